What follows belongs to an exercise in optimizing a design on an open flow for small area, a short achievable clock period and few clock cycles per item; a production flow would make more cautious choices.
Only simulation tests tie the RTL to the original design; equivalence was not proved.
Order is by start time. A run may have started before the one above it ended, and the first run may already hold edits.
Not every run is shown, and edits may drop behaviour that the tests do not exercise.

`flow/run.sh`:
```
#!/bin/bash
# synth_recipe.tcl (not shown) runs the flow's synth.tcl, then flattens the netlist and writes it again
# the make line also repeats each setting of config.mk as NAME=value (left out here)
make -C /OpenROAD-flow-scripts/flow DESIGN_CONFIG=/design/flow/config.mk WORK_HOME=/design/flow/orfs CLKGATE_MAP_FILE= SYNTH_SCRIPT=/design/flow/synth_recipe.tcl finish
```
`flow/config.mk`:
```
export PLATFORM = sky130hd
export DESIGN_NAME = lens_undistort_pixel
export DESIGN_NICKNAME = lens_undistort_pixel
export VERILOG_FILES = /design/flow/design.v
export SDC_FILE = /design/flow/constraint.sdc
export NUM_CORES = 4
export LEC_CHECK = 0
export CAP_MARGIN = 20
export CORE_MARGIN = 2
export CORE_UTILIZATION = 30
export SLEW_MARGIN = 20
```
`flow/constraint.sdc`:
```
create_clock -name core_clock -period 12.0 [get_ports {clk}]
set_input_delay 2.4000 -clock core_clock [delete_from_list [all_inputs] [get_ports {clk}]]
set_output_delay 2.4000 -clock core_clock [all_outputs]
set_load 0.01 [all_outputs]
```
`flow/design.v`:
```
package lup_pkg;
    localparam int MAX_ITERATIONS = 20;
endpackage
module lup_div #(
    parameter bit SAT_Y = 1'b0       
) (
    input  logic               clk,
    input  logic               load,      
    input  logic [15:0]        pix,
    input  logic [15:0]        c,
    input  logic               setup,     
    input  logic               step,      
    input  logic               fin,       
    input  logic               clr,       
    input  logic [23:0]        d,
    input  logic [1:0]         in_bits,
    output logic [1:0]         q_bits,
    output logic signed [24:0] res
);
    logic [23:0] rem;
    logic [24:0] quo;
    logic        ovf;
    logic        sgn;
    logic [16:0] num_mag;
    logic [19:0] a16;
    logic [24:0] t1, t2;
    logic [25:0] d1, d2;
    logic [23:0] r1, r2;
    logic [24:0] q_fin;
    logic [24:0] res_fin;
    assign num_mag = rem[16] ? 17'(-rem[16:0]) : rem[16:0];
    assign a16     = {num_mag[15:0], 4'b0};
    assign t1        = {rem, in_bits[1]};
    assign d1        = {1'b0, t1} - {2'b0, d};
    assign q_bits[1] = ~d1[25];
    assign r1        = q_bits[1] ? d1[23:0] : t1[23:0];
    assign t2        = {r1, in_bits[0]};
    assign d2        = {1'b0, t2} - {2'b0, d};
    assign q_bits[0] = ~d2[25];
    assign r2        = q_bits[0] ? d2[23:0] : t2[23:0];
    always_comb
    begin
        q_fin = ovf ? 25'h1000000 : {1'b0, quo[23:0]};
        if (SAT_Y)
        begin
            if (sgn)
                res_fin = (q_fin > 25'h0800000) ? 25'h1800000 : 25'(-q_fin);
            else
                res_fin = (q_fin > 25'h07FFFFF) ? 25'h07FFFFF : q_fin;
        end
        else
        begin
            if (sgn)
                res_fin = 25'(-q_fin);
            else
                res_fin = (q_fin > 25'h0FFFFFF) ? 25'h0FFFFFF : q_fin;
        end
    end
    always_ff @(posedge clk)
    begin
        if (load)
            rem <= {7'd0, 17'({1'b0, pix} - {1'b0, c})};
        else if (clr)
            rem <= '0;
        else if (setup)
            rem <= {4'd0, a16};
        else if (step)
            rem <= r2;
        if (setup)
        begin
            sgn <= rem[16];
            ovf <= ({4'd0, a16} >= d);
        end
        if (setup)
            quo <= '0;
        else if (step)
            quo <= {quo[22:0], q_bits};
        else if (fin)
            quo <= res_fin;
    end
    assign res = quo;
endmodule
module lup_mul (
    input  logic signed [24:0] a,
    input  logic signed [24:0] b,
    input  logic               rc16,    
    input  logic               rc20,    
    input  logic               rc28,    
    output logic [49:0]        ps,      
    output logic [49:0]        pc
);
    logic [26:0] bx;
    logic [25:0] ax;
    logic [12:0] neg, one, two;
    logic [25:0] pp [13];
    assign bx = {b[24], b, 1'b0};
    assign ax = {a[24], a};
    always_comb
    begin
        for (int j = 0; j < 13; j++)
        begin
            neg[j] = bx[2*j+2];
            one[j] = bx[2*j+1] ^ bx[2*j];
            two[j] = (bx[2*j+2] & ~bx[2*j+1] & ~bx[2*j]) | (~bx[2*j+2] & bx[2*j+1] & bx[2*j]);
            pp[j][0] = (one[j] & ax[0]) ^ neg[j];
            for (int i = 1; i < 26; i++)
                pp[j][i] = ((one[j] & ax[i]) | (two[j] & ax[i-1])) ^ neg[j];
        end
    end
    logic s1;
    logic c2;
    logic s3;
    logic c4;
    logic s5;
    logic c6;
    logic s7;
    logic c8;
    logic s9;
    logic c10;
    logic s11;
    logic c12;
    logic s13;
    logic c14;
    logic s15;
    logic c16;
    logic s17;
    logic c18;
    logic s19;
    logic c20;
    logic s21;
    logic c22;
    logic s23;
    logic c24;
    logic s25;
    logic c26;
    logic s27;
    logic c28;
    logic s29;
    logic c30;
    logic s31;
    logic c32;
    logic s33;
    logic c34;
    logic s35;
    logic c36;
    logic s37;
    logic c38;
    logic s39;
    logic c40;
    logic s41;
    logic c42;
    logic s43;
    logic c44;
    logic s45;
    logic c46;
    logic s47;
    logic c48;
    logic s49;
    logic c50;
    logic s51;
    logic c52;
    logic s53;
    logic c54;
    logic s55;
    logic c56;
    logic s57;
    logic c58;
    logic s59;
    logic c60;
    logic s61;
    logic c62;
    logic s63;
    logic c64;
    logic s65;
    logic c66;
    logic s67;
    logic c68;
    logic s69;
    logic c70;
    logic s71;
    logic c72;
    logic s73;
    logic c74;
    logic s75;
    logic c76;
    logic s77;
    logic c78;
    logic s79;
    logic c80;
    logic s81;
    logic c82;
    logic s83;
    logic c84;
    logic s85;
    logic c86;
    logic s87;
    logic c88;
    logic s89;
    logic c90;
    logic s91;
    logic c92;
    logic s93;
    logic c94;
    logic s95;
    logic c96;
    logic s97;
    logic c98;
    logic s99;
    logic c100;
    logic s101;
    logic c102;
    logic s103;
    logic c104;
    logic s105;
    logic c106;
    logic s107;
    logic c108;
    logic s109;
    logic c110;
    logic s111;
    logic c112;
    logic s113;
    logic c114;
    logic s115;
    logic c116;
    logic s117;
    logic c118;
    logic s119;
    logic c120;
    logic s121;
    logic c122;
    logic s123;
    logic c124;
    logic s125;
    logic c126;
    logic s127;
    logic c128;
    logic s129;
    logic c130;
    logic s131;
    logic c132;
    logic s133;
    logic c134;
    logic s135;
    logic c136;
    logic s137;
    logic c138;
    logic s139;
    logic c140;
    logic s141;
    logic c142;
    logic s143;
    logic c144;
    logic s145;
    logic c146;
    logic s147;
    logic c148;
    logic s149;
    logic c150;
    logic s151;
    logic c152;
    logic s153;
    logic c154;
    logic s155;
    logic c156;
    logic s157;
    logic c158;
    logic s159;
    logic c160;
    logic s161;
    logic c162;
    logic s163;
    logic c164;
    logic s165;
    logic c166;
    logic s167;
    logic c168;
    logic s169;
    logic c170;
    logic s171;
    logic c172;
    logic s173;
    logic c174;
    logic s175;
    logic c176;
    logic s177;
    logic c178;
    logic s179;
    logic c180;
    logic s181;
    logic c182;
    logic s183;
    logic c184;
    logic s185;
    logic c186;
    logic s187;
    logic c188;
    logic s189;
    logic c190;
    logic s191;
    logic c192;
    logic s193;
    logic c194;
    logic s195;
    logic c196;
    logic s197;
    logic c198;
    logic s199;
    logic c200;
    logic s201;
    logic c202;
    logic s203;
    logic c204;
    logic s205;
    logic c206;
    logic s207;
    logic c208;
    logic s209;
    logic c210;
    logic s211;
    logic c212;
    logic s213;
    logic c214;
    logic s215;
    logic c216;
    logic s217;
    logic c218;
    logic s219;
    logic c220;
    logic s221;
    logic c222;
    logic s223;
    logic c224;
    logic s225;
    logic c226;
    logic s227;
    logic c228;
    logic s229;
    logic c230;
    logic s231;
    logic c232;
    logic s233;
    logic c234;
    logic s235;
    logic c236;
    logic s237;
    logic c238;
    logic s239;
    logic c240;
    logic s241;
    logic c242;
    logic s243;
    logic c244;
    logic s245;
    logic c246;
    logic s247;
    logic c248;
    logic s249;
    logic c250;
    logic s251;
    logic c252;
    logic s253;
    logic c254;
    logic s255;
    logic c256;
    logic s257;
    logic c258;
    logic s259;
    logic c260;
    logic s261;
    logic c262;
    logic s263;
    logic c264;
    logic s265;
    logic c266;
    logic s267;
    logic c268;
    logic s269;
    logic c270;
    logic s271;
    logic c272;
    logic s273;
    logic c274;
    logic s275;
    logic c276;
    logic s277;
    logic c278;
    logic s279;
    logic c280;
    logic s281;
    logic c282;
    logic s283;
    logic c284;
    logic s285;
    logic c286;
    logic s287;
    logic c288;
    logic s289;
    logic c290;
    logic s291;
    logic c292;
    logic s293;
    logic c294;
    logic s295;
    logic c296;
    logic s297;
    logic c298;
    logic s299;
    logic c300;
    logic s301;
    logic c302;
    logic s303;
    logic c304;
    logic s305;
    logic c306;
    logic s307;
    logic c308;
    logic s309;
    logic c310;
    logic s311;
    logic c312;
    logic s313;
    logic c314;
    logic s315;
    logic c316;
    logic s317;
    logic c318;
    logic s319;
    logic c320;
    logic s321;
    logic c322;
    logic s323;
    logic c324;
    logic s325;
    logic c326;
    logic s327;
    logic c328;
    logic s329;
    logic c330;
    logic s331;
    logic c332;
    logic s333;
    logic c334;
    logic s335;
    logic c336;
    logic s337;
    logic c338;
    logic s339;
    logic c340;
    logic s341;
    logic c342;
    logic s343;
    logic c344;
    logic s345;
    logic c346;
    logic s347;
    logic c348;
    logic s349;
    logic c350;
    logic s351;
    logic c352;
    logic s353;
    logic c354;
    logic s355;
    logic c356;
    logic s357;
    logic c358;
    logic s359;
    logic c360;
    logic s361;
    logic c362;
    logic s363;
    logic c364;
    logic s365;
    logic c366;
    logic s367;
    logic c368;
    logic s369;
    logic c370;
    logic s371;
    logic c372;
    logic s373;
    logic c374;
    logic s375;
    logic c376;
    logic s377;
    logic c378;
    logic s379;
    logic c380;
    logic s381;
    logic c382;
    logic s383;
    logic c384;
    logic s385;
    logic c386;
    logic s387;
    logic c388;
    logic s389;
    logic c390;
    logic s391;
    logic c392;
    logic s393;
    logic c394;
    logic s395;
    logic c396;
    logic s397;
    logic c398;
    logic s399;
    logic c400;
    logic s401;
    logic c402;
    logic s403;
    logic c404;
    logic s405;
    logic c406;
    logic s407;
    logic c408;
    logic s409;
    logic c410;
    logic s411;
    logic c412;
    logic s413;
    logic c414;
    logic s415;
    logic c416;
    logic s417;
    logic c418;
    logic s419;
    logic c420;
    logic s421;
    logic c422;
    logic s423;
    logic c424;
    logic s425;
    logic c426;
    logic s427;
    logic c428;
    logic s429;
    logic c430;
    logic s431;
    logic c432;
    logic s433;
    logic c434;
    logic s435;
    logic c436;
    logic s437;
    logic c438;
    logic s439;
    logic c440;
    logic s441;
    logic c442;
    logic s443;
    logic c444;
    logic s445;
    logic c446;
    logic s447;
    logic c448;
    logic s449;
    logic c450;
    logic s451;
    logic c452;
    logic s453;
    logic c454;
    logic s455;
    logic c456;
    logic s457;
    logic c458;
    logic s459;
    logic c460;
    logic s461;
    logic c462;
    logic s463;
    logic c464;
    logic s465;
    logic c466;
    logic s467;
    logic c468;
    logic s469;
    logic c470;
    logic s471;
    logic c472;
    logic s473;
    logic c474;
    logic s475;
    logic c476;
    logic s477;
    logic c478;
    logic s479;
    logic c480;
    logic s481;
    logic c482;
    logic s483;
    logic c484;
    logic s485;
    logic c486;
    logic s487;
    logic c488;
    logic s489;
    logic c490;
    logic s491;
    logic c492;
    logic s493;
    logic c494;
    logic s495;
    logic c496;
    logic s497;
    logic c498;
    logic s499;
    logic c500;
    logic s501;
    logic c502;
    logic s503;
    logic c504;
    logic s505;
    logic c506;
    logic s507;
    logic c508;
    logic s509;
    logic c510;
    logic s511;
    logic c512;
    logic s513;
    logic c514;
    logic s515;
    logic c516;
    logic s517;
    logic c518;
    logic s519;
    logic c520;
    logic s521;
    logic c522;
    logic s523;
    logic c524;
    logic s525;
    logic c526;
    logic s527;
    logic c528;
    logic s529;
    logic c530;
    logic s531;
    logic c532;
    logic s533;
    logic c534;
    logic s535;
    logic c536;
    logic s537;
    logic c538;
    logic s539;
    logic c540;
    logic s541;
    logic c542;
    logic s543;
    logic c544;
    logic s545;
    logic c546;
    logic s547;
    logic c548;
    logic s549;
    logic c550;
    logic s551;
    logic c552;
    logic s553;
    logic c554;
    logic s555;
    logic c556;
    logic s557;
    logic c558;
    logic s559;
    logic c560;
    logic s561;
    logic c562;
    logic s563;
    logic c564;
    logic s565;
    logic c566;
    logic s567;
    logic c568;
    logic s569;
    logic c570;
    logic s571;
    logic c572;
    logic s573;
    logic c574;
    logic s575;
    logic c576;
    logic s577;
    logic c578;
    logic s579;
    logic c580;
    logic s581;
    logic c582;
    logic s583;
    logic c584;
    logic s585;
    logic c586;
    logic s587;
    logic c588;
    logic s589;
    logic c590;
    logic s591;
    logic c592;
    logic s593;
    logic c594;
    logic s595;
    logic c596;
    logic s597;
    logic c598;
    logic s599;
    logic c600;
    logic s601;
    logic c602;
    assign s1 = pp[0][24] ^ pp[1][22];
    assign c2 = pp[0][24] & pp[1][22];
    assign s3 = ~pp[0][25] ^ pp[1][23] ^ pp[2][21];
    assign c4 = (~pp[0][25] & pp[1][23]) | (~pp[0][25] & pp[2][21]) | (pp[1][23] & pp[2][21]);
    assign s5 = pp[1][24] ^ pp[2][22];
    assign c6 = pp[1][24] & pp[2][22];
    assign s7 = ~pp[1][25] ^ pp[2][23];
    assign c8 = ~pp[1][25] & pp[2][23];
    assign s9 = pp[0][16] ^ pp[1][14];
    assign c10 = pp[0][16] & pp[1][14];
    assign s11 = pp[0][17] ^ pp[1][15];
    assign c12 = pp[0][17] & pp[1][15];
    assign s13 = pp[0][18] ^ pp[1][16] ^ pp[2][14];
    assign c14 = (pp[0][18] & pp[1][16]) | (pp[0][18] & pp[2][14]) | (pp[1][16] & pp[2][14]);
    assign s15 = pp[3][12] ^ pp[4][10];
    assign c16 = pp[3][12] & pp[4][10];
    assign s17 = pp[0][19] ^ pp[1][17] ^ pp[2][15];
    assign c18 = (pp[0][19] & pp[1][17]) | (pp[0][19] & pp[2][15]) | (pp[1][17] & pp[2][15]);
    assign s19 = pp[3][13] ^ pp[4][11] ^ pp[5][9];
    assign c20 = (pp[3][13] & pp[4][11]) | (pp[3][13] & pp[5][9]) | (pp[4][11] & pp[5][9]);
    assign s21 = pp[0][20] ^ pp[1][18] ^ pp[2][16];
    assign c22 = (pp[0][20] & pp[1][18]) | (pp[0][20] & pp[2][16]) | (pp[1][18] & pp[2][16]);
    assign s23 = pp[3][14] ^ pp[4][12] ^ pp[5][10];
    assign c24 = (pp[3][14] & pp[4][12]) | (pp[3][14] & pp[5][10]) | (pp[4][12] & pp[5][10]);
    assign s25 = pp[6][8] ^ pp[7][6];
    assign c26 = pp[6][8] & pp[7][6];
    assign s27 = pp[0][21] ^ pp[1][19] ^ pp[2][17];
    assign c28 = (pp[0][21] & pp[1][19]) | (pp[0][21] & pp[2][17]) | (pp[1][19] & pp[2][17]);
    assign s29 = pp[3][15] ^ pp[4][13] ^ pp[5][11];
    assign c30 = (pp[3][15] & pp[4][13]) | (pp[3][15] & pp[5][11]) | (pp[4][13] & pp[5][11]);
    assign s31 = pp[6][9] ^ pp[7][7];
    assign c32 = pp[6][9] & pp[7][7];
    assign s33 = pp[0][22] ^ pp[1][20] ^ pp[2][18];
    assign c34 = (pp[0][22] & pp[1][20]) | (pp[0][22] & pp[2][18]) | (pp[1][20] & pp[2][18]);
    assign s35 = pp[3][16] ^ pp[4][14] ^ pp[5][12];
    assign c36 = (pp[3][16] & pp[4][14]) | (pp[3][16] & pp[5][12]) | (pp[4][14] & pp[5][12]);
    assign s37 = pp[6][10] ^ pp[7][8] ^ pp[8][6];
    assign c38 = (pp[6][10] & pp[7][8]) | (pp[6][10] & pp[8][6]) | (pp[7][8] & pp[8][6]);
    assign s39 = pp[9][4] ^ pp[10][2];
    assign c40 = pp[9][4] & pp[10][2];
    assign s41 = pp[0][23] ^ pp[1][21] ^ pp[2][19];
    assign c42 = (pp[0][23] & pp[1][21]) | (pp[0][23] & pp[2][19]) | (pp[1][21] & pp[2][19]);
    assign s43 = pp[3][17] ^ pp[4][15] ^ pp[5][13];
    assign c44 = (pp[3][17] & pp[4][15]) | (pp[3][17] & pp[5][13]) | (pp[4][15] & pp[5][13]);
    assign s45 = pp[6][11] ^ pp[7][9] ^ pp[8][7];
    assign c46 = (pp[6][11] & pp[7][9]) | (pp[6][11] & pp[8][7]) | (pp[7][9] & pp[8][7]);
    assign s47 = pp[9][5] ^ pp[10][3];
    assign c48 = pp[9][5] & pp[10][3];
    assign s49 = s1 ^ pp[2][20] ^ pp[3][18];
    assign c50 = (s1 & pp[2][20]) | (s1 & pp[3][18]) | (pp[2][20] & pp[3][18]);
    assign s51 = pp[4][16] ^ pp[5][14] ^ pp[6][12];
    assign c52 = (pp[4][16] & pp[5][14]) | (pp[4][16] & pp[6][12]) | (pp[5][14] & pp[6][12]);
    assign s53 = pp[7][10] ^ pp[8][8] ^ pp[9][6];
    assign c54 = (pp[7][10] & pp[8][8]) | (pp[7][10] & pp[9][6]) | (pp[8][8] & pp[9][6]);
    assign s55 = pp[10][4] ^ pp[11][2] ^ pp[12][0];
    assign c56 = (pp[10][4] & pp[11][2]) | (pp[10][4] & pp[12][0]) | (pp[11][2] & pp[12][0]);
    assign s57 = c2 ^ s3 ^ pp[3][19];
    assign c58 = (c2 & s3) | (c2 & pp[3][19]) | (s3 & pp[3][19]);
    assign s59 = pp[4][17] ^ pp[5][15] ^ pp[6][13];
    assign c60 = (pp[4][17] & pp[5][15]) | (pp[4][17] & pp[6][13]) | (pp[5][15] & pp[6][13]);
    assign s61 = pp[7][11] ^ pp[8][9] ^ pp[9][7];
    assign c62 = (pp[7][11] & pp[8][9]) | (pp[7][11] & pp[9][7]) | (pp[8][9] & pp[9][7]);
    assign s63 = pp[10][5] ^ pp[11][3] ^ pp[12][1];
    assign c64 = (pp[10][5] & pp[11][3]) | (pp[10][5] & pp[12][1]) | (pp[11][3] & pp[12][1]);
    assign s65 = c4 ^ s5 ^ pp[3][20];
    assign c66 = (c4 & s5) | (c4 & pp[3][20]) | (s5 & pp[3][20]);
    assign s67 = pp[4][18] ^ pp[5][16] ^ pp[6][14];
    assign c68 = (pp[4][18] & pp[5][16]) | (pp[4][18] & pp[6][14]) | (pp[5][16] & pp[6][14]);
    assign s69 = pp[7][12] ^ pp[8][10] ^ pp[9][8];
    assign c70 = (pp[7][12] & pp[8][10]) | (pp[7][12] & pp[9][8]) | (pp[8][10] & pp[9][8]);
    assign s71 = pp[10][6] ^ pp[11][4] ^ pp[12][2];
    assign c72 = (pp[10][6] & pp[11][4]) | (pp[10][6] & pp[12][2]) | (pp[11][4] & pp[12][2]);
    assign s73 = c6 ^ s7 ^ pp[3][21];
    assign c74 = (c6 & s7) | (c6 & pp[3][21]) | (s7 & pp[3][21]);
    assign s75 = pp[4][19] ^ pp[5][17] ^ pp[6][15];
    assign c76 = (pp[4][19] & pp[5][17]) | (pp[4][19] & pp[6][15]) | (pp[5][17] & pp[6][15]);
    assign s77 = pp[7][13] ^ pp[8][11] ^ pp[9][9];
    assign c78 = (pp[7][13] & pp[8][11]) | (pp[7][13] & pp[9][9]) | (pp[8][11] & pp[9][9]);
    assign s79 = pp[10][7] ^ pp[11][5] ^ pp[12][3];
    assign c80 = (pp[10][7] & pp[11][5]) | (pp[10][7] & pp[12][3]) | (pp[11][5] & pp[12][3]);
    assign s81 = c8 ^ pp[2][24] ^ pp[3][22];
    assign c82 = (c8 & pp[2][24]) | (c8 & pp[3][22]) | (pp[2][24] & pp[3][22]);
    assign s83 = pp[4][20] ^ pp[5][18] ^ pp[6][16];
    assign c84 = (pp[4][20] & pp[5][18]) | (pp[4][20] & pp[6][16]) | (pp[5][18] & pp[6][16]);
    assign s85 = pp[7][14] ^ pp[8][12] ^ pp[9][10];
    assign c86 = (pp[7][14] & pp[8][12]) | (pp[7][14] & pp[9][10]) | (pp[8][12] & pp[9][10]);
    assign s87 = pp[10][8] ^ pp[11][6] ^ pp[12][4];
    assign c88 = (pp[10][8] & pp[11][6]) | (pp[10][8] & pp[12][4]) | (pp[11][6] & pp[12][4]);
    assign s89 = ~pp[2][25] ^ pp[3][23] ^ pp[4][21];
    assign c90 = (~pp[2][25] & pp[3][23]) | (~pp[2][25] & pp[4][21]) | (pp[3][23] & pp[4][21]);
    assign s91 = pp[5][19] ^ pp[6][17] ^ pp[7][15];
    assign c92 = (pp[5][19] & pp[6][17]) | (pp[5][19] & pp[7][15]) | (pp[6][17] & pp[7][15]);
    assign s93 = pp[8][13] ^ pp[9][11] ^ pp[10][9];
    assign c94 = (pp[8][13] & pp[9][11]) | (pp[8][13] & pp[10][9]) | (pp[9][11] & pp[10][9]);
    assign s95 = pp[3][24] ^ pp[4][22] ^ pp[5][20];
    assign c96 = (pp[3][24] & pp[4][22]) | (pp[3][24] & pp[5][20]) | (pp[4][22] & pp[5][20]);
    assign s97 = pp[6][18] ^ pp[7][16] ^ pp[8][14];
    assign c98 = (pp[6][18] & pp[7][16]) | (pp[6][18] & pp[8][14]) | (pp[7][16] & pp[8][14]);
    assign s99 = pp[9][12] ^ pp[10][10];
    assign c100 = pp[9][12] & pp[10][10];
    assign s101 = ~pp[3][25] ^ pp[4][23] ^ pp[5][21];
    assign c102 = (~pp[3][25] & pp[4][23]) | (~pp[3][25] & pp[5][21]) | (pp[4][23] & pp[5][21]);
    assign s103 = pp[6][19] ^ pp[7][17] ^ pp[8][15];
    assign c104 = (pp[6][19] & pp[7][17]) | (pp[6][19] & pp[8][15]) | (pp[7][17] & pp[8][15]);
    assign s105 = pp[4][24] ^ pp[5][22] ^ pp[6][20];
    assign c106 = (pp[4][24] & pp[5][22]) | (pp[4][24] & pp[6][20]) | (pp[5][22] & pp[6][20]);
    assign s107 = pp[7][18] ^ pp[8][16];
    assign c108 = pp[7][18] & pp[8][16];
    assign s109 = ~pp[4][25] ^ pp[5][23] ^ pp[6][21];
    assign c110 = (~pp[4][25] & pp[5][23]) | (~pp[4][25] & pp[6][21]) | (pp[5][23] & pp[6][21]);
    assign s111 = pp[5][24] ^ pp[6][22];
    assign c112 = pp[5][24] & pp[6][22];
    assign s113 = pp[0][10] ^ pp[1][8];
    assign c114 = pp[0][10] & pp[1][8];
    assign s115 = pp[0][11] ^ pp[1][9];
    assign c116 = pp[0][11] & pp[1][9];
    assign s117 = pp[0][12] ^ pp[1][10] ^ pp[2][8];
    assign c118 = (pp[0][12] & pp[1][10]) | (pp[0][12] & pp[2][8]) | (pp[1][10] & pp[2][8]);
    assign s119 = pp[3][6] ^ pp[4][4];
    assign c120 = pp[3][6] & pp[4][4];
    assign s121 = pp[0][13] ^ pp[1][11] ^ pp[2][9];
    assign c122 = (pp[0][13] & pp[1][11]) | (pp[0][13] & pp[2][9]) | (pp[1][11] & pp[2][9]);
    assign s123 = pp[3][7] ^ pp[4][5];
    assign c124 = pp[3][7] & pp[4][5];
    assign s125 = pp[0][14] ^ pp[1][12] ^ pp[2][10];
    assign c126 = (pp[0][14] & pp[1][12]) | (pp[0][14] & pp[2][10]) | (pp[1][12] & pp[2][10]);
    assign s127 = pp[3][8] ^ pp[4][6] ^ pp[5][4];
    assign c128 = (pp[3][8] & pp[4][6]) | (pp[3][8] & pp[5][4]) | (pp[4][6] & pp[5][4]);
    assign s129 = pp[6][2] ^ pp[7][0];
    assign c130 = pp[6][2] & pp[7][0];
    assign s131 = pp[0][15] ^ pp[1][13] ^ pp[2][11];
    assign c132 = (pp[0][15] & pp[1][13]) | (pp[0][15] & pp[2][11]) | (pp[1][13] & pp[2][11]);
    assign s133 = pp[3][9] ^ pp[4][7] ^ pp[5][5];
    assign c134 = (pp[3][9] & pp[4][7]) | (pp[3][9] & pp[5][5]) | (pp[4][7] & pp[5][5]);
    assign s135 = pp[6][3] ^ pp[7][1] ^ rc16;
    assign c136 = (pp[6][3] & pp[7][1]) | (pp[6][3] & rc16) | (pp[7][1] & rc16);
    assign s137 = s9 ^ pp[2][12] ^ pp[3][10];
    assign c138 = (s9 & pp[2][12]) | (s9 & pp[3][10]) | (pp[2][12] & pp[3][10]);
    assign s139 = pp[4][8] ^ pp[5][6] ^ pp[6][4];
    assign c140 = (pp[4][8] & pp[5][6]) | (pp[4][8] & pp[6][4]) | (pp[5][6] & pp[6][4]);
    assign s141 = pp[7][2] ^ pp[8][0] ^ neg[8];
    assign c142 = (pp[7][2] & pp[8][0]) | (pp[7][2] & neg[8]) | (pp[8][0] & neg[8]);
    assign s143 = c10 ^ s11 ^ pp[2][13];
    assign c144 = (c10 & s11) | (c10 & pp[2][13]) | (s11 & pp[2][13]);
    assign s145 = pp[3][11] ^ pp[4][9] ^ pp[5][7];
    assign c146 = (pp[3][11] & pp[4][9]) | (pp[3][11] & pp[5][7]) | (pp[4][9] & pp[5][7]);
    assign s147 = pp[6][5] ^ pp[7][3] ^ pp[8][1];
    assign c148 = (pp[6][5] & pp[7][3]) | (pp[6][5] & pp[8][1]) | (pp[7][3] & pp[8][1]);
    assign s149 = c12 ^ s13 ^ s15;
    assign c150 = (c12 & s13) | (c12 & s15) | (s13 & s15);
    assign s151 = pp[5][8] ^ pp[6][6] ^ pp[7][4];
    assign c152 = (pp[5][8] & pp[6][6]) | (pp[5][8] & pp[7][4]) | (pp[6][6] & pp[7][4]);
    assign s153 = pp[8][2] ^ pp[9][0] ^ neg[9];
    assign c154 = (pp[8][2] & pp[9][0]) | (pp[8][2] & neg[9]) | (pp[9][0] & neg[9]);
    assign s155 = c14 ^ c16 ^ s17;
    assign c156 = (c14 & c16) | (c14 & s17) | (c16 & s17);
    assign s157 = s19 ^ pp[6][7] ^ pp[7][5];
    assign c158 = (s19 & pp[6][7]) | (s19 & pp[7][5]) | (pp[6][7] & pp[7][5]);
    assign s159 = pp[8][3] ^ pp[9][1] ^ rc20;
    assign c160 = (pp[8][3] & pp[9][1]) | (pp[8][3] & rc20) | (pp[9][1] & rc20);
    assign s161 = c18 ^ c20 ^ s21;
    assign c162 = (c18 & c20) | (c18 & s21) | (c20 & s21);
    assign s163 = s23 ^ s25 ^ pp[8][4];
    assign c164 = (s23 & s25) | (s23 & pp[8][4]) | (s25 & pp[8][4]);
    assign s165 = pp[9][2] ^ pp[10][0] ^ neg[10];
    assign c166 = (pp[9][2] & pp[10][0]) | (pp[9][2] & neg[10]) | (pp[10][0] & neg[10]);
    assign s167 = c22 ^ c24 ^ c26;
    assign c168 = (c22 & c24) | (c22 & c26) | (c24 & c26);
    assign s169 = s27 ^ s29 ^ s31;
    assign c170 = (s27 & s29) | (s27 & s31) | (s29 & s31);
    assign s171 = pp[8][5] ^ pp[9][3] ^ pp[10][1];
    assign c172 = (pp[8][5] & pp[9][3]) | (pp[8][5] & pp[10][1]) | (pp[9][3] & pp[10][1]);
    assign s173 = c28 ^ c30 ^ c32;
    assign c174 = (c28 & c30) | (c28 & c32) | (c30 & c32);
    assign s175 = s33 ^ s35 ^ s37;
    assign c176 = (s33 & s35) | (s33 & s37) | (s35 & s37);
    assign s177 = s39 ^ pp[11][0] ^ neg[11];
    assign c178 = (s39 & pp[11][0]) | (s39 & neg[11]) | (pp[11][0] & neg[11]);
    assign s179 = c34 ^ c36 ^ c38;
    assign c180 = (c34 & c36) | (c34 & c38) | (c36 & c38);
    assign s181 = c40 ^ s41 ^ s43;
    assign c182 = (c40 & s41) | (c40 & s43) | (s41 & s43);
    assign s183 = s45 ^ s47 ^ pp[11][1];
    assign c184 = (s45 & s47) | (s45 & pp[11][1]) | (s47 & pp[11][1]);
    assign s185 = c42 ^ c44 ^ c46;
    assign c186 = (c42 & c44) | (c42 & c46) | (c44 & c46);
    assign s187 = c48 ^ s49 ^ s51;
    assign c188 = (c48 & s49) | (c48 & s51) | (s49 & s51);
    assign s189 = s53 ^ s55 ^ neg[12];
    assign c190 = (s53 & s55) | (s53 & neg[12]) | (s55 & neg[12]);
    assign s191 = c50 ^ c52 ^ c54;
    assign c192 = (c50 & c52) | (c50 & c54) | (c52 & c54);
    assign s193 = c56 ^ s57 ^ s59;
    assign c194 = (c56 & s57) | (c56 & s59) | (s57 & s59);
    assign s195 = s61 ^ s63 ^ 1'b1;
    assign c196 = (s61 & s63) | (s61 & 1'b1) | (s63 & 1'b1);
    assign s197 = c58 ^ c60 ^ c62;
    assign c198 = (c58 & c60) | (c58 & c62) | (c60 & c62);
    assign s199 = c64 ^ s65 ^ s67;
    assign c200 = (c64 & s65) | (c64 & s67) | (s65 & s67);
    assign s201 = s69 ^ s71 ^ 1'b1;
    assign c202 = (s69 & s71) | (s69 & 1'b1) | (s71 & 1'b1);
    assign s203 = c66 ^ c68 ^ c70;
    assign c204 = (c66 & c68) | (c66 & c70) | (c68 & c70);
    assign s205 = c72 ^ s73 ^ s75;
    assign c206 = (c72 & s73) | (c72 & s75) | (s73 & s75);
    assign s207 = s77 ^ s79 ^ rc28;
    assign c208 = (s77 & s79) | (s77 & rc28) | (s79 & rc28);
    assign s209 = c74 ^ c76 ^ c78;
    assign c210 = (c74 & c76) | (c74 & c78) | (c76 & c78);
    assign s211 = c80 ^ s81 ^ s83;
    assign c212 = (c80 & s81) | (c80 & s83) | (s81 & s83);
    assign s213 = s85 ^ s87 ^ 1'b1;
    assign c214 = (s85 & s87) | (s85 & 1'b1) | (s87 & 1'b1);
    assign s215 = c82 ^ c84 ^ c86;
    assign c216 = (c82 & c84) | (c82 & c86) | (c84 & c86);
    assign s217 = c88 ^ s89 ^ s91;
    assign c218 = (c88 & s89) | (c88 & s91) | (s89 & s91);
    assign s219 = s93 ^ pp[11][7] ^ pp[12][5];
    assign c220 = (s93 & pp[11][7]) | (s93 & pp[12][5]) | (pp[11][7] & pp[12][5]);
    assign s221 = c90 ^ c92 ^ c94;
    assign c222 = (c90 & c92) | (c90 & c94) | (c92 & c94);
    assign s223 = s95 ^ s97 ^ s99;
    assign c224 = (s95 & s97) | (s95 & s99) | (s97 & s99);
    assign s225 = pp[11][8] ^ pp[12][6] ^ 1'b1;
    assign c226 = (pp[11][8] & pp[12][6]) | (pp[11][8] & 1'b1) | (pp[12][6] & 1'b1);
    assign s227 = c96 ^ c98 ^ c100;
    assign c228 = (c96 & c98) | (c96 & c100) | (c98 & c100);
    assign s229 = s101 ^ s103 ^ pp[9][13];
    assign c230 = (s101 & s103) | (s101 & pp[9][13]) | (s103 & pp[9][13]);
    assign s231 = pp[10][11] ^ pp[11][9] ^ pp[12][7];
    assign c232 = (pp[10][11] & pp[11][9]) | (pp[10][11] & pp[12][7]) | (pp[11][9] & pp[12][7]);
    assign s233 = c102 ^ c104 ^ s105;
    assign c234 = (c102 & c104) | (c102 & s105) | (c104 & s105);
    assign s235 = s107 ^ pp[9][14] ^ pp[10][12];
    assign c236 = (s107 & pp[9][14]) | (s107 & pp[10][12]) | (pp[9][14] & pp[10][12]);
    assign s237 = pp[11][10] ^ pp[12][8] ^ 1'b1;
    assign c238 = (pp[11][10] & pp[12][8]) | (pp[11][10] & 1'b1) | (pp[12][8] & 1'b1);
    assign s239 = c106 ^ c108 ^ s109;
    assign c240 = (c106 & c108) | (c106 & s109) | (c108 & s109);
    assign s241 = pp[7][19] ^ pp[8][17] ^ pp[9][15];
    assign c242 = (pp[7][19] & pp[8][17]) | (pp[7][19] & pp[9][15]) | (pp[8][17] & pp[9][15]);
    assign s243 = pp[10][13] ^ pp[11][11] ^ pp[12][9];
    assign c244 = (pp[10][13] & pp[11][11]) | (pp[10][13] & pp[12][9]) | (pp[11][11] & pp[12][9]);
    assign s245 = c110 ^ s111 ^ pp[7][20];
    assign c246 = (c110 & s111) | (c110 & pp[7][20]) | (s111 & pp[7][20]);
    assign s247 = pp[8][18] ^ pp[9][16] ^ pp[10][14];
    assign c248 = (pp[8][18] & pp[9][16]) | (pp[8][18] & pp[10][14]) | (pp[9][16] & pp[10][14]);
    assign s249 = pp[11][12] ^ pp[12][10] ^ 1'b1;
    assign c250 = (pp[11][12] & pp[12][10]) | (pp[11][12] & 1'b1) | (pp[12][10] & 1'b1);
    assign s251 = c112 ^ ~pp[5][25] ^ pp[6][23];
    assign c252 = (c112 & ~pp[5][25]) | (c112 & pp[6][23]) | (~pp[5][25] & pp[6][23]);
    assign s253 = pp[7][21] ^ pp[8][19] ^ pp[9][17];
    assign c254 = (pp[7][21] & pp[8][19]) | (pp[7][21] & pp[9][17]) | (pp[8][19] & pp[9][17]);
    assign s255 = pp[10][15] ^ pp[11][13] ^ pp[12][11];
    assign c256 = (pp[10][15] & pp[11][13]) | (pp[10][15] & pp[12][11]) | (pp[11][13] & pp[12][11]);
    assign s257 = pp[6][24] ^ pp[7][22] ^ pp[8][20];
    assign c258 = (pp[6][24] & pp[7][22]) | (pp[6][24] & pp[8][20]) | (pp[7][22] & pp[8][20]);
    assign s259 = pp[9][18] ^ pp[10][16] ^ pp[11][14];
    assign c260 = (pp[9][18] & pp[10][16]) | (pp[9][18] & pp[11][14]) | (pp[10][16] & pp[11][14]);
    assign s261 = pp[12][12] ^ 1'b1;
    assign c262 = pp[12][12] & 1'b1;
    assign s263 = ~pp[6][25] ^ pp[7][23] ^ pp[8][21];
    assign c264 = (~pp[6][25] & pp[7][23]) | (~pp[6][25] & pp[8][21]) | (pp[7][23] & pp[8][21]);
    assign s265 = pp[9][19] ^ pp[10][17] ^ pp[11][15];
    assign c266 = (pp[9][19] & pp[10][17]) | (pp[9][19] & pp[11][15]) | (pp[10][17] & pp[11][15]);
    assign s267 = pp[7][24] ^ pp[8][22] ^ pp[9][20];
    assign c268 = (pp[7][24] & pp[8][22]) | (pp[7][24] & pp[9][20]) | (pp[8][22] & pp[9][20]);
    assign s269 = pp[10][18] ^ pp[11][16];
    assign c270 = pp[10][18] & pp[11][16];
    assign s271 = ~pp[7][25] ^ pp[8][23] ^ pp[9][21];
    assign c272 = (~pp[7][25] & pp[8][23]) | (~pp[7][25] & pp[9][21]) | (pp[8][23] & pp[9][21]);
    assign s273 = pp[8][24] ^ pp[9][22];
    assign c274 = pp[8][24] & pp[9][22];
    assign s275 = pp[0][6] ^ pp[1][4];
    assign c276 = pp[0][6] & pp[1][4];
    assign s277 = pp[0][7] ^ pp[1][5];
    assign c278 = pp[0][7] & pp[1][5];
    assign s279 = pp[0][8] ^ pp[1][6] ^ pp[2][4];
    assign c280 = (pp[0][8] & pp[1][6]) | (pp[0][8] & pp[2][4]) | (pp[1][6] & pp[2][4]);
    assign s281 = pp[3][2] ^ pp[4][0];
    assign c282 = pp[3][2] & pp[4][0];
    assign s283 = pp[0][9] ^ pp[1][7] ^ pp[2][5];
    assign c284 = (pp[0][9] & pp[1][7]) | (pp[0][9] & pp[2][5]) | (pp[1][7] & pp[2][5]);
    assign s285 = pp[3][3] ^ pp[4][1];
    assign c286 = pp[3][3] & pp[4][1];
    assign s287 = s113 ^ pp[2][6] ^ pp[3][4];
    assign c288 = (s113 & pp[2][6]) | (s113 & pp[3][4]) | (pp[2][6] & pp[3][4]);
    assign s289 = pp[4][2] ^ pp[5][0] ^ neg[5];
    assign c290 = (pp[4][2] & pp[5][0]) | (pp[4][2] & neg[5]) | (pp[5][0] & neg[5]);
    assign s291 = c114 ^ s115 ^ pp[2][7];
    assign c292 = (c114 & s115) | (c114 & pp[2][7]) | (s115 & pp[2][7]);
    assign s293 = pp[3][5] ^ pp[4][3] ^ pp[5][1];
    assign c294 = (pp[3][5] & pp[4][3]) | (pp[3][5] & pp[5][1]) | (pp[4][3] & pp[5][1]);
    assign s295 = c116 ^ s117 ^ s119;
    assign c296 = (c116 & s117) | (c116 & s119) | (s117 & s119);
    assign s297 = pp[5][2] ^ pp[6][0] ^ neg[6];
    assign c298 = (pp[5][2] & pp[6][0]) | (pp[5][2] & neg[6]) | (pp[6][0] & neg[6]);
    assign s299 = c118 ^ c120 ^ s121;
    assign c300 = (c118 & c120) | (c118 & s121) | (c120 & s121);
    assign s301 = s123 ^ pp[5][3] ^ pp[6][1];
    assign c302 = (s123 & pp[5][3]) | (s123 & pp[6][1]) | (pp[5][3] & pp[6][1]);
    assign s303 = c122 ^ c124 ^ s125;
    assign c304 = (c122 & c124) | (c122 & s125) | (c124 & s125);
    assign s305 = s127 ^ s129 ^ neg[7];
    assign c306 = (s127 & s129) | (s127 & neg[7]) | (s129 & neg[7]);
    assign s307 = c126 ^ c128 ^ c130;
    assign c308 = (c126 & c128) | (c126 & c130) | (c128 & c130);
    assign s309 = s131 ^ s133 ^ s135;
    assign c310 = (s131 & s133) | (s131 & s135) | (s133 & s135);
    assign s311 = c132 ^ c134 ^ c136;
    assign c312 = (c132 & c134) | (c132 & c136) | (c134 & c136);
    assign s313 = s137 ^ s139 ^ s141;
    assign c314 = (s137 & s139) | (s137 & s141) | (s139 & s141);
    assign s315 = c138 ^ c140 ^ c142;
    assign c316 = (c138 & c140) | (c138 & c142) | (c140 & c142);
    assign s317 = s143 ^ s145 ^ s147;
    assign c318 = (s143 & s145) | (s143 & s147) | (s145 & s147);
    assign s319 = c144 ^ c146 ^ c148;
    assign c320 = (c144 & c146) | (c144 & c148) | (c146 & c148);
    assign s321 = s149 ^ s151 ^ s153;
    assign c322 = (s149 & s151) | (s149 & s153) | (s151 & s153);
    assign s323 = c150 ^ c152 ^ c154;
    assign c324 = (c150 & c152) | (c150 & c154) | (c152 & c154);
    assign s325 = s155 ^ s157 ^ s159;
    assign c326 = (s155 & s157) | (s155 & s159) | (s157 & s159);
    assign s327 = c156 ^ c158 ^ c160;
    assign c328 = (c156 & c158) | (c156 & c160) | (c158 & c160);
    assign s329 = s161 ^ s163 ^ s165;
    assign c330 = (s161 & s163) | (s161 & s165) | (s163 & s165);
    assign s331 = c162 ^ c164 ^ c166;
    assign c332 = (c162 & c164) | (c162 & c166) | (c164 & c166);
    assign s333 = s167 ^ s169 ^ s171;
    assign c334 = (s167 & s169) | (s167 & s171) | (s169 & s171);
    assign s335 = c168 ^ c170 ^ c172;
    assign c336 = (c168 & c170) | (c168 & c172) | (c170 & c172);
    assign s337 = s173 ^ s175 ^ s177;
    assign c338 = (s173 & s175) | (s173 & s177) | (s175 & s177);
    assign s339 = c174 ^ c176 ^ c178;
    assign c340 = (c174 & c176) | (c174 & c178) | (c176 & c178);
    assign s341 = s179 ^ s181 ^ s183;
    assign c342 = (s179 & s181) | (s179 & s183) | (s181 & s183);
    assign s343 = c180 ^ c182 ^ c184;
    assign c344 = (c180 & c182) | (c180 & c184) | (c182 & c184);
    assign s345 = s185 ^ s187 ^ s189;
    assign c346 = (s185 & s187) | (s185 & s189) | (s187 & s189);
    assign s347 = c186 ^ c188 ^ c190;
    assign c348 = (c186 & c188) | (c186 & c190) | (c188 & c190);
    assign s349 = s191 ^ s193 ^ s195;
    assign c350 = (s191 & s193) | (s191 & s195) | (s193 & s195);
    assign s351 = c192 ^ c194 ^ c196;
    assign c352 = (c192 & c194) | (c192 & c196) | (c194 & c196);
    assign s353 = s197 ^ s199 ^ s201;
    assign c354 = (s197 & s199) | (s197 & s201) | (s199 & s201);
    assign s355 = c198 ^ c200 ^ c202;
    assign c356 = (c198 & c200) | (c198 & c202) | (c200 & c202);
    assign s357 = s203 ^ s205 ^ s207;
    assign c358 = (s203 & s205) | (s203 & s207) | (s205 & s207);
    assign s359 = c204 ^ c206 ^ c208;
    assign c360 = (c204 & c206) | (c204 & c208) | (c206 & c208);
    assign s361 = s209 ^ s211 ^ s213;
    assign c362 = (s209 & s211) | (s209 & s213) | (s211 & s213);
    assign s363 = c210 ^ c212 ^ c214;
    assign c364 = (c210 & c212) | (c210 & c214) | (c212 & c214);
    assign s365 = s215 ^ s217 ^ s219;
    assign c366 = (s215 & s217) | (s215 & s219) | (s217 & s219);
    assign s367 = c216 ^ c218 ^ c220;
    assign c368 = (c216 & c218) | (c216 & c220) | (c218 & c220);
    assign s369 = s221 ^ s223 ^ s225;
    assign c370 = (s221 & s223) | (s221 & s225) | (s223 & s225);
    assign s371 = c222 ^ c224 ^ c226;
    assign c372 = (c222 & c224) | (c222 & c226) | (c224 & c226);
    assign s373 = s227 ^ s229 ^ s231;
    assign c374 = (s227 & s229) | (s227 & s231) | (s229 & s231);
    assign s375 = c228 ^ c230 ^ c232;
    assign c376 = (c228 & c230) | (c228 & c232) | (c230 & c232);
    assign s377 = s233 ^ s235 ^ s237;
    assign c378 = (s233 & s235) | (s233 & s237) | (s235 & s237);
    assign s379 = c234 ^ c236 ^ c238;
    assign c380 = (c234 & c236) | (c234 & c238) | (c236 & c238);
    assign s381 = s239 ^ s241 ^ s243;
    assign c382 = (s239 & s241) | (s239 & s243) | (s241 & s243);
    assign s383 = c240 ^ c242 ^ c244;
    assign c384 = (c240 & c242) | (c240 & c244) | (c242 & c244);
    assign s385 = s245 ^ s247 ^ s249;
    assign c386 = (s245 & s247) | (s245 & s249) | (s247 & s249);
    assign s387 = c246 ^ c248 ^ c250;
    assign c388 = (c246 & c248) | (c246 & c250) | (c248 & c250);
    assign s389 = s251 ^ s253 ^ s255;
    assign c390 = (s251 & s253) | (s251 & s255) | (s253 & s255);
    assign s391 = c252 ^ c254 ^ c256;
    assign c392 = (c252 & c254) | (c252 & c256) | (c254 & c256);
    assign s393 = s257 ^ s259 ^ s261;
    assign c394 = (s257 & s259) | (s257 & s261) | (s259 & s261);
    assign s395 = c258 ^ c260 ^ c262;
    assign c396 = (c258 & c260) | (c258 & c262) | (c260 & c262);
    assign s397 = s263 ^ s265 ^ pp[12][13];
    assign c398 = (s263 & s265) | (s263 & pp[12][13]) | (s265 & pp[12][13]);
    assign s399 = c264 ^ c266 ^ s267;
    assign c400 = (c264 & c266) | (c264 & s267) | (c266 & s267);
    assign s401 = s269 ^ pp[12][14] ^ 1'b1;
    assign c402 = (s269 & pp[12][14]) | (s269 & 1'b1) | (pp[12][14] & 1'b1);
    assign s403 = c268 ^ c270 ^ s271;
    assign c404 = (c268 & c270) | (c268 & s271) | (c270 & s271);
    assign s405 = pp[10][19] ^ pp[11][17] ^ pp[12][15];
    assign c406 = (pp[10][19] & pp[11][17]) | (pp[10][19] & pp[12][15]) | (pp[11][17] & pp[12][15]);
    assign s407 = c272 ^ s273 ^ pp[10][20];
    assign c408 = (c272 & s273) | (c272 & pp[10][20]) | (s273 & pp[10][20]);
    assign s409 = pp[11][18] ^ pp[12][16] ^ 1'b1;
    assign c410 = (pp[11][18] & pp[12][16]) | (pp[11][18] & 1'b1) | (pp[12][16] & 1'b1);
    assign s411 = c274 ^ ~pp[8][25] ^ pp[9][23];
    assign c412 = (c274 & ~pp[8][25]) | (c274 & pp[9][23]) | (~pp[8][25] & pp[9][23]);
    assign s413 = pp[10][21] ^ pp[11][19] ^ pp[12][17];
    assign c414 = (pp[10][21] & pp[11][19]) | (pp[10][21] & pp[12][17]) | (pp[11][19] & pp[12][17]);
    assign s415 = pp[9][24] ^ pp[10][22] ^ pp[11][20];
    assign c416 = (pp[9][24] & pp[10][22]) | (pp[9][24] & pp[11][20]) | (pp[10][22] & pp[11][20]);
    assign s417 = pp[12][18] ^ 1'b1;
    assign c418 = pp[12][18] & 1'b1;
    assign s419 = ~pp[9][25] ^ pp[10][23] ^ pp[11][21];
    assign c420 = (~pp[9][25] & pp[10][23]) | (~pp[9][25] & pp[11][21]) | (pp[10][23] & pp[11][21]);
    assign s421 = pp[10][24] ^ pp[11][22];
    assign c422 = pp[10][24] & pp[11][22];
    assign s423 = pp[0][4] ^ pp[1][2];
    assign c424 = pp[0][4] & pp[1][2];
    assign s425 = pp[0][5] ^ pp[1][3];
    assign c426 = pp[0][5] & pp[1][3];
    assign s427 = s275 ^ pp[2][2] ^ pp[3][0];
    assign c428 = (s275 & pp[2][2]) | (s275 & pp[3][0]) | (pp[2][2] & pp[3][0]);
    assign s429 = c276 ^ s277 ^ pp[2][3];
    assign c430 = (c276 & s277) | (c276 & pp[2][3]) | (s277 & pp[2][3]);
    assign s431 = c278 ^ s279 ^ s281;
    assign c432 = (c278 & s279) | (c278 & s281) | (s279 & s281);
    assign s433 = c280 ^ c282 ^ s283;
    assign c434 = (c280 & c282) | (c280 & s283) | (c282 & s283);
    assign s435 = c284 ^ c286 ^ s287;
    assign c436 = (c284 & c286) | (c284 & s287) | (c286 & s287);
    assign s437 = c288 ^ c290 ^ s291;
    assign c438 = (c288 & c290) | (c288 & s291) | (c290 & s291);
    assign s439 = c292 ^ c294 ^ s295;
    assign c440 = (c292 & c294) | (c292 & s295) | (c294 & s295);
    assign s441 = c296 ^ c298 ^ s299;
    assign c442 = (c296 & c298) | (c296 & s299) | (c298 & s299);
    assign s443 = c300 ^ c302 ^ s303;
    assign c444 = (c300 & c302) | (c300 & s303) | (c302 & s303);
    assign s445 = c304 ^ c306 ^ s307;
    assign c446 = (c304 & c306) | (c304 & s307) | (c306 & s307);
    assign s447 = c308 ^ c310 ^ s311;
    assign c448 = (c308 & c310) | (c308 & s311) | (c310 & s311);
    assign s449 = c312 ^ c314 ^ s315;
    assign c450 = (c312 & c314) | (c312 & s315) | (c314 & s315);
    assign s451 = c316 ^ c318 ^ s319;
    assign c452 = (c316 & c318) | (c316 & s319) | (c318 & s319);
    assign s453 = c320 ^ c322 ^ s323;
    assign c454 = (c320 & c322) | (c320 & s323) | (c322 & s323);
    assign s455 = c324 ^ c326 ^ s327;
    assign c456 = (c324 & c326) | (c324 & s327) | (c326 & s327);
    assign s457 = c328 ^ c330 ^ s331;
    assign c458 = (c328 & c330) | (c328 & s331) | (c330 & s331);
    assign s459 = c332 ^ c334 ^ s335;
    assign c460 = (c332 & c334) | (c332 & s335) | (c334 & s335);
    assign s461 = c336 ^ c338 ^ s339;
    assign c462 = (c336 & c338) | (c336 & s339) | (c338 & s339);
    assign s463 = c340 ^ c342 ^ s343;
    assign c464 = (c340 & c342) | (c340 & s343) | (c342 & s343);
    assign s465 = c344 ^ c346 ^ s347;
    assign c466 = (c344 & c346) | (c344 & s347) | (c346 & s347);
    assign s467 = c348 ^ c350 ^ s351;
    assign c468 = (c348 & c350) | (c348 & s351) | (c350 & s351);
    assign s469 = c352 ^ c354 ^ s355;
    assign c470 = (c352 & c354) | (c352 & s355) | (c354 & s355);
    assign s471 = c356 ^ c358 ^ s359;
    assign c472 = (c356 & c358) | (c356 & s359) | (c358 & s359);
    assign s473 = c360 ^ c362 ^ s363;
    assign c474 = (c360 & c362) | (c360 & s363) | (c362 & s363);
    assign s475 = c364 ^ c366 ^ s367;
    assign c476 = (c364 & c366) | (c364 & s367) | (c366 & s367);
    assign s477 = c368 ^ c370 ^ s371;
    assign c478 = (c368 & c370) | (c368 & s371) | (c370 & s371);
    assign s479 = c372 ^ c374 ^ s375;
    assign c480 = (c372 & c374) | (c372 & s375) | (c374 & s375);
    assign s481 = c376 ^ c378 ^ s379;
    assign c482 = (c376 & c378) | (c376 & s379) | (c378 & s379);
    assign s483 = c380 ^ c382 ^ s383;
    assign c484 = (c380 & c382) | (c380 & s383) | (c382 & s383);
    assign s485 = c384 ^ c386 ^ s387;
    assign c486 = (c384 & c386) | (c384 & s387) | (c386 & s387);
    assign s487 = c388 ^ c390 ^ s391;
    assign c488 = (c388 & c390) | (c388 & s391) | (c390 & s391);
    assign s489 = c392 ^ c394 ^ s395;
    assign c490 = (c392 & c394) | (c392 & s395) | (c394 & s395);
    assign s491 = c396 ^ c398 ^ s399;
    assign c492 = (c396 & c398) | (c396 & s399) | (c398 & s399);
    assign s493 = c400 ^ c402 ^ s403;
    assign c494 = (c400 & c402) | (c400 & s403) | (c402 & s403);
    assign s495 = c404 ^ c406 ^ s407;
    assign c496 = (c404 & c406) | (c404 & s407) | (c406 & s407);
    assign s497 = c408 ^ c410 ^ s411;
    assign c498 = (c408 & c410) | (c408 & s411) | (c410 & s411);
    assign s499 = c412 ^ c414 ^ s415;
    assign c500 = (c412 & c414) | (c412 & s415) | (c414 & s415);
    assign s501 = c416 ^ c418 ^ s419;
    assign c502 = (c416 & c418) | (c416 & s419) | (c418 & s419);
    assign s503 = c420 ^ s421 ^ pp[12][20];
    assign c504 = (c420 & s421) | (c420 & pp[12][20]) | (s421 & pp[12][20]);
    assign s505 = c422 ^ ~pp[10][25] ^ pp[11][23];
    assign c506 = (c422 & ~pp[10][25]) | (c422 & pp[11][23]) | (~pp[10][25] & pp[11][23]);
    assign s507 = pp[11][24] ^ pp[12][22];
    assign c508 = pp[11][24] & pp[12][22];
    assign s509 = pp[0][2] ^ pp[1][0];
    assign c510 = pp[0][2] & pp[1][0];
    assign s511 = pp[0][3] ^ pp[1][1];
    assign c512 = pp[0][3] & pp[1][1];
    assign s513 = s423 ^ pp[2][0] ^ neg[2];
    assign c514 = (s423 & pp[2][0]) | (s423 & neg[2]) | (pp[2][0] & neg[2]);
    assign s515 = c424 ^ s425 ^ pp[2][1];
    assign c516 = (c424 & s425) | (c424 & pp[2][1]) | (s425 & pp[2][1]);
    assign s517 = c426 ^ s427 ^ neg[3];
    assign c518 = (c426 & s427) | (c426 & neg[3]) | (s427 & neg[3]);
    assign s519 = c428 ^ s429 ^ pp[3][1];
    assign c520 = (c428 & s429) | (c428 & pp[3][1]) | (s429 & pp[3][1]);
    assign s521 = c430 ^ s431 ^ neg[4];
    assign c522 = (c430 & s431) | (c430 & neg[4]) | (s431 & neg[4]);
    assign s523 = c432 ^ s433 ^ s285;
    assign c524 = (c432 & s433) | (c432 & s285) | (s433 & s285);
    assign s525 = c434 ^ s435 ^ s289;
    assign c526 = (c434 & s435) | (c434 & s289) | (s435 & s289);
    assign s527 = c436 ^ s437 ^ s293;
    assign c528 = (c436 & s437) | (c436 & s293) | (s437 & s293);
    assign s529 = c438 ^ s439 ^ s297;
    assign c530 = (c438 & s439) | (c438 & s297) | (s439 & s297);
    assign s531 = c440 ^ s441 ^ s301;
    assign c532 = (c440 & s441) | (c440 & s301) | (s441 & s301);
    assign s533 = c442 ^ s443 ^ s305;
    assign c534 = (c442 & s443) | (c442 & s305) | (s443 & s305);
    assign s535 = c444 ^ s445 ^ s309;
    assign c536 = (c444 & s445) | (c444 & s309) | (s445 & s309);
    assign s537 = c446 ^ s447 ^ s313;
    assign c538 = (c446 & s447) | (c446 & s313) | (s447 & s313);
    assign s539 = c448 ^ s449 ^ s317;
    assign c540 = (c448 & s449) | (c448 & s317) | (s449 & s317);
    assign s541 = c450 ^ s451 ^ s321;
    assign c542 = (c450 & s451) | (c450 & s321) | (s451 & s321);
    assign s543 = c452 ^ s453 ^ s325;
    assign c544 = (c452 & s453) | (c452 & s325) | (s453 & s325);
    assign s545 = c454 ^ s455 ^ s329;
    assign c546 = (c454 & s455) | (c454 & s329) | (s455 & s329);
    assign s547 = c456 ^ s457 ^ s333;
    assign c548 = (c456 & s457) | (c456 & s333) | (s457 & s333);
    assign s549 = c458 ^ s459 ^ s337;
    assign c550 = (c458 & s459) | (c458 & s337) | (s459 & s337);
    assign s551 = c460 ^ s461 ^ s341;
    assign c552 = (c460 & s461) | (c460 & s341) | (s461 & s341);
    assign s553 = c462 ^ s463 ^ s345;
    assign c554 = (c462 & s463) | (c462 & s345) | (s463 & s345);
    assign s555 = c464 ^ s465 ^ s349;
    assign c556 = (c464 & s465) | (c464 & s349) | (s465 & s349);
    assign s557 = c466 ^ s467 ^ s353;
    assign c558 = (c466 & s467) | (c466 & s353) | (s467 & s353);
    assign s559 = c468 ^ s469 ^ s357;
    assign c560 = (c468 & s469) | (c468 & s357) | (s469 & s357);
    assign s561 = c470 ^ s471 ^ s361;
    assign c562 = (c470 & s471) | (c470 & s361) | (s471 & s361);
    assign s563 = c472 ^ s473 ^ s365;
    assign c564 = (c472 & s473) | (c472 & s365) | (s473 & s365);
    assign s565 = c474 ^ s475 ^ s369;
    assign c566 = (c474 & s475) | (c474 & s369) | (s475 & s369);
    assign s567 = c476 ^ s477 ^ s373;
    assign c568 = (c476 & s477) | (c476 & s373) | (s477 & s373);
    assign s569 = c478 ^ s479 ^ s377;
    assign c570 = (c478 & s479) | (c478 & s377) | (s479 & s377);
    assign s571 = c480 ^ s481 ^ s381;
    assign c572 = (c480 & s481) | (c480 & s381) | (s481 & s381);
    assign s573 = c482 ^ s483 ^ s385;
    assign c574 = (c482 & s483) | (c482 & s385) | (s483 & s385);
    assign s575 = c484 ^ s485 ^ s389;
    assign c576 = (c484 & s485) | (c484 & s389) | (s485 & s389);
    assign s577 = c486 ^ s487 ^ s393;
    assign c578 = (c486 & s487) | (c486 & s393) | (s487 & s393);
    assign s579 = c488 ^ s489 ^ s397;
    assign c580 = (c488 & s489) | (c488 & s397) | (s489 & s397);
    assign s581 = c490 ^ s491 ^ s401;
    assign c582 = (c490 & s491) | (c490 & s401) | (s491 & s401);
    assign s583 = c492 ^ s493 ^ s405;
    assign c584 = (c492 & s493) | (c492 & s405) | (s493 & s405);
    assign s585 = c494 ^ s495 ^ s409;
    assign c586 = (c494 & s495) | (c494 & s409) | (s495 & s409);
    assign s587 = c496 ^ s497 ^ s413;
    assign c588 = (c496 & s497) | (c496 & s413) | (s497 & s413);
    assign s589 = c498 ^ s499 ^ s417;
    assign c590 = (c498 & s499) | (c498 & s417) | (s499 & s417);
    assign s591 = c500 ^ s501 ^ pp[12][19];
    assign c592 = (c500 & s501) | (c500 & pp[12][19]) | (s501 & pp[12][19]);
    assign s593 = c502 ^ s503 ^ 1'b1;
    assign c594 = (c502 & s503) | (c502 & 1'b1) | (s503 & 1'b1);
    assign s595 = c504 ^ s505 ^ pp[12][21];
    assign c596 = (c504 & s505) | (c504 & pp[12][21]) | (s505 & pp[12][21]);
    assign s597 = c506 ^ s507 ^ 1'b1;
    assign c598 = (c506 & s507) | (c506 & 1'b1) | (s507 & 1'b1);
    assign s599 = c508 ^ ~pp[11][25] ^ pp[12][23];
    assign c600 = (c508 & ~pp[11][25]) | (c508 & pp[12][23]) | (~pp[11][25] & pp[12][23]);
    assign s601 = pp[12][24] ^ 1'b1;
    assign c602 = pp[12][24] & 1'b1;
    assign ps = {c602, c600, c598, c596, c594, c592, c590, c588, c586, c584, c582, c580, c578, c576, c574, c572, c570, c568, c566, c564, c562, c560, c558, c556, c554, c552, c550, c548, c546, c544, c542, c540, c538, c536, c534, c532, c530, c528, c526, c524, c522, c520, c518, c516, c514, c512, c510, s509, pp[0][1], pp[0][0]};
    assign pc = {~pp[12][25], s601, s599, s597, s595, s593, s591, s589, s587, s585, s583, s581, s579, s577, s575, s573, s571, s569, s567, s565, s563, s561, s559, s557, s555, s553, s551, s549, s547, s545, s543, s541, s539, s537, s535, s533, s531, s529, s527, s525, s523, s521, s519, s517, s515, s513, s511, neg[1], 1'b0, neg[0]};
endmodule
module lup_issue (
    input  logic [2:0] es,
    input  logic [3:0] slot,
    input  logic [4:0] iter,
    input  logic       conv,
    input  logic       rdy,        
    output logic [3:0] asel,
    output logic [3:0] bsel,
    output logic [1:0] rm,
    output logic [4:0] pop,
    output logic       ld_p0,      
    output logic       upd_x,
    output logic       upd_y
);
    localparam logic [2:0] E_IDLE = 3'd0;
    localparam logic [2:0] E_PRE1 = 3'd1;
    localparam logic [2:0] E_LOOP = 3'd2;
    localparam logic [2:0] E_POST = 3'd3;
    localparam logic [2:0] E_OUTW = 3'd4;
    localparam logic [3:0] A_ZERO = 4'd0;
    localparam logic [3:0] A_UX   = 4'd1;
    localparam logic [3:0] A_UY   = 4'd2;
    localparam logic [3:0] A_R2   = 4'd3;
    localparam logic [3:0] A_R4   = 4'd4;
    localparam logic [3:0] A_Y2   = 4'd5;
    localparam logic [3:0] A_K1   = 4'd6;
    localparam logic [3:0] A_K2   = 4'd7;
    localparam logic [3:0] A_K3   = 4'd8;
    localparam logic [3:0] A_P1   = 4'd9;
    localparam logic [3:0] A_P2   = 4'd10;
    localparam logic [3:0] A_AL   = 4'd11;
    localparam logic [3:0] A_FX   = 4'd12;
    localparam logic [3:0] A_FY   = 4'd13;
    localparam logic [3:0] B_ZERO = 4'd0;
    localparam logic [3:0] B_UX   = 4'd1;
    localparam logic [3:0] B_UY   = 4'd2;
    localparam logic [3:0] B_R2   = 4'd3;
    localparam logic [3:0] B_R4   = 4'd4;
    localparam logic [3:0] B_X2   = 4'd5;
    localparam logic [3:0] B_TX   = 4'd6;
    localparam logic [3:0] B_TY   = 4'd7;
    localparam logic [3:0] B_DY   = 4'd8;
    localparam logic [1:0] RM_NONE = 2'd0;
    localparam logic [1:0] RM_Q20  = 2'd1;
    localparam logic [1:0] RM_Q16  = 2'd2;
    localparam logic [1:0] RM_Q28  = 2'd3;
    localparam logic [4:0] PO_NOP    = 5'd0;
    localparam logic [4:0] PO_X2     = 5'd1;
    localparam logic [4:0] PO_Y2R2   = 5'd2;
    localparam logic [4:0] PO_CONV   = 5'd3;
    localparam logic [4:0] PO_R4TX   = 5'd4;
    localparam logic [4:0] PO_ACC1   = 5'd5;
    localparam logic [4:0] PO_X2TY   = 5'd6;
    localparam logic [4:0] PO_ACCQ   = 5'd7;
    localparam logic [4:0] PO_RAD    = 5'd8;
    localparam logic [4:0] PO_XY     = 5'd9;
    localparam logic [4:0] PO_ACCSET = 5'd10;
    localparam logic [4:0] PO_ACC2Q  = 5'd11;
    localparam logic [4:0] PO_DDX    = 5'd12;
    localparam logic [4:0] PO_DDY    = 5'd13;
    localparam logic [4:0] PO_ERR    = 5'd14;
    localparam logic [4:0] PO_DX     = 5'd15;
    localparam logic [4:0] PO_T      = 5'd16;
    localparam logic [4:0] PO_OY     = 5'd17;
    localparam logic [4:0] PO_OX     = 5'd18;
    logic exit_now;
    assign exit_now = (iter != 5'd0) && (conv || (iter == 5'd20));
    always_comb
    begin
        asel  = A_ZERO;
        bsel  = B_ZERO;
        rm    = RM_NONE;
        pop   = PO_NOP;
        ld_p0 = 1'b0;
        upd_x = 1'b0;
        upd_y = 1'b0;
        case (es)
            E_IDLE:
                if (rdy)
                begin
                    asel = A_AL; bsel = B_DY; rm = RM_Q16; pop = PO_DX; ld_p0 = 1'b1;
                end
            E_LOOP:
            begin
                case (slot)
                    4'd0:
                    begin
                        asel = A_UX; bsel = B_UX; rm = RM_Q20; pop = PO_X2;
                        upd_y = (iter != 5'd0);
                    end
                    4'd1:  begin asel = A_UY; bsel = B_UY; rm = RM_Q20; pop = PO_Y2R2; end
                    4'd2:
                        if (iter != 5'd0)
                        begin
                            asel = A_R4; bsel = B_R4; rm = RM_NONE; pop = PO_CONV;
                        end
                    4'd3:  begin asel = A_R2; bsel = B_R2; rm = RM_Q20; pop = PO_R4TX; end
                    4'd4:
                        if (exit_now)
                        begin
                            asel = A_AL; bsel = B_UY; rm = RM_Q16; pop = PO_T;
                        end
                        else
                        begin
                            asel = A_K1; bsel = B_R2; rm = RM_Q20; pop = PO_ACC1;
                        end
                    4'd5:  begin asel = A_R4; bsel = B_R2; rm = RM_Q20; pop = PO_X2TY; end
                    4'd6:  begin asel = A_K2; bsel = B_R4; rm = RM_Q20; pop = PO_ACCQ; end
                    4'd7:  begin asel = A_K3; bsel = B_X2; rm = RM_Q20; pop = PO_RAD; end
                    4'd8:  begin asel = A_UX; bsel = B_UY; rm = RM_Q20; pop = PO_XY; end
                    4'd9:  begin asel = A_P2; bsel = B_TX; rm = RM_Q20; pop = PO_ACCSET; end
                    4'd10: begin asel = A_P1; bsel = B_R4; rm = RM_Q20; pop = PO_ACC2Q; end
                    4'd11: begin asel = A_Y2; bsel = B_UX; rm = RM_Q20; pop = PO_DDX; end
                    4'd12: begin asel = A_P1; bsel = B_TY; rm = RM_Q20; pop = PO_ACCSET; end
                    4'd13:
                    begin
                        asel = A_P2; bsel = B_R4; rm = RM_Q20; pop = PO_ACC2Q; upd_x = 1'b1;
                    end
                    4'd14: begin asel = A_Y2; bsel = B_UY; rm = RM_Q20; pop = PO_DDY; end
                    default: begin asel = A_R2; bsel = B_R2; rm = RM_NONE; pop = PO_ERR; end
                endcase
            end
            E_POST:
            begin
                case (slot)
                    4'd1: begin asel = A_FY; bsel = B_UY; rm = RM_Q28; pop = PO_OY; end
                    4'd2: begin asel = A_FX; bsel = B_TX; rm = RM_Q28; pop = PO_OX; end
                    default:
                        if (rdy)
                        begin
                            asel = A_AL; bsel = B_DY; rm = RM_Q16; pop = PO_DX; ld_p0 = 1'b1;
                        end
                endcase
            end
            default: ;
        endcase
    end
endmodule
module lens_undistort_pixel (
    input  logic        clk,
    input  logic        rst_n,
    input  logic        s_tvalid,
    output logic        s_tready,
    input  logic [31:0] s_tdata,    
    output logic        m_tvalid,
    input  logic        m_tready,
    output logic [39:0] m_tdata,    
    output logic        m_tuser,    
    input  logic        psel,
    input  logic        penable,
    input  logic        pwrite,
    input  logic [5:0]  paddr,
    input  logic [63:0] pwdata,
    output logic [63:0] prdata,
    output logic        pready
);
    localparam int MAX_ITERATIONS = 20;
    localparam logic signed [23:0] QMAX = 24'sh7FFFFF;
    localparam logic signed [23:0] QMIN = 24'sh800000;
    localparam logic signed [27:0] QONE = 28'sh0100000;
    localparam logic [2:0] REG_FOCAL  = 3'd0;
    localparam logic [2:0] REG_CENTER = 3'd1;
    localparam logic [2:0] REG_SKEW   = 3'd2;
    localparam logic [2:0] REG_K1     = 3'd3;
    localparam logic [2:0] REG_K2     = 3'd4;
    localparam logic [2:0] REG_K3     = 3'd5;
    localparam logic [2:0] REG_P1     = 3'd6;
    localparam logic [2:0] REG_P2     = 3'd7;
    localparam logic [58:0] THR_C = 59'h28F5C28F5C28F5C;
    logic [23:0]        cfg_fx, cfg_fy;
    logic [15:0]        cfg_cx, cfg_cy;
    logic signed [17:0] cfg_alpha;
    logic signed [23:0] cfg_k1, cfg_k2, cfg_k3, cfg_p1, cfg_p2;
    logic               wr_en;
    logic               focal_wr;
    logic [2:0]         reg_idx;
    assign pready   = 1'b1;
    assign wr_en    = psel && penable && pwrite;
    assign reg_idx  = paddr[5:3];
    assign focal_wr = wr_en && (reg_idx == REG_FOCAL);
    always_ff @(posedge clk or negedge rst_n)
    begin
        if (!rst_n)
        begin
            cfg_fx    <= 24'd4096;
            cfg_fy    <= 24'd4096;
            cfg_cx    <= '0;
            cfg_cy    <= '0;
            cfg_alpha <= '0;
            cfg_k1    <= '0;
            cfg_k2    <= '0;
            cfg_k3    <= '0;
            cfg_p1    <= '0;
            cfg_p2    <= '0;
        end
        else if (wr_en)
        begin
            case (reg_idx)
                REG_FOCAL:
                begin
                    cfg_fx <= pwdata[47:24];
                    cfg_fy <= pwdata[23:0];
                end
                REG_CENTER:
                begin
                    cfg_cx <= pwdata[31:16];
                    cfg_cy <= pwdata[15:0];
                end
                REG_SKEW: cfg_alpha <= pwdata[17:0];
                REG_K1:   cfg_k1    <= pwdata[23:0];
                REG_K2:   cfg_k2    <= pwdata[23:0];
                REG_K3:   cfg_k3    <= pwdata[23:0];
                REG_P1:   cfg_p1    <= pwdata[23:0];
                REG_P2:   cfg_p2    <= pwdata[23:0];
                default:  ;
            endcase
        end
    end
    always_comb
    begin
        case (reg_idx)
            REG_FOCAL:  prdata = {16'd0, cfg_fx, cfg_fy};
            REG_CENTER: prdata = {32'd0, cfg_cx, cfg_cy};
            REG_SKEW:   prdata = {46'd0, cfg_alpha};
            REG_K1:     prdata = {40'd0, cfg_k1};
            REG_K2:     prdata = {40'd0, cfg_k2};
            REG_K3:     prdata = {40'd0, cfg_k3};
            REG_P1:     prdata = {40'd0, cfg_p1};
            REG_P2:     prdata = {40'd0, cfg_p2};
            default:    prdata = '0;
        endcase
    end
    logic [23:0] fx_e, fy_e;
    assign fx_e = (cfg_fx == 24'd0) ? 24'd1 : cfg_fx;
    assign fy_e = (cfg_fy == 24'd0) ? 24'd1 : cfg_fy;
    localparam logic [2:0] DS_IDLE  = 3'd0;
    localparam logic [2:0] DS_SETUP = 3'd1;
    localparam logic [2:0] DS_RUN   = 3'd2;
    localparam logic [2:0] DS_FIN   = 3'd3;
    localparam logic [2:0] DS_DONE  = 3'd4;
    localparam logic [2:0] DS_TX    = 3'd5;
    localparam logic [2:0] DS_TY    = 3'd6;
    localparam logic [2:0] DS_SUM   = 3'd7;
    logic [2:0]         ds, ds_n;
    logic [4:0]         dcnt, dcnt_n;
    logic               accept;
    logic               thr_mode;
    logic               x_step, y_step, div_clr;
    logic [1:0]         c_bits;
    logic [1:0]         xq_bits, yq_bits, xq_r;
    logic signed [24:0] xres, yres;
    logic               divrdy, divrdy_n;
    logic               div_release;
    logic               thr_shift;
    assign s_tready  = (ds == DS_IDLE);
    assign accept    = s_tvalid && (ds == DS_IDLE);
    assign divrdy    = (ds == DS_DONE);
    assign divrdy_n  = (ds_n == DS_DONE);
    assign thr_mode  = (ds == DS_TX) || (ds == DS_TY);
    assign div_clr   = thr_mode && (dcnt == 5'd0);
    assign x_step    = (ds == DS_RUN) || (thr_mode && (dcnt != 5'd0) && (dcnt != 5'd30));
    assign y_step    = (ds == DS_RUN) || (thr_mode && (dcnt >= 5'd2));
    assign thr_shift = thr_mode && (dcnt >= 5'd2);
    assign c_bits    = {THR_C[6'd59 - {dcnt, 1'b0}], THR_C[6'd58 - {dcnt, 1'b0}]};
    always_comb
    begin
        ds_n   = ds;
        dcnt_n = dcnt;
        if (focal_wr)
        begin
            ds_n   = DS_TX;
            dcnt_n = '0;
        end
        else
        begin
            case (ds)
                DS_IDLE:
                    if (s_tvalid)
                        ds_n = DS_SETUP;
                DS_SETUP:
                begin
                    ds_n   = DS_RUN;
                    dcnt_n = '0;
                end
                DS_RUN:
                begin
                    dcnt_n = dcnt + 1'b1;
                    if (dcnt == 5'd11)
                        ds_n = DS_FIN;
                end
                DS_FIN:
                    ds_n = DS_DONE;
                DS_DONE:
                    if (div_release)
                        ds_n = DS_IDLE;
                DS_TX:
                begin
                    dcnt_n = dcnt + 1'b1;
                    if (dcnt == 5'd30)
                    begin
                        ds_n   = DS_TY;
                        dcnt_n = '0;
                    end
                end
                DS_TY:
                begin
                    dcnt_n = dcnt + 1'b1;
                    if (dcnt == 5'd30)
                        ds_n = DS_SUM;
                end
                default:
                    ds_n = DS_IDLE;
            endcase
        end
    end
    always_ff @(posedge clk or negedge rst_n)
    begin
        if (!rst_n)
        begin
            ds   <= DS_TX;
            dcnt <= '0;
        end
        else
        begin
            ds   <= ds_n;
            dcnt <= dcnt_n;
        end
    end
    always_ff @(posedge clk)
        xq_r <= div_clr ? 2'b00 : xq_bits;
    lup_div #(.SAT_Y(1'b0)) u_divx (
        .clk     (clk),
        .load    (accept),
        .pix     (s_tdata[15:0]),
        .c       (cfg_cx),
        .setup   (ds == DS_SETUP),
        .step    (x_step),
        .fin     (ds == DS_FIN),
        .clr     (div_clr),
        .d       ((ds == DS_TY) ? fy_e : fx_e),
        .in_bits (thr_mode ? c_bits : 2'b00),
        .q_bits  (xq_bits),
        .res     (xres)
    );
    lup_div #(.SAT_Y(1'b1)) u_divy (
        .clk     (clk),
        .load    (accept),
        .pix     (s_tdata[31:16]),
        .c       (cfg_cy),
        .setup   (ds == DS_SETUP),
        .step    (y_step),
        .fin     (ds == DS_FIN),
        .clr     (div_clr),
        .d       ((ds == DS_TX) ? fx_e : fy_e),
        .in_bits (thr_mode ? xq_r : 2'b00),
        .q_bits  (yq_bits),
        .res     (yres)
    );
    localparam logic [2:0] E_IDLE = 3'd0;
    localparam logic [2:0] E_PRE1 = 3'd1;
    localparam logic [2:0] E_LOOP = 3'd2;
    localparam logic [2:0] E_POST = 3'd3;
    localparam logic [2:0] E_OUTW = 3'd4;
    localparam logic [4:0] PO_NOP    = 5'd0;
    localparam logic [4:0] PO_X2     = 5'd1;
    localparam logic [4:0] PO_Y2R2   = 5'd2;
    localparam logic [4:0] PO_CONV   = 5'd3;
    localparam logic [4:0] PO_R4TX   = 5'd4;
    localparam logic [4:0] PO_ACC1   = 5'd5;
    localparam logic [4:0] PO_X2TY   = 5'd6;
    localparam logic [4:0] PO_ACCQ   = 5'd7;
    localparam logic [4:0] PO_RAD    = 5'd8;
    localparam logic [4:0] PO_XY     = 5'd9;
    localparam logic [4:0] PO_ACCSET = 5'd10;
    localparam logic [4:0] PO_ACC2Q  = 5'd11;
    localparam logic [4:0] PO_DDX    = 5'd12;
    localparam logic [4:0] PO_DDY    = 5'd13;
    localparam logic [4:0] PO_ERR    = 5'd14;
    localparam logic [4:0] PO_DX     = 5'd15;
    localparam logic [4:0] PO_T      = 5'd16;
    localparam logic [4:0] PO_OY     = 5'd17;
    localparam logic [4:0] PO_OX     = 5'd18;
    logic [2:0]         es, es_n;
    logic [3:0]         slot, slot_n;
    logic [4:0]         iter, iter_n;
    logic               started, started_n;
    logic signed [23:0] ux, uy, dx, dy, x2, y2;
    logic signed [24:0] r2, r4, tx, ty;
    logic signed [27:0] acc;
    logic [49:0]        prod;        
    logic [50:0]        thr;
    logic               conv, conv_n;
    logic [4:0]         pop, pop_d;
    logic [19:0]        out_x, out_y;
    logic               out_nc;
    logic               out_valid;
    logic               out_free;
    logic               out_load;
    logic               ld_p0;
    logic               upd_x, upd_y;
    logic               exit_now;
    assign out_free = !out_valid || m_tready;
    assign exit_now = (iter != 5'd0) && (conv || (iter == 5'd20));
    assign out_load = (es == E_OUTW) && out_free;
    logic [3:0] asel_c, bsel_c;
    logic [1:0] rm_c;
    lup_issue u_iss (
        .es    (es),
        .slot  (slot),
        .iter  (iter),
        .conv  (conv),
        .rdy   (divrdy),
        .asel  (asel_c),
        .bsel  (bsel_c),
        .rm    (rm_c),
        .pop   (pop),
        .ld_p0 (ld_p0),
        .upd_x (upd_x),
        .upd_y (upd_y)
    );
    assign div_release = ld_p0;
    always_comb
    begin
        es_n      = es;
        slot_n    = slot;
        iter_n    = iter;
        started_n = started;
        case (es)
            E_IDLE:
                if (divrdy)
                    es_n = E_PRE1;
            E_PRE1:
            begin
                es_n   = E_LOOP;
                slot_n = '0;
                iter_n = '0;
            end
            E_LOOP:
            begin
                slot_n = slot + 1'b1;
                if (slot == 4'd15)
                    iter_n = iter + 1'b1;
                if (slot == 4'd4 && exit_now)
                begin
                    es_n   = E_POST;
                    slot_n = 4'd1;
                end
            end
            E_POST:
            begin
                slot_n = slot + 1'b1;
                if (slot == 4'd3)
                begin
                    es_n      = E_OUTW;
                    started_n = divrdy;
                end
            end
            E_OUTW:
                if (out_free)
                begin
                    es_n   = started ? E_LOOP : E_IDLE;
                    slot_n = '0;
                    iter_n = '0;
                end
            default:
                es_n = E_IDLE;
        endcase
    end
    always_ff @(posedge clk or negedge rst_n)
    begin
        if (!rst_n)
        begin
            es      <= E_IDLE;
            slot    <= '0;
            iter    <= '0;
            started <= 1'b0;
            pop_d   <= PO_NOP;
        end
        else
        begin
            es      <= es_n;
            slot    <= slot_n;
            iter    <= iter_n;
            started <= started_n;
            pop_d   <= pop;
        end
    end
    logic [3:0]  asel_n, bsel_n;
    logic [1:0]  rm_n;
    logic [4:0]  pop_nu;
    logic        ld_nu, ux_nu, uy_nu;
    logic [13:0] asel_oh;
    logic [8:0]  bsel_oh;
    logic [2:0]  rm_oh;
    lup_issue u_iss_n (
        .es    (es_n),
        .slot  (slot_n),
        .iter  (iter_n),
        .conv  (conv_n),
        .rdy   (divrdy_n),
        .asel  (asel_n),
        .bsel  (bsel_n),
        .rm    (rm_n),
        .pop   (pop_nu),
        .ld_p0 (ld_nu),
        .upd_x (ux_nu),
        .upd_y (uy_nu)
    );
    always_ff @(posedge clk or negedge rst_n)
    begin
        if (!rst_n)
        begin
            asel_oh <= '0;
            bsel_oh <= '0;
            rm_oh   <= '0;
        end
        else
        begin
            for (int i = 0; i < 14; i++)
                asel_oh[i] <= (asel_n == 4'(i));
            for (int i = 0; i < 9; i++)
                bsel_oh[i] <= (bsel_n == 4'(i));
            rm_oh[0] <= (rm_n == 2'd2);    
            rm_oh[1] <= (rm_n == 2'd1);    
            rm_oh[2] <= (rm_n == 2'd3);    
        end
    end
    logic signed [24:0] mul_a, mul_b;
    logic [49:0]        mul_ps, mul_pc;
    always_comb
    begin
        mul_a = ({25{asel_oh[1]}}  & 25'(ux))
              | ({25{asel_oh[2]}}  & 25'(uy))
              | ({25{asel_oh[3]}}  & r2)
              | ({25{asel_oh[4]}}  & r4)
              | ({25{asel_oh[5]}}  & 25'(y2))
              | ({25{asel_oh[6]}}  & 25'(cfg_k1))
              | ({25{asel_oh[7]}}  & 25'(cfg_k2))
              | ({25{asel_oh[8]}}  & 25'(cfg_k3))
              | ({25{asel_oh[9]}}  & 25'(cfg_p1))
              | ({25{asel_oh[10]}} & 25'(cfg_p2))
              | ({25{asel_oh[11]}} & 25'(cfg_alpha))
              | ({25{asel_oh[12]}} & {1'b0, fx_e})
              | ({25{asel_oh[13]}} & {1'b0, fy_e});
        mul_b = ({25{bsel_oh[1]}}  & 25'(ux))
              | ({25{bsel_oh[2]}}  & 25'(uy))
              | ({25{bsel_oh[3]}}  & r2)
              | ({25{bsel_oh[4]}}  & r4)
              | ({25{bsel_oh[5]}}  & 25'(x2))
              | ({25{bsel_oh[6]}}  & tx)
              | ({25{bsel_oh[7]}}  & ty)
              | ({25{bsel_oh[8]}}  & yres);
    end
    lup_mul u_mul (
        .a    (mul_a),
        .b    (mul_b),
        .rc16 (rm_oh[0]),
        .rc20 (rm_oh[1]),
        .rc28 (rm_oh[2]),
        .ps   (mul_ps),
        .pc   (mul_pc)
    );
    logic [49:0] prod_s, prod_c;
    always_ff @(posedge clk)
    begin
        prod_s <= mul_ps;
        prod_c <= mul_pc;
    end
    assign prod = prod_s + prod_c;
    logic signed [23:0] q20, q16;
    logic signed [21:0] q28;
    logic signed [27:0] s1, s2, sum;
    logic               cin;
    logic signed [23:0] sum_s24;
    logic signed [19:0] sum_s20;
    always_comb
    begin
        if (!prod[49] && (prod[48:43] != 6'd0))
            q20 = QMAX;
        else if (prod[49] && (prod[48:43] != 6'h3F))
            q20 = QMIN;
        else
            q20 = prod[43:20];
        if (!prod[49] && (prod[48:39] != 10'd0))
            q16 = QMAX;
        else if (prod[49] && (prod[48:39] != 10'h3FF))
            q16 = QMIN;
        else
            q16 = prod[39:16];
        q28 = prod[49:28];
    end
    always_comb
    begin
        s1  = '0;
        s2  = 28'(q20);
        cin = 1'b0;
        case (pop_d)
            PO_Y2R2:  begin s1 = 28'(x2);  s2 = 28'(q20); end
            PO_R4TX:  begin s1 = 28'(r2);  s2 = 28'(x2) <<< 1; end
            PO_X2TY:  begin s1 = 28'(r2);  s2 = 28'(y2) <<< 1; end
            PO_ACC1:  begin s1 = QONE;     s2 = 28'(q20); end
            PO_ACCQ,
            PO_RAD,
            PO_DDX,
            PO_DDY:   begin s1 = acc;      s2 = 28'(q20); end
            PO_ACC2Q: begin s1 = acc;      s2 = 28'(q20) <<< 1; end
            PO_DX:    begin s1 = 28'(r2);  s2 = ~(28'(q16)); cin = 1'b1; end
            PO_T:     begin s1 = 28'(ux);  s2 = 28'(q16); end
            PO_OY:    begin s1 = $signed({12'd0, cfg_cy}); s2 = 28'(q28); end
            PO_OX:    begin s1 = $signed({12'd0, cfg_cx}); s2 = 28'(q28); end
            default:  begin s1 = '0;       s2 = 28'(q20); end
        endcase
        sum = s1 + s2 + 28'(cin);
        if (sum > 28'sh07FFFFF)
            sum_s24 = QMAX;
        else if (sum < -28'sh0800000)
            sum_s24 = QMIN;
        else
            sum_s24 = sum[23:0];
        if (sum > 28'sh007FFFF)
            sum_s20 = 20'sh7FFFF;
        else if (sum < -28'sh0080000)
            sum_s20 = 20'sh80000;
        else
            sum_s20 = sum[19:0];
    end
    logic signed [23:0] upd_dd, upd_d, upd_u;
    logic signed [24:0] upd_e;
    logic signed [25:0] upd_un;
    logic signed [23:0] upd_us;
    always_comb
    begin
        upd_dd = upd_y ? ty[23:0] : tx[23:0];
        upd_d  = upd_y ? dy : dx;
        upd_u  = upd_y ? uy : ux;
        upd_e  = 25'(upd_dd) - 25'(upd_d);
        upd_un = 26'(upd_u) - 26'(upd_dd) + 26'(upd_d);
        if (upd_un > 26'sh07FFFFF)
            upd_us = QMAX;
        else if (upd_un < -26'sh0800000)
            upd_us = QMIN;
        else
            upd_us = upd_un[23:0];
    end
    logic [50:0] esum;
    logic        thr_sum;
    assign thr_sum = (ds == DS_SUM);
    assign esum    = {1'b0, tx, ty} + {1'b0, (thr_sum ? thr[49:0] : prod_s)}
                   + {1'b0, (thr_sum ? 50'd0 : prod_c)};
    assign conv_n  = (pop_d == PO_CONV) ? ({1'b0, esum[49:0]} < thr) : conv;
    always_ff @(posedge clk)
    begin
        if (pop_d == PO_X2 || pop_d == PO_X2TY)
            x2 <= q20;
        else if (pop_d == PO_OX)
            x2 <= 24'(sum_s20);
        if (pop_d == PO_Y2R2)
            y2 <= q20;
        else if (pop_d == PO_RAD)
            y2 <= sum_s24;
        else if (pop_d == PO_OY)
            y2 <= 24'(sum_s20);
        if (ld_p0)
            r2 <= xres;
        else if (upd_x)
            r2 <= upd_e;
        else if (pop_d == PO_Y2R2)
            r2 <= 25'(sum_s24);
        if (upd_y)
            r4 <= upd_e;
        else if (pop_d == PO_R4TX || pop_d == PO_XY)
            r4 <= 25'(q20);
        if (ds == DS_TY)
        begin
            if (div_clr)
                {tx, ty} <= '0;
            else if (thr_shift)
            begin
                if (tx[24] || tx[23])
                    {tx, ty} <= '1;
                else
                    {tx, ty} <= {tx[22:0], ty, yq_bits};
            end
        end
        else if (pop_d == PO_ERR)
            {tx, ty} <= prod;
        else
        begin
            if (pop_d == PO_R4TX || pop_d == PO_DDX || pop_d == PO_T)
                tx <= 25'(sum_s24);
            if (pop_d == PO_X2TY || pop_d == PO_DDY)
                ty <= 25'(sum_s24);
        end
        if (pop_d == PO_ACC1 || pop_d == PO_ACCQ || pop_d == PO_ACCSET || pop_d == PO_ACC2Q)
            acc <= sum;
        if (pop_d == PO_DX)
        begin
            dx <= sum_s24;
            ux <= sum_s24;
        end
        else if (upd_x)
            ux <= upd_us;
        if (ld_p0)
        begin
            dy <= yres[23:0];
            uy <= yres[23:0];
        end
        else if (upd_y)
            uy <= upd_us;
        if (ds == DS_TX)
        begin
            if (div_clr)
                thr <= '0;
            else if (thr_shift)
            begin
                if (thr[49] || thr[48])
                    thr <= {1'b0, {50{1'b1}}};
                else
                    thr <= {1'b0, thr[47:0], yq_bits};
            end
        end
        else if (thr_sum)
            thr <= esum;
        conv <= conv_n;
        if (out_load)
        begin
            out_x  <= x2[19:0];
            out_y  <= y2[19:0];
            out_nc <= !conv;
        end
    end
    always_ff @(posedge clk or negedge rst_n)
    begin
        if (!rst_n)
            out_valid <= 1'b0;
        else if (out_load)
            out_valid <= 1'b1;
        else if (m_tready)
            out_valid <= 1'b0;
    end
    assign m_tvalid = out_valid;
    assign m_tdata  = {out_y, out_x};
    assign m_tuser  = out_nc;
endmodule
```
==> metrics.cfg, run 1 <==
[status]
outcome=no timing/DRC/antenna violations

[worst_hold_path]
min_to=u_divx.rem[22]
hp-start=u_divx.rem[22]
hold_path.class=reg2reg
min_path_cells=2

[yosys]
yosysUniqueCellTypes=90
ys_seq_area_share_pct=27.8
ys_seq_elements=836
ys_dominant_reg_cell=edfxtp_1
yosysWarnings=6
synth_area_mm2=0.0795
synth_top_cells_by_area=edfxtp_1 15%, fa_1 8.4%, dfrtp_1 8.3%
synthDominantCellAreaShare_pct=15.2
avgSynthCellArea_um2=8.29
synth_top_area_cell=edfxtp_1
syn_inst=9588
synth-edff-count=402
async_flop_share_pct=32.2

[route]
vias_per_cell=6.23
firstDrtPassIters=9
routedWlPerCell_um=31.7
finalWirelength_um=416000
first_iter_violations=12600
vias=81600
ant_nets=0
drc=0

[die]
pin_count=217
start_util_pct=30.1
die_h_um=519
die_w_um=519
core-area_mm2=0.264
dieArea_mm2=0.269
rows=189

[sta]
skew_ns=0.0918
fin_crit_sh_pct=88.1
relSlewSlack_pct=10.5
tns_ns=0
grt_setup_unrepaired=false
tightestPinTransition_ns=1.33
fmax_mhz=94.6
finalMaxSlewViolations=0
hold_viol=0
finalSetupViolCount=0
period_minus_slack_ns=10.58

[worst_setup_path]
start_kind=flop
reg2regPathDepth=30
r2r_end=asel_oh[3]
worstReg2RegStart=ds[2]
cp.arrival_ns=11.23
critPathRequiredTime_ns=12.66
rrSetupSlack_ns=1.42
crit_type=reg2reg
crit_slowest_cell=dfstp_2
crit_path_end_kind=flop
cpMostUsedCell=a21oi_1
slowest_delay_ns=0.91
cp_max_fo=60

[clock_tree]
cts_buffers=103
post_cts_resized=0
cts_setup_buffers=0
htreeDepth=3
clk_latency_ns=0.81
clock_path_buffers=3
cts.sinks=836
ctsHoldBuffers=0
cts_tree=built
clkTransAtPathRegs_ns=0.06
clock-root-buffer=clkbuf_16

[grt]
grt_pass1_wl_um=580000
grt_antenna_before_repair=41
track_usage_pct=29.6
grt_overflow=0
grt_max_degree=171
grt_pass1_vias=76400

[final_layout]
largest_reg_flops=51
regMostFlops=thr
final_net_count=10300
syn2layout_area_growth_pct=12.6
drive_above_1_share_pct=9.25
largestRegisters=thr x51, prod_s x50, prod_c x48

[flow_run]
cap_violations=0

[placement]
place_congestion=1.05
io_buffers=180
hpwlAfterDp_um=315000

==> cell usage in the layout (no fill, tap or decap), drive strengths merged, types with 46 or more instances in the layout <==
cell type,instances
dfrtp,265
clkbuf,146
mux2,177
a21oi,987
edfxtp,402
and3,47
inv,776
nand3,141
xnor2,209
nor2,629
a222oi,54
o211ai,51
nor2b,79
ha,444
o221ai,194
nor4,46
nand2,853
mux2i,126
buf,351
clkdlybuf4s50,176
o22ai,293
a22oi,334
nand2b,76
o21a,76
fa,334
a31oi,68
a21o,176
a211oi,55
a221oi,90
nand4,80
xor2,99
o21ai,772
nor3,128
dfxtp,165
and2,60
==> area by class of cell <==
cell class              instances  area, um2
clock buffers                 146       3120
clock inverters                50        528
diodes                         21       52.6
multi-input cells            7209      51900
flip-flops and latches        836      22100
inverters                     775       2910
repair buffers                527       4480
well taps                    3533       4420
fillers                     27500     175000
==> cells in the mapped netlist (68+ instances only) <==
| cell | n |
|---|---|
| fa_1 | 334 |
| xor2_1 | 99 |
| nand2b_1 | 76 |
| nand4_1 | 80 |
| ha_1 | 444 |
| mux2i_1 | 126 |
| o21a_1 | 76 |
| edfxtp_1 | 402 |
| nor3_1 | 128 |
| o22ai_1 | 291 |
| nand2_1 | 853 |
| a221oi_1 | 76 |
| a31oi_1 | 68 |
| a22oi_1 | 334 |
| dfxtp_1 | 165 |
| o21ai_0 | 770 |
| xnor2_1 | 209 |
| nand3_1 | 141 |
| nor2b_1 | 79 |
| dfrtp_1 | 265 |
| mux2_2 | 177 |
| clkbuf_1 | 708 |
| a21o_1 | 176 |
| o221ai_1 | 194 |
| a21oi_1 | 981 |
| inv_1 | 768 |
| nor2_1 | 628 |
==> worst max-delay path by stage <==
stage / cells after the start / startpoint / endpoint / slack [ns]
6_report: 30 / ds[2] / asel_oh[3] / 1.42
5_1_grt: 29 / ds[2] / asel_oh[3] / 0.80
4_1_cts: 30 / ds[2] / asel_oh[3] / 1.62
3_5_place_dp: 30 / ds[2] / asel_oh[2] / 1.71
3_3_place_gp: 30 / ds[2] / asel_oh[3] / 1.79
2_1_floorplan: 34 / ds[0] / u_divy.rem[3] / 3.85
==> per-layer routing <==
| metal | part of all wire [%] | vias to the layer above | track usage [%] |
|---|---|---|---|
| li1 | - | 34800 | - |
| met1 | 39 | 40000 | 38.1 |
| met2 | 41 | 5687 | 43.6 |
| met3 | 13 | 1180 | 9.55 |
| met4 | 6.8 | 8 | 16.5 |
| met5 | 0.015 | - | 0 |
==> cell families after synthesis <==
| kind of cell | synth area share [%] |
|---|---|
| multiplexers | 4.52 |
| other | 0.00945 |
| buffers and inverters | 7.48 |
| AO/OA/AOI/OAI | 28.4 |
| XOR/XNOR | 3.39 |
| AND/OR/NAND/NOR | 13.0 |
| flip-flops | 27.8 |
| adder cells (fa/ha/maj) | 15.4 |
==> critical path, delay by kind of cell, from the launching register on <==
family	cells	cell delay [ns]
AOI/OAI and AO/OA	16	5.53
xor gates and xnor gates	1	0.15
adders and majority gates	3	1.06
buffers and inverters	4	1.04
DFF	1	0.91
and+or+nand+nor	6	1.56
==> stage by stage <==
| step | instance area, um2 | hold slack, ns | utilization, % | setup slack, ns | std cells |
|---|---|---|---|---|---|
| after floorplan | 79600 | 0.406 | - | 3.85 | 9603 |
| after global placement | 85800 | 0.466 | 32.5 | 1.79 | 12900 |
| after detailed placement | 85900 | 0.478 | 32.5 | 1.71 | 12900 |
| after CTS | 89500 | 0.487 | 33.9 | 1.62 | 13100 |
| after global routing | 89500 | 0.532 | 33.9 | 0.802 | 13100 |
| final | 89600 | 0.494 | 33.9 | 1.42 | 13100 |
Testbench counts, summed over its fixed seeds: cycles 111,312, items 2,560.
Power of run 1 is left out: the tool's default activity adds up to more than one toggle a clock period on the data nets, which glitch-free logic cannot reach.
==> run 2, diff against run 1 <==
--- a/flow/design.v
+++ b/flow/design.v
@@ -12,6 +12,7 @@
     input  logic               step,      
     input  logic               fin,       
     input  logic               clr,       
+    input  logic [23:0]        init,
     input  logic [23:0]        d,
     input  logic [1:0]         in_bits,
     output logic [1:0]         q_bits,
@@ -23,21 +24,43 @@
     logic        sgn;
     logic [16:0] num_mag;
     logic [19:0] a16;
-    logic [24:0] t1, t2;
-    logic [25:0] d1, d2;
-    logic [23:0] r1, r2;
+    logic [25:0] t;
+    logic [25:0] d2x, d3x;
+    logic [26:0] c1, c2, c3;
+    logic [23:0] rnext;
     logic [24:0] q_fin;
     logic [24:0] res_fin;
     assign num_mag = rem[16] ? 17'(-rem[16:0]) : rem[16:0];
     assign a16     = {num_mag[15:0], 4'b0};
-    assign t1        = {rem, in_bits[1]};
-    assign d1        = {1'b0, t1} - {2'b0, d};
-    assign q_bits[1] = ~d1[25];
-    assign r1        = q_bits[1] ? d1[23:0] : t1[23:0];
-    assign t2        = {r1, in_bits[0]};
-    assign d2        = {1'b0, t2} - {2'b0, d};
-    assign q_bits[0] = ~d2[25];
-    assign r2        = q_bits[0] ? d2[23:0] : t2[23:0];
+    assign t   = {rem, in_bits};
+    assign d2x = {1'b0, d, 1'b0};
+    assign d3x = {2'b0, d} + {1'b0, d, 1'b0};
+    assign c1  = {1'b0, t} - {3'b0, d};
+    assign c2  = {1'b0, t} - {1'b0, d2x};
+    assign c3  = {1'b0, t} - {1'b0, d3x};
+    always_comb
+    begin
+        if (!c3[26])
+        begin
+            q_bits = 2'd3;
+            rnext  = c3[23:0];
+        end
+        else if (!c2[26])
+        begin
+            q_bits = 2'd2;
+            rnext  = c2[23:0];
+        end
+        else if (!c1[26])
+        begin
+            q_bits = 2'd1;
+            rnext  = c1[23:0];
+        end
+        else
+        begin
+            q_bits = 2'd0;
+            rnext  = t[23:0];
+        end
+    end
     always_comb
     begin
         q_fin = ovf ? 25'h1000000 : {1'b0, quo[23:0]};
@@ -61,11 +84,11 @@
         if (load)
             rem <= {7'd0, 17'({1'b0, pix} - {1'b0, c})};
         else if (clr)
-            rem <= '0;
+            rem <= init;
         else if (setup)
             rem <= {4'd0, a16};
         else if (step)
-            rem <= r2;
+            rem <= rnext;
         if (setup)
         begin
             sgn <= rem[16];
@@ -1316,23 +1339,24 @@
 endmodule
 module lup_issue (
     input  logic [2:0] es,
-    input  logic [3:0] slot,
+    input  logic [4:0] slot,
     input  logic [4:0] iter,
     input  logic       conv,
     input  logic       rdy,        
+    input  logic       frz,        
     output logic [3:0] asel,
     output logic [3:0] bsel,
     output logic [1:0] rm,
-    output logic [4:0] pop,
+    output logic [2:0] qop,
+    output logic [3:0] aop,
     output logic       ld_p0,      
     output logic       upd_x,
     output logic       upd_y
 );
     localparam logic [2:0] E_IDLE = 3'd0;
-    localparam logic [2:0] E_PRE1 = 3'd1;
+    localparam logic [2:0] E_PRE  = 3'd1;
     localparam logic [2:0] E_LOOP = 3'd2;
     localparam logic [2:0] E_POST = 3'd3;
-    localparam logic [2:0] E_OUTW = 3'd4;
     localparam logic [3:0] A_ZERO = 4'd0;
     localparam logic [3:0] A_UX   = 4'd1;
     localparam logic [3:0] A_UY   = 4'd2;
@@ -1360,25 +1384,28 @@
     localparam logic [1:0] RM_Q20  = 2'd1;
     localparam logic [1:0] RM_Q16  = 2'd2;
     localparam logic [1:0] RM_Q28  = 2'd3;
-    localparam logic [4:0] PO_NOP    = 5'd0;
-    localparam logic [4:0] PO_X2     = 5'd1;
-    localparam logic [4:0] PO_Y2R2   = 5'd2;
-    localparam logic [4:0] PO_CONV   = 5'd3;
-    localparam logic [4:0] PO_R4TX   = 5'd4;
-    localparam logic [4:0] PO_ACC1   = 5'd5;
-    localparam logic [4:0] PO_X2TY   = 5'd6;
-    localparam logic [4:0] PO_ACCQ   = 5'd7;
-    localparam logic [4:0] PO_RAD    = 5'd8;
-    localparam logic [4:0] PO_XY     = 5'd9;
-    localparam logic [4:0] PO_ACCSET = 5'd10;
-    localparam logic [4:0] PO_ACC2Q  = 5'd11;
-    localparam logic [4:0] PO_DDX    = 5'd12;
-    localparam logic [4:0] PO_DDY    = 5'd13;
-    localparam logic [4:0] PO_ERR    = 5'd14;
-    localparam logic [4:0] PO_DX     = 5'd15;
-    localparam logic [4:0] PO_T      = 5'd16;
-    localparam logic [4:0] PO_OY     = 5'd17;
-    localparam logic [4:0] PO_OX     = 5'd18;
+    localparam logic [2:0] QO_NONE = 3'd0;
+    localparam logic [2:0] QO_X2   = 3'd1;
+    localparam logic [2:0] QO_Y2   = 3'd2;
+    localparam logic [2:0] QO_R4   = 3'd3;
+    localparam logic [2:0] QO_ERR  = 3'd4;
+    localparam logic [2:0] QO_CONV = 3'd5;
+    localparam logic [3:0] AO_NONE   = 4'd0;
+    localparam logic [3:0] AO_R2     = 4'd1;
+    localparam logic [3:0] AO_TXS    = 4'd2;
+    localparam logic [3:0] AO_TYS    = 4'd3;
+    localparam logic [3:0] AO_ACC1   = 4'd4;
+    localparam logic [3:0] AO_ACCQ   = 4'd5;
+    localparam logic [3:0] AO_RAD    = 4'd6;
+    localparam logic [3:0] AO_ACCSET = 4'd7;
+    localparam logic [3:0] AO_ACC2Q  = 4'd8;
+    localparam logic [3:0] AO_DDX    = 4'd9;
+    localparam logic [3:0] AO_DDY    = 4'd10;
+    localparam logic [3:0] AO_DX     = 4'd11;
+    localparam logic [3:0] AO_T      = 4'd12;
+    localparam logic [3:0] AO_OY     = 4'd13;
+    localparam logic [3:0] AO_OX     = 4'd14;
+    localparam logic [3:0] AO_R2Y    = 4'd15;
     logic exit_now;
     assign exit_now = (iter != 5'd0) && (conv || (iter == 5'd20));
     always_comb
@@ -1386,7 +1413,8 @@
         asel  = A_ZERO;
         bsel  = B_ZERO;
         rm    = RM_NONE;
-        pop   = PO_NOP;
+        qop   = QO_NONE;
+        aop   = AO_NONE;
         ld_p0 = 1'b0;
         upd_x = 1'b0;
         upd_y = 1'b0;
@@ -1394,58 +1422,77 @@
             E_IDLE:
                 if (rdy)
                 begin
-                    asel = A_AL; bsel = B_DY; rm = RM_Q16; pop = PO_DX; ld_p0 = 1'b1;
+                    asel = A_AL; bsel = B_DY; rm = RM_Q16; aop = AO_DX; ld_p0 = 1'b1;
                 end
             E_LOOP:
             begin
                 case (slot)
-                    4'd0:
+                    5'd0:
+                        if (iter == 5'd0)
+                        begin
+                            asel = A_UY; bsel = B_UY; rm = RM_Q20; qop = QO_Y2;
+                        end
+                        else
+                        begin
+                            asel = A_UX; bsel = B_UX; rm = RM_Q20; qop = QO_X2; upd_y = 1'b1;
+                        end
+                    5'd1:
+                        if (iter == 5'd0)
+                        begin
+                            asel = A_UX; bsel = B_UX; rm = RM_Q20; qop = QO_X2; aop = AO_R2Y;
+                        end
+                        else
+                        begin
+                            asel = A_UY; bsel = B_UY; rm = RM_Q20; qop = QO_Y2; aop = AO_R2;
+                        end
+                    5'd2:
                     begin
-                        asel = A_UX; bsel = B_UX; rm = RM_Q20; pop = PO_X2;
-                        upd_y = (iter != 5'd0);
-                    end
-                    4'd1:  begin asel = A_UY; bsel = B_UY; rm = RM_Q20; pop = PO_Y2R2; end
-                    4'd2:
+                        aop = AO_TXS;
                         if (iter != 5'd0)
                         begin
-                            asel = A_R4; bsel = B_R4; rm = RM_NONE; pop = PO_CONV;
+                            asel = A_R4; bsel = B_R4; rm = RM_NONE; qop = QO_CONV;
                         end
-                    4'd3:  begin asel = A_R2; bsel = B_R2; rm = RM_Q20; pop = PO_R4TX; end
-                    4'd4:
-                        if (exit_now)
+                    end
+                    5'd3:  begin asel = A_UX; bsel = B_UY; rm = RM_Q20; qop = QO_R4; aop = AO_TYS; end
+                    5'd4:
+                        if (frz)
+                            ;
+                        else if (exit_now)
                         begin
-                            asel = A_AL; bsel = B_UY; rm = RM_Q16; pop = PO_T;
+                            asel = A_AL; bsel = B_UY; rm = RM_Q16; aop = AO_T;
                         end
                         else
                         begin
-                            asel = A_K1; bsel = B_R2; rm = RM_Q20; pop = PO_ACC1;
+                            asel = A_R2; bsel = B_R2; rm = RM_Q20; qop = QO_X2;
                         end
-                    4'd5:  begin asel = A_R4; bsel = B_R2; rm = RM_Q20; pop = PO_X2TY; end
-                    4'd6:  begin asel = A_K2; bsel = B_R4; rm = RM_Q20; pop = PO_ACCQ; end
-                    4'd7:  begin asel = A_K3; bsel = B_X2; rm = RM_Q20; pop = PO_RAD; end
-                    4'd8:  begin asel = A_UX; bsel = B_UY; rm = RM_Q20; pop = PO_XY; end
-                    4'd9:  begin asel = A_P2; bsel = B_TX; rm = RM_Q20; pop = PO_ACCSET; end
-                    4'd10: begin asel = A_P1; bsel = B_R4; rm = RM_Q20; pop = PO_ACC2Q; end
-                    4'd11: begin asel = A_Y2; bsel = B_UX; rm = RM_Q20; pop = PO_DDX; end
-                    4'd12: begin asel = A_P1; bsel = B_TY; rm = RM_Q20; pop = PO_ACCSET; end
-                    4'd13:
+                    5'd5:  begin asel = A_K1; bsel = B_R2; rm = RM_Q20; aop = AO_ACC1; end
+                    5'd6:  begin asel = A_R2; bsel = B_X2; rm = RM_Q20; qop = QO_X2; end
+                    5'd7:  begin asel = A_K2; bsel = B_X2; rm = RM_Q20; aop = AO_ACCQ; end
+                    5'd8:  begin asel = A_K3; bsel = B_X2; rm = RM_Q20; aop = AO_RAD; end
+                    5'd9:  begin asel = A_P2; bsel = B_TX; rm = RM_Q20; aop = AO_ACCSET; end
+                    5'd10: begin asel = A_P1; bsel = B_R4; rm = RM_Q20; aop = AO_ACC2Q; end
+                    5'd11: begin asel = A_Y2; bsel = B_UX; rm = RM_Q20; aop = AO_DDX; end
+                    5'd12: begin asel = A_P1; bsel = B_TY; rm = RM_Q20; aop = AO_ACCSET; end
+                    5'd13: begin asel = A_P2; bsel = B_R4; rm = RM_Q20; aop = AO_ACC2Q; end
+                    5'd14:
                     begin
-                        asel = A_P2; bsel = B_R4; rm = RM_Q20; pop = PO_ACC2Q; upd_x = 1'b1;
+                        asel = A_Y2; bsel = B_UY; rm = RM_Q20; aop = AO_DDY; upd_x = 1'b1;
                     end
-                    4'd14: begin asel = A_Y2; bsel = B_UY; rm = RM_Q20; pop = PO_DDY; end
-                    default: begin asel = A_R2; bsel = B_R2; rm = RM_NONE; pop = PO_ERR; end
+                    5'd15: ;
+                    default: begin asel = A_R2; bsel = B_R2; rm = RM_NONE; qop = QO_ERR; end
                 endcase
             end
             E_POST:
             begin
                 case (slot)
-                    4'd1: begin asel = A_FY; bsel = B_UY; rm = RM_Q28; pop = PO_OY; end
-                    4'd2: begin asel = A_FX; bsel = B_TX; rm = RM_Q28; pop = PO_OX; end
-                    default:
+                    5'd5: begin asel = A_FY; bsel = B_UY; rm = RM_Q28; aop = AO_OY; end
+                    5'd6:
                         if (rdy)
                         begin
-                            asel = A_AL; bsel = B_DY; rm = RM_Q16; pop = PO_DX; ld_p0 = 1'b1;
+                            asel = A_AL; bsel = B_DY; rm = RM_Q16; aop = AO_DX; ld_p0 = 1'b1;
                         end
+                    5'd7: begin asel = A_FX; bsel = B_TX; rm = RM_Q28; aop = AO_OX; end
+                    default: ;
                 endcase
             end
             default: ;
@@ -1532,23 +1579,38 @@
             endcase
         end
     end
-    always_comb
+    logic [47:0] rdata;
+    always_ff @(posedge clk)
     begin
         case (reg_idx)
-            REG_FOCAL:  prdata = {16'd0, cfg_fx, cfg_fy};
-            REG_CENTER: prdata = {32'd0, cfg_cx, cfg_cy};
-            REG_SKEW:   prdata = {46'd0, cfg_alpha};
-            REG_K1:     prdata = {40'd0, cfg_k1};
-            REG_K2:     prdata = {40'd0, cfg_k2};
-            REG_K3:     prdata = {40'd0, cfg_k3};
-            REG_P1:     prdata = {40'd0, cfg_p1};
-            REG_P2:     prdata = {40'd0, cfg_p2};
-            default:    prdata = '0;
+            REG_FOCAL:  rdata <= {cfg_fx, cfg_fy};
+            REG_CENTER: rdata <= {16'd0, cfg_cx, cfg_cy};
+            REG_SKEW:   rdata <= {30'd0, cfg_alpha};
+            REG_K1:     rdata <= {24'd0, cfg_k1};
+            REG_K2:     rdata <= {24'd0, cfg_k2};
+            REG_K3:     rdata <= {24'd0, cfg_k3};
+            REG_P1:     rdata <= {24'd0, cfg_p1};
+            default:    rdata <= {24'd0, cfg_p2};
         endcase
     end
+    assign prdata = {16'd0, rdata};
     logic [23:0] fx_e, fy_e;
-    assign fx_e = (cfg_fx == 24'd0) ? 24'd1 : cfg_fx;
-    assign fy_e = (cfg_fy == 24'd0) ? 24'd1 : cfg_fy;
+    logic        fx_zero, fy_zero;
+    always_ff @(posedge clk or negedge rst_n)
+    begin
+        if (!rst_n)
+        begin
+            fx_zero <= 1'b0;
+            fy_zero <= 1'b0;
+        end
+        else if (focal_wr)
+        begin
+            fx_zero <= (pwdata[47:24] == 24'd0);
+            fy_zero <= (pwdata[23:0] == 24'd0);
+        end
+    end
+    assign fx_e = {cfg_fx[23:1], cfg_fx[0] | fx_zero};
+    assign fy_e = {cfg_fy[23:1], cfg_fy[0] | fy_zero};
     localparam logic [2:0] DS_IDLE  = 3'd0;
     localparam logic [2:0] DS_SETUP = 3'd1;
     localparam logic [2:0] DS_RUN   = 3'd2;
@@ -1578,6 +1640,32 @@
     assign y_step    = (ds == DS_RUN) || (thr_mode && (dcnt >= 5'd2));
     assign thr_shift = thr_mode && (dcnt >= 5'd2);
     assign c_bits    = {THR_C[6'd59 - {dcnt, 1'b0}], THR_C[6'd58 - {dcnt, 1'b0}]};
+    logic        dx_fy, dy_fx;
+    logic [23:0] dxv;
+    logic [3:0]  k0;
+    logic [23:0] c_init;
+    assign dxv = dx_fy ? fy_e : fx_e;
+    always_comb
+    begin
+        k0 = 4'd0;
+        for (int j = 1; j < 12; j++)
+            if ((dxv >> (2 * j)) != 24'd0)
+                k0 = 4'(j);
+        case (k0)
+            4'd1:    c_init = 24'h000002;
+            4'd2:    c_init = 24'h00000A;
+            4'd3:    c_init = 24'h000028;
+            4'd4:    c_init = 24'h0000A3;
+            4'd5:    c_init = 24'h00028F;
+            4'd6:    c_init = 24'h000A3D;
+            4'd7:    c_init = 24'h0028F5;
+            4'd8:    c_init = 24'h00A3D7;
+            4'd9:    c_init = 24'h028F5C;
+            4'd10:   c_init = 24'h0A3D70;
+            4'd11:   c_init = 24'h28F5C2;
+            default: c_init = 24'h000000;
+        endcase
+    end
     always_comb
     begin
         ds_n   = ds;
@@ -1611,7 +1699,7 @@
                         ds_n = DS_IDLE;
                 DS_TX:
                 begin
-                    dcnt_n = dcnt + 1'b1;
+                    dcnt_n = (dcnt == 5'd0) ? 5'(k0) + 5'd1 : dcnt + 1'b1;
                     if (dcnt == 5'd30)
                     begin
                         ds_n   = DS_TY;
@@ -1620,7 +1708,7 @@
                 end
                 DS_TY:
                 begin
-                    dcnt_n = dcnt + 1'b1;
+                    dcnt_n = (dcnt == 5'd0) ? 5'(k0) + 5'd1 : dcnt + 1'b1;
                     if (dcnt == 5'd30)
                         ds_n = DS_SUM;
                 end
@@ -1644,6 +1732,19 @@
     end
     always_ff @(posedge clk)
         xq_r <= div_clr ? 2'b00 : xq_bits;
+    always_ff @(posedge clk or negedge rst_n)
+    begin
+        if (!rst_n)
+        begin
+            dx_fy <= 1'b0;
+            dy_fx <= 1'b1;
+        end
+        else
+        begin
+            dx_fy <= (ds_n == DS_TY);
+            dy_fx <= (ds_n == DS_TX);
+        end
+    end
     lup_div #(.SAT_Y(1'b0)) u_divx (
         .clk     (clk),
         .load    (accept),
@@ -1653,7 +1754,8 @@
         .step    (x_step),
         .fin     (ds == DS_FIN),
         .clr     (div_clr),
-        .d       ((ds == DS_TY) ? fy_e : fx_e),
+        .init    (c_init),
+        .d       (dxv),
         .in_bits (thr_mode ? c_bits : 2'b00),
         .q_bits  (xq_bits),
         .res     (xres)
@@ -1667,72 +1769,88 @@
         .step    (y_step),
         .fin     (ds == DS_FIN),
         .clr     (div_clr),
-        .d       ((ds == DS_TX) ? fx_e : fy_e),
+        .init    (24'd0),
+        .d       (dy_fx ? fx_e : fy_e),
         .in_bits (thr_mode ? xq_r : 2'b00),
         .q_bits  (yq_bits),
         .res     (yres)
     );
     localparam logic [2:0] E_IDLE = 3'd0;
-    localparam logic [2:0] E_PRE1 = 3'd1;
+    localparam logic [2:0] E_PRE  = 3'd1;
     localparam logic [2:0] E_LOOP = 3'd2;
     localparam logic [2:0] E_POST = 3'd3;
-    localparam logic [2:0] E_OUTW = 3'd4;
-    localparam logic [4:0] PO_NOP    = 5'd0;
-    localparam logic [4:0] PO_X2     = 5'd1;
-    localparam logic [4:0] PO_Y2R2   = 5'd2;
-    localparam logic [4:0] PO_CONV   = 5'd3;
-    localparam logic [4:0] PO_R4TX   = 5'd4;
-    localparam logic [4:0] PO_ACC1   = 5'd5;
-    localparam logic [4:0] PO_X2TY   = 5'd6;
-    localparam logic [4:0] PO_ACCQ   = 5'd7;
-    localparam logic [4:0] PO_RAD    = 5'd8;
-    localparam logic [4:0] PO_XY     = 5'd9;
-    localparam logic [4:0] PO_ACCSET = 5'd10;
-    localparam logic [4:0] PO_ACC2Q  = 5'd11;
-    localparam logic [4:0] PO_DDX    = 5'd12;
-    localparam logic [4:0] PO_DDY    = 5'd13;
-    localparam logic [4:0] PO_ERR    = 5'd14;
-    localparam logic [4:0] PO_DX     = 5'd15;
-    localparam logic [4:0] PO_T      = 5'd16;
-    localparam logic [4:0] PO_OY     = 5'd17;
-    localparam logic [4:0] PO_OX     = 5'd18;
+    localparam logic [1:0] RM_NONE = 2'd0;
+    localparam logic [1:0] RM_Q20  = 2'd1;
+    localparam logic [1:0] RM_Q16  = 2'd2;
+    localparam logic [1:0] RM_Q28  = 2'd3;
+    localparam logic [2:0] QO_NONE = 3'd0;
+    localparam logic [2:0] QO_X2   = 3'd1;
+    localparam logic [2:0] QO_Y2   = 3'd2;
+    localparam logic [2:0] QO_R4   = 3'd3;
+    localparam logic [2:0] QO_ERR  = 3'd4;
+    localparam logic [2:0] QO_CONV = 3'd5;
+    localparam logic [3:0] AO_NONE   = 4'd0;
+    localparam logic [3:0] AO_R2     = 4'd1;
+    localparam logic [3:0] AO_TXS    = 4'd2;
+    localparam logic [3:0] AO_TYS    = 4'd3;
+    localparam logic [3:0] AO_ACC1   = 4'd4;
+    localparam logic [3:0] AO_ACCQ   = 4'd5;
+    localparam logic [3:0] AO_RAD    = 4'd6;
+    localparam logic [3:0] AO_ACCSET = 4'd7;
+    localparam logic [3:0] AO_ACC2Q  = 4'd8;
+    localparam logic [3:0] AO_DDX    = 4'd9;
+    localparam logic [3:0] AO_DDY    = 4'd10;
+    localparam logic [3:0] AO_DX     = 4'd11;
+    localparam logic [3:0] AO_T      = 4'd12;
+    localparam logic [3:0] AO_OY     = 4'd13;
+    localparam logic [3:0] AO_OX     = 4'd14;
+    localparam logic [3:0] AO_R2Y    = 4'd15;
     logic [2:0]         es, es_n;
-    logic [3:0]         slot, slot_n;
+    logic [4:0]         slot, slot_n;
     logic [4:0]         iter, iter_n;
     logic               started, started_n;
     logic signed [23:0] ux, uy, dx, dy, x2, y2;
     logic signed [24:0] r2, r4, tx, ty;
     logic signed [27:0] acc;
-    logic [49:0]        prod;        
     logic [50:0]        thr;
-    logic               conv, conv_n;
-    logic [4:0]         pop, pop_d;
+    logic               conv;
+    logic signed [23:0] q_reg;
     logic [19:0]        out_x, out_y;
     logic               out_nc;
     logic               out_valid;
     logic               out_free;
     logic               out_load;
+    logic               opend;           
+    logic [2:0]         qop, qop_d;
+    logic [3:0]         aop, aop_d1;
+    logic [15:0]        ao;              
+    logic [1:0]         rm_d;
     logic               ld_p0;
     logic               upd_x, upd_y;
     logic               exit_now;
+    logic               frz;
     assign out_free = !out_valid || m_tready;
+    assign out_load = opend && out_free;
     assign exit_now = (iter != 5'd0) && (conv || (iter == 5'd20));
-    assign out_load = (es == E_OUTW) && out_free;
+    assign frz      = opend;
     logic [3:0] asel_c, bsel_c;
     logic [1:0] rm_c;
+    logic       ld_p0_c, upd_x_c, upd_y_c;
     lup_issue u_iss (
         .es    (es),
         .slot  (slot),
         .iter  (iter),
         .conv  (conv),
         .rdy   (divrdy),
+        .frz   (frz),
         .asel  (asel_c),
         .bsel  (bsel_c),
         .rm    (rm_c),
-        .pop   (pop),
-        .ld_p0 (ld_p0),
-        .upd_x (upd_x),
-        .upd_y (upd_y)
+        .qop   (qop),
+        .aop   (aop),
+        .ld_p0 (ld_p0_c),
+        .upd_x (upd_x_c),
+        .upd_y (upd_y_c)
     );
     assign div_release = ld_p0;
     always_comb
@@ -1744,40 +1862,48 @@
         case (es)
             E_IDLE:
                 if (divrdy)
-                    es_n = E_PRE1;
-            E_PRE1:
-            begin
-                es_n   = E_LOOP;
-                slot_n = '0;
-                iter_n = '0;
-            end
+                begin
+                    es_n   = E_PRE;
+                    slot_n = 5'd1;
+                end
+            E_PRE:
+                if (slot == 5'd1)
+                begin
+                    es_n   = E_LOOP;
+                    slot_n = '0;
+                    iter_n = '0;
+                end
+                else
+                    slot_n = slot + 1'b1;
             E_LOOP:
             begin
-                slot_n = slot + 1'b1;
-                if (slot == 4'd15)
-                    iter_n = iter + 1'b1;
-                if (slot == 4'd4 && exit_now)
+                if (slot == 5'd4 && frz)
+                    ;
+                else if (slot == 5'd4 && exit_now)
                 begin
                     es_n   = E_POST;
-                    slot_n = 4'd1;
+                    slot_n = 5'd5;
+                end
+                else if (slot == 5'd16)
+                begin
+                    slot_n = '0;
+                    iter_n = iter + 1'b1;
                 end
+                else
+                    slot_n = slot + 1'b1;
             end
             E_POST:
             begin
                 slot_n = slot + 1'b1;
-                if (slot == 4'd3)
-                begin
-                    es_n      = E_OUTW;
+                if (slot == 5'd6)
                     started_n = divrdy;
-                end
-            end
-            E_OUTW:
-                if (out_free)
+                if (slot == 5'd7)
                 begin
                     es_n   = started ? E_LOOP : E_IDLE;
                     slot_n = '0;
                     iter_n = '0;
                 end
+            end
             default:
                 es_n = E_IDLE;
         endcase
@@ -1790,7 +1916,9 @@
             slot    <= '0;
             iter    <= '0;
             started <= 1'b0;
-            pop_d   <= PO_NOP;
+            qop_d   <= QO_NONE;
+            aop_d1  <= AO_NONE;
+            ao      <= 16'd1;
         end
         else
         begin
@@ -1798,80 +1926,119 @@
             slot    <= slot_n;
             iter    <= iter_n;
             started <= started_n;
-            pop_d   <= pop;
+            qop_d   <= qop;
+            aop_d1  <= aop;
+            for (int i = 0; i < 16; i++)
+                ao[i] <= (aop_d1 == 4'(i));
         end
     end
+    always_ff @(posedge clk)
+        rm_d <= rm_c;
     logic [3:0]  asel_n, bsel_n;
     logic [1:0]  rm_n;
-    logic [4:0]  pop_nu;
+    logic [2:0]  qop_nu;
+    logic [3:0]  aop_nu;
     logic        ld_nu, ux_nu, uy_nu;
     logic [13:0] asel_oh;
     logic [8:0]  bsel_oh;
     logic [2:0]  rm_oh;
+    logic [49:0] cdiff;
+    logic        conv_t;
+    logic        ovr;                
+    logic        conv_nx;
     lup_issue u_iss_n (
         .es    (es_n),
         .slot  (slot_n),
         .iter  (iter_n),
-        .conv  (conv_n),
+        .conv  (1'b0),
         .rdy   (divrdy_n),
+        .frz   (1'b0),
         .asel  (asel_n),
         .bsel  (bsel_n),
         .rm    (rm_n),
-        .pop   (pop_nu),
+        .qop   (qop_nu),
+        .aop   (aop_nu),
         .ld_p0 (ld_nu),
         .upd_x (ux_nu),
         .upd_y (uy_nu)
     );
+    logic signed [24:0] coef;
+    logic               coef_sel;
+    always_ff @(posedge clk)
+    begin
+        case (asel_n)
+            4'd6:    coef <= 25'(cfg_k1);
+            4'd7:    coef <= 25'(cfg_k2);
+            4'd8:    coef <= 25'(cfg_k3);
+            4'd9:    coef <= 25'(cfg_p1);
+            4'd10:   coef <= 25'(cfg_p2);
+            4'd12:   coef <= {1'b0, fx_e};
+            4'd13:   coef <= {1'b0, fy_e};
+            default: coef <= 25'(cfg_alpha);
+        endcase
+    end
     always_ff @(posedge clk or negedge rst_n)
     begin
         if (!rst_n)
         begin
+            coef_sel <= 1'b0;
             asel_oh <= '0;
             bsel_oh <= '0;
             rm_oh   <= '0;
+            ld_p0   <= 1'b0;
+            upd_x   <= 1'b0;
+            upd_y   <= 1'b0;
+            ovr     <= 1'b0;
         end
         else
         begin
             for (int i = 0; i < 14; i++)
                 asel_oh[i] <= (asel_n == 4'(i));
+            coef_sel <= (asel_n >= 4'd6);
             for (int i = 0; i < 9; i++)
                 bsel_oh[i] <= (bsel_n == 4'(i));
-            rm_oh[0] <= (rm_n == 2'd2);    
-            rm_oh[1] <= (rm_n == 2'd1);    
-            rm_oh[2] <= (rm_n == 2'd3);    
+            rm_oh[0] <= (rm_n == RM_Q16);
+            rm_oh[1] <= (rm_n == RM_Q20);
+            rm_oh[2] <= (rm_n == RM_Q28);
+            ld_p0    <= ld_nu;
+            upd_x    <= ux_nu;
+            upd_y    <= uy_nu;
+            ovr      <= (es_n == E_LOOP) && (slot_n == 5'd4) && (iter_n != 5'd0)
+                        && (conv_nx || (iter_n == 5'd20));
         end
     end
+    assign conv_nx = (qop_d == QO_CONV) ? conv_t : conv;
     logic signed [24:0] mul_a, mul_b;
     logic [49:0]        mul_ps, mul_pc;
+    logic [13:0]        asel_e;
+    logic [8:0]         bsel_e;
     always_comb
     begin
-        mul_a = ({25{asel_oh[1]}}  & 25'(ux))
-              | ({25{asel_oh[2]}}  & 25'(uy))
-              | ({25{asel_oh[3]}}  & r2)
-              | ({25{asel_oh[4]}}  & r4)
-              | ({25{asel_oh[5]}}  & 25'(y2))
-              | ({25{asel_oh[6]}}  & 25'(cfg_k1))
-              | ({25{asel_oh[7]}}  & 25'(cfg_k2))
-              | ({25{asel_oh[8]}}  & 25'(cfg_k3))
-              | ({25{asel_oh[9]}}  & 25'(cfg_p1))
-              | ({25{asel_oh[10]}} & 25'(cfg_p2))
-              | ({25{asel_oh[11]}} & 25'(cfg_alpha))
-              | ({25{asel_oh[12]}} & {1'b0, fx_e})
-              | ({25{asel_oh[13]}} & {1'b0, fy_e});
-        mul_b = ({25{bsel_oh[1]}}  & 25'(ux))
-              | ({25{bsel_oh[2]}}  & 25'(uy))
-              | ({25{bsel_oh[3]}}  & r2)
-              | ({25{bsel_oh[4]}}  & r4)
-              | ({25{bsel_oh[5]}}  & 25'(x2))
-              | ({25{bsel_oh[6]}}  & tx)
-              | ({25{bsel_oh[7]}}  & ty)
-              | ({25{bsel_oh[8]}}  & yres);
+        asel_e     = asel_oh;
+        asel_e[3]  = asel_oh[3] & ~ovr;
+        bsel_e     = bsel_oh;
+        bsel_e[3]  = bsel_oh[3] & ~ovr;
+        bsel_e[2]  = bsel_oh[2] | ovr;
+        mul_a = ({25{asel_e[1]}}  & 25'(ux))
+              | ({25{asel_e[2]}}  & 25'(uy))
+              | ({25{asel_e[3]}}  & r2)
+              | ({25{asel_e[4]}}  & r4)
+              | ({25{asel_e[5]}}  & 25'(y2))
+              | ({25{coef_sel | ovr}} & coef);
+        mul_b = ({25{bsel_e[1]}}  & 25'(ux))
+              | ({25{bsel_e[2]}}  & 25'(uy))
+              | ({25{bsel_e[3]}}  & r2)
+              | ({25{bsel_e[4]}}  & r4)
+              | ({25{bsel_e[5]}}  & 25'(x2))
+              | ({25{bsel_e[6]}}  & tx)
+              | ({25{bsel_e[7]}}  & ty)
+              | ({25{bsel_e[8]}}  & yres);
     end
     lup_mul u_mul (
         .a    (mul_a),
         .b    (mul_b),
-        .rc16 (rm_oh[0]),
-        .rc20 (rm_oh[1]),
+        .rc16 (rm_oh[0] | ovr),
+        .rc20 (rm_oh[1] & ~ovr),
         .rc28 (rm_oh[2]),
         .ps   (mul_ps),
         .pc   (mul_pc)
@@ -1882,13 +2049,9 @@
         prod_s <= mul_ps;
         prod_c <= mul_pc;
     end
+    logic [49:0]        prod;
+    logic signed [23:0] q20, q16, qv;
     assign prod = prod_s + prod_c;
-    logic signed [23:0] q20, q16;
-    logic signed [21:0] q28;
-    logic signed [27:0] s1, s2, sum;
-    logic               cin;
-    logic signed [23:0] sum_s24;
-    logic signed [19:0] sum_s20;
     always_comb
     begin
         if (!prod[49] && (prod[48:43] != 6'd0))
@@ -1903,29 +2066,37 @@
             q16 = QMIN;
         else
             q16 = prod[39:16];
-        q28 = prod[49:28];
+        case (rm_d)
+            RM_Q16:  qv = q16;
+            RM_Q28:  qv = 24'(signed'(prod[49:28]));
+            default: qv = q20;
+        endcase
     end
+    assign cdiff  = {tx, ty} + prod_s + prod_c + ~thr[49:0] + 50'd1;
+    assign conv_t = (thr[50:49] != 2'b00) || cdiff[49];
+    logic signed [27:0] s1, s2, sum;
+    logic               cin;
+    logic signed [23:0] sum_s24;
+    logic signed [19:0] sum_s20;
     always_comb
     begin
         s1  = '0;
-        s2  = 28'(q20);
+        s2  = 28'(q_reg);
         cin = 1'b0;
-        case (pop_d)
-            PO_Y2R2:  begin s1 = 28'(x2);  s2 = 28'(q20); end
-            PO_R4TX:  begin s1 = 28'(r2);  s2 = 28'(x2) <<< 1; end
-            PO_X2TY:  begin s1 = 28'(r2);  s2 = 28'(y2) <<< 1; end
-            PO_ACC1:  begin s1 = QONE;     s2 = 28'(q20); end
-            PO_ACCQ,
-            PO_RAD,
-            PO_DDX,
-            PO_DDY:   begin s1 = acc;      s2 = 28'(q20); end
-            PO_ACC2Q: begin s1 = acc;      s2 = 28'(q20) <<< 1; end
-            PO_DX:    begin s1 = 28'(r2);  s2 = ~(28'(q16)); cin = 1'b1; end
-            PO_T:     begin s1 = 28'(ux);  s2 = 28'(q16); end
-            PO_OY:    begin s1 = $signed({12'd0, cfg_cy}); s2 = 28'(q28); end
-            PO_OX:    begin s1 = $signed({12'd0, cfg_cx}); s2 = 28'(q28); end
-            default:  begin s1 = '0;       s2 = 28'(q20); end
-        endcase
+        s1 = ({28{ao[AO_R2]}}                  & 28'(x2))
+           | ({28{ao[AO_R2Y]}}                 & 28'(y2))
+           | ({28{ao[AO_TXS] | ao[AO_TYS] | ao[AO_DX]}} & 28'(r2))
+           | ({28{ao[AO_ACC1]}}                & QONE)
+           | ({28{ao[AO_ACCQ] | ao[AO_RAD] | ao[AO_DDX] | ao[AO_DDY] | ao[AO_ACC2Q]}} & acc)
+           | ({28{ao[AO_T]}}                   & 28'(ux))
+           | ({28{ao[AO_OY]}}                  & {12'd0, cfg_cy})
+           | ({28{ao[AO_OX]}}                  & {12'd0, cfg_cx});
+        s2 = ({28{ao[AO_TXS]}}                 & (28'(x2) <<< 1))
+           | ({28{ao[AO_TYS]}}                 & (28'(y2) <<< 1))
+           | ({28{ao[AO_ACC2Q]}}               & (28'(q_reg) <<< 1))
+           | ({28{ao[AO_DX]}}                  & ~(28'(q_reg)))
+           | ({28{~(ao[AO_TXS] | ao[AO_TYS] | ao[AO_ACC2Q] | ao[AO_DX])}} & 28'(q_reg));
+        cin = ao[AO_DX];
         sum = s1 + s2 + 28'(cin);
         if (sum > 28'sh07FFFFF)
             sum_s24 = QMAX;
@@ -1958,33 +2129,26 @@
         else
             upd_us = upd_un[23:0];
     end
-    logic [50:0] esum;
-    logic        thr_sum;
-    assign thr_sum = (ds == DS_SUM);
-    assign esum    = {1'b0, tx, ty} + {1'b0, (thr_sum ? thr[49:0] : prod_s)}
-                   + {1'b0, (thr_sum ? 50'd0 : prod_c)};
-    assign conv_n  = (pop_d == PO_CONV) ? ({1'b0, esum[49:0]} < thr) : conv;
+    logic [50:0] thr_sum;
+    assign thr_sum = {1'b0, tx, ty} + {1'b0, thr[49:0]};
     always_ff @(posedge clk)
     begin
-        if (pop_d == PO_X2 || pop_d == PO_X2TY)
+        q_reg <= qv;
+        if (qop_d == QO_X2)
             x2 <= q20;
-        else if (pop_d == PO_OX)
-            x2 <= 24'(sum_s20);
-        if (pop_d == PO_Y2R2)
+        if (qop_d == QO_Y2)
             y2 <= q20;
-        else if (pop_d == PO_RAD)
+        else if (ao[AO_RAD])
             y2 <= sum_s24;
-        else if (pop_d == PO_OY)
-            y2 <= 24'(sum_s20);
         if (ld_p0)
             r2 <= xres;
         else if (upd_x)
             r2 <= upd_e;
-        else if (pop_d == PO_Y2R2)
+        else if (ao[AO_R2] || ao[AO_R2Y])
             r2 <= 25'(sum_s24);
         if (upd_y)
             r4 <= upd_e;
-        else if (pop_d == PO_R4TX || pop_d == PO_XY)
+        else if (qop_d == QO_R4)
             r4 <= 25'(q20);
         if (ds == DS_TY)
         begin
@@ -1998,18 +2162,22 @@
                     {tx, ty} <= {tx[22:0], ty, yq_bits};
             end
         end
-        else if (pop_d == PO_ERR)
+        else if (qop_d == QO_ERR)
             {tx, ty} <= prod;
         else
         begin
-            if (pop_d == PO_R4TX || pop_d == PO_DDX || pop_d == PO_T)
+            if (ao[AO_TXS] || ao[AO_DDX] || ao[AO_T])
                 tx <= 25'(sum_s24);
-            if (pop_d == PO_X2TY || pop_d == PO_DDY)
+            if (ao[AO_TYS] || ao[AO_DDY])
                 ty <= 25'(sum_s24);
+            else if (ao[AO_OX])
+                ty <= 25'(sum_s20);
         end
-        if (pop_d == PO_ACC1 || pop_d == PO_ACCQ || pop_d == PO_ACCSET || pop_d == PO_ACC2Q)
+        if (ao[AO_ACC1] || ao[AO_ACCQ] || ao[AO_ACCSET] || ao[AO_ACC2Q])
             acc <= sum;
-        if (pop_d == PO_DX)
+        else if (ao[AO_OY])
+            acc <= 28'(sum_s20);
+        if (ao[AO_DX])
         begin
             dx <= sum_s24;
             ux <= sum_s24;
@@ -2035,24 +2203,35 @@
                     thr <= {1'b0, thr[47:0], yq_bits};
             end
         end
-        else if (thr_sum)
-            thr <= esum;
-        conv <= conv_n;
+        else if (ds == DS_SUM)
+            thr <= thr_sum;
+        if (qop_d == QO_CONV)
+            conv <= conv_t;
         if (out_load)
         begin
-            out_x  <= x2[19:0];
-            out_y  <= y2[19:0];
+            out_x  <= ty[19:0];
+            out_y  <= acc[19:0];
             out_nc <= !conv;
         end
     end
     always_ff @(posedge clk or negedge rst_n)
     begin
         if (!rst_n)
+        begin
             out_valid <= 1'b0;
-        else if (out_load)
-            out_valid <= 1'b1;
-        else if (m_tready)
-            out_valid <= 1'b0;
+            opend     <= 1'b0;
+        end
+        else
+        begin
+            if (out_load)
+                out_valid <= 1'b1;
+            else if (m_tready)
+                out_valid <= 1'b0;
+            if (ao[AO_OX])
+                opend <= 1'b1;
+            else if (out_load)
+                opend <= 1'b0;
+        end
     end
     assign m_tvalid = out_valid;
     assign m_tdata  = {out_y, out_x};
==> flow/flow/run.sh (new file) <==
#!/bin/bash
set -euo pipefail
sed 's/SETUP_SLACK_MARGIN=5/SETUP_SLACK_MARGIN=6.5/' standard.sh > standard_margin.sh
grep -q 'SETUP_SLACK_MARGIN=6.5' standard_margin.sh
bash standard_margin.sh finish > flow_make.log 2>&1
==> flow/standard.sh (new file) <==
#!/bin/bash
# synth_recipe.tcl (not shown) runs the flow's synth.tcl, then flattens the netlist and writes it again
# the make line also repeats each setting of config.mk as NAME=value (left out here)
make -C /OpenROAD-flow-scripts/flow DESIGN_CONFIG=/design/flow/config.mk WORK_HOME=/design/flow/orfs CLKGATE_MAP_FILE= SYNTH_SCRIPT=/design/flow/synth_recipe.tcl "${@:-finish}"
--- a/flow/config.mk
+++ b/flow/config.mk
@@ -7,5 +7,6 @@
 export LEC_CHECK = 0
 export CAP_MARGIN = 20
 export CORE_MARGIN = 2
-export CORE_UTILIZATION = 30
+export CORE_UTILIZATION = 45
+export SETUP_SLACK_MARGIN = 5
 export SLEW_MARGIN = 20
removed: flow/run.sh
==> run 2 against run 1 <==
  * Final cell count rose by 0.83%
  * Critical endpoint is now prod_c[26]
  * Via count rose by 11%
  * Cell area rose by 17%
  * Sequential cell count rose by 119
  * Worst setup slack improved by 5.0 ns
  * Area after synthesis rose by 11%
==> metrics.cfg, run 2 <==
[clock_tree]
htreeDepth=3  ; unchanged
cts_tree=built  ; unchanged
clock_path_buffers=3  ; unchanged
clk_latency_ns=0.87  ; was 0.81 ns
clock-root-buffer=clkbuf_16  ; unchanged
cts_buffers=115  ; was 103
clkTransAtPathRegs_ns=0.07  ; was 0.06 ns
cts.sinks=955  ; was 836
ctsHoldBuffers=0  ; unchanged

[grt]
grt_pass1_wl_um=621000  ; was 580000 um
grt_max_degree=180  ; was 171
grt_antenna_before_repair=33  ; was 41
grt_overflow=0  ; unchanged
grt_pass1_vias=84000  ; was 76400
track_usage_pct=43.0  ; was 29.6%

[worst_setup_path]
crit_type=reg2reg  ; unchanged
critPathRequiredTime_ns=12.69  ; was 12.66 ns
cp_max_fo=27  ; was 60
crit_path_end_kind=flop  ; unchanged
cp.arrival_ns=6.31  ; was 11.23 ns
reg2regPathDepth=16  ; was 30
r2r_end=prod_c[26]  ; was asel_oh[3]
rrSetupSlack_ns=6.38  ; was 1.42 ns
start_kind=flop  ; unchanged
worstReg2RegStart=asel_oh[5]  ; was ds[2]

[final_layout]
largestRegisters=thr x51, prod_s x50  ; was thr x51, prod_s x50, prod_c x48
drive_above_1_share_pct=14.8  ; was 9.25%
final_net_count=11500  ; was 10300
regMostFlops=thr  ; unchanged
final_common_cell=nand2_1  ; was a21oi_1
syn2layout_area_growth_pct=18.4  ; was 12.6%
final_cell_mix=995 x nand2_1, 811 x o21ai_0, 771 x a21oi_1  ; was 974 x a21oi_1, 847 x nand2_1, 768 x inv_1
largest_reg_flops=51  ; unchanged

[yosys]
ys_dominant_reg_cell=edfxtp_1  ; unchanged
ys_seq_area_share_pct=27.9  ; was 27.8%
synth_top_area_cell=edfxtp_1  ; unchanged
avgSynthCellArea_um2=8.56  ; was 8.29 um2
ys_top_cells_by_count=1023 x nand2_1, 886 x o21ai_0, 805 x a21oi_1, 723 x inv_1, 688 x clkbuf_1  ; was 981 x a21oi_1, 853 x nand2_1, 770 x o21ai_0, 768 x inv_1, 708 x clkbuf_1
yosysWarnings=6  ; unchanged
syn_inst=10300  ; was 9588
muxShareOfSynthArea_pct=4.86  ; was 4.52%
yosys.area_share.xor_xnor_pct=3.44  ; was 3.39%
synth-edff-count=402  ; unchanged
synth_area_mm2=0.0882  ; was 0.0795 mm2
ys_seq_elements=955  ; was 836
async_flop_share_pct=30.3  ; was 32.2%
synthAdderAreaFrac_pct=17.5  ; was 15.4%
synthDominantCellAreaShare_pct=13.7  ; was 15.2%
yosysUniqueCellTypes=103  ; was 90
synth_comb_area_leader=compound AO/OA/AOI/OAI gates  ; unchanged
synth_top_cells_by_area=edfxtp_1 14%, fa_1 9.7%, dfrtp_1 8.1%  ; was edfxtp_1 15%, fa_1 8.4%, dfrtp_1 8.3%
yosys.area_share.simple_pct=12.8  ; was 13.0%
synth_most_common_cell=nand2_1  ; was a21oi_1
synth_compound_area_share_pct=27.0  ; was 28.4%

[route]
routedWlPerCell_um=34.3  ; was 31.7 um
ant_nets=0  ; unchanged
vias=90300  ; was 81600
drc=0  ; unchanged
vias_per_cell=6.84  ; was 6.23
finalWirelength_um=453000  ; was 416000 um
firstDrtPassIters=14  ; was 9
first_iter_violations=14900  ; was 12600

[sta]
grt_setup_unrepaired=true  ; was false
fin_crit_sh_pct=46.8  ; was 88.1%
finalSetupViolCount=0  ; unchanged
hold_viol=0  ; unchanged
period_minus_slack_ns=5.62  ; was 10.58 ns
relSlewSlack_pct=15.8  ; was 10.5%
tightestPinTransition_ns=1.26  ; was 1.33 ns
skew_ns=0.138  ; was 0.0918 ns
tns_ns=0  ; unchanged
finalMaxSlewViolations=0  ; unchanged
fmax_mhz=178  ; was 94.6 MHz

[die]
pin_count=217  ; unchanged
die_h_um=447  ; was 519 um
dieArea_mm2=0.200  ; was 0.269 mm2
core-area_mm2=0.195  ; was 0.264 mm2
rows=162  ; was 189
die_w_um=447  ; was 519 um
start_util_pct=45.3  ; was 30.1%

[worst_hold_path]
min_to=out_y[19]  ; was u_divx.rem[22]
min_path_cells=0  ; was 2
hp-start=acc[19]  ; was u_divx.rem[22]
hold_path.class=reg2reg  ; unchanged

[placement]
hpwlAfterDp_um=321000  ; was 315000 um
io_buffers=180  ; unchanged
place_congestion=1.05  ; about the same

[status]
outcome=no timing/DRC/antenna violations  ; unchanged

[flow_run]
cap_violations=0  ; unchanged

run 2: cell count changes after synthesis, sizes merged, moves of 92 or more:
cell	before	now
a21oi	987	805
nand2	853	1023
ha	444	549
fa	334	426
dfxtp	165	264
o21ai	772	893
run 2: how the worst max path moves through the flow:
stage	start	to	slack (ns)	cells past startpoint
after global routing	ao[15]	tx[14]	6.34	23
after floorplan	ao[11]	r2[4]	6.49	19
after global placement	paddr[4]	coef[22]	4.27	15
after detailed placement	paddr[4]	coef[23]	4.21	15
after CTS	prod_s[3]	r4[18]	6.33	14
final	asel_oh[5]	prod_c[26]	6.38	16
run 2: per-stage QoR:
step	hold WS (ns)	util [%]	cells	setup WS [ns]	area (um2)
floorplan	0.406	-	10300	6.49	88400
global placement	0.433	48.1	12700	4.27	93700
detailed placement	0.442	48.1	12700	4.21	93700
CTS	0.457	51.6	13000	6.33	101000
global route	0.463	53.6	13200	6.34	104000
finish	0.453	53.6	13200	6.38	105000
run 2: final cells by class:
type	instances	area (um2)
fill	18000	90300
multi-input combinational	7870	60900
sequential	955	24600
timing repair buffer	787	8530
clock buffer	151	3320
tap	2624	3280
inverter	732	2790
clock inverter	68	960
antenna	19	47.5
run 2: cell families after synthesis:
kind of cell / after synthesis
adders and majority gates: 975
xor gates and xnor gates: 346
other: 2
muxes: 395
and+or+nand+nor: 2501
AOI/OAI and AO/OA: 3623
buffers and inverters: 1511
DFF: 955
run 2: layer usage:
metal	track usage, %	wire length (um)
met5	0	250
met4	37.0	50600
met3	11.8	53500
met2	64.5	191000
met1	50.9	158000
run 2: worst max-delay path, stage by stage (launching register included):
cell,delay [ns]
dfrtp_2,0.38
buf_4,0.29
a222oi_1,0.34
buf_4,0.22
and4_1,0.19
buf_4,0.41
a222oi_1,0.20
nor2_2,0.18
a221oi_4,0.05
fa_2,0.62
fa_2,0.49
fa_1,0.51
inv_1,0.06
fa_2,0.34
fa_1,0.51
inv_1,0.05
fa_2,0.55
run 2: repair_timing:
| item | 4_1_cts | 5_1_grt |
|---|---|---|
| pin swaps | 40 | 139 |
| endpoints found under the setup margin | 399 | 347 |
| gates cloned | 13 | 36 |
| resized for setup | 300 | 499 |
| setup buffers | 93 | 146 |
Testbench counts for the RTL of run 2, summed over its fixed seeds: cycles 112,784, items 2,560.
Power of run 2 is left out for the same reason.
==> run 3, diff against run 2 <==
==> flow/run.sh (new file) <==
#!/bin/bash
# synth_recipe.tcl (not shown) runs the flow's synth.tcl, then flattens the netlist and writes it again
# the make line also repeats each setting of config.mk as NAME=value (left out here)
make -C /OpenROAD-flow-scripts/flow DESIGN_CONFIG=/design/flow/config.mk WORK_HOME=/design/flow/orfs CLKGATE_MAP_FILE= SYNTH_SCRIPT=/design/flow/synth_recipe.tcl finish
removed: flow/flow/run.sh
removed: flow/standard.sh
==> run 3 against run 2 <==
  * Still clean
  * Critical path depth is 1 higher
  * Final cell count fell by 2.0%
  * Sequential share of layout area grew 1.5 points
  * Die area unchanged
  * Worst setup slack worse by 1.3 ns
  * Critical endpoint is now prod_c[27]
==> metrics.cfg, run 3 <==
[die]
die_h_um=447  ; unchanged
core-area_mm2=0.195  ; unchanged
die_w_um=447  ; unchanged
pin_count=217  ; unchanged
rows=162  ; unchanged
dieArea_mm2=0.200  ; unchanged
start_util_pct=45.3  ; unchanged

[status]
outcome=no timing/DRC/antenna violations  ; unchanged

[final_layout]
design_area_mm2=0.0982  ; was 0.105 mm2
fillCellCount=18400  ; was 18000
syn2layout_area_growth_pct=11.3  ; was 18.4%
regMostFlops=thr  ; unchanged
final_cell_mix=1021 x nand2_1, 882 x o21ai_0, 799 x a21oi_1  ; was 995 x nand2_1, 811 x o21ai_0, 771 x a21oi_1
largest_reg_flops=51  ; unchanged
final_net_count=11300  ; was 11500
final_common_cell=nand2_1  ; unchanged
largestRegisters=thr x51, prod_s x50  ; unchanged
drive_above_1_share_pct=9.56  ; was 14.8%

[yosys]
ys_seq_elements=955  ; unchanged
ys_seq_area_share_pct=27.9  ; unchanged
async_flop_share_pct=30.3  ; unchanged
ys_top_cells_by_count=1023 x nand2_1, 886 x o21ai_0, 805 x a21oi_1, 723 x inv_1, 688 x clkbuf_1  ; unchanged
synth-edff-count=402  ; unchanged
synth_top_area_cell=edfxtp_1  ; unchanged
yosysWarnings=6  ; unchanged
synth_most_common_cell=nand2_1  ; unchanged
avgSynthCellArea_um2=8.56  ; unchanged
yosysUniqueCellTypes=103  ; unchanged
syn_inst=10300  ; unchanged
synth_top_cells_by_area=edfxtp_1 14%, fa_1 9.7%, dfrtp_1 8.1%  ; unchanged
synthDominantCellAreaShare_pct=13.7  ; unchanged
synth_area_mm2=0.0882  ; unchanged
ys_dominant_reg_cell=edfxtp_1  ; unchanged

[sta]
fmax_mhz=144  ; was 178 MHz
whs_ns=0.451  ; was 0.453 ns
hold_viol=0  ; unchanged
finalSetupViolCount=0  ; unchanged
relSlewSlack_pct=17.0  ; was 15.8%
finalMaxSlewViolations=0  ; unchanged
skew_ns=0.111  ; was 0.138 ns
fin_crit_sh_pct=58.1  ; was 46.8%
tightestPinTransition_ns=1.24  ; was 1.26 ns
grt_setup_unrepaired=false  ; was true
tns_ns=0  ; unchanged
period_minus_slack_ns=6.97  ; was 5.62 ns

[worst_setup_path]
cp_max_fo=28  ; was 27
crit_path_end_kind=flop  ; unchanged
rrSetupSlack_ns=5.03  ; was 6.38 ns
cp.arrival_ns=7.61  ; was 6.31 ns
reg2regPathDepth=17  ; was 16
start_kind=flop  ; unchanged
critPathRequiredTime_ns=12.64  ; was 12.69 ns
crit_type=reg2reg  ; unchanged

[placement]
io_buffers=180  ; unchanged
postPlaceCellArea_mm2=0.0938  ; was 0.0937 mm2
place_congestion=1.05  ; about the same
hpwlAfterDp_um=330000  ; was 321000 um

[route]
wl_met3_um=56600  ; was 53500 um
firstDrtPassIters=14  ; unchanged
drc=0  ; unchanged
wl_met1_um=164000  ; was 158000 um
vias=88600  ; was 90300
vias_per_cell=6.84  ; about the same
wl_met2_um=181000  ; was 191000 um
routed.top_layer=met5  ; unchanged
first_iter_violations=13000  ; was 14900
finalWirelength_um=445000  ; was 453000 um
routedWlPerCell_um=34.4  ; was 34.3 um
ant_nets=0  ; unchanged

[grt]
grt_pass1_vias=83900  ; was 84000
grt_overflow=0  ; unchanged
grt_max_degree=81  ; was 180
track_usage_pct=43.4  ; was 43.0%
grt_pass1_wl_um=625000  ; was 621000 um
grt_antenna_before_repair=19  ; was 33

[flow_run]
cap_violations=0  ; unchanged

[clock_tree]
clkTransAtPathRegs_ns=0.06  ; was 0.07 ns
cts_tree=built  ; unchanged
clk_latency_ns=0.88  ; was 0.87 ns
clock_path_buffers=3  ; unchanged
cts_buffers=116  ; was 115
ctsHoldBuffers=0  ; unchanged
htreeDepth=3  ; unchanged
clock-root-buffer=clkbuf_16  ; unchanged
cts.sinks=955  ; unchanged

[worst_hold_path]
hold_path.class=reg2reg  ; unchanged
min_path_cells=0  ; unchanged

==> run 3: cell types whose count changed in the layout (fill, tap and decap cells not counted), sizes merged, moves of 2 or more <==
cell      previous run  this run
buf                573       362
clkbuf             179       160
bufbuf              10         0
clkinv              41        48
bufinv              16        10
clkinvlp            14         8
diode               19        15
nand2             1027      1023
a21oi              807       805
and2                68        66
==> run 3: through the flow <==
step,worst slack (ns),utilization [%],instances
after global routing,5.02,50.4,12900
after detailed placement,3.87,48.1,12700
after CTS,5.08,50.3,12900
final,5.03,50.4,12900
after floorplan,5.86,-,10300
after global placement,4.05,48.1,12700
==> run 3: final cells by class <==
| type | count | area, um2 | share of cell area (%) |
|---|---|---|---|
| antenna | 15 | 37.5 | 0.0382 |
| clock buffer | 159 | 3380 | 3.44 |
| tap | 2624 | 3280 | 3.34 |
| clock inverter | 63 | 766 | 0.780 |
| timing repair buffer | 539 | 4550 | 4.64 |
| inverter | 732 | 2760 | 2.81 |
| sequential | 955 | 24600 | 25.1 |
| timing repair inverter | 1 | 5.00 | 0.00510 |
| multi-input combinational | 7858 | 58800 | 59.9 |
==> run 3: metal layers <==
metal  track usage, %  vias to the layer above
li1                 -                    37600
met1             53.2                    43300
met2             62.2                     6219
met3             14.4                     1438
met4             34.7                        6
met5            0.586                        -
==> run 3: path summary, 6_finish.rpt <==
kind	startpoint	endpoint
setup / recovery	ovr	prod_c[27]
hold / removal	u_divy.rem[16]	u_divy.sgn
setup reg to reg	ovr	prod_c[27]
hold reg to reg	u_divy.rem[16]	u_divy.sgn
max in group asynchronous	rst_n	ld_p0
min in group asynchronous	rst_n	cfg_p2[6]
==> run 3: timing repair <==
item                       4_1_cts  5_1_grt
gates cloned                     1        0
setup endpoints to repair      155      115
pin swaps                        1        0
setup buffers                    4        2
gates resized for setup         21       29
==> run 3: critical path: stages (launching register included) <==
cell and delay [ns]:
dfrtp_1 0.48, or2_2 0.33, buf_4 0.32, nand2_1 0.15, nand2_1 0.09, a211oi_4 0.57
xnor2_1 0.29, nor2_1 0.75, buf_4 0.42, a221oi_1 0.16, fa_1 0.52, fa_1 0.49
fa_1 0.56, inv_1 0.05, fa_1 0.46, fa_1 0.54, inv_1 0.08, fa_1 0.52
==> run 3: kinds of logic after synthesis <==
| logic type | synth area share (%) |
|---|---|
| AOI/OAI and AO/OA | 27.0 |
| other | 0.00851 |
| buffers and inverters | 6.56 |
| and+or+nand+nor | 12.8 |
| muxes | 4.86 |
| adders and majority gates | 17.5 |
| xor gates and xnor gates | 3.44 |
| DFF | 27.9 |
Power of run 3 is left out for the same reason.
==> run 4, diff against run 3 <==
==> flow/flow/run.sh (new file) <==
#!/bin/bash
set -euo pipefail
sed 's/SETUP_SLACK_MARGIN=5/SETUP_SLACK_MARGIN=6.0/' standard.sh > standard_margin.sh
grep -q 'SETUP_SLACK_MARGIN=6.0' standard_margin.sh
bash standard_margin.sh finish > flow_make.log 2>&1
==> flow/standard.sh (new file) <==
#!/bin/bash
# synth_recipe.tcl (not shown) runs the flow's synth.tcl, then flattens the netlist and writes it again
# the make line also repeats each setting of config.mk as NAME=value (left out here)
make -C /OpenROAD-flow-scripts/flow DESIGN_CONFIG=/design/flow/config.mk WORK_HOME=/design/flow/orfs CLKGATE_MAP_FILE= SYNTH_SCRIPT=/design/flow/synth_recipe.tcl "${@:-finish}"
removed: flow/run.sh
==> run 4 against run 3 <==
  * Wire length is 0.61% lower
  * Sequential cell count stayed put
  * Worst hold slack better by 0.0063 ns
  * First-iteration DRC count is 0.43% higher
  * Die area stayed put
  * Fmax is 16% higher
  * Core utilization is 0.55 points higher
  * Register-to-register slack better by 0.94 ns
  * Synthesized cell count stayed put
==> metrics.cfg, run 4 <==
[status]
outcome=no timing/DRC/antenna violations  ; unchanged

[worst_setup_path]
rrSetupSlack_ns=5.98  ; was 5.03 ns
critPathRequiredTime_ns=12.50  ; was 12.64 ns
cp_max_fo=6  ; was 28
crit_family=compound AO/OA/AOI/OAI gates  ; was adder cells
crit_type=reg2reg  ; unchanged
critPathBufInv=2  ; was 4
cp.arrival_ns=6.53  ; was 7.61 ns
crit_path_end_kind=flop  ; unchanged
reg2regPathDepth=16  ; was 17
r2r_end=r4[23]  ; was prod_c[27]
path_cells=buf_12, mux2i_1, inv_1, ha_1, nor2b_1, o21a_1, o21ai_0, a211oi_1, o21ai_1, o2111ai_1, o211ai_1, o21ai_0, a311o_1, a21oi_1, xor2_1, a21oi_1  ; was or2_2, buf_4, nand2_1, nand2_1, a211oi_4, xnor2_1, nor2_1, buf_4, a221oi_1, fa_1, fa_1, fa_1, inv_1, fa_1, fa_1, inv_1, fa_1
crit_slowest_cell=o21ai_1  ; was nor2_1
slowest_delay_ns=0.85  ; was 0.75 ns
worstReg2RegStart=upd_y  ; was ovr
start_kind=flop  ; unchanged

[sta]
grt_setup_unrepaired=true  ; was false
tightestPinTransition_ns=1.35  ; was 1.24 ns
relSlewSlack_pct=9.57  ; was 17.0%
tns_ns=0  ; unchanged
fin_crit_sh_pct=50.2  ; was 58.1%
fmax_mhz=166  ; was 144 MHz
hold_viol=0  ; unchanged
skew_ns=0.160  ; was 0.111 ns
finalMaxSlewViolations=0  ; unchanged
period_minus_slack_ns=6.02  ; was 6.97 ns
finalSetupViolCount=0  ; unchanged

[final_layout]
final_net_count=11300  ; about the same
largest_reg_flops=51  ; unchanged
final_cell_mix=1008 x nand2_1, 868 x o21ai_0, 791 x a21oi_1  ; was 1021 x nand2_1, 882 x o21ai_0, 799 x a21oi_1
drive_above_1_share_pct=10.6  ; was 9.56%
regMostFlops=thr  ; unchanged
design_area_mm2=0.0993  ; was 0.0982 mm2
syn2layout_area_growth_pct=12.5  ; was 11.3%
fillCellCount=18200  ; was 18400
fin_util_pct=51.0  ; was 50.4%
largestRegisters=thr x51, prod_s x50  ; unchanged
final_common_cell=nand2_1  ; unchanged

[yosys]
ys_seq_elements=955  ; unchanged
ys_dominant_reg_cell=edfxtp_1  ; unchanged
syn_inst=10300  ; unchanged
synth_top_area_cell=edfxtp_1  ; unchanged
synth-edff-count=402  ; unchanged
ys_seq_area_share_pct=27.9  ; unchanged
avgSynthCellArea_um2=8.56  ; unchanged
synthDominantCellAreaShare_pct=13.7  ; unchanged
async_flop_share_pct=30.3  ; unchanged
synth_area_mm2=0.0882  ; unchanged
yosysWarnings=6  ; unchanged
yosysUniqueCellTypes=103  ; unchanged
synth_top_cells_by_area=edfxtp_1 14%, fa_1 9.7%, dfrtp_1 8.1%  ; unchanged
ys_top_cells_by_count=1023 x nand2_1, 886 x o21ai_0, 805 x a21oi_1, 723 x inv_1, 688 x clkbuf_1  ; unchanged
synth_most_common_cell=nand2_1  ; unchanged

[grt]
gr-usage-met2_pct=63.2  ; was 62.2%
use_met3_pct=13.9  ; was 14.4%
grtUsageMet1_pct=52.8  ; was 53.2%
grt_pass1_vias=83800  ; was 83900
top_usage_layer=met2  ; unchanged
track_usage_pct=43.2  ; was 43.4%
grt_antenna_before_repair=29  ; was 19
grt_max_degree=78  ; was 81
grt_pass1_wl_um=621000  ; was 625000 um
grt_overflow=0  ; unchanged

[die]
die_h_um=447  ; unchanged
pin_count=217  ; unchanged
core-area_mm2=0.195  ; unchanged
dieArea_mm2=0.200  ; unchanged
rows=162  ; unchanged
die_w_um=447  ; unchanged
start_util_pct=45.3  ; unchanged

[clock_tree]
cts_buffers=115  ; was 116
ctsHoldBuffers=0  ; unchanged
clkTransAtPathRegs_ns=0.06  ; about the same
cts.sinks=955  ; unchanged
cts_tree=built  ; unchanged
clk_latency_ns=0.89  ; was 0.88 ns
htreeDepth=3  ; unchanged
clock_path_buffers=3  ; unchanged
clock-root-buffer=clkbuf_16  ; unchanged

[route]
firstDrtPassIters=14  ; unchanged
vias=88000  ; was 88600
finalWirelength_um=443000  ; was 445000 um
vias_per_cell=6.79  ; was 6.84
drc=0  ; unchanged
first_iter_violations=13000  ; about the same
ant_nets=0  ; unchanged
routedWlPerCell_um=34.1  ; was 34.4 um

[placement]
hpwlAfterDp_um=329000  ; was 330000 um
postPlaceCellArea_mm2=0.0937  ; was 0.0938 mm2
io_buffers=180  ; unchanged
place_congestion=1.07  ; was 1.05

[worst_hold_path]
min_to=out_y[19]  ; was u_divy.sgn
min_path_cells=0  ; unchanged
hp-start=acc[19]  ; was u_divy.rem[16]
hold_path.class=reg2reg  ; unchanged

[flow_run]
cap_violations=0  ; unchanged

run 4: cell types whose count changed in the layout (fill, tap and decap cells not counted), sizes merged:
cell	delta
clkinv	-10
clkinvlp	+2
clkbuf	+8
buf	+15
inv	-3
or2	+2
diode	+2
run 4: final cells by class:
| class | instances | area [um2] | area share [%] |
|---|---|---|---|
| Multi-Input combinational cell | 7860 | 59400 | 59.8 |
| Inverter | 732 | 2760 | 2.78 |
| Sequential cell | 955 | 24600 | 24.8 |
| Timing Repair Buffer | 556 | 4920 | 4.96 |
| Clock inverter | 53 | 721 | 0.726 |
| Tap cell | 2624 | 3280 | 3.31 |
| Antenna cell | 17 | 42.5 | 0.0429 |
| Clock buffer | 165 | 3510 | 3.54 |
run 4: stage by stage:
stage / hold WS [ns] / setup slack [ns] / std cells
floorplan: 0.406 / 6.00 / 10300
global placement: 0.445 / 3.61 / 12700
detailed placement: 0.445 / 3.50 / 12700
CTS: 0.461 / 6.01 / 12900
global route: 0.464 / 5.98 / 12900
finish: 0.458 / 5.98 / 13000
run 4: worst reg2reg max path, delay by kind of cell (launching register included):
kind,cells,cell delay [ns]
AO/OA/AOI/OAI,10,3.49
buffers and inverters,2,0.31
flip-flops,1,0.53
adder cells (fa/ha/maj),1,0.28
multiplexers,1,0.31
AND/OR/NAND/NOR,1,0.13
XOR/XNOR,1,0.63
run 4: what timing repair did:
| item | in CTS | in global routing |
|---|---|---|
| resized for setup | 138 | 110 |
| endpoints found under the setup margin | 310 | 245 |
| pin swaps | 8 | 15 |
| setup buffers | 16 | 21 |
| cloned | 0 | 4 |
run 4: cell families (layout without fill, tap and decap cells):
group,count (synthesis),in the layout,share of synthesized area (%)
AO/OA/AOI/OAI,3623,3623,27.0
XOR/XNOR,346,346,3.44
adder cells (fa/ha/maj),975,975,17.5
buffers and inverters,1511,1506,6.56
flip-flops,955,955,27.9
multiplexers,395,395,4.86
other,2,35,0.00851
AND/OR/NAND/NOR,2501,2503,12.8
run 4: worst max-delay path by stage:
stage | startpoint | end | slack [ns] | depth (start not counted)
floorplan | ao[11] | acc[11] | 6.00 | 20
global placement | paddr[4] | coef[23] | 3.61 | 15
detailed placement | paddr[4] | coef[18] | 3.50 | 15
CTS | ovr | prod_c[27] | 6.01 | 20
global route | ovr | prod_c[27] | 5.98 | 21
finish | upd_y | r4[23] | 5.98 | 16
run 4: metal layers:
metal  routed length (um)  share of wire (%)
met5                   89              0.020
met4                41900                9.5
met3                53900                 12
met2               184000                 42
met1               163000                 37
Power of run 4 is left out for the same reason.

[what the ideal ports hide]
The results above use ideal ports. As a check the final layouts listed here were re-extracted and re-timed, cells and wires unchanged. Step 1, drivers: a clkbuf_16 drives clk and a buf_2 each remaining input, both assumed. Step 2 adds t to the input delays and takes it off the output delays; t is the mean of the earliest and latest rising clock arrival at the registers after step 1. Input paths then give back, and output paths get back, about the clock's delay inside the block. a / b / c = no drivers / after step 1 / after step 2; a / b = the first two.
run	shift t [ns]	slack for setup (ns)	worst setup path after step 2	worst data-port slew with drivers (ns)	pins driven straight from the clock port
run 1	0.871	1.425 / 1.425 / 1.425	register to register	0.11	1
run 2	0.885	6.384 / 6.384 / 5.734	input to register	0.11	1
run 3	0.926	5.034 / 5.034 / 4.573	input to register	0.11	1
run 4	0.903	5.978 / 5.978 / 5.226	input to register	0.09	1
After both steps setup and hold are still met in every run listed. The setup slack of run 4, which loses most, moves by 0.000 ns with the drivers and by -0.752 ns with both steps.
